This is an optimization exercise on Yosys and OpenROAD, whose aim is small area, not a production implementation. At most, simulation tests tie the RTL to the original design; equivalence was not proved. Order is by start time. A run may have started before the one above it ended, and the first run may already hold edits. The series may have gaps, and a smaller design here may also do less where the tests do not look. For runs 5, 6 and 10 to 13, only the layout was checked, not whether the RTL still works. Power figures rest on the tool's default switching activity, not on a simulated workload.

<file path="design/flow/run.sh">
#!/bin/bash
# synth_recipe.tcl (not shown) runs the flow's synth.tcl, then flattens the netlist and writes it again
# the make line also repeats each setting of config.mk as NAME=value (left out here)
make -C /OpenROAD-flow-scripts/flow DESIGN_CONFIG=/design/flow/config.mk WORK_HOME=/design/flow/orfs CLKGATE_MAP_FILE= SYNTH_SCRIPT=/design/flow/synth_recipe.tcl finish
</file>
<file path="design/flow/config.mk">
export PLATFORM = sky130hd
export DESIGN_NAME = fire_seek_mode_sequencer
export DESIGN_NICKNAME = fire_seek_mode_sequencer
export VERILOG_FILES = /design/flow/design.v
export SDC_FILE = /design/flow/constraint.sdc
export NUM_CORES = 4
export LEC_CHECK = 0
export CAP_MARGIN = 20
export CORE_MARGIN = 2
export CORE_UTILIZATION = 40
export SLEW_MARGIN = 20
</file>
<file path="design/flow/constraint.sdc">
create_clock -name core_clock -period 10.0 [get_ports {i_clk}]
set_input_delay 2.0000 -clock core_clock [delete_from_list [all_inputs] [get_ports {i_clk}]]
set_output_delay 2.0000 -clock core_clock [all_outputs]
set_load 0.01 [all_outputs]
</file>
<file path="design/flow/design.v">
module fsms_core #(
    parameter int TICK_WIDTH  = 32,
    parameter int RANGE_WIDTH = 10,
    parameter int SWEEP_STEP  = 10
) (
    input  logic                  i_clk,
    input  logic                  i_rst_n,
    input  logic                  i_accept,
    input  logic                  i_operation,
    input  logic [9:0]            i_distance_cm,
    input  logic [31:0]           i_now_tick,
    input  logic [1:0]            i_random_pick,
    input  logic [9:0]            i_detect_limit,
    input  logic [9:0]            i_stop_limit,
    input  logic [15:0]           i_patrol_period,
    input  logic [15:0]           i_fan_max,
    input  logic [15:0]           i_pause_len,
    input  logic [15:0]           i_turn_len,
    input  logic [7:0]            i_right_sector,
    input  logic [7:0]            i_left_sector,
    output logic [7:0]            o_servo_angle,
    output logic [2:0]            o_motion,
    output logic                  o_fan_on,
    output logic [2:0]            o_mode,
    output logic                  o_fire_seen,
    output logic                  o_fire_near
);
    localparam int ANGLE_W = 8;
    localparam logic [ANGLE_W-1:0] ANGLE_MAX   = 8'd180;
    localparam logic [ANGLE_W-1:0] HOLD_CENTER = 8'd90;
    localparam logic [ANGLE_W-1:0] HOLD_HOME   = 8'd0;
    localparam logic [2:0] MODE_PATROL   = 3'd0;
    localparam logic [2:0] MODE_PAUSE    = 3'd1;
    localparam logic [2:0] MODE_TURN     = 3'd2;
    localparam logic [2:0] MODE_APPROACH = 3'd3;
    localparam logic [2:0] MODE_FAN      = 3'd4;
    localparam logic [2:0] MOT_STOP     = 3'd0;
    localparam logic [2:0] MOT_FWD      = 3'd1;
    localparam logic [2:0] MOT_REV      = 3'd2;
    localparam logic [2:0] MOT_SPIN_L   = 3'd3;
    localparam logic [2:0] MOT_SPIN_R   = 3'd4;
    localparam logic [2:0] MOT_APPROACH = 3'd5;
    localparam logic [RANGE_WIDTH-1:0] RANGE_MAX = '1;
    localparam int RANGE_RST_INT = (999 > (2**RANGE_WIDTH - 1)) ? (2**RANGE_WIDTH - 1) : 999;
    localparam logic [RANGE_WIDTH-1:0] RANGE_RST = RANGE_WIDTH'(RANGE_RST_INT);
    localparam logic [ANGLE_W-1:0] STEP = ANGLE_W'(SWEEP_STEP);
    logic [2:0]             r_mode;
    logic [2:0]             n_mode;
    logic [2:0]             r_motion;
    logic [2:0]             n_motion;
    logic [2:0]             r_patrol_motion;
    logic [2:0]             n_patrol_motion;
    logic [ANGLE_W-1:0]     r_angle;
    logic [ANGLE_W-1:0]     n_angle;
    logic [ANGLE_W-1:0]     r_hold;
    logic [ANGLE_W-1:0]     n_hold;
    logic                   r_sweep_up;
    logic                   n_sweep_up;
    logic                   r_scan;
    logic                   n_scan;
    logic                   r_fan;
    logic                   n_fan;
    logic [RANGE_WIDTH-1:0] r_range;
    logic [RANGE_WIDTH-1:0] n_range;
    logic [TICK_WIDTH-1:0]  r_patrol_dl;
    logic [TICK_WIDTH-1:0]  n_patrol_dl;
    logic [TICK_WIDTH-1:0]  r_pause_start;
    logic [TICK_WIDTH-1:0]  n_pause_start;
    logic [TICK_WIDTH-1:0]  r_turn_dl;
    logic [TICK_WIDTH-1:0]  n_turn_dl;
    logic [TICK_WIDTH-1:0]  r_fan_start;
    logic [TICK_WIDTH-1:0]  n_fan_start;
    logic [63:0]           now_wide;
    logic [TICK_WIDTH-1:0] now;
    logic                  is_ctrl;
    logic                  lost;
    logic                  far;
    logic                  patrol_due;
    logic                  turn_due;
    logic                  pause_done;
    logic                  fan_done;
    logic [TICK_WIDTH-1:0] patrol_diff;
    logic [TICK_WIDTH-1:0] turn_diff;
    logic [TICK_WIDTH-1:0] pause_el;
    logic [TICK_WIDTH-1:0] fan_el;
    logic [ANGLE_W:0]      up_sum;
    assign now_wide = {32'd0, i_now_tick};
    assign now      = now_wide[TICK_WIDTH-1:0];
    assign is_ctrl  = (i_operation == 1'b1);
    assign lost = 16'(r_range) > 16'(i_detect_limit);
    assign far  = 16'(r_range) > 16'(i_stop_limit);
    assign patrol_diff = now - r_patrol_dl;
    assign turn_diff   = now - r_turn_dl;
    assign pause_el    = now - r_pause_start;
    assign fan_el      = now - r_fan_start;
    assign patrol_due  = !patrol_diff[TICK_WIDTH-1];
    assign turn_due    = !turn_diff[TICK_WIDTH-1];
    assign pause_done  = pause_el >= TICK_WIDTH'(i_pause_len);
    assign fan_done    = fan_el >= TICK_WIDTH'(i_fan_max);
    always_comb begin
        n_mode = r_mode;
        if (is_ctrl) begin
            case (r_mode)
                MODE_PATROL: begin
                    if (!lost) n_mode = MODE_PAUSE;
                end
                MODE_PAUSE: begin
                    if (lost) begin
                        n_mode = MODE_PATROL;
                    end else if (pause_done) begin
                        if (r_angle < i_right_sector || r_angle > i_left_sector) begin
                            n_mode = MODE_TURN;
                        end else begin
                            n_mode = MODE_APPROACH;
                        end
                    end
                end
                MODE_TURN: begin
                    if (lost) n_mode = MODE_PATROL;
                    else if (turn_due) n_mode = MODE_APPROACH;
                end
                MODE_APPROACH: begin
                    if (lost) n_mode = MODE_PATROL;
                    else if (!far) n_mode = MODE_FAN;
                end
                MODE_FAN: begin
                    if (fan_done || lost) n_mode = MODE_PATROL;
                end
                default: n_mode = MODE_PATROL;
            endcase
        end
    end
    always_comb begin
        n_motion        = r_motion;
        n_patrol_motion = r_patrol_motion;
        n_hold          = r_hold;
        n_scan          = r_scan;
        n_fan           = r_fan;
        n_patrol_dl     = r_patrol_dl;
        n_pause_start   = r_pause_start;
        n_turn_dl       = r_turn_dl;
        n_fan_start     = r_fan_start;
        if (is_ctrl) begin
            case (r_mode)
                MODE_PATROL: begin
                    n_scan = 1'b1;
                    n_hold = r_angle;
                    n_fan  = 1'b0;
                    if (lost) begin
                        if (patrol_due) begin
                            n_patrol_motion = 3'(i_random_pick) + 3'd1;
                            n_patrol_dl     = now + TICK_WIDTH'(i_patrol_period);
                        end
                        n_motion = n_patrol_motion;
                    end else begin
                        n_motion      = MOT_STOP;
                        n_scan        = 1'b0;
                        n_pause_start = now;
                    end
                end
                MODE_PAUSE: begin
                    if (!lost) begin
                        if (pause_done) begin
                            if (r_angle < i_right_sector) begin
                                n_motion  = MOT_SPIN_R;
                                n_turn_dl = now + TICK_WIDTH'(i_turn_len);
                            end else if (r_angle > i_left_sector) begin
                                n_motion  = MOT_SPIN_L;
                                n_turn_dl = now + TICK_WIDTH'(i_turn_len);
                            end
                        end else begin
                            n_motion = MOT_STOP;
                        end
                    end
                end
                MODE_TURN: begin
                    if (lost || turn_due) n_motion = MOT_STOP;
                end
                MODE_APPROACH: begin
                    n_scan = 1'b0;
                    n_hold = HOLD_CENTER;
                    if (lost) begin
                        n_motion = MOT_STOP;
                        n_fan    = 1'b0;
                        n_scan   = 1'b1;
                    end else if (far) begin
                        n_motion = MOT_APPROACH;
                    end else begin
                        n_motion    = MOT_STOP;
                        n_fan       = 1'b1;
                        n_fan_start = now;
                    end
                end
                MODE_FAN: begin
                    n_motion = MOT_STOP;
                    if (fan_done || lost) begin
                        n_fan  = 1'b0;
                        n_scan = 1'b1;
                        n_hold = HOLD_HOME;
                    end
                end
                default: n_motion = MOT_STOP;
            endcase
        end
    end
    assign up_sum = {1'b0, r_angle} + {1'b0, STEP};
    always_comb begin
        n_angle    = r_angle;
        n_sweep_up = r_sweep_up;
        n_range    = r_range;
        if (!is_ctrl) begin
            if (r_scan) begin
                if (r_sweep_up) begin
                    if (up_sum >= {1'b0, ANGLE_MAX}) begin
                        n_angle    = ANGLE_MAX;
                        n_sweep_up = 1'b0;
                    end else begin
                        n_angle = up_sum[ANGLE_W-1:0];
                    end
                end else begin
                    if (r_angle <= STEP) begin
                        n_angle    = '0;
                        n_sweep_up = 1'b1;
                    end else begin
                        n_angle = r_angle - STEP;
                    end
                end
            end else begin
                n_angle = r_hold;
            end
            if (16'(i_distance_cm) > 16'(RANGE_MAX)) n_range = RANGE_MAX;
            else n_range = RANGE_WIDTH'(i_distance_cm);
        end
    end
    always_ff @(posedge i_clk) begin
        if (!i_rst_n) begin
            r_mode          <= MODE_PATROL;
            r_motion        <= MOT_STOP;
            r_patrol_motion <= MOT_STOP;
            r_angle         <= '0;
            r_hold          <= HOLD_CENTER;
            r_sweep_up      <= 1'b1;
            r_scan          <= 1'b1;
            r_fan           <= 1'b0;
            r_range         <= RANGE_RST;
            r_patrol_dl     <= '0;
            r_pause_start   <= '0;
            r_turn_dl       <= '0;
            r_fan_start     <= '0;
        end else if (i_accept) begin
            r_mode          <= n_mode;
            r_motion        <= n_motion;
            r_patrol_motion <= n_patrol_motion;
            r_angle         <= n_angle;
            r_hold          <= n_hold;
            r_sweep_up      <= n_sweep_up;
            r_scan          <= n_scan;
            r_fan           <= n_fan;
            r_range         <= n_range;
            r_patrol_dl     <= n_patrol_dl;
            r_pause_start   <= n_pause_start;
            r_turn_dl       <= n_turn_dl;
            r_fan_start     <= n_fan_start;
        end
    end
    assign o_servo_angle = n_angle;
    assign o_motion      = n_motion;
    assign o_fan_on      = n_fan;
    assign o_mode        = n_mode;
    assign o_fire_seen   = 16'(n_range) <= 16'(i_detect_limit);
    assign o_fire_near   = 16'(n_range) <= 16'(i_stop_limit);
endmodule
module fire_seek_mode_sequencer #(
    parameter int TICK_WIDTH  = 32,
    parameter int RANGE_WIDTH = 10,
    parameter int SWEEP_STEP  = 10
) (
    input  logic        i_clk,
    input  logic        i_rst_n,
    input  logic        i_in_valid,
    output logic        i_in_ready,
    input  logic        i_in_operation,
    input  logic [9:0]  i_in_distance_cm,
    input  logic [31:0] i_in_now_tick,
    input  logic [1:0]  i_in_random_pick,
    input  logic        i_cfg_valid,
    output logic        i_cfg_ready,
    input  logic [2:0]  i_cfg_index,
    input  logic [15:0] i_cfg_data,
    output logic        o_out_valid,
    input  logic        o_out_ready,
    output logic [7:0]  o_out_servo_angle,
    output logic [2:0]  o_out_motion,
    output logic        o_out_fan_on,
    output logic [2:0]  o_out_mode,
    output logic        o_out_fire_seen,
    output logic        o_out_fire_near
);
    localparam logic [2:0] CFG_DETECT_LIMIT  = 3'd0;
    localparam logic [2:0] CFG_STOP_LIMIT    = 3'd1;
    localparam logic [2:0] CFG_PATROL_PERIOD = 3'd2;
    localparam logic [2:0] CFG_FAN_MAX       = 3'd3;
    localparam logic [2:0] CFG_PAUSE         = 3'd4;
    localparam logic [2:0] CFG_TURN          = 3'd5;
    localparam logic [2:0] CFG_RIGHT_SECTOR  = 3'd6;
    localparam logic [2:0] CFG_LEFT_SECTOR   = 3'd7;
    logic [9:0]  r_detect_limit;
    logic [9:0]  r_stop_limit;
    logic [15:0] r_patrol_period;
    logic [15:0] r_fan_max;
    logic [15:0] r_pause_len;
    logic [15:0] r_turn_len;
    logic [7:0]  r_right_sector;
    logic [7:0]  r_left_sector;
    logic [7:0]  res_servo_angle;
    logic [2:0]  res_motion;
    logic        res_fan_on;
    logic [2:0]  res_mode;
    logic        res_fire_seen;
    logic        res_fire_near;
    logic [7:0]  r_out_servo_angle;
    logic [2:0]  r_out_motion;
    logic        r_out_fan_on;
    logic [2:0]  r_out_mode;
    logic        r_out_fire_seen;
    logic        r_out_fire_near;
    logic        r_out_valid;
    logic        in_acc;
    assign i_in_ready = !r_out_valid || o_out_ready;
    assign in_acc     = i_in_valid && i_in_ready;
    assign i_cfg_ready = 1'b1;
    always_ff @(posedge i_clk) begin
        if (!i_rst_n) begin
            r_detect_limit  <= 10'd300;
            r_stop_limit    <= 10'd50;
            r_patrol_period <= 16'd3000;
            r_fan_max       <= 16'd5000;
            r_pause_len     <= 16'd300;
            r_turn_len      <= 16'd1308;
            r_right_sector  <= 8'd60;
            r_left_sector   <= 8'd120;
        end else if (i_cfg_valid) begin
            case (i_cfg_index)
                CFG_DETECT_LIMIT:  r_detect_limit  <= i_cfg_data[9:0];
                CFG_STOP_LIMIT:    r_stop_limit    <= i_cfg_data[9:0];
                CFG_PATROL_PERIOD: r_patrol_period <= i_cfg_data[15:0];
                CFG_FAN_MAX:       r_fan_max       <= i_cfg_data[15:0];
                CFG_PAUSE:         r_pause_len     <= i_cfg_data[15:0];
                CFG_TURN:          r_turn_len      <= i_cfg_data[15:0];
                CFG_RIGHT_SECTOR:  r_right_sector  <= i_cfg_data[7:0];
                CFG_LEFT_SECTOR:   r_left_sector   <= i_cfg_data[7:0];
                default:           r_left_sector   <= r_left_sector;
            endcase
        end
    end
    fsms_core #(
        .TICK_WIDTH  (TICK_WIDTH),
        .RANGE_WIDTH (RANGE_WIDTH),
        .SWEEP_STEP  (SWEEP_STEP)
    ) u_core (
        .i_clk           (i_clk),
        .i_rst_n         (i_rst_n),
        .i_accept        (in_acc),
        .i_operation     (i_in_operation),
        .i_distance_cm   (i_in_distance_cm),
        .i_now_tick      (i_in_now_tick),
        .i_random_pick   (i_in_random_pick),
        .i_detect_limit  (r_detect_limit),
        .i_stop_limit    (r_stop_limit),
        .i_patrol_period (r_patrol_period),
        .i_fan_max       (r_fan_max),
        .i_pause_len     (r_pause_len),
        .i_turn_len      (r_turn_len),
        .i_right_sector  (r_right_sector),
        .i_left_sector   (r_left_sector),
        .o_servo_angle   (res_servo_angle),
        .o_motion        (res_motion),
        .o_fan_on        (res_fan_on),
        .o_mode          (res_mode),
        .o_fire_seen     (res_fire_seen),
        .o_fire_near     (res_fire_near)
    );
    always_ff @(posedge i_clk) begin
        if (!i_rst_n) begin
            r_out_valid <= 1'b0;
        end else if (in_acc) begin
            r_out_valid <= 1'b1;
        end else if (o_out_ready) begin
            r_out_valid <= 1'b0;
        end
    end
    always_ff @(posedge i_clk) begin
        if (in_acc) begin
            r_out_servo_angle <= res_servo_angle;
            r_out_motion      <= res_motion;
            r_out_fan_on      <= res_fan_on;
            r_out_mode        <= res_mode;
            r_out_fire_seen   <= res_fire_seen;
            r_out_fire_near   <= res_fire_near;
        end
    end
    assign o_out_valid       = r_out_valid;
    assign o_out_servo_angle = r_out_servo_angle;
    assign o_out_motion      = r_out_motion;
    assign o_out_fan_on      = r_out_fan_on;
    assign o_out_mode        = r_out_mode;
    assign o_out_fire_seen   = r_out_fire_seen;
    assign o_out_fire_near   = r_out_fire_near;
endmodule
</file>
==> impl_results.html, run 1 <==
<table>
<tr><th>Metric</th><th>Value</th></tr>
<tr><th colspan="2">Yosys</th></tr>
<tr><td>Fraction of registers with async set or reset after synthesis</td><td>0%</td></tr>
<tr><td>Avg Inst Size Synth</td><td>7.69 um^2</td></tr>
<tr><td>Synth Instances</td><td>2709</td></tr>
<tr><td>Cell taking the most area after synthesis</td><td>sky130_fd_sc_hd__dfxtp_1</td></tr>
<tr><td>Top-area cell type share of the netlist area</td><td>25.6%</td></tr>
<tr><td>Synth cell count leaders</td><td>395 x sky130_fd_sc_hd__nand2_1, 273 x sky130_fd_sc_hd__a21oi_1, 267 x sky130_fd_sc_hd__dfxtp_1</td></tr>
<tr><td>Number of enable flip-flop cells after synthesis</td><td>17</td></tr>
<tr><td>Post-synthesis sequential area ratio</td><td>28.1%</td></tr>
<tr><td>Cell types occupying the most area after synthesis</td><td>sky130_fd_sc_hd__dfxtp_1 26%, sky130_fd_sc_hd__ha_1 15%, sky130_fd_sc_hd__nand2_1 7.1%</td></tr>
<tr><td>Net count of the mapped netlist</td><td>3027</td></tr>
<tr><td>Flops &amp; latches, synth</td><td>roughly 280</td></tr>
<tr><td>Post-synth design cell area</td><td>0.0208 mm^2</td></tr>
<tr><td>Primary FF master, synth</td><td>sky130_fd_sc_hd__dfxtp_1</td></tr>
<tr><td>Library cell with the highest instance count after synthesis</td><td>sky130_fd_sc_hd__nand2_1</td></tr>
<tr><td>Synth warn</td><td>2</td></tr>
<tr><td>Cell variety after synth</td><td>87</td></tr>
<tr><th colspan="2">STA</th></tr>
<tr><td>Slew margin rel.</td><td>35.4%</td></tr>
<tr><td>Minimum clock period after layout</td><td>7.72 ns</td></tr>
<tr><td>RSZ-0062 raised after global routing</td><td>no</td></tr>
<tr><td>Post-Route Skew</td><td>0.0267 ns</td></tr>
<tr><td>Final Hold Violating Endpoints</td><td>0</td></tr>
<tr><td>Highest Clock Rate</td><td>130 MHz</td></tr>
<tr><td>Setup tns final</td><td>0 ns</td></tr>
<tr><td>Slew Viols, Final</td><td>0</td></tr>
<tr><td>Transition time at the pin with the least slew margin</td><td>approximately 0.97 ns</td></tr>
<tr><td>Total of endpoints with negative setup slack in the final report</td><td>0</td></tr>
<tr><td>Fraction of the cycle the final worst path needs</td><td>77.2%</td></tr>
<tr><th colspan="2">Setup path</th></tr>
<tr><td>Max stage delay on crit path</td><td>between 0.6 and 0.7 ns</td></tr>
<tr><td>Cell type of the slowest stage on the worst timing path</td><td>sky130_fd_sc_hd__a211oi_1</td></tr>
<tr><td>Category of the most critical setup path</td><td>input pin to register</td></tr>
<tr><td>Worst r2r path cells</td><td>20</td></tr>
<tr><td>Cell chain of the critical path</td><td>clkdlybuf4s50_1, ha_1, o211ai_1, a21oi_2, o21ai_2, a211oi_1, nand2b_1, xor2_1, ha_1, nand4_1, nor2_1, a2111oi_0, and4bb_1, o2111ai_1, nor4_1, o2111ai_1, nor4_4, a31o_2, nor2_2, a211oi_1</td></tr>
<tr><td>Arrival time reported for the critical path endpoint</td><td>8.17 ns</td></tr>
<tr><td>Type of element launching the critical path</td><td>input pin</td></tr>
<tr><td>Crit path capture type</td><td>register</td></tr>
<tr><td>R2R Setup Slk</td><td>~4.1 ns</td></tr>
<tr><td>Destination of the worst register-to-register timing path</td><td>u_core.r_turn_dl[27]</td></tr>
<tr><td>Launch point of the worst reg-to-reg path</td><td>u_core.r_pause_start[2]</td></tr>
<tr><td>Required time of the worst setup path</td><td>about 10 ns</td></tr>
<tr><td>Top fanout value on the critical path</td><td>18</td></tr>
<tr><th colspan="2">Cells and area</th></tr>
<tr><td>Number of filler instances in the final layout</td><td>5140</td></tr>
<tr><td>Share of layout cells above drive strength 1</td><td>a little over 5%</td></tr>
<tr><td>Number of nets in the final layout</td><td>3055</td></tr>
<tr><td>Final non-filler cell area</td><td>approximately 0.023 mm^2</td></tr>
<tr><td>Final standard cell count with taps included and fillers excluded</td><td>3443</td></tr>
<tr><td>Relative area change from synthesis to final layout</td><td>12.3%</td></tr>
<tr><th colspan="2">Place</th></tr>
<tr><td>Count of input and output buffers</td><td>87</td></tr>
<tr><td>Routability Congestion</td><td>around 0.92</td></tr>
<tr><td>Placed Instances</td><td>around 3400</td></tr>
<tr><td>HPWL after detailed placement</td><td>48000 um</td></tr>
<tr><td>Area after detailed placement</td><td>0.0223 mm^2</td></tr>
<tr><th colspan="2">Hold path</th></tr>
<tr><td>Startpoint of the tightest hold check path</td><td>u_core.r_pause_start[30]</td></tr>
<tr><td>Hold Path Stages</td><td>2</td></tr>
<tr><td>Sink of the worst hold path</td><td>u_core.r_pause_start[30]</td></tr>
<tr><td>Worst min-delay path class</td><td>register to register</td></tr>
<tr><th colspan="2">Floorplan</th></tr>
<tr><td>Starting utilization of the core area</td><td>40.5%</td></tr>
<tr><td>Placeable core region</td><td>0.0514 mm^2</td></tr>
<tr><td>Die Y</td><td>232 um</td></tr>
<tr><td>Number of top-level pins</td><td>between 80 and 90</td></tr>
<tr><td>Area of the die</td><td>0.0539 mm^2</td></tr>
<tr><td>Chip Width</td><td>about 230 um</td></tr>
<tr><td>Number of rows in the core area</td><td>83</td></tr>
<tr><th colspan="2">CTS</th></tr>
<tr><td>Clock latency of the later-clocked register in the worst-skew pair</td><td>0.56 ns</td></tr>
<tr><td>Clock-pin transition on the worst setup and hold timing paths</td><td>0.06 ns</td></tr>
<tr><td>Root buffer cell</td><td>sky130_fd_sc_hd__clkbuf_16</td></tr>
<tr><td>CTS tree</td><td>done</td></tr>
<tr><td>CTS Hold Bufs</td><td>0</td></tr>
<tr><td>Sinks on Clock Net</td><td>284</td></tr>
<tr><td>Maximum buffer depth of the clock tree</td><td>3</td></tr>
<tr><td>Number of gates given a new drive strength after cts</td><td>0</td></tr>
<tr><td>Number of buffers inserted to repair setup after CTS</td><td>0</td></tr>
<tr><td>Number of buffers inserted during clock tree synthesis</td><td>36</td></tr>
<tr><td>Maximum level of the CTS H-tree</td><td>2</td></tr>
<tr><th colspan="2">Detailed routing</th></tr>
<tr><td>Post-detailed-route DRC marker count</td><td>0</td></tr>
<tr><td>Total length of routed wires</td><td>63300 um</td></tr>
<tr><td>DR pass1 iterations</td><td>7</td></tr>
<tr><td>Count of routing violations after the opening detailed-route iteration</td><td>1616</td></tr>
<tr><td>Drt via density</td><td>5.57</td></tr>
<tr><td>Average wire per standard cell</td><td>approximately 18 um</td></tr>
<tr><td>Remaining antenna violation count after routing</td><td>0</td></tr>
<tr><td>Total via count after detailed routing</td><td>19200</td></tr>
<tr><th colspan="2">Global routing</th></tr>
<tr><td>Overflow left after global routing</td><td>0</td></tr>
<tr><td>Largest net degree at the start of global routing</td><td>88</td></tr>
<tr><td>First-pass GRT wire length</td><td>99000 um</td></tr>
<tr><td>Number of antenna violations at the first check in global routing</td><td>0</td></tr>
<tr><td>Overall Global Routing Usage</td><td>23.0%</td></tr>
<tr><td>Number of global-route vias before repair</td><td>around 18000</td></tr>
<tr><th colspan="2">Power</th></tr>
<tr><td>Pwr Total</td><td>just over 3 mW</td></tr>
<tr><td>Cell Pwr Density</td><td>approximately 130 mW/mm^2</td></tr>
<tr><td>Standby leakage power</td><td>8.91 nW</td></tr>
<tr><td>Worst supply voltage drop on vdd</td><td>0.101 mV</td></tr>
<tr><th colspan="2">Run</th></tr>
<tr><td>Max-Cap Viols</td><td>0</td></tr>
<tr><th colspan="2">Status</th></tr>
<tr><td>Result of the run</td><td>complete, no violations</td></tr>
</table>
-- power breakdown --
part / leakage, nW / internal (mW) / switching, mW
registers: 2.34 / 1.18 / 0.0261
clock network: 0.531 / 0.726 / 0.515
logic: 6.04 / 0.260 / 0.402
-- kinds of logic (layout without fill, tap and decap cells) --
logic type      count (synthesis)  in the layout  share of synthesized area (%)
xor+xnor                       96             96                           4.07
flops                         284            284                           28.1
compound gates                722            722                           21.9
simple gates                  910            910                           20.1
mux                            78             78                           3.84
buf+inv                       369            422                           6.85
fa+ha+maj                     249            249                           15.1
other cells                     1              2                         0.0180
-- cell type report --
class / instances / area, um^2 / share of cell area, %
diodes: 1 / 2.50 / 0.0107
well taps: 680 / 851 / 3.64
clock inverters: 7 / 45.0 / 0.193
inverters: 243 / 917 / 3.92
repair buffers: 116 / 1080 / 4.63
flip-flops and latches: 284 / 5860 / 25.0
multi-input cells: 2056 / 13600 / 58.1
clock buffers: 56 / 1060 / 4.52
-- sequential cells by signal, summed over array words and instances (netlist names), 16 cells and up --
signal	count
u_core.r_fan_start	32
r_patrol_period	16
r_fan_max	16
r_pause_len	16
r_turn_len	16
u_core.r_pause_start	32
u_core.r_turn_dl	32
u_core.r_patrol_dl	32
-- critical path, delay by kind of cell --
family          cells  cell delay, ns
compound gates      9            2.75
simple gates        7            1.83
fa+ha+maj           2            0.75
buf+inv             1            0.65
xor+xnor            1            0.18
-- through the flow --
stage / util [%] / setup slack (ns) / hold slack [ns]
after floorplan: - / 3.84 / 0.431
after global placement: 43.4 / 2.05 / 0.442
after detailed placement: 43.4 / 1.83 / 0.446
after CTS: 45.5 / 2.39 / 0.454
after global routing: 45.5 / 1.86 / 0.467
final: 45.5 / 2.28 / 0.452
-- per-layer routing --
layer / vias to the layer above / GRT usage (%) / routed length [um]
li1: 9579 / - / -
met1: 9108 / 31.7 / 29900
met2: 437 / 38.4 / 29700
met3: 62 / 2.30 / 2540
met4: 0 / 5.89 / 1180
met5: - / 0 / 0
-- worst max path at each step --
stage | cells after the start | start | endpoint
after floorplan | 21 | i_in_now_tick[0] | u_core.r_mode[0]
after global placement | 21 | i_in_now_tick[1] | u_core.r_turn_dl[1]
after detailed placement | 20 | i_in_now_tick[4] | u_core.r_turn_dl[1]
after CTS | 21 | i_in_now_tick[1] | u_core.r_turn_dl[1]
after global routing | 21 | i_in_now_tick[1] | u_core.r_turn_dl[27]
final | 20 | i_in_now_tick[4] | u_core.r_turn_dl[27]
-- placed cells by master (no fill, tap or decap), types with 32 or more instances in the layout --
| cell | n |
|---|---|
| sky130_fd_sc_hd__clkbuf_16 | 37 |
| sky130_fd_sc_hd__mux2i_1 | 65 |
| sky130_fd_sc_hd__ha_1 | 245 |
| sky130_fd_sc_hd__a21oi_1 | 273 |
| sky130_fd_sc_hd__xnor2_1 | 48 |
| sky130_fd_sc_hd__nand2_1 | 395 |
| sky130_fd_sc_hd__inv_1 | 241 |
| sky130_fd_sc_hd__nand2b_1 | 32 |
| sky130_fd_sc_hd__o211ai_1 | 47 |
| sky130_fd_sc_hd__o21ai_0 | 115 |
| sky130_fd_sc_hd__dfxtp_1 | 267 |
| sky130_fd_sc_hd__xor2_1 | 47 |
| sky130_fd_sc_hd__nor2_1 | 173 |
| sky130_fd_sc_hd__nand4_1 | 39 |
| sky130_fd_sc_hd__a211oi_1 | 41 |
| sky130_fd_sc_hd__a21o_1 | 66 |
| sky130_fd_sc_hd__clkdlybuf4s50_1 | 86 |
| sky130_fd_sc_hd__nand3_1 | 99 |
| sky130_fd_sc_hd__nor3_1 | 38 |
==> run 2, diff against run 1 <==
==> design/flow/design.v (replaced) <==
module fsms_core (
    input  logic        i_clk,
    input  logic        i_rst_n,
    input  logic        i_accept,
    input  logic        i_operation,
    input  logic [9:0]  i_distance_cm,
    input  logic [31:0] i_now_tick,
    input  logic [1:0]  i_random_pick,
    input  logic [9:0]  i_detect_limit,
    input  logic [9:0]  i_stop_limit,
    input  logic [15:0] i_patrol_period,
    input  logic [15:0] i_fan_max,
    input  logic [15:0] i_pause_len,
    input  logic [15:0] i_turn_len,
    input  logic [7:0]  i_right_sector,
    input  logic [7:0]  i_left_sector,
    output logic [7:0]  o_servo_angle,
    output logic [2:0]  o_motion,
    output logic        o_fan_on,
    output logic [2:0]  o_mode,
    output logic        o_fire_seen,
    output logic        o_fire_near
);
    localparam logic [2:0] MODE_PATROL   = 3'd0;
    localparam logic [2:0] MODE_PAUSE    = 3'd1;
    localparam logic [2:0] MODE_TURN     = 3'd2;
    localparam logic [2:0] MODE_APPROACH = 3'd3;
    localparam logic [2:0] MODE_FAN      = 3'd4;
    logic [2:0]  r_mode;
    logic        r_flag;       
    logic        r_scan;
    logic [4:0]  r_tens;       
    logic        r_sweep_up;
    logic [9:0]  r_range;
    logic [1:0]  r_pick;       
    logic        r_fresh;      
    logic [31:0] r_patrol_dl;
    logic [31:0] r_timer;      
    logic        r_seen;
    logic        r_near;
    logic        is_patrol, is_pause, is_turn, is_app, is_fan;
    logic [9:0]  n_range;
    logic        seen, near, lost, far;
    logic [31:0] ref_tick, diff, addend, sum;
    logic [15:0] len;
    logic        due, done;
    logic [7:0]  angle;
    logic        sec_r, sec_l;
    logic        hold90;
    assign is_patrol = (r_mode == MODE_PATROL);
    assign is_pause  = !r_mode[2] && !r_mode[1] && r_mode[0];
    assign is_turn   = r_mode[1] && !r_mode[0];
    assign is_app    = r_mode[1] && r_mode[0];
    assign is_fan    = r_mode[2];
    assign n_range = i_operation ? r_range : i_distance_cm;
    assign seen    = n_range <= i_detect_limit;
    assign near    = n_range <= i_stop_limit;
    assign lost    = !seen;
    assign far     = !near;
    assign ref_tick = is_patrol ? (r_fresh ? 32'd0 : r_patrol_dl) : r_timer;
    assign diff     = i_now_tick - ref_tick;
    assign due      = !diff[31];
    assign len      = is_pause ? i_pause_len : i_fan_max;
    assign done     = (diff[31:16] != 16'd0) || (diff[15:0] >= len);
    assign addend = {16'd0, (is_patrol && lost) ? i_patrol_period : (is_pause ? i_turn_len : 16'd0)};
    assign sum    = i_now_tick + addend;
    assign angle = {r_tens, 3'b000} + {2'b00, r_tens, 1'b0};
    assign sec_r = angle < i_right_sector;
    assign sec_l = angle > i_left_sector;
    assign hold90 = is_fan || (is_app && r_flag);
    always_ff @(posedge i_clk) begin
        if (!i_rst_n) begin
            r_mode     <= MODE_PATROL;
            r_flag     <= 1'b0;
            r_scan     <= 1'b1;
            r_tens     <= 5'd0;
            r_sweep_up <= 1'b1;
            r_range    <= 10'd999;
            r_fresh    <= 1'b1;
        end else if (i_accept) begin
            if (i_operation) begin
                case (r_mode)
                    MODE_PATROL: begin
                        r_scan <= lost;
                        if (lost) begin
                            r_flag <= due || !r_fresh;
                            if (due) r_fresh <= 1'b0;
                        end else begin
                            r_flag <= 1'b0;
                            r_mode <= MODE_PAUSE;
                        end
                    end
                    MODE_PAUSE: begin
                        if (lost) begin
                            r_mode <= MODE_PATROL;
                        end else if (done) begin
                            r_flag <= sec_r;
                            r_mode <= (sec_r || sec_l) ? MODE_TURN : MODE_APPROACH;
                        end
                    end
                    MODE_TURN: begin
                        if (lost || due) r_flag <= 1'b0;
                        if (lost) r_mode <= MODE_PATROL;
                        else if (due) r_mode <= MODE_APPROACH;
                    end
                    MODE_APPROACH: begin
                        r_flag <= !lost && far;
                        if (lost) begin
                            r_scan <= 1'b1;
                            r_mode <= MODE_PATROL;
                        end else if (!far) begin
                            r_mode <= MODE_FAN;
                        end
                    end
                    default: begin
                        if (done || lost) begin
                            r_scan <= 1'b1;
                            r_mode <= MODE_PATROL;
                        end
                    end
                endcase
            end else begin
                r_range <= i_distance_cm;
                if (r_scan) begin
                    if (r_sweep_up) begin
                        if (r_tens >= 5'd17) begin
                            r_tens     <= 5'd18;
                            r_sweep_up <= 1'b0;
                        end else begin
                            r_tens <= r_tens + 5'd1;
                        end
                    end else begin
                        if (r_tens <= 5'd1) begin
                            r_tens     <= 5'd0;
                            r_sweep_up <= 1'b1;
                        end else begin
                            r_tens <= r_tens - 5'd1;
                        end
                    end
                end else if (hold90) begin
                    r_tens <= 5'd9;
                end
            end
        end
    end
    always_ff @(posedge i_clk) begin
        if (i_accept && i_operation) begin
            if (is_patrol && lost && due) begin
                r_pick      <= i_random_pick;
                r_patrol_dl <= sum;
            end
            if ((is_patrol && !lost) || (is_pause && !lost && done && (sec_r || sec_l))
                || (is_app && !lost && !far))
                r_timer <= sum;
        end
    end
    always_ff @(posedge i_clk) begin
        if (i_accept) begin
            r_seen <= seen;
            r_near <= near;
        end
    end
    assign o_servo_angle = angle;
    assign o_mode        = r_mode;
    assign o_fan_on      = is_fan;
    assign o_fire_seen   = r_seen;
    assign o_fire_near   = r_near;
    always_comb begin
        if (is_turn)      o_motion = r_flag ? 3'd4 : 3'd3;
        else if (!r_flag) o_motion = 3'd0;
        else if (is_app)  o_motion = 3'd5;
        else              o_motion = {1'b0, r_pick} + 3'd1;
    end
endmodule
module fire_seek_mode_sequencer (
    input  logic        i_clk,
    input  logic        i_rst_n,
    input  logic        i_in_valid,
    output logic        i_in_ready,
    input  logic        i_in_operation,
    input  logic [9:0]  i_in_distance_cm,
    input  logic [31:0] i_in_now_tick,
    input  logic [1:0]  i_in_random_pick,
    input  logic        i_cfg_valid,
    output logic        i_cfg_ready,
    input  logic [2:0]  i_cfg_index,
    input  logic [15:0] i_cfg_data,
    output logic        o_out_valid,
    input  logic        o_out_ready,
    output logic [7:0]  o_out_servo_angle,
    output logic [2:0]  o_out_motion,
    output logic        o_out_fan_on,
    output logic [2:0]  o_out_mode,
    output logic        o_out_fire_seen,
    output logic        o_out_fire_near
);
    logic [9:0]  r_detect_limit;
    logic [9:0]  r_stop_limit;
    logic [15:0] r_patrol_period;
    logic [15:0] r_fan_max;
    logic [15:0] r_pause_len;
    logic [15:0] r_turn_len;
    logic [7:0]  r_right_sector;
    logic [7:0]  r_left_sector;
    logic        r_out_valid;
    logic        in_acc;
    assign i_in_ready  = !r_out_valid || o_out_ready;
    assign in_acc      = i_in_valid && i_in_ready;
    assign i_cfg_ready = 1'b1;
    always_ff @(posedge i_clk) begin
        if (!i_rst_n) begin
            r_detect_limit  <= 10'd300;
            r_stop_limit    <= 10'd50;
            r_patrol_period <= 16'd3000;
            r_fan_max       <= 16'd5000;
            r_pause_len     <= 16'd300;
            r_turn_len      <= 16'd1308;
            r_right_sector  <= 8'd60;
            r_left_sector   <= 8'd120;
        end else if (i_cfg_valid) begin
            case (i_cfg_index)
                3'd0: r_detect_limit  <= i_cfg_data[9:0];
                3'd1: r_stop_limit    <= i_cfg_data[9:0];
                3'd2: r_patrol_period <= i_cfg_data;
                3'd3: r_fan_max       <= i_cfg_data;
                3'd4: r_pause_len     <= i_cfg_data;
                3'd5: r_turn_len      <= i_cfg_data;
                3'd6: r_right_sector  <= i_cfg_data[7:0];
                default: r_left_sector <= i_cfg_data[7:0];
            endcase
        end
    end
    always_ff @(posedge i_clk) begin
        if (!i_rst_n)         r_out_valid <= 1'b0;
        else if (in_acc)      r_out_valid <= 1'b1;
        else if (o_out_ready) r_out_valid <= 1'b0;
    end
    fsms_core u_core (
        .i_clk           (i_clk),
        .i_rst_n         (i_rst_n),
        .i_accept        (in_acc),
        .i_operation     (i_in_operation),
        .i_distance_cm   (i_in_distance_cm),
        .i_now_tick      (i_in_now_tick),
        .i_random_pick   (i_in_random_pick),
        .i_detect_limit  (r_detect_limit),
        .i_stop_limit    (r_stop_limit),
        .i_patrol_period (r_patrol_period),
        .i_fan_max       (r_fan_max),
        .i_pause_len     (r_pause_len),
        .i_turn_len      (r_turn_len),
        .i_right_sector  (r_right_sector),
        .i_left_sector   (r_left_sector),
        .o_servo_angle   (o_out_servo_angle),
        .o_motion        (o_out_motion),
        .o_fan_on        (o_out_fan_on),
        .o_mode          (o_out_mode),
        .o_fire_seen     (o_out_fire_seen),
        .o_fire_near     (o_out_fire_near)
    );
    assign o_out_valid = r_out_valid;
endmodule
==> run 2 against run 1 <==
Net effect: still clean; critical path depth up 2; register-to-register slack worse by 0.59 ns; cell count fell by 47%; worst setup slack got worse by 0.56 ns; hold slack improved by 0.0020 ns; die area shrank 42%; combinational power fell by 29%; area after synthesis shrank 43%; synthesized cell count down 49%; design area down 42%; global-route usage down 2.3 points; fmax fell by 6.8%; critical path type unchanged.
==> impl_results.html, run 2 <==
<table>
<tr><th>Metric</th><th>Value</th></tr>
<tr><th colspan="2">Status</th></tr>
<tr><td>Result of the run</td><td>complete, no violations</td></tr>
<tr><th colspan="2">STA</th></tr>
<tr><td>Total of endpoints with negative setup slack in the final report</td><td>0</td></tr>
<tr><td>Transition time at the pin with the least slew margin</td><td>around 0.94 ns</td></tr>
<tr><td>Slew Viols, Final</td><td>0</td></tr>
<tr><td>Worst-case hold slack</td><td>~0.45 ns</td></tr>
<tr><td>Final setup slack of the worst path</td><td>1.72 ns</td></tr>
<tr><td>Post-Route Skew</td><td>0.0189 ns</td></tr>
<tr><td>Highest Clock Rate</td><td>121 MHz</td></tr>
<tr><td>Setup tns final</td><td>0 ns</td></tr>
<tr><td>Minimum clock period after layout</td><td>a little over 8 ns</td></tr>
<tr><td>Fraction of the cycle the final worst path needs</td><td>82.8%</td></tr>
<tr><td>Slew margin rel.</td><td>37.1%</td></tr>
<tr><td>Final Hold Violating Endpoints</td><td>0</td></tr>
<tr><td>RSZ-0062 raised after global routing</td><td>no</td></tr>
<tr><th colspan="2">Run</th></tr>
<tr><td>Max-Cap Viols</td><td>0</td></tr>
<tr><th colspan="2">Global routing</th></tr>
<tr><td>Number of antenna violations at the first check in global routing</td><td>1</td></tr>
<tr><td>First-pass GRT wire length</td><td>51200 um</td></tr>
<tr><td>Overflow left after global routing</td><td>0</td></tr>
<tr><td>Largest net degree at the start of global routing</td><td>64</td></tr>
<tr><td>Overall Global Routing Usage</td><td>20.8%</td></tr>
<tr><td>Number of global-route vias before repair</td><td>approximately 9500</td></tr>
<tr><th colspan="2">Place</th></tr>
<tr><td>Setup slack after placement</td><td>around 1.3 ns</td></tr>
<tr><td>Routability Congestion</td><td>0.873</td></tr>
<tr><td>HPWL after detailed placement</td><td>23200 um</td></tr>
<tr><td>Count of input and output buffers</td><td>86</td></tr>
<tr><th colspan="2">CTS</th></tr>
<tr><td>Clock-pin transition on the worst setup and hold timing paths</td><td>0.08 ns</td></tr>
<tr><td>CTS tree</td><td>done</td></tr>
<tr><td>Number of gates given a new drive strength after cts</td><td>0</td></tr>
<tr><td>Maximum level of the CTS H-tree</td><td>4</td></tr>
<tr><td>Number of buffers inserted during clock tree synthesis</td><td>17</td></tr>
<tr><td>Clock latency of the later-clocked register in the worst-skew pair</td><td>0.45 ns</td></tr>
<tr><td>Root buffer cell</td><td>sky130_fd_sc_hd__clkbuf_16</td></tr>
<tr><td>Number of buffers inserted to repair setup after CTS</td><td>0</td></tr>
<tr><td>Maximum buffer depth of the clock tree</td><td>2</td></tr>
<tr><td>Sinks on Clock Net</td><td>191</td></tr>
<tr><td>CTS Hold Bufs</td><td>0</td></tr>
<tr><th colspan="2">Setup path</th></tr>
<tr><td>Category of the most critical setup path</td><td>input pin to register</td></tr>
<tr><td>Launch point of the worst reg-to-reg path</td><td>u_core.r_mode[0]</td></tr>
<tr><td>R2R Setup Slk</td><td>3.55 ns</td></tr>
<tr><td>Max stage delay on crit path</td><td>0.79 ns</td></tr>
<tr><td>Crit path capture type</td><td>register</td></tr>
<tr><td>Arrival time reported for the critical path endpoint</td><td>about 8.5 ns</td></tr>
<tr><td>Cell chain of the critical path</td><td>clkdlybuf4s50_1, mux2_2, ha_1, a21o_1, a21o_1, a21oi_1, o211a_1, a31oi_1, inv_1, nor2_1, a22o_1, ha_1, a21o_1, a21oi_1, o21bai_1, a21oi_1, nor3b_1, o31ai_1, o21ai_1, a31oi_1, and3b_1, xor2_1</td></tr>
<tr><td>Launching instance or port of the critical path</td><td>i_in_operation</td></tr>
<tr><td>Worst r2r path cells</td><td>21</td></tr>
<tr><td>Logic depth of the worst path, buffers included</td><td>22</td></tr>
<tr><td>Buffer and inverter count on the worst path</td><td>2</td></tr>
<tr><td>Cell type of the slowest stage on the worst timing path</td><td>sky130_fd_sc_hd__clkdlybuf4s50_1</td></tr>
<tr><td>Kind of cell adding the most delay to the critical path</td><td>compound AO/OA/AOI/OAI gates</td></tr>
<tr><td>Destination of the worst register-to-register timing path</td><td>u_core.r_timer[9]</td></tr>
<tr><td>Type of element launching the critical path</td><td>input pin</td></tr>
<tr><td>Critical path capture point</td><td>u_core.r_timer[31]</td></tr>
<tr><td>Required time of the worst setup path</td><td>between 10 and 15 ns</td></tr>
<tr><td>Top fanout value on the critical path</td><td>13</td></tr>
<tr><th colspan="2">Detailed routing</th></tr>
<tr><td>Drt via density</td><td>5.50</td></tr>
<tr><td>Total via count after detailed routing</td><td>9998</td></tr>
<tr><td>Count of routing violations after the opening detailed-route iteration</td><td>656</td></tr>
<tr><td>Remaining antenna violation count after routing</td><td>0</td></tr>
<tr><td>Average wire per standard cell</td><td>between 15 and 20 um</td></tr>
<tr><td>Total length of routed wires</td><td>~32000 um</td></tr>
<tr><td>Post-detailed-route DRC marker count</td><td>0</td></tr>
<tr><td>DR pass1 iterations</td><td>7</td></tr>
<tr><th colspan="2">Power</th></tr>
<tr><td>Cell Pwr Density</td><td>approximately 150 mW/mm^2</td></tr>
<tr><td>Worst supply voltage drop on vdd</td><td>0.0822 mV</td></tr>
<tr><td>Standby leakage power</td><td>5.15 nW</td></tr>
<tr><td>Pwr Total</td><td>2.03 mW</td></tr>
<tr><th colspan="2">Cells and area</th></tr>
<tr><td>Commonest non-fill, non-tap cell in the layout</td><td>sky130_fd_sc_hd__nand2_1</td></tr>
<tr><td>Largest registers</td><td>u_core.r_patrol_dl x32, u_core.r_timer x32</td></tr>
<tr><td>Sequential cell area</td><td>0.00450 mm^2</td></tr>
<tr><td>Commonest non-fill, non-tap cells in the layout</td><td>261 x sky130_fd_sc_hd__nand2_1, 162 x sky130_fd_sc_hd__a21oi_1, 123 x sky130_fd_sc_hd__dfxtp_1, 104 x sky130_fd_sc_hd__ha_1, 85 x sky130_fd_sc_hd__clkdlybuf4s50_1</td></tr>
<tr><td>Number of filler instances in the final layout</td><td>about 2900</td></tr>
<tr><td>Diode insertion count for antenna repair</td><td>0</td></tr>
<tr><td>Share of layout cells above drive strength 1</td><td>between 5 and 6%</td></tr>
<tr><td>Number of nets in the final layout</td><td>roughly 1600</td></tr>
<tr><td>Area occupied by multi-input gates</td><td>0.00687 mm^2</td></tr>
<tr><td>Relative area change from synthesis to final layout</td><td>14.3%</td></tr>
<tr><th colspan="2">Yosys</th></tr>
<tr><td>Library cell with the highest instance count after synthesis</td><td>sky130_fd_sc_hd__nand2_1</td></tr>
<tr><td>Primary FF master, synth</td><td>sky130_fd_sc_hd__dfxtp_1</td></tr>
<tr><td>Avg Inst Size Synth</td><td>8.60 um^2</td></tr>
<tr><td>Fraction of registers with async set or reset after synthesis</td><td>0%</td></tr>
<tr><td>Synth cell count leaders</td><td>261 x sky130_fd_sc_hd__nand2_1, 162 x sky130_fd_sc_hd__a21oi_1, 123 x sky130_fd_sc_hd__dfxtp_1</td></tr>
<tr><td>Top-area cell type share of the netlist area</td><td>20.7%</td></tr>
<tr><td>Post-synthesis sequential area ratio</td><td>a little under two fifths</td></tr>
<tr><td>Number of enable flip-flop cells after synthesis</td><td>68</td></tr>
<tr><td>Synth Instances</td><td>roughly 1400</td></tr>
<tr><td>Post-synth design cell area</td><td>0.0119 mm^2</td></tr>
<tr><td>Cell taking the most area after synthesis</td><td>sky130_fd_sc_hd__dfxtp_1</td></tr>
<tr><td>Synth warn</td><td>2</td></tr>
<tr><td>Flops &amp; latches, synth</td><td>191</td></tr>
<tr><td>Cell types occupying the most area after synthesis</td><td>sky130_fd_sc_hd__dfxtp_1 21%, sky130_fd_sc_hd__edfxtp_1 17%, sky130_fd_sc_hd__ha_1 11%</td></tr>
<tr><td>Cell variety after synth</td><td>75</td></tr>
<tr><td>Net count of the mapped netlist</td><td>1560</td></tr>
<tr><th colspan="2">Floorplan</th></tr>
<tr><td>Chip Width</td><td>177 um</td></tr>
<tr><td>Die Y</td><td>around 180 um</td></tr>
<tr><td>Starting utilization of the core area</td><td>40.4%</td></tr>
<tr><td>Number of rows in the core area</td><td>63</td></tr>
<tr><td>Placeable core region</td><td>0.0295 mm^2</td></tr>
<tr><td>Number of top-level pins</td><td>89</td></tr>
<tr><td>Area of the die</td><td>0.0312 mm^2</td></tr>
<tr><th colspan="2">Hold path</th></tr>
<tr><td>Worst min-delay path class</td><td>register to register</td></tr>
</table>
run 2: cell types whose count changed in the layout (fill, tap and decap cells not counted), sizes merged, moves of 45 or more:
cell | previous run | this run
a21oi | 276 | 163
nand2 | 395 | 262
ha | 245 | 104
a21o | 66 | 21
inv | 245 | 59
dfxtp | 267 | 123
o21ai | 133 | 45
edfxtp | 17 | 68
nor2 | 178 | 43
nand3 | 99 | 48
run 2: per-layer routing:
layer	GRT usage, %	wire length (um)	vias to the layer above
met4	4.92	419	2
met3	3.53	1420	33
met5	0	13	-
li1	-	-	5007
met1	28.1	14900	4757
met2	34.5	15200	199
run 2: worst reg2reg max path: cells and delay by family (launching register included):
| kind | cells | cell delay [ns] |
|---|---|---|
| fa+ha+maj | 2 | 0.69 |
| simple gates | 8 | 1.80 |
| compound gates | 8 | 2.19 |
| xor+xnor | 1 | 0.11 |
| flops | 1 | 0.45 |
| buf+inv | 2 | 0.82 |
run 2: cells by family after synthesis:
logic type                 count (synthesis)  share of synthesized area [%]
DFF                                      191                           37.8
muxes                                     34                           2.98
other                                      2                         0.0631
AOI/OAI and AO/OA                        363                           19.2
and+or+nand+nor                          494                           19.6
xor gates and xnor gates                  55                           4.05
buffers and inverters                    138                           4.76
adders and majority gates                107                           11.4
run 2: per-stage QoR:
stage | util, % | cells | area, um^2
floorplan | - | 1384 | 11900
global placement | 44.1 | 1787 | 13000
detailed placement | 44.1 | 1787 | 13000
CTS | 46.1 | 1819 | 13600
global route | 46.1 | 1819 | 13600
finish | 46.1 | 1819 | 13600
run 2: worst min path at each step:
stage | start | to | slack (ns) | depth (start not counted)
finish | r_fan_max[4] | r_fan_max[4] | 0.45 | 2
floorplan | r_left_sector[0] | r_left_sector[0] | 0.43 | 2
global route | r_pause_len[13] | r_pause_len[13] | 0.47 | 2
CTS | r_pause_len[13] | r_pause_len[13] | 0.46 | 2
global placement | r_fan_max[6] | r_fan_max[6] | 0.44 | 2
detailed placement | r_pause_len[13] | r_pause_len[13] | 0.45 | 2
run 2: area by class of cell:
class / count / share of cell area, %
Clock inverter: 13 / 1.06
Sequential cell: 191 / 33.1
Tap cell: 390 / 3.59
Multi-Input combinational cell: 1055 / 50.5
Timing Repair Buffer: 98 / 6.95
Clock buffer: 19 / 3.34
Inverter: 53 / 1.46
run 2: power by group:
part	leakage [nW]	total [mW]	internal (mW)	switching (mW)
sequential	1.62	0.860	0.845	0.0154
combinational	3.24	0.467	0.191	0.277
clock	0.293	0.704	0.369	0.334
total	5.15	2.03	1.40	0.626
==> run 3, diff against run 2 <==
--- a/design/flow/config.mk
+++ b/design/flow/config.mk
@@ -7,5 +7,5 @@
 export LEC_CHECK = 0
 export CAP_MARGIN = 20
 export CORE_MARGIN = 2
-export CORE_UTILIZATION = 40
+export CORE_UTILIZATION = 70
 export SLEW_MARGIN = 20
==> run 3 against run 2 <==
Net effect: first-iteration DRC count up 66%; register-to-register slack worse by 0.35 ns; design area down 1.9%; flip-flop and latch count unchanged; via count up 5.7%; area after synthesis unchanged; clock-buffer cell count up 2; critical path depth up 1; sequential power about the same; global-route usage up 14 points.
==> impl_results.html, run 3 <==
<table>
<tr><th>Metric</th><th>Value</th></tr>
<tr><th colspan="2">Status</th></tr>
<tr><td>Result of the run</td><td>complete, no violations</td></tr>
<tr><th colspan="2">Floorplan</th></tr>
<tr><td>Number of rows in the core area</td><td>47</td></tr>
<tr><td>Placeable core region</td><td>0.0166 mm^2</td></tr>
<tr><td>Area of the die</td><td>0.0181 mm^2</td></tr>
<tr><td>Die Y</td><td>between 100 and 150 um</td></tr>
<tr><td>Chip Width</td><td>between 100 and 150 um</td></tr>
<tr><td>Number of top-level pins</td><td>around 90</td></tr>
<tr><td>Starting utilization of the core area</td><td>71.8%</td></tr>
<tr><th colspan="2">CTS</th></tr>
<tr><td>Maximum buffer depth of the clock tree</td><td>2</td></tr>
<tr><td>Number of gates given a new drive strength after cts</td><td>0</td></tr>
<tr><td>Maximum level of the CTS H-tree</td><td>4</td></tr>
<tr><td>Clock latency of the later-clocked register in the worst-skew pair</td><td>0.44 ns</td></tr>
<tr><td>Number of buffers inserted to repair setup after CTS</td><td>0</td></tr>
<tr><td>CTS tree</td><td>done</td></tr>
<tr><td>Clock-pin transition on the worst setup and hold timing paths</td><td>around 0.070 ns</td></tr>
<tr><td>CTS Hold Bufs</td><td>0</td></tr>
<tr><td>Sinks on Clock Net</td><td>191</td></tr>
<tr><td>Number of buffers inserted during clock tree synthesis</td><td>17</td></tr>
<tr><td>Root buffer cell</td><td>sky130_fd_sc_hd__clkbuf_16</td></tr>
<tr><th colspan="2">Yosys</th></tr>
<tr><td>Fraction of registers with async set or reset after synthesis</td><td>0%</td></tr>
<tr><td>Post-synthesis sequential area ratio</td><td>37.8%</td></tr>
<tr><td>Primary FF master, synth</td><td>sky130_fd_sc_hd__dfxtp_1</td></tr>
<tr><td>Library cell with the highest instance count after synthesis</td><td>sky130_fd_sc_hd__nand2_1</td></tr>
<tr><td>Top-area cell type share of the netlist area</td><td>about a fifth</td></tr>
<tr><td>Cell types occupying the most area after synthesis</td><td>sky130_fd_sc_hd__dfxtp_1 21%, sky130_fd_sc_hd__edfxtp_1 17%, sky130_fd_sc_hd__ha_1 11%</td></tr>
<tr><td>Cell variety after synth</td><td>75</td></tr>
<tr><td>Post-synth design cell area</td><td>0.0119 mm^2</td></tr>
<tr><td>Cell taking the most area after synthesis</td><td>sky130_fd_sc_hd__dfxtp_1</td></tr>
<tr><td>Number of enable flip-flop cells after synthesis</td><td>a little under 70</td></tr>
<tr><td>Net count of the mapped netlist</td><td>1560</td></tr>
<tr><td>Synth warn</td><td>2</td></tr>
<tr><td>Avg Inst Size Synth</td><td>8.60 um^2</td></tr>
<tr><td>Flops &amp; latches, synth</td><td>191</td></tr>
<tr><td>Synth cell count leaders</td><td>261 x sky130_fd_sc_hd__nand2_1, 162 x sky130_fd_sc_hd__a21oi_1, 123 x sky130_fd_sc_hd__dfxtp_1</td></tr>
<tr><td>Synth Instances</td><td>1384</td></tr>
<tr><th colspan="2">STA</th></tr>
<tr><td>Fraction of the cycle the final worst path needs</td><td>80.2%</td></tr>
<tr><td>Highest Clock Rate</td><td>~120 MHz</td></tr>
<tr><td>Transition time at the pin with the least slew margin</td><td>0.907 ns</td></tr>
<tr><td>Minimum clock period after layout</td><td>8.02 ns</td></tr>
<tr><td>Slew Viols, Final</td><td>0</td></tr>
<tr><td>RSZ-0062 raised after global routing</td><td>no</td></tr>
<tr><td>Final Hold Violating Endpoints</td><td>0</td></tr>
<tr><td>Total of endpoints with negative setup slack in the final report</td><td>0</td></tr>
<tr><td>Slew margin rel.</td><td>39.3%</td></tr>
<tr><td>Setup tns final</td><td>0 ns</td></tr>
<tr><td>Post-Route Skew</td><td>0.0110 ns</td></tr>
<tr><th colspan="2">Setup path</th></tr>
<tr><td>Worst r2r path cells</td><td>22</td></tr>
<tr><td>Launch point of the worst reg-to-reg path</td><td>u_core.r_mode[1]</td></tr>
<tr><td>Max stage delay on crit path</td><td>~0.82 ns</td></tr>
<tr><td>R2R Setup Slk</td><td>3.20 ns</td></tr>
<tr><td>Crit path capture type</td><td>register</td></tr>
<tr><td>Destination of the worst register-to-register timing path</td><td>u_core.r_timer[23]</td></tr>
<tr><td>Required time of the worst setup path</td><td>10.18 ns</td></tr>
<tr><td>Arrival time reported for the critical path endpoint</td><td>8.20 ns</td></tr>
<tr><td>Top fanout value on the critical path</td><td>16</td></tr>
<tr><td>Cell type of the slowest stage on the worst timing path</td><td>sky130_fd_sc_hd__clkdlybuf4s50_1</td></tr>
<tr><td>Kind of cell adding the most delay to the critical path</td><td>compound AO/OA/AOI/OAI gates</td></tr>
<tr><td>Buffer and inverter count on the worst path</td><td>3</td></tr>
<tr><td>Type of element launching the critical path</td><td>input pin</td></tr>
<tr><td>Cell chain of the critical path</td><td>clkdlybuf4s50_1, mux2_2, ha_1, a21o_1, a21o_1, a21oi_1, o211a_1, a31oi_1, inv_1, nor2_1, buf_4, a22o_1, ha_1, a21o_1, a21oi_1, o21bai_1, a21oi_1, nor3b_1, o31ai_1, o21ai_1, a31oi_1, and3b_1, xor2_1</td></tr>
<tr><td>Category of the most critical setup path</td><td>input pin to register</td></tr>
<tr><th colspan="2">Place</th></tr>
<tr><td>Routability Congestion</td><td>between 0.9 and 1</td></tr>
<tr><td>HPWL after detailed placement</td><td>22200 um</td></tr>
<tr><td>Count of input and output buffers</td><td>86</td></tr>
<tr><th colspan="2">Cells and area</th></tr>
<tr><td>Commonest non-fill, non-tap cells in the layout</td><td>261 x sky130_fd_sc_hd__nand2_1, 162 x sky130_fd_sc_hd__a21oi_1, 123 x sky130_fd_sc_hd__dfxtp_1, 104 x sky130_fd_sc_hd__ha_1, 85 x sky130_fd_sc_hd__clkdlybuf4s50_1</td></tr>
<tr><td>Largest registers</td><td>u_core.r_patrol_dl x32, u_core.r_timer x32</td></tr>
<tr><td>Number of nets in the final layout</td><td>1591</td></tr>
<tr><td>Share of layout cells above drive strength 1</td><td>5.11%</td></tr>
<tr><td>Relative area change from synthesis to final layout</td><td>12.1%</td></tr>
<tr><td>Post-Route Utilization</td><td>80.5%</td></tr>
<tr><td>Commonest non-fill, non-tap cell in the layout</td><td>sky130_fd_sc_hd__nand2_1</td></tr>
<tr><td>Number of filler instances in the final layout</td><td>1139</td></tr>
<tr><td>Diode insertion count for antenna repair</td><td>0</td></tr>
<tr><th colspan="2">Detailed routing</th></tr>
<tr><td>Total via count after detailed routing</td><td>10600</td></tr>
<tr><td>Count of routing violations after the opening detailed-route iteration</td><td>1092</td></tr>
<tr><td>Post-detailed-route DRC marker count</td><td>0</td></tr>
<tr><td>Remaining antenna violation count after routing</td><td>0</td></tr>
<tr><td>Total length of routed wires</td><td>31100 um</td></tr>
<tr><td>Average wire per standard cell</td><td>18.9 um</td></tr>
<tr><td>Drt via density</td><td>approximately 6.4</td></tr>
<tr><td>DR pass1 iterations</td><td>6</td></tr>
<tr><th colspan="2">Power</th></tr>
<tr><td>Cell Pwr Density</td><td>between 100 and 150 mW/mm^2</td></tr>
<tr><td>Worst supply voltage drop on vdd</td><td>0.131 mV</td></tr>
<tr><td>Standby leakage power</td><td>between 5 and 6 nW</td></tr>
<tr><th colspan="2">Hold path</th></tr>
<tr><td>Sink of the worst hold path</td><td>r_pause_len[0]</td></tr>
<tr><td>Hold Path Stages</td><td>2</td></tr>
<tr><td>Worst min-delay path class</td><td>register to register</td></tr>
<tr><td>Startpoint of the tightest hold check path</td><td>r_pause_len[0]</td></tr>
<tr><th colspan="2">Run</th></tr>
<tr><td>Max-Cap Viols</td><td>0</td></tr>
<tr><th colspan="2">Global routing</th></tr>
<tr><td>Overflow left after global routing</td><td>0</td></tr>
<tr><td>First-pass GRT wire length</td><td>49700 um</td></tr>
<tr><td>Largest net degree at the start of global routing</td><td>56</td></tr>
<tr><td>Number of global-route vias before repair</td><td>10000</td></tr>
<tr><td>Number of antenna violations at the first check in global routing</td><td>0</td></tr>
<tr><td>Overall Global Routing Usage</td><td>34.7%</td></tr>
</table>
[run 3: changes by cell type in the layout (fill, tap and decap cells not counted), sizes merged]
cell / previous run / this run
buf: 13 / 12
bufinv: 1 / 0
clkbuf: 19 / 21
clkinv: 5 / 1
clkinvlp: 1 / 3
inv: 59 / 60
[run 3: through the flow]
step / area [um^2] / instances / setup WS (ns) / hold slack, ns / total power, mW
global placement: 12800 / 1616 / 1.79 / 0.440 / 1.32
detailed placement: 12800 / 1616 / 1.68 / 0.443 / 1.34
finish: 13300 / 1648 / 1.98 / 0.456 / 1.99
floorplan: 11900 / 1384 / 1.92 / 0.431 / 1.20
CTS: 13300 / 1648 / 2.07 / 0.454 / 1.98
global route: 13300 / 1648 / 1.49 / 0.469 / 2.07
[run 3: how the worst max path moves through the flow]
stage / start / endpoint / cells after the start / slack (ns)
after floorplan: i_in_now_tick[0] / u_core.r_timer[0] / 19 / 1.92
after global placement: i_in_operation / u_core.r_patrol_dl[31] / 23 / 1.79
after detailed placement: i_in_operation / u_core.r_patrol_dl[31] / 23 / 1.68
after CTS: i_in_operation / u_core.r_patrol_dl[31] / 23 / 2.07
after global routing: i_in_operation / u_core.r_patrol_dl[31] / 23 / 1.49
final: i_in_operation / u_core.r_patrol_dl[31] / 23 / 1.98
[run 3: worst register-to-register path, cell delays in order (launching register included)]
cell	delay [ns]
sky130_fd_sc_hd__dfxtp_1	0.50
sky130_fd_sc_hd__or3_2	0.75
sky130_fd_sc_hd__nor3b_1	0.27
sky130_fd_sc_hd__a21oi_1	0.08
sky130_fd_sc_hd__ha_1	0.38
sky130_fd_sc_hd__o21a_1	0.15
sky130_fd_sc_hd__o31a_1	0.25
sky130_fd_sc_hd__o21ai_0	0.18
sky130_fd_sc_hd__o21ai_0	0.41
sky130_fd_sc_hd__nand3_1	0.16
sky130_fd_sc_hd__nand2_1	0.14
sky130_fd_sc_hd__a21oi_1	0.09
sky130_fd_sc_hd__xnor2_1	0.16
sky130_fd_sc_hd__ha_1	0.32
sky130_fd_sc_hd__nand4_1	0.13
sky130_fd_sc_hd__a2111oi_0	0.54
sky130_fd_sc_hd__a2111oi_2	0.18
sky130_fd_sc_hd__o2111ai_1	0.15
sky130_fd_sc_hd__nor3_2	0.07
sky130_fd_sc_hd__nand4bb_2	0.17
sky130_fd_sc_hd__nand3_1	0.15
sky130_fd_sc_hd__a311oi_4	0.81
sky130_fd_sc_hd__buf_4	0.44
[run 3: power breakdown]
| part | internal, mW | leakage, nW | switching, mW |
|---|---|---|---|
| Combinational | 0.192 | 3.23 | 0.283 |
| Clock | 0.339 | 0.265 | 0.315 |
| Sequential | 0.845 | 1.62 | 0.0157 |
| Total | 1.38 | 5.12 | 0.614 |
[run 3: kinds of logic (layout without fill, tap and decap cells)]
logic type / after synthesis / after routing / share of synthesized area (%)
and+or+nand+nor: 494 / 494 / 19.6
AOI/OAI and AO/OA: 363 / 363 / 19.2
DFF: 191 / 191 / 37.8
buffers and inverters: 138 / 182 / 4.76
adders and majority gates: 107 / 107 / 11.4
xor gates and xnor gates: 55 / 55 / 4.05
muxes: 34 / 34 / 2.98
other: 2 / 2 / 0.0631
[run 3: metal layers]
metal | up-vias | global-route usage (%) | wire length (um)
li1 | 5020 | - | -
met1 | 5008 | 44.9 | 13100
met2 | 448 | 57.9 | 14800
met3 | 87 | 6.12 | 2240
met4 | 0 | 13.8 | 914
met5 | - | 0 | 0
[run 3: cell type report]
| class | instances | area [um^2] | share of cell area, % |
|---|---|---|---|
| Inverter | 53 | 199 | 1.49 |
| Clock inverter | 11 | 95.1 | 0.713 |
| Sequential cell | 191 | 4500 | 33.8 |
| Timing Repair Buffer | 97 | 938 | 7.03 |
| Clock buffer | 21 | 460 | 3.45 |
| Tap cell | 220 | 275 | 2.06 |
| Multi-Input combinational cell | 1055 | 6870 | 51.5 |
==> run 4, diff against run 3 <==
--- a/design/flow/config.mk
+++ b/design/flow/config.mk
@@ -7,5 +7,5 @@
 export LEC_CHECK = 0
 export CAP_MARGIN = 20
 export CORE_MARGIN = 2
-export CORE_UTILIZATION = 70
+export CORE_UTILIZATION = 85
 export SLEW_MARGIN = 20
==> run 4 against run 3 <==
Net effect: the run now fails in 3_3_place_gp; synthesized cell count did not move; area after synthesis did not move.
==> impl_results.html, run 4 <==
<table>
<tr><th>Metric</th><th>Value</th></tr>
<tr><th colspan="2">Yosys</th></tr>
<tr><td>Synth Instances</td><td>1384</td></tr>
<tr><td>Synth warn</td><td>2</td></tr>
<tr><td>Cell variety after synth</td><td>75</td></tr>
<tr><td>Avg Inst Size Synth</td><td>8.60 um^2</td></tr>
<tr><td>Top-area cell type share of the netlist area</td><td>20.7%</td></tr>
<tr><td>Cell taking the most area after synthesis</td><td>sky130_fd_sc_hd__dfxtp_1</td></tr>
<tr><td>Primary FF master, synth</td><td>sky130_fd_sc_hd__dfxtp_1</td></tr>
<tr><td>Post-synthesis sequential area ratio</td><td>37.8%</td></tr>
<tr><td>Synth cell count leaders</td><td>261 x sky130_fd_sc_hd__nand2_1, 162 x sky130_fd_sc_hd__a21oi_1, 123 x sky130_fd_sc_hd__dfxtp_1</td></tr>
<tr><td>Library cell with the highest instance count after synthesis</td><td>sky130_fd_sc_hd__nand2_1</td></tr>
<tr><td>Cell types occupying the most area after synthesis</td><td>sky130_fd_sc_hd__dfxtp_1 21%, sky130_fd_sc_hd__edfxtp_1 17%, sky130_fd_sc_hd__ha_1 11%</td></tr>
<tr><td>Flops &amp; latches, synth</td><td>191</td></tr>
<tr><td>Number of enable flip-flop cells after synthesis</td><td>68</td></tr>
<tr><td>Fraction of registers with async set or reset after synthesis</td><td>0%</td></tr>
<tr><td>Post-synth design cell area</td><td>0.0119 mm^2</td></tr>
<tr><td>Net count of the mapped netlist</td><td>approximately 1600</td></tr>
<tr><th colspan="2">Floorplan</th></tr>
<tr><td>Chip Width</td><td>around 120 um</td></tr>
<tr><td>Number of rows in the core area</td><td>43</td></tr>
<tr><td>Number of top-level pins</td><td>89</td></tr>
<tr><td>Die Y</td><td>122 um</td></tr>
<tr><td>Starting utilization of the core area</td><td>86.4%</td></tr>
<tr><th colspan="2">Status</th></tr>
<tr><td>Stopping stage</td><td>3_3_place_gp</td></tr>
<tr><td>Result of the run</td><td>aborted with a tool error</td></tr>
<tr><td>Stop Error</td><td>[ERROR GPL-0301] Utilization 100.657 % exceeds 100%.</td></tr>
<tr><th colspan="2">Place</th></tr>
<tr><td>Count of input and output buffers</td><td>86</td></tr>
</table>
-- run 4: cell families after synthesis --
family	Yosys count	share of synthesized area [%]
XOR/XNOR	55	4.05
other	2	0.0631
multiplexers	34	2.98
buffers and inverters	138	4.76
adder cells (fa/ha/maj)	107	11.4
AO/OA/AOI/OAI	363	19.2
AND/OR/NAND/NOR	494	19.6
flip-flops	191	37.8
==> run 5, diff against run 4 <==
--- a/design/flow/design.v
+++ b/design/flow/design.v
@@ -40,33 +40,81 @@
     logic        r_near;
     logic        is_patrol, is_pause, is_turn, is_app, is_fan;
     logic [9:0]  n_range;
-    logic        seen, near, lost, far;
-    logic [31:0] ref_tick, diff, addend, sum;
-    logic [15:0] len;
+    logic        seen, near, lost, far, lost_r;
+    logic [31:0] ref_tick, sum;
+    logic [15:0] len, addend;
     logic        due, done;
     logic [7:0]  angle;
     logic        sec_r, sec_l;
     logic        hold90;
+    function automatic logic geq10(input logic [9:0] a, input logic [9:0] b);
+        logic c;
+        c = 1'b1;
+        for (int i = 0; i < 10; i++) c = (a[i] & ~b[i]) | (a[i] & c) | (~b[i] & c);
+        geq10 = c;
+    endfunction
+    function automatic logic geq8(input logic [7:0] a, input logic [7:0] b);
+        logic c;
+        c = 1'b1;
+        for (int i = 0; i < 8; i++) c = (a[i] & ~b[i]) | (a[i] & c) | (~b[i] & c);
+        geq8 = c;
+    endfunction
     assign is_patrol = (r_mode == MODE_PATROL);
     assign is_pause  = !r_mode[2] && !r_mode[1] && r_mode[0];
     assign is_turn   = r_mode[1] && !r_mode[0];
     assign is_app    = r_mode[1] && r_mode[0];
     assign is_fan    = r_mode[2];
     assign n_range = i_operation ? r_range : i_distance_cm;
-    assign seen    = n_range <= i_detect_limit;
-    assign near    = n_range <= i_stop_limit;
+    assign seen    = geq10(i_detect_limit, n_range);
+    assign near    = geq10(i_stop_limit, n_range);
     assign lost    = !seen;
     assign far     = !near;
+    assign lost_r  = !geq10(i_detect_limit, r_range);
     assign ref_tick = is_patrol ? (r_fresh ? 32'd0 : r_patrol_dl) : r_timer;
-    assign diff     = i_now_tick - ref_tick;
-    assign due      = !diff[31];
     assign len      = is_pause ? i_pause_len : i_fan_max;
-    assign done     = (diff[31:16] != 16'd0) || (diff[15:0] >= len);
-    assign addend = {16'd0, (is_patrol && lost) ? i_patrol_period : (is_pause ? i_turn_len : 16'd0)};
-    assign sum    = i_now_tick + addend;
+    logic [31:0] nx;
+    logic [31:0] cc;       
+    logic [15:0] cs, ck;   
+    logic [16:0] ce;       
+    logic        d31, done_lo, hi_zero;
+    logic [15:0] hx, ho;
+    assign nx = ~ref_tick;
+    assign cc[0] = 1'b1;
+    for (genvar i = 0; i < 31; i++) begin : g_cc
+        assign cc[i+1] = (i_now_tick[i] & nx[i]) | (i_now_tick[i] & cc[i]) | (nx[i] & cc[i]);
+    end
+    assign d31 = i_now_tick[31] ^ nx[31] ^ cc[31];
+    assign due = !d31;
+    for (genvar i = 0; i < 16; i++) begin : g_cs
+        assign cs[i] = i_now_tick[i] ^ nx[i] ^ ~len[i];
+        assign ck[i] = (i_now_tick[i] & nx[i]) | (i_now_tick[i] & ~len[i]) | (nx[i] & ~len[i]);
+    end
+    assign ce[1:0] = 2'b00;
+    assign ce[2]   = cs[1] | ck[0];
+    for (genvar i = 2; i < 16; i++) begin : g_ce
+        assign ce[i+1] = (cs[i] & ck[i-1]) | (cs[i] & ce[i]) | (ck[i-1] & ce[i]);
+    end
+    assign done_lo = cc[16] ? (ck[15] & ce[16]) : (ck[15] | ce[16]);
+    assign hx = i_now_tick[31:16] ^ nx[31:16];
+    assign ho = i_now_tick[31:16] | nx[31:16];
+    assign hi_zero = (cc[16] == hx[0]) && ((hx[15:1] ~^ ho[14:0]) == 15'h7fff);
+    assign done = !hi_zero || done_lo;
+    assign addend = (is_patrol && lost_r) ? i_patrol_period : (is_pause ? i_turn_len : 16'd0);
+    logic [16:0] ac;
+    logic [15:0] ap;
+    assign ac[0] = 1'b0;
+    for (genvar i = 0; i < 16; i++) begin : g_add
+        assign sum[i]  = i_now_tick[i] ^ addend[i] ^ ac[i];
+        assign ac[i+1] = (i_now_tick[i] & addend[i]) | (i_now_tick[i] & ac[i]) | (addend[i] & ac[i]);
+    end
+    assign ap[0] = 1'b1;
+    for (genvar i = 1; i < 16; i++) begin : g_inc
+        assign ap[i] = ap[i-1] & i_now_tick[15+i];
+    end
+    assign sum[31:16] = i_now_tick[31:16] ^ ({16{ac[16]}} & ap);
     assign angle = {r_tens, 3'b000} + {2'b00, r_tens, 1'b0};
-    assign sec_r = angle < i_right_sector;
-    assign sec_l = angle > i_left_sector;
+    assign sec_r = !geq8(angle, i_right_sector);
+    assign sec_l = !geq8(i_left_sector, angle);
     assign hold90 = is_fan || (is_app && r_flag);
     always_ff @(posedge i_clk) begin
         if (!i_rst_n) begin
--- a/design/flow/config.mk
+++ b/design/flow/config.mk
@@ -7,5 +7,5 @@
 export LEC_CHECK = 0
 export CAP_MARGIN = 20
 export CORE_MARGIN = 2
-export CORE_UTILIZATION = 85
+export CORE_UTILIZATION = 40
 export SLEW_MARGIN = 20
==> run 5 against run 4 <==
Net effect: area after synthesis decreased by 6.2%; the run now finishes clean; synthesized cell count fell by 10%.
==> impl_results.html, run 5 <==
<table>
<tr><th>Metric</th><th>Value</th></tr>
<tr><th colspan="2">Detailed routing</th></tr>
<tr><td>Post-detailed-route DRC marker count</td><td>0</td></tr>
<tr><td>DR pass1 iterations</td><td>7</td></tr>
<tr><td>Remaining antenna violation count after routing</td><td>0</td></tr>
<tr><td>Total length of routed wires</td><td>29600 um</td></tr>
<tr><td>Average wire per standard cell</td><td>around 17 um</td></tr>
<tr><td>Drt via density</td><td>5.39</td></tr>
<tr><td>Count of routing violations after the opening detailed-route iteration</td><td>687</td></tr>
<tr><td>Total via count after detailed routing</td><td>9114</td></tr>
<tr><th colspan="2">Yosys</th></tr>
<tr><td>Library cell with the highest instance count after synthesis</td><td>sky130_fd_sc_hd__nand2_1</td></tr>
<tr><td>Synth cell count leaders</td><td>257 x sky130_fd_sc_hd__nand2_1, 122 x sky130_fd_sc_hd__dfxtp_1, 95 x sky130_fd_sc_hd__a21oi_1</td></tr>
<tr><td>Primary FF master, synth</td><td>sky130_fd_sc_hd__dfxtp_1</td></tr>
<tr><td>Post-synth design cell area</td><td>0.0112 mm^2</td></tr>
<tr><td>Flops &amp; latches, synth</td><td>190</td></tr>
<tr><td>Synth Instances</td><td>1242</td></tr>
<tr><td>Number of enable flip-flop cells after synthesis</td><td>slightly below 70</td></tr>
<tr><td>Cell taking the most area after synthesis</td><td>sky130_fd_sc_hd__dfxtp_1</td></tr>
<tr><td>Top-area cell type share of the netlist area</td><td>~22%</td></tr>
<tr><td>Cell types occupying the most area after synthesis</td><td>sky130_fd_sc_hd__dfxtp_1 22%, sky130_fd_sc_hd__edfxtp_1 18%, sky130_fd_sc_hd__nand2_1 8.6%</td></tr>
<tr><td>Fraction of registers with async set or reset after synthesis</td><td>0%</td></tr>
<tr><td>Avg Inst Size Synth</td><td>8.99 um^2</td></tr>
<tr><td>Synth warn</td><td>2</td></tr>
<tr><td>Net count of the mapped netlist</td><td>between 1000 and 1500</td></tr>
<tr><td>Post-synthesis sequential area ratio</td><td>40.2%</td></tr>
<tr><td>Cell variety after synth</td><td>85</td></tr>
<tr><th colspan="2">Place</th></tr>
<tr><td>HPWL after detailed placement</td><td>~21000 um</td></tr>
<tr><td>Routability Congestion</td><td>between 0.8 and 0.9</td></tr>
<tr><td>Placed Instances</td><td>approximately 1700</td></tr>
<tr><td>Area after detailed placement</td><td>between 0.01 and 0.015 mm^2</td></tr>
<tr><td>Count of input and output buffers</td><td>86</td></tr>
<tr><th colspan="2">Setup path</th></tr>
<tr><td>Top fanout value on the critical path</td><td>5</td></tr>
<tr><td>R2R Setup Slk</td><td>about 0.34 ns</td></tr>
<tr><td>Most Frequent Cell on Critical Path</td><td>sky130_fd_sc_hd__fa_1</td></tr>
<tr><td>Category of the most critical setup path</td><td>register to register</td></tr>
<tr><td>Required time of the worst setup path</td><td>roughly 10 ns</td></tr>
<tr><td>Arrival time reported for the critical path endpoint</td><td>about 9.9 ns</td></tr>
<tr><td>Crit path capture type</td><td>register</td></tr>
<tr><td>Type of element launching the critical path</td><td>register</td></tr>
<tr><td>Max stage delay on crit path</td><td>0.40 ns</td></tr>
<tr><td>Cell type of the slowest stage on the worst timing path</td><td>sky130_fd_sc_hd__fa_1</td></tr>
<tr><th colspan="2">CTS</th></tr>
<tr><td>Clock latency of the later-clocked register in the worst-skew pair</td><td>0.44 ns</td></tr>
<tr><td>Maximum level of the CTS H-tree</td><td>4</td></tr>
<tr><td>CTS tree</td><td>done</td></tr>
<tr><td>Clock-pin transition on the worst setup and hold timing paths</td><td>0.08 ns</td></tr>
<tr><td>Maximum buffer depth of the clock tree</td><td>2</td></tr>
<tr><td>Sinks on Clock Net</td><td>190</td></tr>
<tr><td>Number of buffers inserted during clock tree synthesis</td><td>17</td></tr>
<tr><td>CTS Hold Bufs</td><td>0</td></tr>
<tr><td>Root buffer cell</td><td>sky130_fd_sc_hd__clkbuf_16</td></tr>
<tr><th colspan="2">STA</th></tr>
<tr><td>Slew margin rel.</td><td>a little under half</td></tr>
<tr><td>Post-Route Skew</td><td>approximately 0.012 ns</td></tr>
<tr><td>Final Hold Violating Endpoints</td><td>0</td></tr>
<tr><td>Minimum clock period after layout</td><td>9.66 ns</td></tr>
<tr><td>Total of endpoints with negative setup slack in the final report</td><td>0</td></tr>
<tr><td>Fraction of the cycle the final worst path needs</td><td>96.6%</td></tr>
<tr><td>Transition time at the pin with the least slew margin</td><td>0.809 ns</td></tr>
<tr><td>Highest Clock Rate</td><td>103 MHz</td></tr>
<tr><td>Slew Viols, Final</td><td>0</td></tr>
<tr><th colspan="2">Cells and area</th></tr>
<tr><td>Commonest non-fill, non-tap cell in the layout</td><td>sky130_fd_sc_hd__nand2_1</td></tr>
<tr><td>Sequential cell area</td><td>0.00449 mm^2</td></tr>
<tr><td>Share of layout cells above drive strength 1</td><td>7.15%</td></tr>
<tr><td>Largest registers</td><td>u_core.r_patrol_dl x32, u_core.r_timer x32</td></tr>
<tr><td>Number of filler instances in the final layout</td><td>2716</td></tr>
<tr><td>Number of nets in the final layout</td><td>1455</td></tr>
<tr><td>Post-Route Utilization</td><td>46.9%</td></tr>
<tr><td>Final non-filler cell area</td><td>0.0130 mm^2</td></tr>
<tr><td>Commonest non-fill, non-tap cells in the layout</td><td>257 x sky130_fd_sc_hd__nand2_1, 121 x sky130_fd_sc_hd__dfxtp_1, 95 x sky130_fd_sc_hd__a21oi_1, 84 x sky130_fd_sc_hd__clkdlybuf4s50_1, 68 x sky130_fd_sc_hd__edfxtp_1</td></tr>
<tr><td>Area occupied by multi-input gates</td><td>between 0.006 and 0.007 mm^2</td></tr>
<tr><td>Diode insertion count for antenna repair</td><td>0</td></tr>
<tr><td>Final standard cell count with taps included and fillers excluded</td><td>1692</td></tr>
<tr><td>Relative area change from synthesis to final layout</td><td>16.0%</td></tr>
<tr><th colspan="2">Global routing</th></tr>
<tr><td>First-pass GRT wire length</td><td>47300 um</td></tr>
<tr><td>Number of global-route vias before repair</td><td>8816</td></tr>
<tr><td>Overall Global Routing Usage</td><td>20.7%</td></tr>
<tr><td>Largest net degree at the start of global routing</td><td>between 50 and 60</td></tr>
<tr><td>Overflow left after global routing</td><td>0</td></tr>
<tr><td>Number of antenna violations at the first check in global routing</td><td>0</td></tr>
<tr><th colspan="2">Power</th></tr>
<tr><td>Net Switching</td><td>0.530 mW</td></tr>
<tr><td>Standby leakage power</td><td>approximately 4.9 nW</td></tr>
<tr><td>Sequential Power Share</td><td>45.8%</td></tr>
<tr><td>Switching share of power</td><td>between 20 and 30%</td></tr>
<tr><td>Total internal power</td><td>between 1 and 1.5 mW</td></tr>
<tr><td>Comb pwr share</td><td>17.3%</td></tr>
<tr><td>Part of the power in the clock network</td><td>between 30% and 40%</td></tr>
<tr><td>Worst supply voltage drop on vdd</td><td>0.0935 mV</td></tr>
<tr><td>Cell Pwr Density</td><td>144 mW/mm^2</td></tr>
<tr><th colspan="2">Floorplan</th></tr>
<tr><td>Chip Width</td><td>around 170 um</td></tr>
<tr><td>Die Y</td><td>171 um</td></tr>
<tr><td>Number of rows in the core area</td><td>between 60 and 70</td></tr>
<tr><td>Starting utilization of the core area</td><td>40.4%</td></tr>
<tr><td>Placeable core region</td><td>0.0276 mm^2</td></tr>
<tr><td>Area of the die</td><td>0.0293 mm^2</td></tr>
<tr><td>Number of top-level pins</td><td>89</td></tr>
<tr><th colspan="2">Status</th></tr>
<tr><td>Result of the run</td><td>complete, no violations</td></tr>
<tr><th colspan="2">Hold path</th></tr>
<tr><td>Worst min-delay path class</td><td>register to register</td></tr>
<tr><th colspan="2">Run</th></tr>
<tr><td>Max-Cap Viols</td><td>0</td></tr>
</table>
## run 5: changes by cell type after synthesis, sizes merged, moves of 24 or more
cell    previous run  this run
nor3b             37         3
a31oi              7        33
fa                 3        32
a21oi            163        95
ha               104        53
clkbuf            67        43
## run 5: routing by layer
layer | GRT usage (%) | vias to the layer above | share of wire [%]
met2 | 34.5 | 214 | 47
met1 | 28.8 | 4365 | 47
met4 | 5.31 | 0 | 1.2
li1 | - | 4511 | -
met3 | 2.20 | 24 | 3.9
met5 | 0 | - | 0
## run 5: worst paths after layout
path / start / endpoint / cells past startpoint
min reg2reg: r_pause_len[1] / r_pause_len[1] / 2
max: u_core.r_range[0] / u_core.r_patrol_dl[31] / 37
min: r_pause_len[1] / r_pause_len[1] / 2
max reg2reg: u_core.r_range[0] / u_core.r_patrol_dl[31] / 37
## run 5: power by group through the flow
stage	clock [mW]	sequential (mW)	combinational, mW
final	0.689	0.856	0.324
after CTS	0.701	0.856	0.323
after global placement	0	0.873	0.317
after detailed placement	0	0.874	0.321
after floorplan	0	0.870	0.210
after global routing	0.729	0.859	0.361
## run 5: area by class of cell
cell class | instances | share of cell area, %
clock inverter | 14 | 1.11
tap | 378 | 3.65
multi-input combinational | 914 | 47.2
timing repair buffer | 108 | 7.84
sequential | 190 | 34.6
clock buffer | 18 | 3.48
inverter | 70 | 2.07
## run 5: what timing repair did
| action | 4_1_cts | 5_1_grt |
|---|---|---|
| endpoints found under the hold margin | 0 | 0 |
| setup buffers | 0 | 2 |
| setup endpoints to repair | 0 | 12 |
| gates resized for setup | 0 | 8 |
## run 5: cells by family (layout without fill, tap and decap cells)
family,Yosys count,in the layout,synth area share [%]
compound gates,293,293,17.6
xor+xnor,36,36,2.82
fa+ha+maj,98,98,12.9
buf+inv,138,210,5.43
flops,190,190,40.2
mux,29,29,2.72
other cells,2,2,0.0673
simple gates,456,456,18.3
## run 5: metrics by stage
stage                     hold slack [ns]  TNS, ns  power [mW]  setup slack, ns
after floorplan                     0.431        0        1.08            0.459
after global placement              0.441        0        1.19            0.125
after detailed placement            0.446        0        1.19           0.0870
after CTS                           0.456        0        1.88           0.0626
after global routing                0.472  -0.0388        1.95          -0.0194
final                               0.451        0        1.87            0.336
## run 5: critical path, delay by kind of cell, from the launching register on
family                   cells  cell delay [ns]
AO/OA/AOI/OAI                3             0.41
XOR/XNOR                     1             0.08
adder cells (fa/ha/maj)     22             7.55
buffers and inverters        1             0.08
flip-flops                   1             0.34
AND/OR/NAND/NOR             10             0.94
==> run 6, diff against run 5 <==
--- a/design/flow/config.mk
+++ b/design/flow/config.mk
@@ -8,4 +8,5 @@
 export CAP_MARGIN = 20
 export CORE_MARGIN = 2
 export CORE_UTILIZATION = 40
+export CTS_BUF_LIST = sky130_fd_sc_hd__clkbuf_8
 export SLEW_MARGIN = 20
==> run 6 against run 5 <==
Net effect: still clean; via count is 0.50% lower; critical path depth stayed put; design area is 1.4% lower; non-clock buffer count stayed put; clock power is 23% lower; clock skew is 0.0060 ns higher; area after synthesis stayed put; total power is 8.4% lower; sequential power hardly changed; flip-flop and latch count stayed put; critical path type unchanged; largest power group unchanged.
==> impl_results.html, run 6 <==
<table>
<tr><th>Metric</th><th>Value</th></tr>
<tr><th colspan="2">Global routing</th></tr>
<tr><td>Overall Global Routing Usage</td><td>20.6%</td></tr>
<tr><td>Overflow left after global routing</td><td>0</td></tr>
<tr><td>Number of global-route vias before repair</td><td>8781</td></tr>
<tr><td>Number of antenna violations at the first check in global routing</td><td>0</td></tr>
<tr><td>First-pass GRT wire length</td><td>47000 um</td></tr>
<tr><td>Largest net degree at the start of global routing</td><td>54</td></tr>
<tr><th colspan="2">Floorplan</th></tr>
<tr><td>Number of rows in the core area</td><td>61</td></tr>
<tr><td>Chip Width</td><td>171 um</td></tr>
<tr><td>Die Y</td><td>171 um</td></tr>
<tr><td>Placeable core region</td><td>0.0276 mm^2</td></tr>
<tr><td>Number of top-level pins</td><td>89</td></tr>
<tr><td>Starting utilization of the core area</td><td>about 40%</td></tr>
<tr><td>Area of the die</td><td>0.0293 mm^2</td></tr>
<tr><th colspan="2">Power</th></tr>
<tr><td>Total internal power</td><td>1.20 mW</td></tr>
<tr><td>Worst supply voltage drop on vdd</td><td>0.0786 mV</td></tr>
<tr><td>Net Switching</td><td>between 0.5 and 0.6 mW</td></tr>
<tr><td>Part of the power in the clock network</td><td>31.0%</td></tr>
<tr><td>Pwr Total</td><td>between 1.5 and 2 mW</td></tr>
<tr><td>Switching share of power</td><td>29.8%</td></tr>
<tr><td>Comb pwr share</td><td>between 10% and 20%</td></tr>
<tr><td>Cell Pwr Density</td><td>134 mW/mm^2</td></tr>
<tr><td>Sequential Power Share</td><td>50.0%</td></tr>
<tr><td>Standby leakage power</td><td>~4.8 nW</td></tr>
<tr><th colspan="2">Cells and area</th></tr>
<tr><td>Relative area change from synthesis to final layout</td><td>14.4%</td></tr>
<tr><td>Final standard cell count with taps included and fillers excluded</td><td>1692</td></tr>
<tr><td>Largest registers</td><td>u_core.r_patrol_dl x32, u_core.r_timer x32</td></tr>
<tr><td>Number of filler instances in the final layout</td><td>2742</td></tr>
<tr><td>Diode insertion count for antenna repair</td><td>0</td></tr>
<tr><td>Share of layout cells above drive strength 1</td><td>7.15%</td></tr>
<tr><td>Final non-filler cell area</td><td>0.0128 mm^2</td></tr>
<tr><td>Number of nets in the final layout</td><td>1455</td></tr>
<tr><td>Sequential cell area</td><td>0.00449 mm^2</td></tr>
<tr><td>Area occupied by multi-input gates</td><td>slightly above 0.006 mm^2</td></tr>
<tr><td>Commonest non-fill, non-tap cell in the layout</td><td>sky130_fd_sc_hd__nand2_1</td></tr>
<tr><td>Commonest non-fill, non-tap cells in the layout</td><td>257 x sky130_fd_sc_hd__nand2_1, 121 x sky130_fd_sc_hd__dfxtp_1, 95 x sky130_fd_sc_hd__a21oi_1, 84 x sky130_fd_sc_hd__clkdlybuf4s50_1, 68 x sky130_fd_sc_hd__edfxtp_1</td></tr>
<tr><td>Post-Route Utilization</td><td>46.2%</td></tr>
<tr><th colspan="2">Setup path</th></tr>
<tr><td>Required time of the worst setup path</td><td>between 10 and 15 ns</td></tr>
<tr><td>Arrival time reported for the critical path endpoint</td><td>9.87 ns</td></tr>
<tr><td>Type of element launching the critical path</td><td>register</td></tr>
<tr><td>Max stage delay on crit path</td><td>approximately 0.4 ns</td></tr>
<tr><td>Top fanout value on the critical path</td><td>5</td></tr>
<tr><td>Cell type of the slowest stage on the worst timing path</td><td>sky130_fd_sc_hd__fa_1</td></tr>
<tr><td>Most Frequent Cell on Critical Path</td><td>sky130_fd_sc_hd__fa_1</td></tr>
<tr><td>Category of the most critical setup path</td><td>register to register</td></tr>
<tr><td>Kind of cell adding the most delay to the critical path</td><td>adder cells</td></tr>
<tr><td>Buffer and inverter count on the worst path</td><td>1</td></tr>
<tr><td>Crit path capture type</td><td>register</td></tr>
<tr><th colspan="2">STA</th></tr>
<tr><td>Fraction of the cycle the final worst path needs</td><td>a little over nine tenths</td></tr>
<tr><td>Transition time at the pin with the least slew margin</td><td>between 0.8 and 0.9 ns</td></tr>
<tr><td>Highest Clock Rate</td><td>roughly 100 MHz</td></tr>
<tr><td>Minimum clock period after layout</td><td>a little under 10 ns</td></tr>
<tr><td>Final setup slack of the worst path</td><td>0.364 ns</td></tr>
<tr><td>Post-Route Skew</td><td>0.0184 ns</td></tr>
<tr><td>Slew Viols, Final</td><td>0</td></tr>
<tr><td>Total of endpoints with negative setup slack in the final report</td><td>0</td></tr>
<tr><td>Slew margin rel.</td><td>45.6%</td></tr>
<tr><td>Worst-case hold slack</td><td>0.456 ns</td></tr>
<tr><td>Setup tns final</td><td>0 ns</td></tr>
<tr><td>Final Hold Violating Endpoints</td><td>0</td></tr>
<tr><th colspan="2">CTS</th></tr>
<tr><td>Clock-pin transition on the worst setup and hold timing paths</td><td>0.11 ns</td></tr>
<tr><td>Maximum level of the CTS H-tree</td><td>4</td></tr>
<tr><td>Clock latency of the later-clocked register in the worst-skew pair</td><td>0.48 ns</td></tr>
<tr><td>Root buffer cell</td><td>sky130_fd_sc_hd__clkbuf_8</td></tr>
<tr><td>Maximum buffer depth of the clock tree</td><td>2</td></tr>
<tr><td>CTS Hold Bufs</td><td>0</td></tr>
<tr><td>Sinks on Clock Net</td><td>190</td></tr>
<tr><td>CTS tree</td><td>done</td></tr>
<tr><td>Number of buffers inserted during clock tree synthesis</td><td>17</td></tr>
<tr><th colspan="2">Yosys</th></tr>
<tr><td>Post-synthesis sequential area ratio</td><td>40.2%</td></tr>
<tr><td>Synth cell count leaders</td><td>257 x sky130_fd_sc_hd__nand2_1, 122 x sky130_fd_sc_hd__dfxtp_1, 95 x sky130_fd_sc_hd__a21oi_1</td></tr>
<tr><td>Synth Instances</td><td>1242</td></tr>
<tr><td>Area share of and/or/nand/nor cells after synthesis</td><td>18.3%</td></tr>
<tr><td>Share of synthesized area spent on multiplexers</td><td>2.72%</td></tr>
<tr><td>Synthesized-area fraction occupied by xor and xnor cells</td><td>2.82%</td></tr>
<tr><td>Primary FF master, synth</td><td>sky130_fd_sc_hd__dfxtp_1</td></tr>
<tr><td>Cell types occupying the most area after synthesis</td><td>sky130_fd_sc_hd__dfxtp_1 22%, sky130_fd_sc_hd__edfxtp_1 18%, sky130_fd_sc_hd__nand2_1 8.6%</td></tr>
<tr><td>Post-synth design cell area</td><td>0.0112 mm^2</td></tr>
<tr><td>Net count of the mapped netlist</td><td>1396</td></tr>
<tr><td>Flops &amp; latches, synth</td><td>190</td></tr>
<tr><td>Fraction of registers with async set or reset after synthesis</td><td>0%</td></tr>
<tr><td>Library cell with the highest instance count after synthesis</td><td>sky130_fd_sc_hd__nand2_1</td></tr>
<tr><td>Cell taking the most area after synthesis</td><td>sky130_fd_sc_hd__dfxtp_1</td></tr>
<tr><td>Post-synthesis adder-cell area fraction</td><td>12.9%</td></tr>
<tr><td>Cell variety after synth</td><td>85</td></tr>
<tr><td>Avg Inst Size Synth</td><td>roughly 9.0 um^2</td></tr>
<tr><td>Top-area cell type share of the netlist area</td><td>a little over a fifth</td></tr>
<tr><td>Number of enable flip-flop cells after synthesis</td><td>roughly 70</td></tr>
<tr><td>Synth warn</td><td>2</td></tr>
<tr><td>Post-synthesis compound-gate area fraction</td><td>17.6%</td></tr>
<tr><td>Dominant combinational cell family by area after synthesis</td><td>simple AND/OR/NAND/NOR gates</td></tr>
<tr><th colspan="2">Status</th></tr>
<tr><td>Result of the run</td><td>complete, no violations</td></tr>
<tr><th colspan="2">Hold path</th></tr>
<tr><td>Worst min-delay path class</td><td>register to register</td></tr>
<tr><th colspan="2">Place</th></tr>
<tr><td>Placed Instances</td><td>1657</td></tr>
<tr><td>Area after detailed placement</td><td>0.0123 mm^2</td></tr>
<tr><td>Count of input and output buffers</td><td>86</td></tr>
<tr><td>Setup slack after placement</td><td>approximately 0.087 ns</td></tr>
<tr><td>Routability Congestion</td><td>0.852</td></tr>
<tr><td>HPWL after detailed placement</td><td>20900 um</td></tr>
<tr><th colspan="2">Run</th></tr>
<tr><td>Max-Cap Viols</td><td>0</td></tr>
<tr><th colspan="2">Detailed routing</th></tr>
<tr><td>Post-detailed-route DRC marker count</td><td>0</td></tr>
<tr><td>Drt via density</td><td>5.36</td></tr>
<tr><td>DR pass1 iterations</td><td>5</td></tr>
<tr><td>Count of routing violations after the opening detailed-route iteration</td><td>~630</td></tr>
<tr><td>Average wire per standard cell</td><td>17.4 um</td></tr>
<tr><td>Remaining antenna violation count after routing</td><td>0</td></tr>
<tr><td>Total via count after detailed routing</td><td>9068</td></tr>
<tr><td>Total length of routed wires</td><td>slightly below 30000 um</td></tr>
</table>
[run 6: timing repair]
| item | CTS | global route |
|---|---|---|
| resized for setup | 0 | 8 |
| setup buffers | 0 | 2 |
| endpoints found under the setup margin | 0 | 12 |
[run 6: power by group through the flow]
stage	clock network (mW)	registers, mW	logic, mW
after floorplan	0	0.870	0.210
after global placement	0	0.873	0.317
after detailed placement	0	0.874	0.321
after CTS	0.543	0.856	0.323
after global routing	0.569	0.860	0.361
final	0.531	0.856	0.324
[run 6: logic make-up after synthesis]
family / count (synthesis)
flip-flops: 190
XOR/XNOR: 36
AO/OA/AOI/OAI: 293
other: 2
AND/OR/NAND/NOR: 456
multiplexers: 29
buffers and inverters: 138
adder cells (fa/ha/maj): 98
[run 6: final timing paths]
kind | slack (ns) | startpoint | endpoint | cells past startpoint
max | 0.36 | u_core.r_range[0] | u_core.r_patrol_dl[31] | 37
max reg2reg | 0.36 | u_core.r_range[0] | u_core.r_patrol_dl[31] | 37
min reg2reg | 0.46 | r_pause_len[1] | r_pause_len[1] | 2
min | 0.46 | r_pause_len[1] | r_pause_len[1] | 2
[run 6: worst reg2reg max path: cells and delay by family, from the launching register on]
kind	cells	cell delay [ns]
fa+ha+maj	22	7.54
simple gates	10	0.94
compound gates	3	0.41
flops	1	0.35
xor+xnor	1	0.09
buf+inv	1	0.08
[run 6: cell type report]
class | instances | share of cell area, %
repair buffers | 108 | 7.96
well taps | 378 | 3.70
clock buffers | 17 | 1.83
clock inverters | 15 | 1.36
multi-input cells | 914 | 47.9
flip-flops and latches | 190 | 35.1
inverters | 70 | 2.10
[run 6: per-layer routing]
metal  vias up  share of wire (%)  wire length (um)  global-route usage, %
met5         -                  0                 0                      0
met3        20                4.0              1180                   2.73
li1       4501                  -                 -                      -
met2       188                 47             14000                   34.4
met4         0               0.84               246                   4.20
met1      4359                 48             14100                   28.5
==> run 7, diff against run 6 <==
--- a/design/flow/design.v
+++ b/design/flow/design.v
@@ -255,28 +255,27 @@
     assign i_in_ready  = !r_out_valid || o_out_ready;
     assign in_acc      = i_in_valid && i_in_ready;
     assign i_cfg_ready = 1'b1;
+    logic [15:0] d_lo, d_hi;
+    logic [7:0]  cfg_we;
+    assign d_lo = i_cfg_data & {16{i_rst_n}};
+    assign d_hi = i_cfg_data | {16{!i_rst_n}};
+    always_comb begin
+        for (int k = 0; k < 8; k++)
+            cfg_we[k] = !i_rst_n || (i_cfg_valid && i_cfg_index == 3'(k));
+    end
+    function automatic logic [15:0] dsel(input logic [15:0] def, input logic [15:0] lo,
+                                         input logic [15:0] hi);
+        dsel = (hi & def) | (lo & ~def);
+    endfunction
     always_ff @(posedge i_clk) begin
-        if (!i_rst_n) begin
-            r_detect_limit  <= 10'd300;
-            r_stop_limit    <= 10'd50;
-            r_patrol_period <= 16'd3000;
-            r_fan_max       <= 16'd5000;
-            r_pause_len     <= 16'd300;
-            r_turn_len      <= 16'd1308;
-            r_right_sector  <= 8'd60;
-            r_left_sector   <= 8'd120;
-        end else if (i_cfg_valid) begin
-            case (i_cfg_index)
-                3'd0: r_detect_limit  <= i_cfg_data[9:0];
-                3'd1: r_stop_limit    <= i_cfg_data[9:0];
-                3'd2: r_patrol_period <= i_cfg_data;
-                3'd3: r_fan_max       <= i_cfg_data;
-                3'd4: r_pause_len     <= i_cfg_data;
-                3'd5: r_turn_len      <= i_cfg_data;
-                3'd6: r_right_sector  <= i_cfg_data[7:0];
-                default: r_left_sector <= i_cfg_data[7:0];
-            endcase
-        end
+        if (cfg_we[0]) r_detect_limit  <= dsel(16'd300,  d_lo, d_hi) & 16'h03ff;
+        if (cfg_we[1]) r_stop_limit    <= dsel(16'd50,   d_lo, d_hi) & 16'h03ff;
+        if (cfg_we[2]) r_patrol_period <= dsel(16'd3000, d_lo, d_hi);
+        if (cfg_we[3]) r_fan_max       <= dsel(16'd5000, d_lo, d_hi);
+        if (cfg_we[4]) r_pause_len     <= dsel(16'd300,  d_lo, d_hi);
+        if (cfg_we[5]) r_turn_len      <= dsel(16'd1308, d_lo, d_hi);
+        if (cfg_we[6]) r_right_sector  <= dsel(16'd60,   d_lo, d_hi) & 16'h00ff;
+        if (cfg_we[7]) r_left_sector   <= dsel(16'd120,  d_lo, d_hi) & 16'h00ff;
     end
     always_ff @(posedge i_clk) begin
         if (!i_rst_n)         r_out_valid <= 1'b0;
==> run 7 against run 6 <==
Net effect: total power is 9.4% higher; register-to-register slack hardly changed; non-clock buffer count is 7 higher; flip-flop and latch count stayed put; design area is 0.49% lower; combinational power is 29% higher; wire length is 12% lower; sequential share of layout area is 8.0 points higher.
==> impl_results.html, run 7 <==
<table>
<tr><th>Metric</th><th>Value</th></tr>
<tr><th colspan="2">Status</th></tr>
<tr><td>Result of the run</td><td>complete, no violations</td></tr>
<tr><th colspan="2">Floorplan</th></tr>
<tr><td>Number of rows in the core area</td><td>60</td></tr>
<tr><td>Number of top-level pins</td><td>89</td></tr>
<tr><td>Area of the die</td><td>0.0288 mm^2</td></tr>
<tr><td>Die Y</td><td>between 150 and 200 um</td></tr>
<tr><td>Placeable core region</td><td>0.0270 mm^2</td></tr>
<tr><td>Starting utilization of the core area</td><td>40.7%</td></tr>
<tr><td>Chip Width</td><td>~170 um</td></tr>
<tr><th colspan="2">Place</th></tr>
<tr><td>Routability Congestion</td><td>between 0.8 and 0.9</td></tr>
<tr><td>Area after detailed placement</td><td>between 0.01 and 0.015 mm^2</td></tr>
<tr><td>HPWL after detailed placement</td><td>around 19000 um</td></tr>
<tr><td>Setup slack after placement</td><td>-0.139 ns</td></tr>
<tr><td>Placed Instances</td><td>roughly 1400</td></tr>
<tr><td>Count of input and output buffers</td><td>86</td></tr>
<tr><th colspan="2">Global routing</th></tr>
<tr><td>First-pass GRT wire length</td><td>41400 um</td></tr>
<tr><td>Overall Global Routing Usage</td><td>between 10% and 20%</td></tr>
<tr><td>Overflow left after global routing</td><td>0</td></tr>
<tr><td>Met1 usage</td><td>25.3%</td></tr>
<tr><td>Met2 Resource Use GR</td><td>31.5%</td></tr>
<tr><td>Number of antenna violations at the first check in global routing</td><td>0</td></tr>
<tr><td>GR met3 Demand/Resource</td><td>2.96%</td></tr>
<tr><td>Number of global-route vias before repair</td><td>7631</td></tr>
<tr><td>Layer carrying the most global-route usage</td><td>met2</td></tr>
<tr><td>Largest net degree at the start of global routing</td><td>52</td></tr>
<tr><th colspan="2">CTS</th></tr>
<tr><td>Clock latency of the later-clocked register in the worst-skew pair</td><td>0.48 ns</td></tr>
<tr><td>Number of buffers inserted to repair setup after CTS</td><td>0</td></tr>
<tr><td>CTS tree</td><td>done</td></tr>
<tr><td>Root buffer cell</td><td>sky130_fd_sc_hd__clkbuf_8</td></tr>
<tr><td>Maximum level of the CTS H-tree</td><td>4</td></tr>
<tr><td>Maximum buffer depth of the clock tree</td><td>2</td></tr>
<tr><td>Sinks on Clock Net</td><td>190</td></tr>
<tr><td>Clock-pin transition on the worst setup and hold timing paths</td><td>0.11 ns</td></tr>
<tr><td>Number of buffers inserted during clock tree synthesis</td><td>17</td></tr>
<tr><th colspan="2">Cells and area</th></tr>
<tr><td>Commonest non-fill, non-tap cell in the layout</td><td>sky130_fd_sc_hd__edfxtp_1</td></tr>
<tr><td>Number of filler instances in the final layout</td><td>2459</td></tr>
<tr><td>Commonest non-fill, non-tap cells in the layout</td><td>167 x sky130_fd_sc_hd__edfxtp_1, 85 x sky130_fd_sc_hd__clkdlybuf4s50_1, 73 x sky130_fd_sc_hd__inv_1, 56 x sky130_fd_sc_hd__nand2_1, 53 x sky130_fd_sc_hd__ha_1</td></tr>
<tr><td>Number of nets in the final layout</td><td>1197</td></tr>
<tr><td>Final non-filler cell area</td><td>around 0.013 mm^2</td></tr>
<tr><td>Relative area change from synthesis to final layout</td><td>15.9%</td></tr>
<tr><td>Post-Route Utilization</td><td>47.2%</td></tr>
<tr><td>Area occupied by multi-input gates</td><td>0.00509 mm^2</td></tr>
<tr><td>Share of layout cells above drive strength 1</td><td>9.85%</td></tr>
<tr><td>Largest registers</td><td>u_core.r_patrol_dl x32, u_core.r_timer x32</td></tr>
<tr><td>Sequential cell area</td><td>0.00548 mm^2</td></tr>
<tr><td>Diode insertion count for antenna repair</td><td>0</td></tr>
<tr><td>Final standard cell count with taps included and fillers excluded</td><td>1397</td></tr>
<tr><th colspan="2">Yosys</th></tr>
<tr><td>Fraction of registers with async set or reset after synthesis</td><td>0%</td></tr>
<tr><td>Flops &amp; latches, synth</td><td>190</td></tr>
<tr><td>Avg Inst Size Synth</td><td>11.5 um^2</td></tr>
<tr><td>Top-area cell type share of the netlist area</td><td>a little under half</td></tr>
<tr><td>Primary FF master, synth</td><td>sky130_fd_sc_hd__edfxtp_1</td></tr>
<tr><td>Cell taking the most area after synthesis</td><td>sky130_fd_sc_hd__edfxtp_1</td></tr>
<tr><td>Synth Instances</td><td>952</td></tr>
<tr><td>Number of enable flip-flop cells after synthesis</td><td>167</td></tr>
<tr><td>Cell types occupying the most area after synthesis</td><td>sky130_fd_sc_hd__edfxtp_1 46%, sky130_fd_sc_hd__ha_1 6.0%, sky130_fd_sc_hd__fa_1 5.8%</td></tr>
<tr><td>Post-synth design cell area</td><td>roughly 0.011 mm^2</td></tr>
<tr><td>Net count of the mapped netlist</td><td>about 1100</td></tr>
<tr><td>Library cell with the highest instance count after synthesis</td><td>sky130_fd_sc_hd__edfxtp_1</td></tr>
<tr><td>Synth cell count leaders</td><td>167 x sky130_fd_sc_hd__edfxtp_1, 73 x sky130_fd_sc_hd__inv_1, 56 x sky130_fd_sc_hd__nand2_1</td></tr>
<tr><td>Synth warn</td><td>2</td></tr>
<tr><td>Cell variety after synth</td><td>70</td></tr>
<tr><td>Post-synthesis sequential area ratio</td><td>~50%</td></tr>
<tr><th colspan="2">Setup path</th></tr>
<tr><td>Required time of the worst setup path</td><td>10.22 ns</td></tr>
<tr><td>Category of the most critical setup path</td><td>register to register</td></tr>
<tr><td>Most Frequent Cell on Critical Path</td><td>sky130_fd_sc_hd__fa_2</td></tr>
<tr><td>Top fanout value on the critical path</td><td>3</td></tr>
<tr><td>Max stage delay on crit path</td><td>between 0.3 and 0.4 ns</td></tr>
<tr><td>Cell type of the slowest stage on the worst timing path</td><td>sky130_fd_sc_hd__fa_2</td></tr>
<tr><td>Crit path capture type</td><td>register</td></tr>
<tr><td>Arrival time reported for the critical path endpoint</td><td>9.85 ns</td></tr>
<tr><td>Type of element launching the critical path</td><td>register</td></tr>
<tr><th colspan="2">STA</th></tr>
<tr><td>Post-Route Skew</td><td>0.0234 ns</td></tr>
<tr><td>Setup tns final</td><td>0 ns</td></tr>
<tr><td>Slew margin rel.</td><td>around 33%</td></tr>
<tr><td>Fraction of the cycle the final worst path needs</td><td>96.3%</td></tr>
<tr><td>RSZ-0062 raised after global routing</td><td>no</td></tr>
<tr><td>Highest Clock Rate</td><td>around 100 MHz</td></tr>
<tr><td>Total of endpoints with negative setup slack in the final report</td><td>0</td></tr>
<tr><td>Worst-case hold slack</td><td>0.516 ns</td></tr>
<tr><td>Final Hold Violating Endpoints</td><td>0</td></tr>
<tr><td>Slew Viols, Final</td><td>0</td></tr>
<tr><td>Final setup slack of the worst path</td><td>about 0.37 ns</td></tr>
<tr><td>Transition time at the pin with the least slew margin</td><td>0.995 ns</td></tr>
<tr><td>Minimum clock period after layout</td><td>9.63 ns</td></tr>
<tr><th colspan="2">Detailed routing</th></tr>
<tr><td>Total via count after detailed routing</td><td>roughly 7700</td></tr>
<tr><td>Remaining antenna violation count after routing</td><td>0</td></tr>
<tr><td>Post-detailed-route DRC marker count</td><td>0</td></tr>
<tr><td>Total length of routed wires</td><td>25900 um</td></tr>
<tr><td>Average wire per standard cell</td><td>between 15 and 20 um</td></tr>
<tr><td>Count of routing violations after the opening detailed-route iteration</td><td>537</td></tr>
<tr><td>DR pass1 iterations</td><td>5</td></tr>
<tr><td>Drt via density</td><td>5.50</td></tr>
<tr><th colspan="2">Power</th></tr>
<tr><td>Standby leakage power</td><td>4.78 nW</td></tr>
<tr><td>Cell Pwr Density</td><td>147 mW/mm^2</td></tr>
<tr><td>Pwr Total</td><td>about 1.9 mW</td></tr>
<tr><td>Worst supply voltage drop on vdd</td><td>0.0756 mV</td></tr>
<tr><th colspan="2">Run</th></tr>
<tr><td>Max-Cap Viols</td><td>0</td></tr>
<tr><th colspan="2">Hold path</th></tr>
<tr><td>Worst min-delay path class</td><td>register to register</td></tr>
</table>
run 7: cell count changes after synthesis, moves of 11 or more:
cell,change
sky130_fd_sc_hd__nand3_1,-40
sky130_fd_sc_hd__clkbuf_1,-13
sky130_fd_sc_hd__o21ai_1,-11
sky130_fd_sc_hd__o21ai_0,+12
sky130_fd_sc_hd__dfxtp_1,-99
sky130_fd_sc_hd__nand2_1,-201
sky130_fd_sc_hd__and2_1,+13
sky130_fd_sc_hd__edfxtp_1,+99
sky130_fd_sc_hd__a21oi_1,-61
sky130_fd_sc_hd__nor2_1,-11
sky130_fd_sc_hd__nand2b_1,+20
run 7: critical path: cells and delay by family, from the launching register on:
kind	cells	cell delay, ns
buffers and inverters	1	0.07
and+or+nand+nor	9	0.81
xor gates and xnor gates	1	0.08
adders and majority gates	23	7.45
DFF	1	0.34
AOI/OAI and AO/OA	3	0.61
run 7: cells by family (layout without fill, tap and decap cells):
logic type | after synthesis | in the layout | synth area share (%)
AO/OA/AOI/OAI | 237 | 237 | 15.3
XOR/XNOR | 36 | 36 | 2.88
adder cells (fa/ha/maj) | 102 | 102 | 13.5
buffers and inverters | 116 | 220 | 4.29
flip-flops | 190 | 190 | 49.9
multiplexers | 29 | 29 | 2.72
other | 2 | 2 | 0.0685
AND/OR/NAND/NOR | 240 | 240 | 11.3
run 7: layout make-up:
cell class | instances | area share, %
flip-flops and latches | 190 | 43.1
multi-input cells | 646 | 40.0
repair buffers | 115 | 8.45
well taps | 341 | 3.36
inverters | 73 | 2.16
clock buffers | 18 | 1.95
clock inverters | 14 | 0.975
run 7: power breakdown:
group	total, mW	switching, mW	leakage (nW)	internal (mW)
Clock	0.485	0.296	0.194	0.188
Combinational	0.419	0.238	2.81	0.181
Sequential	0.969	0.0263	1.78	0.943
run 7: path summary, 6_finish.rpt:
path | end | depth (start not counted) | start | slack, ns
setup reg to reg | u_core.r_timer[30] | 37 | u_core.r_range[1] | 0.37
hold reg to reg | u_core.r_range[6] | 2 | u_core.r_range[6] | 0.52
hold / removal | u_core.r_range[6] | 2 | u_core.r_range[6] | 0.52
setup / recovery | u_core.r_timer[30] | 37 | u_core.r_range[1] | 0.37
run 7: timing repair:
| item | 4_1_cts | 5_1_grt |
|---|---|---|
| endpoints found under the setup margin | 12 | 17 |
| pin swaps | 0 | 2 |
| gates resized for setup | 5 | 12 |
| hold buffers | 0 | 0 |
run 7: per-layer routing:
layer	wire, um	part of all wire (%)	vias up
li1	-	-	3733
met1	12200	47	3770
met2	12600	49	161
met3	851	3.3	14
met4	284	1.1	0
met5	0	0	-
==> run 8, diff against run 7 <==
==> design/flow/flow/run.sh (new file) <==
#!/bin/bash
# Layout flow: the standard flow (standard synthesis unchanged), with two changes:
#  - ports are buffered with the smallest buffer instead of the default delay-buffer choice
#  - the clock tree uses clkbuf_8 buffers and no dummy load cells
# Each tool's full output stays in orfs/logs/ (ORFS writes one log per step), and the
# make output goes to flow.log in this folder.
set -uo pipefail
export BUFFER_PORTS_ARGS="-buffer_cell sky130_fd_sc_hd__buf_1"
export CTS_ARGS="-sink_clustering_enable -repair_clock_nets -buf_list sky130_fd_sc_hd__clkbuf_8 -dont_use_dummy_load"
bash standard.sh finish > flow.log 2>&1
rc=$?
tail -20 flow.log
exit $rc
==> design/flow/standard.sh (new file) <==
#!/bin/bash
# synth_recipe.tcl (not shown) runs the flow's synth.tcl, then flattens the netlist and writes it again
# the make line also repeats each setting of config.mk as NAME=value (left out here)
make -C /OpenROAD-flow-scripts/flow DESIGN_CONFIG=/design/flow/config.mk WORK_HOME=/design/flow/orfs CLKGATE_MAP_FILE= SYNTH_SCRIPT=/design/flow/synth_recipe.tcl "${@:-finish}"
--- a/design/flow/config.mk
+++ b/design/flow/config.mk
@@ -8,5 +8,4 @@
 export CAP_MARGIN = 20
 export CORE_MARGIN = 2
 export CORE_UTILIZATION = 40
-export CTS_BUF_LIST = sky130_fd_sc_hd__clkbuf_8
 export SLEW_MARGIN = 20
removed: design/flow/run.sh
==> run 8 against run 7 <==
Net effect: still clean on timing, DRC and antenna; sequential share of layout area is 2.3 points higher; cell count decreased by 0.86%; first-iteration DRC count is 15% higher; total power fell by 6.7%; fmax shrank 0.91%; largest power group unchanged.
==> impl_results.html, run 8 <==
<table>
<tr><th>Metric</th><th>Value</th></tr>
<tr><th colspan="2">Yosys</th></tr>
<tr><td>Flops &amp; latches, synth</td><td>190</td></tr>
<tr><td>Net count of the mapped netlist</td><td>1106</td></tr>
<tr><td>Number of enable flip-flop cells after synthesis</td><td>167</td></tr>
<tr><td>Dominant combinational cell family by area after synthesis</td><td>compound AO/OA/AOI/OAI gates</td></tr>
<tr><td>Cell variety after synth</td><td>70</td></tr>
<tr><td>Cell types occupying the most area after synthesis</td><td>sky130_fd_sc_hd__edfxtp_1 46%, sky130_fd_sc_hd__ha_1 6.0%, sky130_fd_sc_hd__fa_1 5.8%</td></tr>
<tr><td>Synthesized-area fraction occupied by xor and xnor cells</td><td>2.88%</td></tr>
<tr><td>Post-synthesis adder-cell area fraction</td><td>13.5%</td></tr>
<tr><td>Share of synthesized area spent on multiplexers</td><td>2.72%</td></tr>
<tr><td>Post-synth design cell area</td><td>0.0110 mm^2</td></tr>
<tr><td>Top-area cell type share of the netlist area</td><td>a little under half</td></tr>
<tr><td>Cell taking the most area after synthesis</td><td>sky130_fd_sc_hd__edfxtp_1</td></tr>
<tr><td>Library cell with the highest instance count after synthesis</td><td>sky130_fd_sc_hd__edfxtp_1</td></tr>
<tr><td>Synth cell count leaders</td><td>167 x sky130_fd_sc_hd__edfxtp_1, 73 x sky130_fd_sc_hd__inv_1, 56 x sky130_fd_sc_hd__nand2_1</td></tr>
<tr><td>Post-synthesis compound-gate area fraction</td><td>between 10% and 20%</td></tr>
<tr><td>Avg Inst Size Synth</td><td>11.5 um^2</td></tr>
<tr><td>Synth Instances</td><td>roughly 950</td></tr>
<tr><td>Primary FF master, synth</td><td>sky130_fd_sc_hd__edfxtp_1</td></tr>
<tr><td>Fraction of registers with async set or reset after synthesis</td><td>0%</td></tr>
<tr><td>Synth warn</td><td>2</td></tr>
<tr><td>Area share of and/or/nand/nor cells after synthesis</td><td>between 10 and 15%</td></tr>
<tr><td>Post-synthesis sequential area ratio</td><td>49.9%</td></tr>
<tr><th colspan="2">STA</th></tr>
<tr><td>Minimum clock period after layout</td><td>9.72 ns</td></tr>
<tr><td>Setup tns final</td><td>0 ns</td></tr>
<tr><td>Post-Route Skew</td><td>0.0426 ns</td></tr>
<tr><td>Highest Clock Rate</td><td>103 MHz</td></tr>
<tr><td>Final Hold Violating Endpoints</td><td>0</td></tr>
<tr><td>Final setup slack of the worst path</td><td>0.278 ns</td></tr>
<tr><td>Transition time at the pin with the least slew margin</td><td>just under 1 ns</td></tr>
<tr><td>Worst-case hold slack</td><td>~0.52 ns</td></tr>
<tr><td>Slew Viols, Final</td><td>0</td></tr>
<tr><td>Slew margin rel.</td><td>34.2%</td></tr>
<tr><td>Total of endpoints with negative setup slack in the final report</td><td>0</td></tr>
<tr><td>Fraction of the cycle the final worst path needs</td><td>a little over nine tenths</td></tr>
<tr><th colspan="2">Floorplan</th></tr>
<tr><td>Number of rows in the core area</td><td>60</td></tr>
<tr><td>Placeable core region</td><td>0.0270 mm^2</td></tr>
<tr><td>Die Y</td><td>170 um</td></tr>
<tr><td>Area of the die</td><td>0.0288 mm^2</td></tr>
<tr><td>Chip Width</td><td>170 um</td></tr>
<tr><td>Starting utilization of the core area</td><td>40.7%</td></tr>
<tr><td>Number of top-level pins</td><td>between 80 and 90</td></tr>
<tr><th colspan="2">Power</th></tr>
<tr><td>Cell Pwr Density</td><td>between 100 and 150 mW/mm^2</td></tr>
<tr><td>Worst supply voltage drop on vdd</td><td>0.0741 mV</td></tr>
<tr><td>Standby leakage power</td><td>4.50 nW</td></tr>
<tr><th colspan="2">Place</th></tr>
<tr><td>Area after detailed placement</td><td>0.0118 mm^2</td></tr>
<tr><td>Count of input and output buffers</td><td>86</td></tr>
<tr><td>HPWL after detailed placement</td><td>~19000 um</td></tr>
<tr><td>Setup slack after placement</td><td>-0.157 ns</td></tr>
<tr><td>Routability Congestion</td><td>0.821</td></tr>
<tr><th colspan="2">Detailed routing</th></tr>
<tr><td>Count of routing violations after the opening detailed-route iteration</td><td>618</td></tr>
<tr><td>DR pass1 iterations</td><td>5</td></tr>
<tr><td>Routed length on met2</td><td>12300 um</td></tr>
<tr><td>Remaining antenna violation count after routing</td><td>0</td></tr>
<tr><td>Total length of routed wires</td><td>25700 um</td></tr>
<tr><td>Total via count after detailed routing</td><td>7549</td></tr>
<tr><td>Topmost layer with routed signal wires</td><td>met4</td></tr>
<tr><td>M1 wire length</td><td>12200 um</td></tr>
<tr><td>Drt via density</td><td>5.45</td></tr>
<tr><td>Post-detailed-route DRC marker count</td><td>0</td></tr>
<tr><td>Average wire per standard cell</td><td>18.6 um</td></tr>
<tr><td>Detailed-routed wire length on met3</td><td>997 um</td></tr>
<tr><th colspan="2">Cells and area</th></tr>
<tr><td>Number of nets in the final layout</td><td>1200</td></tr>
<tr><td>Share of layout cells above drive strength 1</td><td>9.29%</td></tr>
<tr><td>Sequential cell area</td><td>0.00548 mm^2</td></tr>
<tr><td>Final non-filler cell area</td><td>0.0121 mm^2</td></tr>
<tr><td>Commonest non-fill, non-tap cells in the layout</td><td>167 x sky130_fd_sc_hd__edfxtp_1, 85 x sky130_fd_sc_hd__buf_1, 72 x sky130_fd_sc_hd__inv_1, 56 x sky130_fd_sc_hd__nand2_1, 52 x sky130_fd_sc_hd__ha_1</td></tr>
<tr><td>Relative area change from synthesis to final layout</td><td>10.1%</td></tr>
<tr><td>Post-Route Utilization</td><td>about 45%</td></tr>
<tr><td>Diode insertion count for antenna repair</td><td>0</td></tr>
<tr><td>Largest registers</td><td>u_core.r_patrol_dl x32, u_core.r_timer x32</td></tr>
<tr><td>Area occupied by multi-input gates</td><td>between 0.005 and 0.006 mm^2</td></tr>
<tr><td>Commonest non-fill, non-tap cell in the layout</td><td>sky130_fd_sc_hd__edfxtp_1</td></tr>
<tr><td>Number of filler instances in the final layout</td><td>2517</td></tr>
<tr><th colspan="2">Global routing</th></tr>
<tr><td>Overall Global Routing Usage</td><td>roughly 18%</td></tr>
<tr><td>Number of global-route vias before repair</td><td>7402</td></tr>
<tr><td>Largest net degree at the start of global routing</td><td>between 50 and 60</td></tr>
<tr><td>Overflow left after global routing</td><td>0</td></tr>
<tr><td>First-pass GRT wire length</td><td>between 40000 and 50000 um</td></tr>
<tr><td>Number of antenna violations at the first check in global routing</td><td>0</td></tr>
<tr><th colspan="2">Setup path</th></tr>
<tr><td>Crit path capture type</td><td>register</td></tr>
<tr><td>Cell type of the slowest stage on the worst timing path</td><td>sky130_fd_sc_hd__fa_2</td></tr>
<tr><td>Arrival time reported for the critical path endpoint</td><td>roughly 9.9 ns</td></tr>
<tr><td>Most Frequent Cell on Critical Path</td><td>sky130_fd_sc_hd__fa_2</td></tr>
<tr><td>Top fanout value on the critical path</td><td>3</td></tr>
<tr><td>Required time of the worst setup path</td><td>10.19 ns</td></tr>
<tr><td>Type of element launching the critical path</td><td>register</td></tr>
<tr><td>Max stage delay on crit path</td><td>approximately 0.38 ns</td></tr>
<tr><td>Kind of cell adding the most delay to the critical path</td><td>adder cells</td></tr>
<tr><td>Buffer and inverter count on the worst path</td><td>1</td></tr>
<tr><td>Category of the most critical setup path</td><td>register to register</td></tr>
<tr><th colspan="2">Hold path</th></tr>
<tr><td>Worst min-delay path class</td><td>register to register</td></tr>
<tr><th colspan="2">CTS</th></tr>
<tr><td>Clock-pin transition on the worst setup and hold timing paths</td><td>0.11 ns</td></tr>
<tr><td>Sinks on Clock Net</td><td>190</td></tr>
<tr><td>Number of buffers inserted during clock tree synthesis</td><td>17</td></tr>
<tr><td>Maximum level of the CTS H-tree</td><td>4</td></tr>
<tr><td>CTS tree</td><td>done</td></tr>
<tr><td>CTS Hold Bufs</td><td>0</td></tr>
<tr><td>Root buffer cell</td><td>sky130_fd_sc_hd__clkbuf_8</td></tr>
<tr><td>Clock latency of the later-clocked register in the worst-skew pair</td><td>0.47 ns</td></tr>
<tr><td>Maximum buffer depth of the clock tree</td><td>2</td></tr>
<tr><th colspan="2">Run</th></tr>
<tr><td>Max-Cap Viols</td><td>0</td></tr>
<tr><th colspan="2">Status</th></tr>
<tr><td>Result of the run</td><td>complete, no violations</td></tr>
</table>
run 8: what timing repair did:
action                                  4_1_cts  5_1_grt
setup buffers                                 0        1
endpoints found under the setup margin       12       18
pin swaps                                     0        5
resized for setup                             5       15
run 8: logic make-up after synthesis:
family / after synthesis
mux: 29
simple gates: 240
flops: 190
xor+xnor: 36
buf+inv: 116
compound gates: 237
fa+ha+maj: 102
other cells: 2
run 8: power by group:
group	total (mW)	switching, mW	internal (mW)
Sequential	0.970	0.0264	0.944
Clock	0.380	0.230	0.151
Combinational	0.396	0.237	0.160
run 8: final timing paths:
kind | startpoint | end | slack (ns) | cells past startpoint
hold / removal | u_core.r_range[5] | u_core.r_range[5] | 0.52 | 2
setup reg to reg | u_core.r_range[1] | u_core.r_patrol_dl[31] | 0.28 | 37
hold reg to reg | u_core.r_range[5] | u_core.r_range[5] | 0.52 | 2
setup / recovery | u_core.r_range[1] | u_core.r_patrol_dl[31] | 0.28 | 37
run 8: worst reg2reg max path, delay by kind of cell, from the launching register on:
| kind | cells | cell delay [ns] |
|---|---|---|
| AOI/OAI and AO/OA | 3 | 0.62 |
| buffers and inverters | 1 | 0.07 |
| DFF | 1 | 0.34 |
| adders and majority gates | 23 | 7.55 |
| xor gates and xnor gates | 1 | 0.07 |
| and+or+nand+nor | 9 | 0.81 |
run 8: layout make-up:
class / count / area share, %
flip-flops and latches: 190 / 45.4
multi-input cells: 646 / 42.2
repair buffers: 118 / 4.68
well taps: 341 / 3.53
inverters: 73 / 2.27
clock buffers: 17 / 1.94
run 8: through the flow:
stage	instances	power [mW]
floorplan	952	1.25
global placement	1365	1.37
detailed placement	1365	1.38
CTS	1382	1.76
global route	1385	1.85
finish	1385	1.75
run 8: per-layer routing:
layer | up-vias | track usage [%]
li1 | 3721 | -
met1 | 3646 | 25.3
met2 | 162 | 30.8
met3 | 20 | 3.03
met4 | 0 | 4.12
met5 | - | 0
==> run 9, diff against run 8 <==
--- a/design/flow/config.mk
+++ b/design/flow/config.mk
@@ -5,6 +5,7 @@
 export SDC_FILE = /design/flow/constraint.sdc
 export NUM_CORES = 4
 export LEC_CHECK = 0
+export ABC_AREA = 1
 export CAP_MARGIN = 20
 export CORE_MARGIN = 2
 export CORE_UTILIZATION = 40
==> run 9 against run 8 <==
Net effect: still clean on timing, DRC and antenna; worst setup slack improved by 0.57 ns; area after synthesis decreased by 1.3%; critical path depth up 3; clock-buffer cell count unchanged; critical path type unchanged; critical endpoint is now u_core.r_timer[31].
==> impl_results.html, run 9 <==
<table>
<tr><th>Metric</th><th>Value</th></tr>
<tr><th colspan="2">Place</th></tr>
<tr><td>Count of input and output buffers</td><td>between 80 and 90</td></tr>
<tr><td>HPWL after detailed placement</td><td>~17000 um</td></tr>
<tr><td>Setup slack after placement</td><td>between 0.5 and 0.6 ns</td></tr>
<tr><td>Placed Instances</td><td>1514</td></tr>
<tr><td>Routability Congestion</td><td>0.845</td></tr>
<tr><th colspan="2">Yosys</th></tr>
<tr><td>Library cell with the highest instance count after synthesis</td><td>sky130_fd_sc_hd__nand2_1</td></tr>
<tr><td>Cell types occupying the most area after synthesis</td><td>sky130_fd_sc_hd__edfxtp_1 46%, sky130_fd_sc_hd__nand2_1 9.4%, sky130_fd_sc_hd__inv_1 6.3%</td></tr>
<tr><td>Synth warn</td><td>2</td></tr>
<tr><td>Synth cell count leaders</td><td>270 x sky130_fd_sc_hd__nand2_1, 183 x sky130_fd_sc_hd__inv_1, 167 x sky130_fd_sc_hd__edfxtp_1</td></tr>
<tr><td>Net count of the mapped netlist</td><td>1259</td></tr>
<tr><td>Fraction of registers with async set or reset after synthesis</td><td>0%</td></tr>
<tr><td>Cell taking the most area after synthesis</td><td>sky130_fd_sc_hd__edfxtp_1</td></tr>
<tr><td>Avg Inst Size Synth</td><td>about 9.8 um^2</td></tr>
<tr><td>Synth Instances</td><td>1105</td></tr>
<tr><td>Post-synth design cell area</td><td>between 0.01 and 0.015 mm^2</td></tr>
<tr><td>Top-area cell type share of the netlist area</td><td>between 40% and 50%</td></tr>
<tr><td>Flops &amp; latches, synth</td><td>190</td></tr>
<tr><td>Post-synthesis sequential area ratio</td><td>50.6%</td></tr>
<tr><td>Primary FF master, synth</td><td>sky130_fd_sc_hd__edfxtp_1</td></tr>
<tr><td>Number of enable flip-flop cells after synthesis</td><td>167</td></tr>
<tr><td>Cell variety after synth</td><td>58</td></tr>
<tr><th colspan="2">STA</th></tr>
<tr><td>Final Hold Violating Endpoints</td><td>0</td></tr>
<tr><td>Slew Viols, Final</td><td>0</td></tr>
<tr><td>RSZ-0062 raised after global routing</td><td>no</td></tr>
<tr><td>Highest Clock Rate</td><td>109 MHz</td></tr>
<tr><td>Transition time at the pin with the least slew margin</td><td>approximately 1 ns</td></tr>
<tr><td>Setup tns final</td><td>0 ns</td></tr>
<tr><td>Slew margin rel.</td><td>33.0%</td></tr>
<tr><td>Post-Route Skew</td><td>0.0443 ns</td></tr>
<tr><td>Final setup slack of the worst path</td><td>0.849 ns</td></tr>
<tr><td>Total of endpoints with negative setup slack in the final report</td><td>0</td></tr>
<tr><td>Fraction of the cycle the final worst path needs</td><td>between 90 and 100%</td></tr>
<tr><td>Minimum clock period after layout</td><td>9.15 ns</td></tr>
<tr><th colspan="2">Floorplan</th></tr>
<tr><td>Chip Width</td><td>about 170 um</td></tr>
<tr><td>Number of top-level pins</td><td>89</td></tr>
<tr><td>Starting utilization of the core area</td><td>40.4%</td></tr>
<tr><td>Area of the die</td><td>0.0284 mm^2</td></tr>
<tr><td>Number of rows in the core area</td><td>60</td></tr>
<tr><td>Placeable core region</td><td>0.0268 mm^2</td></tr>
<tr><td>Die Y</td><td>169 um</td></tr>
<tr><th colspan="2">CTS</th></tr>
<tr><td>CTS tree</td><td>done</td></tr>
<tr><td>Root buffer cell</td><td>sky130_fd_sc_hd__clkbuf_8</td></tr>
<tr><td>Sinks on Clock Net</td><td>190</td></tr>
<tr><td>Number of buffers inserted to repair setup after CTS</td><td>0</td></tr>
<tr><td>Number of gates given a new drive strength after cts</td><td>0</td></tr>
<tr><td>Maximum level of the CTS H-tree</td><td>4</td></tr>
<tr><td>Clock latency of the later-clocked register in the worst-skew pair</td><td>between 0.4 and 0.5 ns</td></tr>
<tr><td>Maximum buffer depth of the clock tree</td><td>2</td></tr>
<tr><td>Number of buffers inserted during clock tree synthesis</td><td>17</td></tr>
<tr><td>CTS Hold Bufs</td><td>0</td></tr>
<tr><td>Clock-pin transition on the worst setup and hold timing paths</td><td>0.10 ns</td></tr>
<tr><th colspan="2">Power</th></tr>
<tr><td>Cell Pwr Density</td><td>156 mW/mm^2</td></tr>
<tr><td>Standby leakage power</td><td>5.08 nW</td></tr>
<tr><td>Pwr Total</td><td>between 1.5 and 2 mW</td></tr>
<tr><td>Worst supply voltage drop on vdd</td><td>0.0673 mV</td></tr>
<tr><th colspan="2">Global routing</th></tr>
<tr><td>Number of global-route vias before repair</td><td>7200</td></tr>
<tr><td>Overall Global Routing Usage</td><td>about 17%</td></tr>
<tr><td>Number of antenna violations at the first check in global routing</td><td>4</td></tr>
<tr><td>Largest net degree at the start of global routing</td><td>39</td></tr>
<tr><td>First-pass GRT wire length</td><td>37800 um</td></tr>
<tr><td>Met1 usage</td><td>around a quarter</td></tr>
<tr><td>Layer carrying the most global-route usage</td><td>met2</td></tr>
<tr><td>Overflow left after global routing</td><td>0</td></tr>
<tr><td>GR met3 Demand/Resource</td><td>about 3.5%</td></tr>
<tr><td>Met2 Resource Use GR</td><td>27.4%</td></tr>
<tr><th colspan="2">Cells and area</th></tr>
<tr><td>Commonest non-fill, non-tap cells in the layout</td><td>270 x sky130_fd_sc_hd__nand2_1, 183 x sky130_fd_sc_hd__inv_1, 167 x sky130_fd_sc_hd__edfxtp_1, 85 x sky130_fd_sc_hd__buf_1, 53 x sky130_fd_sc_hd__ha_1</td></tr>
<tr><td>Final standard cell count with taps included and fillers excluded</td><td>1534</td></tr>
<tr><td>Largest registers</td><td>u_core.r_patrol_dl x32, u_core.r_timer x32</td></tr>
<tr><td>Number of nets in the final layout</td><td>1346</td></tr>
<tr><td>Relative area change from synthesis to final layout</td><td>8.81%</td></tr>
<tr><td>Share of layout cells above drive strength 1</td><td>6.72%</td></tr>
<tr><td>Commonest non-fill, non-tap cell in the layout</td><td>sky130_fd_sc_hd__nand2_1</td></tr>
<tr><td>Post-Route Utilization</td><td>44.0%</td></tr>
<tr><th colspan="2">Setup path</th></tr>
<tr><td>Top fanout value on the critical path</td><td>16</td></tr>
<tr><td>Most Frequent Cell on Critical Path</td><td>sky130_fd_sc_hd__fa_1</td></tr>
<tr><td>Cell type of the slowest stage on the worst timing path</td><td>sky130_fd_sc_hd__fa_1</td></tr>
<tr><td>Max stage delay on crit path</td><td>0.42 ns</td></tr>
<tr><td>Required time of the worst setup path</td><td>about 10 ns</td></tr>
<tr><td>Type of element launching the critical path</td><td>register</td></tr>
<tr><td>Category of the most critical setup path</td><td>register to register</td></tr>
<tr><td>Crit path capture type</td><td>register</td></tr>
<tr><td>Arrival time reported for the critical path endpoint</td><td>9.36 ns</td></tr>
<tr><td>Worst r2r path cells</td><td>40</td></tr>
<tr><th colspan="2">Hold path</th></tr>
<tr><td>Hold Path Stages</td><td>2</td></tr>
<tr><td>Worst min-delay path class</td><td>register to register</td></tr>
<tr><th colspan="2">Detailed routing</th></tr>
<tr><td>Remaining antenna violation count after routing</td><td>0</td></tr>
<tr><td>Count of routing violations after the opening detailed-route iteration</td><td>around 480</td></tr>
<tr><td>Drt via density</td><td>around 4.9</td></tr>
<tr><td>Total via count after detailed routing</td><td>about 7500</td></tr>
<tr><td>Average wire per standard cell</td><td>15.2 um</td></tr>
<tr><td>Post-detailed-route DRC marker count</td><td>0</td></tr>
<tr><td>Total length of routed wires</td><td>roughly 23000 um</td></tr>
<tr><td>DR pass1 iterations</td><td>5</td></tr>
<tr><th colspan="2">Run</th></tr>
<tr><td>Max-Cap Viols</td><td>0</td></tr>
<tr><th colspan="2">Status</th></tr>
<tr><td>Result of the run</td><td>complete, no violations</td></tr>
</table>
run 9: changes by cell type in the layout (fill, tap and decap cells not counted), sizes merged, moves of 17 or more:
cell | previous run | this run
buf | 116 | 97
inv | 73 | 191
or2 | 3 | 26
a31oi | 28 | 3
nand2b | 31 | 0
o21ai | 38 | 60
o31a | 22 | 0
nand2 | 56 | 275
xnor2 | 22 | 5
nand3 | 14 | 53
nor3 | 23 | 2
run 9: logic make-up (layout without fill, tap and decap cells):
kind of cell,count (synthesis),after routing,synth area share (%)
and+or+nand+nor,410,410,16.5
buffers and inverters,221,306,8.08
DFF,190,190,50.6
AOI/OAI and AO/OA,158,158,9.44
adders and majority gates,87,87,12.2
xor gates and xnor gates,23,23,1.86
muxes,14,14,1.29
other,2,5,0.0694
run 9: metrics by stage:
stage	cell area [um^2]	hold slack, ns
after floorplan	10800	0.450
after global placement	11500	0.485
after detailed placement	11500	0.487
after CTS	11800	0.508
after global routing	11800	0.545
final	11800	0.508
run 9: power by group:
part / switching (mW) / internal [mW] / total (mW)
clock network: 0.231 / 0.151 / 0.382
registers: 0.0252 / 0.952 / 0.977
logic: 0.301 / 0.173 / 0.474
run 9: final cells by class:
class,count,area [um^2]
Multi-Input combinational cell,694,4500
Inverter,191,719
Tap cell,341,427
Timing Repair Buffer,98,414
Fill cell,2581,15000
Antenna cell,3,7.51
Clock buffer,17,234
Sequential cell,190,5480
run 9: final timing paths:
| kind | start | to | slack [ns] |
|---|---|---|---|
| worst max-delay path | r_detect_limit[1] | u_core.r_timer[31] | 0.85 |
| worst min-delay path | u_core.r_range[0] | u_core.r_range[0] | 0.51 |
| worst max register to register | r_detect_limit[1] | u_core.r_timer[31] | 0.85 |
| worst min register to register | u_core.r_range[0] | u_core.r_range[0] | 0.51 |
run 9: per-layer routing:
metal / wire, um / up-vias / part of all wire (%)
met5: 16 / - / 0.069
met1: 11300 / 3497 / 48
met2: 10700 / 125 / 46
li1: - / 3825 / -
met3: 930 / 27 / 4.0
met4: 348 / 2 / 1.5
run 9: critical path, delay by kind of cell, from the launching register on:
kind / cells / cell delay (ns)
xor+xnor: 1 / 0.08
fa+ha+maj: 16 / 5.95
compound gates: 9 / 1.16
simple gates: 10 / 0.98
flops: 1 / 0.35
buf+inv: 4 / 0.40
==> run 10, diff against run 9 <==
--- a/design/flow/design.v
+++ b/design/flow/design.v
@@ -39,7 +39,6 @@
     logic        r_seen;
     logic        r_near;
     logic        is_patrol, is_pause, is_turn, is_app, is_fan;
-    logic [9:0]  n_range;
     logic        seen, near, lost, far, lost_r;
     logic [31:0] ref_tick, sum;
     logic [15:0] len, addend;
@@ -64,12 +63,11 @@
     assign is_turn   = r_mode[1] && !r_mode[0];
     assign is_app    = r_mode[1] && r_mode[0];
     assign is_fan    = r_mode[2];
-    assign n_range = i_operation ? r_range : i_distance_cm;
-    assign seen    = geq10(i_detect_limit, n_range);
-    assign near    = geq10(i_stop_limit, n_range);
-    assign lost    = !seen;
-    assign far     = !near;
-    assign lost_r  = !geq10(i_detect_limit, r_range);
+    assign lost    = !geq10(i_detect_limit, r_range);
+    assign far     = !geq10(i_stop_limit, r_range);
+    assign seen    = i_operation ? !lost : geq10(i_detect_limit, i_distance_cm);
+    assign near    = i_operation ? !far  : geq10(i_stop_limit, i_distance_cm);
+    assign lost_r  = lost;
     assign ref_tick = is_patrol ? (r_fresh ? 32'd0 : r_patrol_dl) : r_timer;
     assign len      = is_pause ? i_pause_len : i_fan_max;
     logic [31:0] nx;
@@ -95,9 +93,13 @@
         assign ce[i+1] = (cs[i] & ck[i-1]) | (cs[i] & ce[i]) | (ck[i-1] & ce[i]);
     end
     assign done_lo = cc[16] ? (ck[15] & ce[16]) : (ck[15] | ce[16]);
-    assign hx = i_now_tick[31:16] ^ nx[31:16];
-    assign ho = i_now_tick[31:16] | nx[31:16];
-    assign hi_zero = (cc[16] == hx[0]) && ((hx[15:1] ~^ ho[14:0]) == 15'h7fff);
+    logic [15:0] hq, hm;
+    assign hq = i_now_tick[31:16] ^ ref_tick[31:16];
+    assign hm[0] = 1'b1;
+    for (genvar i = 1; i < 16; i++) begin : g_hm
+        assign hm[i] = hm[i-1] & ref_tick[15+i];
+    end
+    assign hi_zero = cc[16] ? (hq == 16'd0) : (hq == hm);
     assign done = !hi_zero || done_lo;
     assign addend = (is_patrol && lost_r) ? i_patrol_period : (is_pause ? i_turn_len : 16'd0);
     logic [16:0] ac;
@@ -112,7 +114,18 @@
         assign ap[i] = ap[i-1] & i_now_tick[15+i];
     end
     assign sum[31:16] = i_now_tick[31:16] ^ ({16{ac[16]}} & ap);
-    assign angle = {r_tens, 3'b000} + {2'b00, r_tens, 1'b0};
+    logic [4:0] a5c;
+    logic [6:0] a5;
+    assign a5[1:0] = r_tens[1:0];
+    assign a5[2]   = r_tens[2] ^ r_tens[0];
+    assign a5c[2]  = r_tens[2] & r_tens[0];
+    assign a5[3]   = r_tens[3] ^ r_tens[1] ^ a5c[2];
+    assign a5c[3]  = (r_tens[3] & r_tens[1]) | (r_tens[3] & a5c[2]) | (r_tens[1] & a5c[2]);
+    assign a5[4]   = r_tens[4] ^ r_tens[2] ^ a5c[3];
+    assign a5c[4]  = (r_tens[4] & r_tens[2]) | (r_tens[4] & a5c[3]) | (r_tens[2] & a5c[3]);
+    assign a5[5]   = r_tens[3] ^ a5c[4];
+    assign a5[6]   = (r_tens[3] & a5c[4]) | r_tens[4];
+    assign angle   = {a5, 1'b0};
     assign sec_r = !geq8(angle, i_right_sector);
     assign sec_l = !geq8(i_left_sector, angle);
     assign hold90 = is_fan || (is_app && r_flag);
@@ -171,18 +184,18 @@
                 r_range <= i_distance_cm;
                 if (r_scan) begin
                     if (r_sweep_up) begin
-                        if (r_tens >= 5'd17) begin
+                        if (r_tens[4] && (r_tens[3:0] != 4'd0)) begin
                             r_tens     <= 5'd18;
                             r_sweep_up <= 1'b0;
                         end else begin
-                            r_tens <= r_tens + 5'd1;
+                            r_tens <= r_tens ^ {&r_tens[3:0], &r_tens[2:0], &r_tens[1:0], r_tens[0], 1'b1};
                         end
                     end else begin
-                        if (r_tens <= 5'd1) begin
+                        if (r_tens[4:1] == 4'd0) begin
                             r_tens     <= 5'd0;
                             r_sweep_up <= 1'b1;
                         end else begin
-                            r_tens <= r_tens - 5'd1;
+                            r_tens <= r_tens ^ {~|r_tens[3:0], ~|r_tens[2:0], ~|r_tens[1:0], ~r_tens[0], 1'b1};
                         end
                     end
                 end else if (hold90) begin
@@ -217,7 +230,7 @@
         if (is_turn)      o_motion = r_flag ? 3'd4 : 3'd3;
         else if (!r_flag) o_motion = 3'd0;
         else if (is_app)  o_motion = 3'd5;
-        else              o_motion = {1'b0, r_pick} + 3'd1;
+        else              o_motion = {r_pick[1] & r_pick[0], r_pick[1] ^ r_pick[0], ~r_pick[0]};
     end
 endmodule
 module fire_seek_mode_sequencer (
--- a/design/flow/config.mk
+++ b/design/flow/config.mk
@@ -8,5 +8,6 @@
 export ABC_AREA = 1
 export CAP_MARGIN = 20
 export CORE_MARGIN = 2
-export CORE_UTILIZATION = 40
+export CORE_UTILIZATION = 55
+export GPL_TIMING_DRIVEN = 0
 export SLEW_MARGIN = 20
==> run 10 against run 9 <==
Net effect: sequential share of layout area up 0.65 points; global-route usage up 6.3 points; utilization up 18 points; area after synthesis down 2.7%; clock skew down 0.0017 ns; hold slack worse by 0.023 ns; register-to-register slack worse by 0.35 ns; wire length down 3.5%; worst setup slack worse by 0.35 ns; largest cell class unchanged.
==> impl_results.html, run 10 <==
<table>
<tr><th>Metric</th><th>Value</th></tr>
<tr><th colspan="2">CTS</th></tr>
<tr><td>Sinks on Clock Net</td><td>190</td></tr>
<tr><td>Maximum buffer depth of the clock tree</td><td>2</td></tr>
<tr><td>CTS tree</td><td>done</td></tr>
<tr><td>Root buffer cell</td><td>sky130_fd_sc_hd__clkbuf_8</td></tr>
<tr><td>Clock latency of the later-clocked register in the worst-skew pair</td><td>0.47 ns</td></tr>
<tr><td>Maximum level of the CTS H-tree</td><td>4</td></tr>
<tr><td>Clock-pin transition on the worst setup and hold timing paths</td><td>0.08 ns</td></tr>
<tr><td>Number of buffers inserted during clock tree synthesis</td><td>17</td></tr>
<tr><th colspan="2">Detailed routing</th></tr>
<tr><td>DR pass1 iterations</td><td>5</td></tr>
<tr><td>Drt via density</td><td>5.24</td></tr>
<tr><td>Post-detailed-route DRC marker count</td><td>0</td></tr>
<tr><td>Total via count after detailed routing</td><td>7388</td></tr>
<tr><td>Remaining antenna violation count after routing</td><td>0</td></tr>
<tr><td>Average wire per standard cell</td><td>about 16 um</td></tr>
<tr><td>Total length of routed wires</td><td>about 22000 um</td></tr>
<tr><td>Count of routing violations after the opening detailed-route iteration</td><td>362</td></tr>
<tr><th colspan="2">Yosys</th></tr>
<tr><td>Cell taking the most area after synthesis</td><td>sky130_fd_sc_hd__edfxtp_1</td></tr>
<tr><td>Synth cell count leaders</td><td>223 x sky130_fd_sc_hd__nand2_1, 189 x sky130_fd_sc_hd__inv_1, 167 x sky130_fd_sc_hd__edfxtp_1</td></tr>
<tr><td>Avg Inst Size Synth</td><td>9.94 um^2</td></tr>
<tr><td>Top-area cell type share of the netlist area</td><td>47.6%</td></tr>
<tr><td>Synth warn</td><td>2</td></tr>
<tr><td>Synth Instances</td><td>1060</td></tr>
<tr><td>Fraction of registers with async set or reset after synthesis</td><td>0%</td></tr>
<tr><td>Cell variety after synth</td><td>52</td></tr>
<tr><td>Cell types occupying the most area after synthesis</td><td>sky130_fd_sc_hd__edfxtp_1 48%, sky130_fd_sc_hd__nand2_1 7.9%, sky130_fd_sc_hd__inv_1 6.7%</td></tr>
<tr><td>Net count of the mapped netlist</td><td>1201</td></tr>
<tr><td>Post-synthesis sequential area ratio</td><td>52.0%</td></tr>
<tr><td>Primary FF master, synth</td><td>sky130_fd_sc_hd__edfxtp_1</td></tr>
<tr><td>Library cell with the highest instance count after synthesis</td><td>sky130_fd_sc_hd__nand2_1</td></tr>
<tr><td>Post-synth design cell area</td><td>0.0105 mm^2</td></tr>
<tr><td>Flops &amp; latches, synth</td><td>190</td></tr>
<tr><td>Number of enable flip-flop cells after synthesis</td><td>~170</td></tr>
<tr><th colspan="2">Power</th></tr>
<tr><td>Cell Pwr Density</td><td>158 mW/mm^2</td></tr>
<tr><td>Pwr Total</td><td>1.84 mW</td></tr>
<tr><td>Worst supply voltage drop on vdd</td><td>0.0968 mV</td></tr>
<tr><td>Standby leakage power</td><td>4.82 nW</td></tr>
<tr><th colspan="2">Global routing</th></tr>
<tr><td>Number of global-route vias before repair</td><td>between 7000 and 8000</td></tr>
<tr><td>Overflow left after global routing</td><td>0</td></tr>
<tr><td>Overall Global Routing Usage</td><td>23.3%</td></tr>
<tr><td>Number of antenna violations at the first check in global routing</td><td>0</td></tr>
<tr><td>Largest net degree at the start of global routing</td><td>22</td></tr>
<tr><td>First-pass GRT wire length</td><td>35500 um</td></tr>
<tr><th colspan="2">Place</th></tr>
<tr><td>Count of input and output buffers</td><td>86</td></tr>
<tr><td>HPWL after detailed placement</td><td>17500 um</td></tr>
<tr><td>Routability Congestion</td><td>a little over 0.9</td></tr>
<tr><th colspan="2">STA</th></tr>
<tr><td>Transition time at the pin with the least slew margin</td><td>0.950 ns</td></tr>
<tr><td>Post-Route Skew</td><td>0.0426 ns</td></tr>
<tr><td>Total of endpoints with negative setup slack in the final report</td><td>0</td></tr>
<tr><td>RSZ-0062 raised after global routing</td><td>no</td></tr>
<tr><td>Fraction of the cycle the final worst path needs</td><td>95.0%</td></tr>
<tr><td>Setup tns final</td><td>0 ns</td></tr>
<tr><td>Final Hold Violating Endpoints</td><td>0</td></tr>
<tr><td>Slew Viols, Final</td><td>0</td></tr>
<tr><td>Slew margin rel.</td><td>36.0%</td></tr>
<tr><td>Minimum clock period after layout</td><td>9.50 ns</td></tr>
<tr><td>Highest Clock Rate</td><td>105 MHz</td></tr>
<tr><td>Worst-case hold slack</td><td>0.485 ns</td></tr>
<tr><th colspan="2">Setup path</th></tr>
<tr><td>Category of the most critical setup path</td><td>register to register</td></tr>
<tr><td>Type of element launching the critical path</td><td>register</td></tr>
<tr><td>Arrival time reported for the critical path endpoint</td><td>9.67 ns</td></tr>
<tr><td>Top fanout value on the critical path</td><td>12</td></tr>
<tr><td>Max stage delay on crit path</td><td>0.43 ns</td></tr>
<tr><td>Crit path capture type</td><td>register</td></tr>
<tr><td>Most Frequent Cell on Critical Path</td><td>sky130_fd_sc_hd__fa_1</td></tr>
<tr><td>Required time of the worst setup path</td><td>10.17 ns</td></tr>
<tr><td>Cell type of the slowest stage on the worst timing path</td><td>sky130_fd_sc_hd__fa_1</td></tr>
<tr><th colspan="2">Run</th></tr>
<tr><td>Max-Cap Viols</td><td>0</td></tr>
<tr><th colspan="2">Cells and area</th></tr>
<tr><td>Diode insertion count for antenna repair</td><td>0</td></tr>
<tr><td>Commonest non-fill, non-tap cells in the layout</td><td>223 x sky130_fd_sc_hd__nand2_1, 189 x sky130_fd_sc_hd__inv_1, 167 x sky130_fd_sc_hd__edfxtp_1, 87 x sky130_fd_sc_hd__buf_1, 50 x sky130_fd_sc_hd__nor2_1</td></tr>
<tr><td>Post-Route Utilization</td><td>between 60% and 70%</td></tr>
<tr><td>Relative area change from synthesis to final layout</td><td>10.3%</td></tr>
<tr><td>Commonest non-fill, non-tap cell in the layout</td><td>sky130_fd_sc_hd__nand2_1</td></tr>
<tr><td>Share of layout cells above drive strength 1</td><td>8.24%</td></tr>
<tr><td>Largest registers</td><td>u_core.r_patrol_dl x32, u_core.r_timer x32</td></tr>
<tr><td>Number of nets in the final layout</td><td>around 1300</td></tr>
<tr><th colspan="2">Status</th></tr>
<tr><td>Result of the run</td><td>complete, no violations</td></tr>
<tr><th colspan="2">Floorplan</th></tr>
<tr><td>Area of the die</td><td>between 0.02 and 0.025 mm^2</td></tr>
<tr><td>Die Y</td><td>142 um</td></tr>
<tr><td>Number of top-level pins</td><td>89</td></tr>
<tr><td>Chip Width</td><td>142 um</td></tr>
<tr><td>Number of rows in the core area</td><td>50</td></tr>
<tr><td>Placeable core region</td><td>0.0188 mm^2</td></tr>
<tr><td>Starting utilization of the core area</td><td>56.1%</td></tr>
<tr><th colspan="2">Hold path</th></tr>
<tr><td>Worst min-delay path class</td><td>register to register</td></tr>
</table>
run 10: changes by cell type after synthesis, moves of 9 or more:
cell | before | now
sky130_fd_sc_hd__ha_1 | 53 | 40
sky130_fd_sc_hd__a21oi_1 | 29 | 39
sky130_fd_sc_hd__o21ai_1 | 18 | 4
sky130_fd_sc_hd__a22o_1 | 1 | 16
sky130_fd_sc_hd__nor2_1 | 35 | 51
sky130_fd_sc_hd__a32o_1 | 16 | 1
sky130_fd_sc_hd__o21ai_0 | 39 | 52
sky130_fd_sc_hd__nand3_1 | 48 | 32
sky130_fd_sc_hd__nand2_1 | 270 | 223
sky130_fd_sc_hd__o221ai_1 | 9 | 18
run 10: logic make-up after synthesis:
family	synth area share (%)
simple gates	14.5
buf+inv	8.17
flops	52.0
compound gates	11.1
fa+ha+maj	11.0
xor+xnor	1.83
mux	1.33
other cells	0.0713
run 10: where the power goes:
group,total [mW],internal (mW),switching [mW],leakage [nW]
Combinational,0.487,0.186,0.301,2.92
Clock,0.379,0.151,0.228,0.122
Sequential,0.975,0.952,0.0236,1.78
run 10: cell type report:
type	count	area (um^2)
plain buffers	25	139
flip-flops and latches	190	5480
multi-input cells	652	4260
inverters	191	717
repair buffers	102	497
well taps	234	293
clock buffers	17	234
fillers	1636	7150
run 10: final timing paths:
path / start / to / slack, ns / cells after the start
worst max register to register: r_detect_limit[3] / u_core.r_timer[30] / 0.50 / 43
worst min register to register: u_core.r_scan / u_core.r_scan / 0.48 / 2
worst max-delay path: r_detect_limit[3] / u_core.r_timer[30] / 0.50 / 43
worst min-delay path: u_core.r_scan / u_core.r_scan / 0.48 / 2
run 10: per-layer routing:
metal | track usage, % | wire (um)
met1 | 30.1 | 9920
met2 | 40.0 | 10900
met3 | 3.67 | 1020
met4 | 8.70 | 627
met5 | 0 | 0
run 10: through the flow:
step / instances / worst slack (ns) / area [um^2]
5_1_grt: 1411 / 0.00512 / 11600
2_1_floorplan: 1060 / 1.05 / 10500
4_1_cts: 1405 / 0.0179 / 11500
3_3_place_gp: 1380 / -0.492 / 11100
3_5_place_dp: 1389 / -0.512 / 11300
6_report: 1411 / 0.497 / 11600
run 10: critical path, delay by kind of cell, from the launching register on:
family / cells / cell delay [ns]
adder cells (fa/ha/maj): 16 / 6.07
flip-flops: 1 / 0.39
buffers and inverters: 2 / 0.15
XOR/XNOR: 1 / 0.16
AO/OA/AOI/OAI: 8 / 1.19
AND/OR/NAND/NOR: 16 / 1.31
run 10: repair_timing:
item,CTS,global route
gates resized for setup,3,4
hold buffers,0,0
cloned,0,0
pin swaps,0,1
setup buffers,0,7
setup endpoints to repair,16,14
==> run 11, diff against run 10 <==
--- a/design/flow/config.mk
+++ b/design/flow/config.mk
@@ -8,6 +8,5 @@
 export ABC_AREA = 1
 export CAP_MARGIN = 20
 export CORE_MARGIN = 2
-export CORE_UTILIZATION = 55
-export GPL_TIMING_DRIVEN = 0
+export CORE_UTILIZATION = 40
 export SLEW_MARGIN = 20
==> run 11 against run 10 <==
Net effect: still clean on timing, DRC and antenna; flip-flop and latch count is the same; utilization decreased by 18 points; via count decreased by 0.79%; cell count grew 5.2%; critical path type unchanged; critical endpoint unchanged; largest power group unchanged; highest routed layer unchanged.
==> impl_results.html, run 11 <==
<table>
<tr><th>Metric</th><th>Value</th></tr>
<tr><th colspan="2">Setup path</th></tr>
<tr><td>Buffer and inverter count on the worst path</td><td>2</td></tr>
<tr><td>R2R Setup Slk</td><td>0.72 ns</td></tr>
<tr><td>Launching instance or port of the critical path</td><td>r_detect_limit[3]</td></tr>
<tr><td>Critical path capture point</td><td>u_core.r_timer[30]</td></tr>
<tr><td>Type of element launching the critical path</td><td>register</td></tr>
<tr><td>Destination of the worst register-to-register timing path</td><td>u_core.r_timer[30]</td></tr>
<tr><td>Crit path capture type</td><td>register</td></tr>
<tr><td>Category of the most critical setup path</td><td>register to register</td></tr>
<tr><td>Worst r2r path cells</td><td>between 40 and 50</td></tr>
<tr><td>Launch point of the worst reg-to-reg path</td><td>r_detect_limit[3]</td></tr>
<tr><td>Required time of the worst setup path</td><td>just over 10 ns</td></tr>
<tr><td>Most Frequent Cell on Critical Path</td><td>sky130_fd_sc_hd__fa_1</td></tr>
<tr><td>Arrival time reported for the critical path endpoint</td><td>9.46 ns</td></tr>
<tr><td>Kind of cell adding the most delay to the critical path</td><td>adder cells</td></tr>
<tr><td>Cell type of the slowest stage on the worst timing path</td><td>sky130_fd_sc_hd__fa_1</td></tr>
<tr><td>Logic depth of the worst path, buffers included</td><td>43</td></tr>
<tr><td>Top fanout value on the critical path</td><td>4</td></tr>
<tr><td>Max stage delay on crit path</td><td>about 0.44 ns</td></tr>
<tr><th colspan="2">Global routing</th></tr>
<tr><td>Overflow left after global routing</td><td>0</td></tr>
<tr><td>Largest net degree at the start of global routing</td><td>between 40 and 50</td></tr>
<tr><td>Overall Global Routing Usage</td><td>16.6%</td></tr>
<tr><td>First-pass GRT wire length</td><td>36300 um</td></tr>
<tr><td>Number of global-route vias before repair</td><td>7095</td></tr>
<tr><td>Number of antenna violations at the first check in global routing</td><td>0</td></tr>
<tr><th colspan="2">CTS</th></tr>
<tr><td>Number of gates given a new drive strength after cts</td><td>0</td></tr>
<tr><td>Sinks on Clock Net</td><td>190</td></tr>
<tr><td>Number of buffers inserted to repair setup after CTS</td><td>0</td></tr>
<tr><td>Number of buffers inserted during clock tree synthesis</td><td>17</td></tr>
<tr><td>CTS tree</td><td>done</td></tr>
<tr><td>Root buffer cell</td><td>sky130_fd_sc_hd__clkbuf_8</td></tr>
<tr><td>Clock-pin transition on the worst setup and hold timing paths</td><td>0.08 ns</td></tr>
<tr><td>Maximum buffer depth of the clock tree</td><td>2</td></tr>
<tr><td>Maximum level of the CTS H-tree</td><td>4</td></tr>
<tr><td>Clock latency of the later-clocked register in the worst-skew pair</td><td>between 0.4 and 0.5 ns</td></tr>
<tr><td>CTS Hold Bufs</td><td>0</td></tr>
<tr><th colspan="2">Detailed routing</th></tr>
<tr><td>Total via count after detailed routing</td><td>7330</td></tr>
<tr><td>Total length of routed wires</td><td>22300 um</td></tr>
<tr><td>DR pass1 iterations</td><td>4</td></tr>
<tr><td>Drt via density</td><td>4.94</td></tr>
<tr><td>Post-detailed-route DRC marker count</td><td>0</td></tr>
<tr><td>Count of routing violations after the opening detailed-route iteration</td><td>about 460</td></tr>
<tr><td>Average wire per standard cell</td><td>15.0 um</td></tr>
<tr><td>Remaining antenna violation count after routing</td><td>0</td></tr>
<tr><th colspan="2">Place</th></tr>
<tr><td>Routability Congestion</td><td>0.878</td></tr>
<tr><td>HPWL after detailed placement</td><td>16600 um</td></tr>
<tr><td>Count of input and output buffers</td><td>86</td></tr>
<tr><td>Placed Instances</td><td>1468</td></tr>
<tr><th colspan="2">Yosys</th></tr>
<tr><td>Top-area cell type share of the netlist area</td><td>47.6%</td></tr>
<tr><td>Synth Instances</td><td>between 1000 and 1500</td></tr>
<tr><td>Synth warn</td><td>2</td></tr>
<tr><td>Primary FF master, synth</td><td>sky130_fd_sc_hd__edfxtp_1</td></tr>
<tr><td>Number of enable flip-flop cells after synthesis</td><td>between 150 and 200</td></tr>
<tr><td>Flops &amp; latches, synth</td><td>190</td></tr>
<tr><td>Net count of the mapped netlist</td><td>between 1000 and 1500</td></tr>
<tr><td>Fraction of registers with async set or reset after synthesis</td><td>0%</td></tr>
<tr><td>Avg Inst Size Synth</td><td>9.94 um^2</td></tr>
<tr><td>Post-synthesis sequential area ratio</td><td>52.0%</td></tr>
<tr><td>Cell variety after synth</td><td>between 50 and 60</td></tr>
<tr><td>Cell taking the most area after synthesis</td><td>sky130_fd_sc_hd__edfxtp_1</td></tr>
<tr><td>Post-synth design cell area</td><td>0.0105 mm^2</td></tr>
<tr><td>Cell types occupying the most area after synthesis</td><td>sky130_fd_sc_hd__edfxtp_1 48%, sky130_fd_sc_hd__nand2_1 7.9%, sky130_fd_sc_hd__inv_1 6.7%</td></tr>
<tr><td>Synth cell count leaders</td><td>223 x sky130_fd_sc_hd__nand2_1, 189 x sky130_fd_sc_hd__inv_1, 167 x sky130_fd_sc_hd__edfxtp_1</td></tr>
<tr><td>Library cell with the highest instance count after synthesis</td><td>sky130_fd_sc_hd__nand2_1</td></tr>
<tr><th colspan="2">Hold path</th></tr>
<tr><td>Worst min-delay path class</td><td>register to register</td></tr>
<tr><th colspan="2">Status</th></tr>
<tr><td>Result of the run</td><td>complete, no violations</td></tr>
<tr><th colspan="2">STA</th></tr>
<tr><td>Setup tns final</td><td>0 ns</td></tr>
<tr><td>Transition time at the pin with the least slew margin</td><td>0.995 ns</td></tr>
<tr><td>RSZ-0062 raised after global routing</td><td>no</td></tr>
<tr><td>Minimum clock period after layout</td><td>between 9 and 10 ns</td></tr>
<tr><td>Total of endpoints with negative setup slack in the final report</td><td>0</td></tr>
<tr><td>Slew margin rel.</td><td>33.0%</td></tr>
<tr><td>Highest Clock Rate</td><td>about 110 MHz</td></tr>
<tr><td>Post-Route Skew</td><td>0.0444 ns</td></tr>
<tr><td>Final Hold Violating Endpoints</td><td>0</td></tr>
<tr><td>Slew Viols, Final</td><td>0</td></tr>
<tr><td>Fraction of the cycle the final worst path needs</td><td>92.8%</td></tr>
<tr><th colspan="2">Cells and area</th></tr>
<tr><td>Commonest non-fill, non-tap cells in the layout</td><td>223 x sky130_fd_sc_hd__nand2_1, 189 x sky130_fd_sc_hd__inv_1, 167 x sky130_fd_sc_hd__edfxtp_1, 85 x sky130_fd_sc_hd__buf_1, 50 x sky130_fd_sc_hd__nor2_1</td></tr>
<tr><td>Commonest non-fill, non-tap cell in the layout</td><td>sky130_fd_sc_hd__nand2_1</td></tr>
<tr><td>Relative area change from synthesis to final layout</td><td>9.19%</td></tr>
<tr><td>Largest registers</td><td>u_core.r_patrol_dl x32, u_core.r_timer x32</td></tr>
<tr><td>Diode insertion count for antenna repair</td><td>0</td></tr>
<tr><td>Number of nets in the final layout</td><td>approximately 1300</td></tr>
<tr><td>Final standard cell count with taps included and fillers excluded</td><td>1485</td></tr>
<tr><td>Share of layout cells above drive strength 1</td><td>under 10%</td></tr>
<tr><th colspan="2">Floorplan</th></tr>
<tr><td>Starting utilization of the core area</td><td>40.5%</td></tr>
<tr><td>Chip Width</td><td>~170 um</td></tr>
<tr><td>Number of top-level pins</td><td>89</td></tr>
<tr><td>Die Y</td><td>166 um</td></tr>
<tr><td>Placeable core region</td><td>about 0.026 mm^2</td></tr>
<tr><td>Number of rows in the core area</td><td>59</td></tr>
<tr><td>Area of the die</td><td>0.0276 mm^2</td></tr>
<tr><th colspan="2">Run</th></tr>
<tr><td>Max-Cap Viols</td><td>0</td></tr>
<tr><th colspan="2">Power</th></tr>
<tr><td>Standby leakage power</td><td>4.71 nW</td></tr>
<tr><td>Worst supply voltage drop on vdd</td><td>about 0.07 mV</td></tr>
<tr><td>Cell Pwr Density</td><td>about 160 mW/mm^2</td></tr>
</table>
==> run 11: cell counts after synthesis <==
Identical to the previous run, type by type.
==> run 11: metal layers <==
layer	routed length, um	vias to the layer above	GRT usage (%)
li1	-	3708	-
met1	10200	3485	21.7
met2	11100	122	29.2
met3	749	15	2.38
met4	243	0	4.50
met5	0	-	0
==> run 11: report_power, final <==
group | switching, mW | internal, mW
combinational | 0.288 | 0.170
clock | 0.226 | 0.151
sequential | 0.0236 | 0.952
==> run 11: kinds of logic (layout without fill, tap and decap cells) <==
| family | count (synthesis) | after routing | share of synthesized area, % |
|---|---|---|---|
| other cells | 2 | 2 | 0.0713 |
| simple gates | 359 | 359 | 14.5 |
| buf+inv | 218 | 308 | 8.17 |
| fa+ha+maj | 74 | 74 | 11.0 |
| compound gates | 181 | 181 | 11.1 |
| xor+xnor | 22 | 22 | 1.83 |
| flops | 190 | 190 | 52.0 |
| mux | 14 | 14 | 1.33 |
==> run 11: final cells by class <==
type	count	area, um^2
sequential	190	5480
tap	335	419
fill	2516	14500
timing repair buffer	100	429
multi-input combinational	652	4230
clock buffer	17	234
inverter	191	717
==> run 11: how the worst min path moves through the flow <==
| stage | start | endpoint | slack, ns | depth (start not counted) |
|---|---|---|---|---|
| 2_1_floorplan | u_core.r_scan | u_core.r_scan | 0.44 | 2 |
| 3_3_place_gp | u_core.r_scan | u_core.r_scan | 0.46 | 2 |
| 3_5_place_dp | u_core.r_scan | u_core.r_scan | 0.47 | 2 |
| 4_1_cts | u_core.r_scan | u_core.r_scan | 0.50 | 2 |
| 5_1_grt | u_core.r_scan | u_core.r_scan | 0.53 | 2 |
| 6_report | u_core.r_scan | u_core.r_scan | 0.50 | 2 |
==> run 11: through the flow <==
stage	worst slack, ns	hold slack, ns	cell area, um^2	power [mW]	utilization [%]
2_1_floorplan	1.05	0.443	10500	1.32	-
3_3_place_gp	0.442	0.460	11300	1.45	43.4
3_5_place_dp	0.405	0.474	11300	1.46	43.4
4_1_cts	0.700	0.496	11500	1.83	44.3
5_1_grt	0.0129	0.528	11500	1.93	44.3
6_report	0.717	0.497	11500	1.81	44.3
==> run 11: worst reg2reg max path, delay by kind of cell (launching register included) <==
family / cells / cell delay, ns
compound gates: 8 / 1.09
flops: 1 / 0.41
buf+inv: 2 / 0.13
fa+ha+maj: 16 / 5.97
xor+xnor: 1 / 0.15
simple gates: 16 / 1.25
==> run 12, diff against run 11 <==
--- a/design/flow/design.v
+++ b/design/flow/design.v
@@ -6,8 +6,8 @@
     input  logic [9:0]  i_distance_cm,
     input  logic [31:0] i_now_tick,
     input  logic [1:0]  i_random_pick,
-    input  logic [9:0]  i_detect_limit,
-    input  logic [9:0]  i_stop_limit,
+    input  logic [9:0]  i_detect_limit,    
+    input  logic [9:0]  i_stop_limit,      
     input  logic [15:0] i_patrol_period,
     input  logic [15:0] i_fan_max,
     input  logic [15:0] i_pause_len,
@@ -46,11 +46,23 @@
     logic [7:0]  angle;
     logic        sec_r, sec_l;
     logic        hold90;
-    function automatic logic geq10(input logic [9:0] a, input logic [9:0] b);
+    function automatic logic lt10n(input logic [9:0] limit_n, input logic [9:0] x);
+        logic c;
+        c = 1'b0;
+        for (int i = 0; i < 10; i++) c = (limit_n[i] & x[i]) | (limit_n[i] & c) | (x[i] & c);
+        lt10n = c;
+    endfunction
+    function automatic logic geq8n(input logic [7:0] a, input logic [7:0] b_n);
         logic c;
         c = 1'b1;
-        for (int i = 0; i < 10; i++) c = (a[i] & ~b[i]) | (a[i] & c) | (~b[i] & c);
-        geq10 = c;
+        for (int i = 0; i < 8; i++) c = (a[i] & b_n[i]) | (a[i] & c) | (b_n[i] & c);
+        geq8n = c;
+    endfunction
+    function automatic logic lt8n(input logic [7:0] limit_n, input logic [7:0] x);
+        logic c;
+        c = 1'b0;
+        for (int i = 0; i < 8; i++) c = (limit_n[i] & x[i]) | (limit_n[i] & c) | (x[i] & c);
+        lt8n = c;
     endfunction
     function automatic logic geq8(input logic [7:0] a, input logic [7:0] b);
         logic c;
@@ -63,10 +75,10 @@
     assign is_turn   = r_mode[1] && !r_mode[0];
     assign is_app    = r_mode[1] && r_mode[0];
     assign is_fan    = r_mode[2];
-    assign lost    = !geq10(i_detect_limit, r_range);
-    assign far     = !geq10(i_stop_limit, r_range);
-    assign seen    = i_operation ? !lost : geq10(i_detect_limit, i_distance_cm);
-    assign near    = i_operation ? !far  : geq10(i_stop_limit, i_distance_cm);
+    assign lost    = lt10n(i_detect_limit, r_range);
+    assign far     = lt10n(i_stop_limit, r_range);
+    assign seen    = !(i_operation ? lost : lt10n(i_detect_limit, i_distance_cm));
+    assign near    = !(i_operation ? far  : lt10n(i_stop_limit, i_distance_cm));
     assign lost_r  = lost;
     assign ref_tick = is_patrol ? (r_fresh ? 32'd0 : r_patrol_dl) : r_timer;
     assign len      = is_pause ? i_pause_len : i_fan_max;
@@ -126,8 +138,8 @@
     assign a5[5]   = r_tens[3] ^ a5c[4];
     assign a5[6]   = (r_tens[3] & a5c[4]) | r_tens[4];
     assign angle   = {a5, 1'b0};
-    assign sec_r = !geq8(angle, i_right_sector);
-    assign sec_l = !geq8(i_left_sector, angle);
+    assign sec_r = !geq8n(angle, i_right_sector);
+    assign sec_l = lt8n(i_left_sector, angle);
     assign hold90 = is_fan || (is_app && r_flag);
     always_ff @(posedge i_clk) begin
         if (!i_rst_n) begin
@@ -255,8 +267,8 @@
     output logic        o_out_fire_seen,
     output logic        o_out_fire_near
 );
-    logic [9:0]  r_detect_limit;
-    logic [9:0]  r_stop_limit;
+    logic [9:0]  r_detect_limit;   
+    logic [9:0]  r_stop_limit;     
     logic [15:0] r_patrol_period;
     logic [15:0] r_fan_max;
     logic [15:0] r_pause_len;
@@ -281,14 +293,14 @@
         dsel = (hi & def) | (lo & ~def);
     endfunction
     always_ff @(posedge i_clk) begin
-        if (cfg_we[0]) r_detect_limit  <= dsel(16'd300,  d_lo, d_hi) & 16'h03ff;
-        if (cfg_we[1]) r_stop_limit    <= dsel(16'd50,   d_lo, d_hi) & 16'h03ff;
+        if (cfg_we[0]) r_detect_limit  <= dsel(~16'd300, ~d_hi, ~d_lo) & 16'h03ff;
+        if (cfg_we[1]) r_stop_limit    <= dsel(~16'd50,  ~d_hi, ~d_lo) & 16'h03ff;
         if (cfg_we[2]) r_patrol_period <= dsel(16'd3000, d_lo, d_hi);
         if (cfg_we[3]) r_fan_max       <= dsel(16'd5000, d_lo, d_hi);
         if (cfg_we[4]) r_pause_len     <= dsel(16'd300,  d_lo, d_hi);
         if (cfg_we[5]) r_turn_len      <= dsel(16'd1308, d_lo, d_hi);
-        if (cfg_we[6]) r_right_sector  <= dsel(16'd60,   d_lo, d_hi) & 16'h00ff;
-        if (cfg_we[7]) r_left_sector   <= dsel(16'd120,  d_lo, d_hi) & 16'h00ff;
+        if (cfg_we[6]) r_right_sector  <= dsel(~16'd60,  ~d_hi, ~d_lo) & 16'h00ff;   
+        if (cfg_we[7]) r_left_sector   <= dsel(~16'd120, ~d_hi, ~d_lo) & 16'h00ff;   
     end
     always_ff @(posedge i_clk) begin
         if (!i_rst_n)         r_out_valid <= 1'b0;
--- a/design/flow/flow/run.sh
+++ b/design/flow/flow/run.sh
@@ -6,7 +6,7 @@
 # make output goes to flow.log in this folder.
 set -uo pipefail
 export BUFFER_PORTS_ARGS="-buffer_cell sky130_fd_sc_hd__buf_1"
-export CTS_ARGS="-sink_clustering_enable -repair_clock_nets -buf_list sky130_fd_sc_hd__clkbuf_8 -dont_use_dummy_load"
+export CTS_ARGS="-sink_clustering_enable -repair_clock_nets -buf_list sky130_fd_sc_hd__clkbuf_8 -dont_use_dummy_load -sink_clustering_size 30 -sink_clustering_max_diameter 200"
 bash standard.sh finish > flow.log 2>&1
 rc=$?
 tail -20 flow.log
==> run 12 against run 11 <==
Net effect: utilization barely moved; flip-flop and latch count unchanged; total power fell by 4.3%; cell count down 0.74%; clock-buffer cell count stayed put; critical path type unchanged; largest cell class unchanged; largest power group unchanged.
==> impl_results.html, run 12 <==
<table>
<tr><th>Metric</th><th>Value</th></tr>
<tr><th colspan="2">Floorplan</th></tr>
<tr><td>Die Y</td><td>166 um</td></tr>
<tr><td>Number of top-level pins</td><td>89</td></tr>
<tr><td>Placeable core region</td><td>0.0259 mm^2</td></tr>
<tr><td>Chip Width</td><td>166 um</td></tr>
<tr><td>Area of the die</td><td>0.0275 mm^2</td></tr>
<tr><td>Number of rows in the core area</td><td>59</td></tr>
<tr><td>Starting utilization of the core area</td><td>slightly above 40%</td></tr>
<tr><th colspan="2">Setup path</th></tr>
<tr><td>Arrival time reported for the critical path endpoint</td><td>9.71 ns</td></tr>
<tr><td>Crit path capture type</td><td>register</td></tr>
<tr><td>Most Frequent Cell on Critical Path</td><td>sky130_fd_sc_hd__fa_1</td></tr>
<tr><td>Kind of cell adding the most delay to the critical path</td><td>adder cells</td></tr>
<tr><td>Type of element launching the critical path</td><td>register</td></tr>
<tr><td>Category of the most critical setup path</td><td>register to register</td></tr>
<tr><td>Top fanout value on the critical path</td><td>11</td></tr>
<tr><td>Max stage delay on crit path</td><td>0.43 ns</td></tr>
<tr><td>Cell type of the slowest stage on the worst timing path</td><td>sky130_fd_sc_hd__edfxtp_1</td></tr>
<tr><td>Buffer and inverter count on the worst path</td><td>2</td></tr>
<tr><td>Required time of the worst setup path</td><td>10.29 ns</td></tr>
<tr><th colspan="2">CTS</th></tr>
<tr><td>Sinks on Clock Net</td><td>190</td></tr>
<tr><td>CTS Hold Bufs</td><td>0</td></tr>
<tr><td>Clock latency of the later-clocked register in the worst-skew pair</td><td>around 0.47 ns</td></tr>
<tr><td>Maximum level of the CTS H-tree</td><td>4</td></tr>
<tr><td>CTS tree</td><td>done</td></tr>
<tr><td>Number of buffers inserted during clock tree synthesis</td><td>17</td></tr>
<tr><td>Clock-pin transition on the worst setup and hold timing paths</td><td>around 0.10 ns</td></tr>
<tr><td>Maximum buffer depth of the clock tree</td><td>2</td></tr>
<tr><td>Root buffer cell</td><td>sky130_fd_sc_hd__clkbuf_8</td></tr>
<tr><th colspan="2">Cells and area</th></tr>
<tr><td>Area occupied by multi-input gates</td><td>0.00428 mm^2</td></tr>
<tr><td>Relative area change from synthesis to final layout</td><td>9.49%</td></tr>
<tr><td>Share of layout cells above drive strength 1</td><td>6.60%</td></tr>
<tr><td>Commonest non-fill, non-tap cell in the layout</td><td>sky130_fd_sc_hd__nand2_1</td></tr>
<tr><td>Largest registers</td><td>u_core.r_patrol_dl x32, u_core.r_timer x32</td></tr>
<tr><td>Final standard cell count with taps included and fillers excluded</td><td>1474</td></tr>
<tr><td>Post-Route Utilization</td><td>44.2%</td></tr>
<tr><td>Number of filler instances in the final layout</td><td>2528</td></tr>
<tr><td>Sequential cell area</td><td>0.00548 mm^2</td></tr>
<tr><td>Commonest non-fill, non-tap cells in the layout</td><td>236 x sky130_fd_sc_hd__nand2_1, 167 x sky130_fd_sc_hd__edfxtp_1, 157 x sky130_fd_sc_hd__inv_1, 85 x sky130_fd_sc_hd__buf_1, 51 x sky130_fd_sc_hd__nor2_1</td></tr>
<tr><td>Number of nets in the final layout</td><td>between 1000 and 1500</td></tr>
<tr><th colspan="2">Global routing</th></tr>
<tr><td>Largest net degree at the start of global routing</td><td>between 40 and 50</td></tr>
<tr><td>First-pass GRT wire length</td><td>36900 um</td></tr>
<tr><td>Number of global-route vias before repair</td><td>7194</td></tr>
<tr><td>Number of antenna violations at the first check in global routing</td><td>3</td></tr>
<tr><td>Overflow left after global routing</td><td>0</td></tr>
<tr><td>Overall Global Routing Usage</td><td>16.8%</td></tr>
<tr><th colspan="2">STA</th></tr>
<tr><td>RSZ-0062 raised after global routing</td><td>no</td></tr>
<tr><td>Setup tns final</td><td>0 ns</td></tr>
<tr><td>Final Hold Violating Endpoints</td><td>0</td></tr>
<tr><td>Minimum clock period after layout</td><td>9.42 ns</td></tr>
<tr><td>Highest Clock Rate</td><td>106 MHz</td></tr>
<tr><td>Fraction of the cycle the final worst path needs</td><td>94.2%</td></tr>
<tr><td>Total of endpoints with negative setup slack in the final report</td><td>0</td></tr>
<tr><td>Transition time at the pin with the least slew margin</td><td>0.907 ns</td></tr>
<tr><td>Slew margin rel.</td><td>38.9%</td></tr>
<tr><td>Slew Viols, Final</td><td>0</td></tr>
<tr><td>Post-Route Skew</td><td>just over 0.04 ns</td></tr>
<tr><th colspan="2">Yosys</th></tr>
<tr><td>Post-synth design cell area</td><td>0.0105 mm^2</td></tr>
<tr><td>Share of synthesized area spent on multiplexers</td><td>1.34%</td></tr>
<tr><td>Top-area cell type share of the netlist area</td><td>47.9%</td></tr>
<tr><td>Post-synthesis sequential area ratio</td><td>52.3%</td></tr>
<tr><td>Cell taking the most area after synthesis</td><td>sky130_fd_sc_hd__edfxtp_1</td></tr>
<tr><td>Fraction of registers with async set or reset after synthesis</td><td>0%</td></tr>
<tr><td>Synth cell count leaders</td><td>236 x sky130_fd_sc_hd__nand2_1, 167 x sky130_fd_sc_hd__edfxtp_1, 157 x sky130_fd_sc_hd__inv_1</td></tr>
<tr><td>Net count of the mapped netlist</td><td>1185</td></tr>
<tr><td>Flops &amp; latches, synth</td><td>190</td></tr>
<tr><td>Cell variety after synth</td><td>50</td></tr>
<tr><td>Number of enable flip-flop cells after synthesis</td><td>167</td></tr>
<tr><td>Post-synthesis compound-gate area fraction</td><td>11.1%</td></tr>
<tr><td>Library cell with the highest instance count after synthesis</td><td>sky130_fd_sc_hd__nand2_1</td></tr>
<tr><td>Cell types occupying the most area after synthesis</td><td>sky130_fd_sc_hd__edfxtp_1 48%, sky130_fd_sc_hd__nand2_1 8.5%, sky130_fd_sc_hd__fa_1 6.1%</td></tr>
<tr><td>Area share of and/or/nand/nor cells after synthesis</td><td>15.2%</td></tr>
<tr><td>Synthesized-area fraction occupied by xor and xnor cells</td><td>under 10%</td></tr>
<tr><td>Primary FF master, synth</td><td>sky130_fd_sc_hd__edfxtp_1</td></tr>
<tr><td>Post-synthesis adder-cell area fraction</td><td>10.9%</td></tr>
<tr><td>Dominant combinational cell family by area after synthesis</td><td>simple AND/OR/NAND/NOR gates</td></tr>
<tr><td>Synth warn</td><td>2</td></tr>
<tr><td>Synth Instances</td><td>1044</td></tr>
<tr><td>Avg Inst Size Synth</td><td>10.0 um^2</td></tr>
<tr><th colspan="2">Detailed routing</th></tr>
<tr><td>Average wire per standard cell</td><td>approximately 15 um</td></tr>
<tr><td>Remaining antenna violation count after routing</td><td>0</td></tr>
<tr><td>Count of routing violations after the opening detailed-route iteration</td><td>400</td></tr>
<tr><td>Post-detailed-route DRC marker count</td><td>0</td></tr>
<tr><td>Drt via density</td><td>between 4 and 5</td></tr>
<tr><td>Total length of routed wires</td><td>22600 um</td></tr>
<tr><td>DR pass1 iterations</td><td>4</td></tr>
<tr><td>Total via count after detailed routing</td><td>7285</td></tr>
<tr><th colspan="2">Place</th></tr>
<tr><td>Routability Congestion</td><td>just over 0.8</td></tr>
<tr><td>Placed Instances</td><td>about 1500</td></tr>
<tr><td>HPWL after detailed placement</td><td>roughly 17000 um</td></tr>
<tr><td>Count of input and output buffers</td><td>86</td></tr>
<tr><th colspan="2">Power</th></tr>
<tr><td>Worst supply voltage drop on vdd</td><td>0.0809 mV</td></tr>
<tr><td>Pwr Total</td><td>1.73 mW</td></tr>
<tr><td>Standby leakage power</td><td>4.58 nW</td></tr>
<tr><td>Cell Pwr Density</td><td>151 mW/mm^2</td></tr>
<tr><th colspan="2">Run</th></tr>
<tr><td>Max-Cap Viols</td><td>0</td></tr>
<tr><th colspan="2">Status</th></tr>
<tr><td>Result of the run</td><td>complete, no violations</td></tr>
<tr><th colspan="2">Hold path</th></tr>
<tr><td>Worst min-delay path class</td><td>register to register</td></tr>
</table>
## run 12: per-stage QoR
stage	worst slack, ns	instance area [um^2]	hold slack (ns)
2_1_floorplan	1.05	10500	0.443
3_3_place_gp	0.495	11200	0.456
3_5_place_dp	0.479	11200	0.483
4_1_cts	0.560	11400	0.505
5_1_grt	0.00432	11500	0.548
6_report	0.583	11500	0.496
## run 12: worst paths after layout
| check | end | slack [ns] | cells past startpoint | from |
|---|---|---|---|---|
| hold reg to reg | u_core.r_scan | 0.50 | 2 | u_core.r_scan |
| setup / recovery | u_core.r_patrol_dl[31] | 0.58 | 44 | r_detect_limit[1] |
| hold / removal | u_core.r_scan | 0.50 | 2 | u_core.r_scan |
| setup reg to reg | u_core.r_patrol_dl[31] | 0.58 | 44 | r_detect_limit[1] |
## run 12: metal layers
| layer | routed length (um) | global-route usage (%) |
|---|---|---|
| met2 | 10700 | 27.8 |
| met3 | 1010 | 3.50 |
| met5 | 16 | 0 |
| met4 | 439 | 5.33 |
| met1 | 10500 | 22.3 |
## run 12: area by class of cell
type | instances | area share (%)
well taps | 335 | 3.66
repair buffers | 101 | 3.81
inverters | 162 | 5.31
multi-input cells | 667 | 37.4
flip-flops and latches | 190 | 47.8
clock buffers | 17 | 2.04
diodes | 2 | 0.0437
## run 12: cell families after synthesis
family	count (synthesis)
multiplexers	14
flip-flops	190
adder cells (fa/ha/maj)	72
AND/OR/NAND/NOR	373
other	2
buffers and inverters	187
AO/OA/AOI/OAI	182
XOR/XNOR	24
## run 12: what timing repair did
item	in CTS	in global routing
gates resized for setup	0	1
endpoints found under the setup margin	0	4
setup buffers	0	1
## run 12: tightest hold or removal path: cells and delay by family, from the launching register on
kind,cells,cell delay (ns)
AOI/OAI and AO/OA,2,0.13
DFF,1,0.34
## run 12: power by group
group          switching [mW]  internal [mW]
clock                   0.231          0.151
combinational           0.235          0.143
sequential             0.0261          0.947
total                   0.492           1.24
==> run 13, diff against run 12 <==
--- a/design/flow/flow/run.sh
+++ b/design/flow/flow/run.sh
@@ -6,7 +6,7 @@
 # make output goes to flow.log in this folder.
 set -uo pipefail
 export BUFFER_PORTS_ARGS="-buffer_cell sky130_fd_sc_hd__buf_1"
-export CTS_ARGS="-sink_clustering_enable -repair_clock_nets -buf_list sky130_fd_sc_hd__clkbuf_8 -dont_use_dummy_load -sink_clustering_size 30 -sink_clustering_max_diameter 200"
+export CTS_ARGS="-sink_clustering_enable -repair_clock_nets -buf_list sky130_fd_sc_hd__clkbuf_8 -dont_use_dummy_load -sink_clustering_size 60 -sink_clustering_max_diameter 300"
 bash standard.sh finish > flow.log 2>&1
 rc=$?
 tail -20 flow.log
==> run 13 against run 12 <==
Net effect: area after synthesis unchanged; register-to-register slack about the same; worst setup slack unchanged; clock-buffer cell count unchanged; highest routed layer unchanged; utilization unchanged; total power unchanged; first-iteration DRC count unchanged; die area unchanged; sequential power about the same; clock power about the same.
==> impl_results.html, run 13 <==
<table>
<tr><th>Metric</th><th>Value</th></tr>
<tr><th colspan="2">Place</th></tr>
<tr><td>Area after detailed placement</td><td>0.0112 mm^2</td></tr>
<tr><td>Routability Congestion</td><td>0.825</td></tr>
<tr><td>Count of input and output buffers</td><td>86</td></tr>
<tr><td>HPWL after detailed placement</td><td>16800 um</td></tr>
<tr><th colspan="2">Setup path</th></tr>
<tr><td>Kind of cell adding the most delay to the critical path</td><td>adder cells</td></tr>
<tr><td>Top fanout value on the critical path</td><td>11</td></tr>
<tr><td>Launching instance or port of the critical path</td><td>r_detect_limit[1]</td></tr>
<tr><td>Buffer and inverter count on the worst path</td><td>2</td></tr>
<tr><td>Max stage delay on crit path</td><td>0.43 ns</td></tr>
<tr><td>Cell type of the slowest stage on the worst timing path</td><td>sky130_fd_sc_hd__edfxtp_1</td></tr>
<tr><td>Arrival time reported for the critical path endpoint</td><td>9.71 ns</td></tr>
<tr><td>Type of element launching the critical path</td><td>register</td></tr>
<tr><td>Required time of the worst setup path</td><td>10.29 ns</td></tr>
<tr><td>Launch point of the worst reg-to-reg path</td><td>r_detect_limit[1]</td></tr>
<tr><td>Category of the most critical setup path</td><td>register to register</td></tr>
<tr><td>Crit path capture type</td><td>register</td></tr>
<tr><td>Most Frequent Cell on Critical Path</td><td>sky130_fd_sc_hd__fa_1</td></tr>
<tr><th colspan="2">Yosys</th></tr>
<tr><td>Number of enable flip-flop cells after synthesis</td><td>167</td></tr>
<tr><td>Synth Instances</td><td>about 1000</td></tr>
<tr><td>Synth cell count leaders</td><td>236 x sky130_fd_sc_hd__nand2_1, 167 x sky130_fd_sc_hd__edfxtp_1, 157 x sky130_fd_sc_hd__inv_1</td></tr>
<tr><td>Primary FF master, synth</td><td>sky130_fd_sc_hd__edfxtp_1</td></tr>
<tr><td>Top-area cell type share of the netlist area</td><td>a little under half</td></tr>
<tr><td>Post-synth design cell area</td><td>0.0105 mm^2</td></tr>
<tr><td>Library cell with the highest instance count after synthesis</td><td>sky130_fd_sc_hd__nand2_1</td></tr>
<tr><td>Cell types occupying the most area after synthesis</td><td>sky130_fd_sc_hd__edfxtp_1 48%, sky130_fd_sc_hd__nand2_1 8.5%, sky130_fd_sc_hd__fa_1 6.1%</td></tr>
<tr><td>Cell taking the most area after synthesis</td><td>sky130_fd_sc_hd__edfxtp_1</td></tr>
<tr><td>Avg Inst Size Synth</td><td>10.0 um^2</td></tr>
<tr><td>Post-synthesis sequential area ratio</td><td>between 50% and 60%</td></tr>
<tr><td>Flops &amp; latches, synth</td><td>190</td></tr>
<tr><td>Cell variety after synth</td><td>50</td></tr>
<tr><td>Net count of the mapped netlist</td><td>1185</td></tr>
<tr><td>Fraction of registers with async set or reset after synthesis</td><td>0%</td></tr>
<tr><td>Synth warn</td><td>2</td></tr>
<tr><th colspan="2">Floorplan</th></tr>
<tr><td>Starting utilization of the core area</td><td>40.4%</td></tr>
<tr><td>Placeable core region</td><td>roughly 0.026 mm^2</td></tr>
<tr><td>Number of rows in the core area</td><td>between 50 and 60</td></tr>
<tr><td>Die Y</td><td>166 um</td></tr>
<tr><td>Chip Width</td><td>166 um</td></tr>
<tr><td>Area of the die</td><td>0.0275 mm^2</td></tr>
<tr><td>Number of top-level pins</td><td>89</td></tr>
<tr><th colspan="2">Power</th></tr>
<tr><td>Cell Pwr Density</td><td>approximately 150 mW/mm^2</td></tr>
<tr><td>Standby leakage power</td><td>4.58 nW</td></tr>
<tr><td>Sequential Power Share</td><td>around 56%</td></tr>
<tr><td>Comb pwr share</td><td>about 22%</td></tr>
<tr><td>Total internal power</td><td>1.24 mW</td></tr>
<tr><td>Part of the power in the clock network</td><td>22.0%</td></tr>
<tr><td>Worst supply voltage drop on vdd</td><td>0.0809 mV</td></tr>
<tr><td>Switching share of power</td><td>28.4%</td></tr>
<tr><td>Net Switching</td><td>a little under 0.5 mW</td></tr>
<tr><th colspan="2">Hold path</th></tr>
<tr><td>Startpoint of the tightest hold check path</td><td>u_core.r_scan</td></tr>
<tr><td>Worst min-delay path class</td><td>register to register</td></tr>
<tr><th colspan="2">STA</th></tr>
<tr><td>Fraction of the cycle the final worst path needs</td><td>94.2%</td></tr>
<tr><td>Setup tns final</td><td>0 ns</td></tr>
<tr><td>Transition time at the pin with the least slew margin</td><td>0.907 ns</td></tr>
<tr><td>Final Hold Violating Endpoints</td><td>0</td></tr>
<tr><td>Minimum clock period after layout</td><td>between 9 and 10 ns</td></tr>
<tr><td>RSZ-0062 raised after global routing</td><td>no</td></tr>
<tr><td>Slew Viols, Final</td><td>0</td></tr>
<tr><td>Slew margin rel.</td><td>about two fifths</td></tr>
<tr><td>Highest Clock Rate</td><td>around 110 MHz</td></tr>
<tr><td>Post-Route Skew</td><td>0.0409 ns</td></tr>
<tr><td>Total of endpoints with negative setup slack in the final report</td><td>0</td></tr>
<tr><td>Worst-case hold slack</td><td>0.496 ns</td></tr>
<tr><th colspan="2">CTS</th></tr>
<tr><td>CTS Hold Bufs</td><td>0</td></tr>
<tr><td>Clock-pin transition on the worst setup and hold timing paths</td><td>0.10 ns</td></tr>
<tr><td>Sinks on Clock Net</td><td>190</td></tr>
<tr><td>Number of buffers inserted during clock tree synthesis</td><td>17</td></tr>
<tr><td>Maximum level of the CTS H-tree</td><td>4</td></tr>
<tr><td>Maximum buffer depth of the clock tree</td><td>2</td></tr>
<tr><td>Clock latency of the later-clocked register in the worst-skew pair</td><td>roughly 0.47 ns</td></tr>
<tr><td>CTS tree</td><td>done</td></tr>
<tr><td>Root buffer cell</td><td>sky130_fd_sc_hd__clkbuf_8</td></tr>
<tr><th colspan="2">Cells and area</th></tr>
<tr><td>Number of nets in the final layout</td><td>1280</td></tr>
<tr><td>Share of layout cells above drive strength 1</td><td>6.60%</td></tr>
<tr><td>Commonest non-fill, non-tap cell in the layout</td><td>sky130_fd_sc_hd__nand2_1</td></tr>
<tr><td>Relative area change from synthesis to final layout</td><td>9.49%</td></tr>
<tr><td>Largest registers</td><td>u_core.r_patrol_dl x32, u_core.r_timer x32</td></tr>
<tr><td>Number of filler instances in the final layout</td><td>roughly 2500</td></tr>
<tr><td>Commonest non-fill, non-tap cells in the layout</td><td>236 x sky130_fd_sc_hd__nand2_1, 167 x sky130_fd_sc_hd__edfxtp_1, 157 x sky130_fd_sc_hd__inv_1, 85 x sky130_fd_sc_hd__buf_1, 51 x sky130_fd_sc_hd__nor2_1</td></tr>
<tr><td>Final non-filler cell area</td><td>0.0115 mm^2</td></tr>
<tr><th colspan="2">Global routing</th></tr>
<tr><td>Largest net degree at the start of global routing</td><td>41</td></tr>
<tr><td>Number of global-route vias before repair</td><td>between 7000 and 8000</td></tr>
<tr><td>Number of antenna violations at the first check in global routing</td><td>3</td></tr>
<tr><td>Overall Global Routing Usage</td><td>16.8%</td></tr>
<tr><td>First-pass GRT wire length</td><td>36900 um</td></tr>
<tr><td>Layer carrying the most global-route usage</td><td>met2</td></tr>
<tr><td>GR met3 Demand/Resource</td><td>roughly 3.5%</td></tr>
<tr><td>Overflow left after global routing</td><td>0</td></tr>
<tr><td>Met2 Resource Use GR</td><td>27.8%</td></tr>
<tr><td>Met1 usage</td><td>22.3%</td></tr>
<tr><th colspan="2">Detailed routing</th></tr>
<tr><td>Drt via density</td><td>4.94</td></tr>
<tr><td>Total via count after detailed routing</td><td>7285</td></tr>
<tr><td>DR pass1 iterations</td><td>4</td></tr>
<tr><td>Total length of routed wires</td><td>roughly 23000 um</td></tr>
<tr><td>Count of routing violations after the opening detailed-route iteration</td><td>400</td></tr>
<tr><td>Average wire per standard cell</td><td>15.3 um</td></tr>
<tr><td>Post-detailed-route DRC marker count</td><td>0</td></tr>
<tr><td>Remaining antenna violation count after routing</td><td>0</td></tr>
<tr><th colspan="2">Run</th></tr>
<tr><td>Max-Cap Viols</td><td>0</td></tr>
<tr><th colspan="2">Status</th></tr>
<tr><td>Result of the run</td><td>complete, no violations</td></tr>
</table>
[run 13: worst reg2reg max path: cells and delay by family (launching register included)]
| family | cells | cell delay (ns) |
|---|---|---|
| compound gates | 10 | 1.31 |
| xor+xnor | 1 | 0.18 |
| fa+ha+maj | 15 | 5.73 |
| buf+inv | 2 | 0.28 |
| flops | 1 | 0.43 |
| simple gates | 16 | 1.25 |
[run 13: kinds of logic (layout without fill, tap and decap cells)]
logic type      count (synthesis)  count (layout)  synth area share [%]
buf+inv                       187             280                  7.10
mux                            14              14                  1.34
flops                         190             190                  52.3
compound gates                182             182                  11.1
other cells                     2               4                0.0717
simple gates                  373             373                  15.2
xor+xnor                       24              24                  2.01
fa+ha+maj                      72              72                  10.9
[run 13: per-stage QoR]
step / total power [mW] / cells / worst slack (ns) / utilization (%)
detailed placement: 1.37 / 1454 / 0.479 / 43.3
floorplan: 1.25 / 1044 / 1.05 / -
global route: 1.84 / 1472 / 0.00432 / 44.2
global placement: 1.36 / 1454 / 0.495 / 43.3
CTS: 1.75 / 1471 / 0.560 / 44.2
finish: 1.73 / 1474 / 0.583 / 44.2
[run 13: path summary, 6_finish.rpt]
path / slack, ns / endpoint / depth (start not counted)
worst max-delay path: 0.58 / u_core.r_patrol_dl[31] / 44
worst max register to register: 0.58 / u_core.r_patrol_dl[31] / 44
worst min register to register: 0.50 / u_core.r_scan / 2
worst min-delay path: 0.50 / u_core.r_scan / 2
[run 13: cell type report]
cell class / count / area (um^2) / share of cell area (%)
Antenna cell: 2 / 5.00 / 0.0437
Sequential cell: 190 / 5480 / 47.8
Clock buffer: 17 / 234 / 2.04
Inverter: 162 / 608 / 5.31
Timing Repair Buffer: 101 / 437 / 3.81
Tap cell: 335 / 419 / 3.66
Multi-Input combinational cell: 667 / 4280 / 37.4
[run 13: repair_timing]
item | CTS | global route
setup buffers | 0 | 1
endpoints found under the hold margin | 0 | 0
resized for setup | 0 | 1
setup endpoints to repair | 0 | 4
[run 13: power by group through the flow]
stage,clock network [mW],registers [mW],logic [mW]
2_1_floorplan,0,0.985,0.267
3_3_place_gp,0,0.989,0.373
3_5_place_dp,0,0.991,0.380
4_1_cts,0.394,0.973,0.382
5_1_grt,0.420,0.978,0.439
6_report,0.381,0.973,0.378
[run 13: layer usage]
| layer | routed length [um] | vias up | part of all wire (%) |
|---|---|---|---|
| li1 | - | 3696 | - |
| met1 | 10500 | 3420 | 46 |
| met2 | 10700 | 137 | 47 |
| met3 | 1010 | 30 | 4.5 |
| met4 | 439 | 2 | 1.9 |
| met5 | 16 | - | 0.071 |
==> run 14, diff against run 13 <==
--- a/design/flow/design.v
+++ b/design/flow/design.v
@@ -90,8 +90,11 @@
     logic [15:0] hx, ho;
     assign nx = ~ref_tick;
     assign cc[0] = 1'b1;
+    logic [31:0] cp, cg;
+    assign cp = i_now_tick ^ nx;
+    assign cg = i_now_tick & nx;
     for (genvar i = 0; i < 31; i++) begin : g_cc
-        assign cc[i+1] = (i_now_tick[i] & nx[i]) | (i_now_tick[i] & cc[i]) | (nx[i] & cc[i]);
+        assign cc[i+1] = cg[i] | (cp[i] & cc[i]);
     end
     assign d31 = i_now_tick[31] ^ nx[31] ^ cc[31];
     assign due = !d31;
--- a/design/flow/flow/run.sh
+++ b/design/flow/flow/run.sh
@@ -6,7 +6,7 @@
 # make output goes to flow.log in this folder.
 set -uo pipefail
 export BUFFER_PORTS_ARGS="-buffer_cell sky130_fd_sc_hd__buf_1"
-export CTS_ARGS="-sink_clustering_enable -repair_clock_nets -buf_list sky130_fd_sc_hd__clkbuf_8 -dont_use_dummy_load -sink_clustering_size 60 -sink_clustering_max_diameter 300"
+export CTS_ARGS="-sink_clustering_enable -repair_clock_nets -buf_list sky130_fd_sc_hd__clkbuf_8 -dont_use_dummy_load"
 bash standard.sh finish > flow.log 2>&1
 rc=$?
 tail -20 flow.log
==> run 14 against run 13 <==
Net effect: sequential share of layout area about the same; non-clock buffer count did not move; largest cell class unchanged; area after synthesis decreased by 0.39%; first-iteration DRC count up 5.8%; worst setup slack got worse by 0.0084 ns; hold slack worse by 0.022 ns; still clean on timing, DRC and antenna; combinational power grew 3%; global-route usage down 0.083 points; register-to-register slack about the same.
==> impl_results.html, run 14 <==
<table>
<tr><th>Metric</th><th>Value</th></tr>
<tr><th colspan="2">STA</th></tr>
<tr><td>Worst-case hold slack</td><td>between 0.4 and 0.5 ns</td></tr>
<tr><td>Transition time at the pin with the least slew margin</td><td>1.11 ns</td></tr>
<tr><td>RSZ-0062 raised after global routing</td><td>no</td></tr>
<tr><td>Final Hold Violating Endpoints</td><td>0</td></tr>
<tr><td>Post-Route Skew</td><td>0.0433 ns</td></tr>
<tr><td>Setup tns final</td><td>0 ns</td></tr>
<tr><td>Fraction of the cycle the final worst path needs</td><td>between 90% and 100%</td></tr>
<tr><td>Slew margin rel.</td><td>25.4%</td></tr>
<tr><td>Minimum clock period after layout</td><td>9.43 ns</td></tr>
<tr><td>Highest Clock Rate</td><td>about 110 MHz</td></tr>
<tr><td>Total of endpoints with negative setup slack in the final report</td><td>0</td></tr>
<tr><td>Slew Viols, Final</td><td>0</td></tr>
<tr><th colspan="2">Setup path</th></tr>
<tr><td>Type of element launching the critical path</td><td>register</td></tr>
<tr><td>Required time of the worst setup path</td><td>10.27 ns</td></tr>
<tr><td>Launch point of the worst reg-to-reg path</td><td>r_detect_limit[1]</td></tr>
<tr><td>Cell type of the slowest stage on the worst timing path</td><td>sky130_fd_sc_hd__edfxtp_1</td></tr>
<tr><td>R2R Setup Slk</td><td>0.57 ns</td></tr>
<tr><td>Max stage delay on crit path</td><td>between 0.4 and 0.5 ns</td></tr>
<tr><td>Worst r2r path cells</td><td>46</td></tr>
<tr><td>Arrival time reported for the critical path endpoint</td><td>9.69 ns</td></tr>
<tr><td>Category of the most critical setup path</td><td>register to register</td></tr>
<tr><td>Destination of the worst register-to-register timing path</td><td>u_core.r_timer[31]</td></tr>
<tr><td>Top fanout value on the critical path</td><td>8</td></tr>
<tr><td>Crit path capture type</td><td>register</td></tr>
<tr><td>Most Frequent Cell on Critical Path</td><td>sky130_fd_sc_hd__fa_1</td></tr>
<tr><th colspan="2">Global routing</th></tr>
<tr><td>Overall Global Routing Usage</td><td>16.8%</td></tr>
<tr><td>Largest net degree at the start of global routing</td><td>49</td></tr>
<tr><td>Number of antenna violations at the first check in global routing</td><td>2</td></tr>
<tr><td>First-pass GRT wire length</td><td>roughly 35000 um</td></tr>
<tr><td>Overflow left after global routing</td><td>0</td></tr>
<tr><td>Number of global-route vias before repair</td><td>6927</td></tr>
<tr><th colspan="2">Yosys</th></tr>
<tr><td>Synth Instances</td><td>1020</td></tr>
<tr><td>Library cell with the highest instance count after synthesis</td><td>sky130_fd_sc_hd__nand2_1</td></tr>
<tr><td>Post-synth design cell area</td><td>0.0104 mm^2</td></tr>
<tr><td>Cell taking the most area after synthesis</td><td>sky130_fd_sc_hd__edfxtp_1</td></tr>
<tr><td>Net count of the mapped netlist</td><td>roughly 1200</td></tr>
<tr><td>Top-area cell type share of the netlist area</td><td>48.1%</td></tr>
<tr><td>Synth warn</td><td>2</td></tr>
<tr><td>Number of enable flip-flop cells after synthesis</td><td>167</td></tr>
<tr><td>Synth cell count leaders</td><td>231 x sky130_fd_sc_hd__nand2_1, 167 x sky130_fd_sc_hd__edfxtp_1, 159 x sky130_fd_sc_hd__inv_1</td></tr>
<tr><td>Post-synthesis sequential area ratio</td><td>around 53%</td></tr>
<tr><td>Primary FF master, synth</td><td>sky130_fd_sc_hd__edfxtp_1</td></tr>
<tr><td>Avg Inst Size Synth</td><td>between 10 and 15 um^2</td></tr>
<tr><td>Fraction of registers with async set or reset after synthesis</td><td>0%</td></tr>
<tr><td>Cell variety after synth</td><td>47</td></tr>
<tr><td>Cell types occupying the most area after synthesis</td><td>sky130_fd_sc_hd__edfxtp_1 48%, sky130_fd_sc_hd__nand2_1 8.3%, sky130_fd_sc_hd__ha_1 6.4%</td></tr>
<tr><td>Flops &amp; latches, synth</td><td>190</td></tr>
<tr><th colspan="2">Hold path</th></tr>
<tr><td>Startpoint of the tightest hold check path</td><td>u_core.r_scan</td></tr>
<tr><td>Sink of the worst hold path</td><td>u_core.r_scan</td></tr>
<tr><td>Hold Path Stages</td><td>2</td></tr>
<tr><td>Worst min-delay path class</td><td>register to register</td></tr>
<tr><th colspan="2">CTS</th></tr>
<tr><td>Clock-pin transition on the worst setup and hold timing paths</td><td>0.11 ns</td></tr>
<tr><td>Number of gates given a new drive strength after cts</td><td>0</td></tr>
<tr><td>Sinks on Clock Net</td><td>190</td></tr>
<tr><td>Clock latency of the later-clocked register in the worst-skew pair</td><td>around 0.47 ns</td></tr>
<tr><td>Maximum level of the CTS H-tree</td><td>4</td></tr>
<tr><td>Number of buffers inserted to repair setup after CTS</td><td>0</td></tr>
<tr><td>Maximum buffer depth of the clock tree</td><td>2</td></tr>
<tr><td>CTS Hold Bufs</td><td>0</td></tr>
<tr><td>CTS tree</td><td>done</td></tr>
<tr><td>Number of buffers inserted during clock tree synthesis</td><td>17</td></tr>
<tr><td>Root buffer cell</td><td>sky130_fd_sc_hd__clkbuf_8</td></tr>
<tr><th colspan="2">Power</th></tr>
<tr><td>Part of the power in the clock network</td><td>21.8%</td></tr>
<tr><td>Switching share of power</td><td>28.6%</td></tr>
<tr><td>Standby leakage power</td><td>4.58 nW</td></tr>
<tr><td>Pwr Total</td><td>between 1.5 and 2 mW</td></tr>
<tr><td>Net Switching</td><td>0.497 mW</td></tr>
<tr><td>Worst supply voltage drop on vdd</td><td>0.0745 mV</td></tr>
<tr><td>Comb pwr share</td><td>22.3%</td></tr>
<tr><td>Total internal power</td><td>1.24 mW</td></tr>
<tr><td>Cell Pwr Density</td><td>152 mW/mm^2</td></tr>
<tr><td>Sequential Power Share</td><td>a little under three fifths</td></tr>
<tr><th colspan="2">Detailed routing</th></tr>
<tr><td>Post-detailed-route DRC marker count</td><td>0</td></tr>
<tr><td>Count of routing violations after the opening detailed-route iteration</td><td>423</td></tr>
<tr><td>DR pass1 iterations</td><td>4</td></tr>
<tr><td>Remaining antenna violation count after routing</td><td>0</td></tr>
<tr><td>Average wire per standard cell</td><td>around 15 um</td></tr>
<tr><td>Total via count after detailed routing</td><td>7132</td></tr>
<tr><td>Total length of routed wires</td><td>about 22000 um</td></tr>
<tr><td>Drt via density</td><td>4.92</td></tr>
<tr><th colspan="2">Run</th></tr>
<tr><td>Max-Cap Viols</td><td>0</td></tr>
<tr><th colspan="2">Floorplan</th></tr>
<tr><td>Area of the die</td><td>0.0274 mm^2</td></tr>
<tr><td>Die Y</td><td>around 170 um</td></tr>
<tr><td>Number of rows in the core area</td><td>59</td></tr>
<tr><td>Starting utilization of the core area</td><td>around two fifths</td></tr>
<tr><td>Placeable core region</td><td>0.0258 mm^2</td></tr>
<tr><td>Number of top-level pins</td><td>89</td></tr>
<tr><td>Chip Width</td><td>165 um</td></tr>
<tr><th colspan="2">Cells and area</th></tr>
<tr><td>Share of layout cells above drive strength 1</td><td>4.67%</td></tr>
<tr><td>Number of nets in the final layout</td><td>1270</td></tr>
<tr><td>Largest registers</td><td>u_core.r_patrol_dl x32, u_core.r_timer x32</td></tr>
<tr><td>Relative area change from synthesis to final layout</td><td>9.98%</td></tr>
<tr><td>Commonest non-fill, non-tap cell in the layout</td><td>sky130_fd_sc_hd__nand2_1</td></tr>
<tr><td>Final non-filler cell area</td><td>0.0115 mm^2</td></tr>
<tr><td>Commonest non-fill, non-tap cells in the layout</td><td>231 x sky130_fd_sc_hd__nand2_1, 167 x sky130_fd_sc_hd__edfxtp_1, 159 x sky130_fd_sc_hd__inv_1, 85 x sky130_fd_sc_hd__buf_1, 53 x sky130_fd_sc_hd__ha_1</td></tr>
<tr><th colspan="2">Place</th></tr>
<tr><td>Area after detailed placement</td><td>0.0112 mm^2</td></tr>
<tr><td>Count of input and output buffers</td><td>86</td></tr>
<tr><td>Routability Congestion</td><td>0.897</td></tr>
<tr><td>HPWL after detailed placement</td><td>16700 um</td></tr>
<tr><th colspan="2">Status</th></tr>
<tr><td>Result of the run</td><td>complete, no violations</td></tr>
</table>
run 14: how the worst max path moves through the flow:
stage / start / to / slack (ns) / cells after the start
finish: r_detect_limit[1] / u_core.r_timer[31] / 0.57 / 46
floorplan: i_in_now_tick[0] / u_core.r_patrol_dl[30] / 1.14 / 32
global placement: i_in_now_tick[0] / u_core.r_patrol_dl[30] / 0.41 / 33
detailed placement: i_in_now_tick[0] / u_core.r_patrol_dl[30] / 0.40 / 33
global route: r_detect_limit[1] / u_core.r_patrol_dl[31] / 0.05 / 46
CTS: r_detect_limit[1] / u_core.r_timer[30] / 0.51 / 44
run 14: layout make-up:
class | count | area [um^2]
timing repair buffer | 101 | 457
clock buffer | 17 | 234
inverter | 162 | 608
tap | 335 | 419
antenna | 2 | 5.00
fill | 2526 | 14400
multi-input combinational | 644 | 4270
sequential | 190 | 5480
run 14: critical path: cells and delay by family (launching register included):
family                   cells  cell delay (ns)
AND/OR/NAND/NOR             15             1.61
buffers and inverters        6             0.48
adder cells (fa/ha/maj)     16             5.50
XOR/XNOR                     1             0.19
AO/OA/AOI/OAI                8             0.97
flip-flops                   1             0.44
run 14: stage by stage:
| stage | util, % | setup WS, ns | instances |
|---|---|---|---|
| 2_1_floorplan | - | 1.14 | 1020 |
| 3_3_place_gp | 43.3 | 0.408 | 1431 |
| 3_5_place_dp | 43.4 | 0.401 | 1432 |
| 4_1_cts | 44.3 | 0.510 | 1449 |
| 5_1_grt | 44.4 | 0.0513 | 1451 |
| 6_report | 44.4 | 0.575 | 1451 |
run 14: cell families after synthesis:
kind of cell	synth area share, %
fa+ha+maj	12.5
other cells	0.0720
simple gates	13.2
mux	1.44
buf+inv	6.88
xor+xnor	1.85
flops	52.5
compound gates	11.6
run 14: power by group through the flow:
stage | logic [mW] | clock network [mW] | registers (mW)
finish | 0.388 | 0.380 | 0.971
global route | 0.449 | 0.419 | 0.977
CTS | 0.393 | 0.389 | 0.971
detailed placement | 0.391 | 0 | 0.989
global placement | 0.381 | 0 | 0.988
floorplan | 0.269 | 0 | 0.983
run 14: routing by layer:
metal  wire length (um)  up-vias  global-route usage [%]  share of wire, %
met3                656       13                    2.72               2.9
met1              10400     3349                    21.6                47
met5                  0        -                       0                 0
li1                   -     3643                       -                 -
met2              10900      127                    29.3                49
met4                308        0                    4.51               1.4
==> run 15, diff against run 14 <==
--- a/design/flow/flow/run.sh
+++ b/design/flow/flow/run.sh
@@ -6,7 +6,7 @@
 # make output goes to flow.log in this folder.
 set -uo pipefail
 export BUFFER_PORTS_ARGS="-buffer_cell sky130_fd_sc_hd__buf_1"
-export CTS_ARGS="-sink_clustering_enable -repair_clock_nets -buf_list sky130_fd_sc_hd__clkbuf_8 -dont_use_dummy_load"
+export CTS_ARGS="-sink_clustering_enable -repair_clock_nets -buf_list {sky130_fd_sc_hd__clkbuf_4 sky130_fd_sc_hd__clkbuf_8} -root_buf sky130_fd_sc_hd__clkbuf_8 -dont_use_dummy_load"
 bash standard.sh finish > flow.log 2>&1
 rc=$?
 tail -20 flow.log
==> run 15 against run 14 <==
Net effect: register-to-register slack barely moved; sequential share of layout area did not move; critical endpoint unchanged; clock skew did not move.
==> impl_results.html, run 15 <==
<table>
<tr><th>Metric</th><th>Value</th></tr>
<tr><th colspan="2">Yosys</th></tr>
<tr><td>Fraction of registers with async set or reset after synthesis</td><td>0%</td></tr>
<tr><td>Synth Instances</td><td>around 1000</td></tr>
<tr><td>Synth cell count leaders</td><td>231 x sky130_fd_sc_hd__nand2_1, 167 x sky130_fd_sc_hd__edfxtp_1, 159 x sky130_fd_sc_hd__inv_1</td></tr>
<tr><td>Library cell with the highest instance count after synthesis</td><td>sky130_fd_sc_hd__nand2_1</td></tr>
<tr><td>Cell taking the most area after synthesis</td><td>sky130_fd_sc_hd__edfxtp_1</td></tr>
<tr><td>Net count of the mapped netlist</td><td>~1200</td></tr>
<tr><td>Cell types occupying the most area after synthesis</td><td>sky130_fd_sc_hd__edfxtp_1 48%, sky130_fd_sc_hd__nand2_1 8.3%, sky130_fd_sc_hd__ha_1 6.4%</td></tr>
<tr><td>Post-synthesis sequential area ratio</td><td>a little over half</td></tr>
<tr><td>Post-synth design cell area</td><td>0.0104 mm^2</td></tr>
<tr><td>Cell variety after synth</td><td>47</td></tr>
<tr><td>Synth warn</td><td>2</td></tr>
<tr><td>Primary FF master, synth</td><td>sky130_fd_sc_hd__edfxtp_1</td></tr>
<tr><td>Avg Inst Size Synth</td><td>10.2 um^2</td></tr>
<tr><td>Flops &amp; latches, synth</td><td>190</td></tr>
<tr><td>Top-area cell type share of the netlist area</td><td>48.1%</td></tr>
<tr><td>Number of enable flip-flop cells after synthesis</td><td>167</td></tr>
<tr><th colspan="2">Cells and area</th></tr>
<tr><td>Post-Route Utilization</td><td>44.4%</td></tr>
<tr><td>Relative area change from synthesis to final layout</td><td>9.98%</td></tr>
<tr><td>Share of layout cells above drive strength 1</td><td>4.67%</td></tr>
<tr><td>Commonest non-fill, non-tap cells in the layout</td><td>231 x sky130_fd_sc_hd__nand2_1, 167 x sky130_fd_sc_hd__edfxtp_1, 159 x sky130_fd_sc_hd__inv_1, 85 x sky130_fd_sc_hd__buf_1, 53 x sky130_fd_sc_hd__ha_1</td></tr>
<tr><td>Largest registers</td><td>u_core.r_patrol_dl x32, u_core.r_timer x32</td></tr>
<tr><td>Final non-filler cell area</td><td>0.0115 mm^2</td></tr>
<tr><td>Final standard cell count with taps included and fillers excluded</td><td>1451</td></tr>
<tr><td>Number of nets in the final layout</td><td>~1300</td></tr>
<tr><td>Commonest non-fill, non-tap cell in the layout</td><td>sky130_fd_sc_hd__nand2_1</td></tr>
<tr><td>Number of filler instances in the final layout</td><td>about 2500</td></tr>
<tr><th colspan="2">STA</th></tr>
<tr><td>Slew margin rel.</td><td>25.4%</td></tr>
<tr><td>Total of endpoints with negative setup slack in the final report</td><td>0</td></tr>
<tr><td>Transition time at the pin with the least slew margin</td><td>1.11 ns</td></tr>
<tr><td>Final setup slack of the worst path</td><td>0.575 ns</td></tr>
<tr><td>Minimum clock period after layout</td><td>approximately 9.4 ns</td></tr>
<tr><td>Fraction of the cycle the final worst path needs</td><td>94.3%</td></tr>
<tr><td>Slew Viols, Final</td><td>0</td></tr>
<tr><td>Highest Clock Rate</td><td>106 MHz</td></tr>
<tr><td>Setup tns final</td><td>0 ns</td></tr>
<tr><td>RSZ-0062 raised after global routing</td><td>no</td></tr>
<tr><td>Post-Route Skew</td><td>0.0433 ns</td></tr>
<tr><td>Final Hold Violating Endpoints</td><td>0</td></tr>
<tr><td>Worst-case hold slack</td><td>0.473 ns</td></tr>
<tr><th colspan="2">Setup path</th></tr>
<tr><td>Top fanout value on the critical path</td><td>8</td></tr>
<tr><td>Buffer and inverter count on the worst path</td><td>6</td></tr>
<tr><td>Required time of the worst setup path</td><td>10.27 ns</td></tr>
<tr><td>Max stage delay on crit path</td><td>0.44 ns</td></tr>
<tr><td>Kind of cell adding the most delay to the critical path</td><td>adder cells</td></tr>
<tr><td>Cell type of the slowest stage on the worst timing path</td><td>sky130_fd_sc_hd__edfxtp_1</td></tr>
<tr><td>R2R Setup Slk</td><td>0.57 ns</td></tr>
<tr><td>Crit path capture type</td><td>register</td></tr>
<tr><td>Type of element launching the critical path</td><td>register</td></tr>
<tr><td>Category of the most critical setup path</td><td>register to register</td></tr>
<tr><td>Arrival time reported for the critical path endpoint</td><td>9.69 ns</td></tr>
<tr><td>Most Frequent Cell on Critical Path</td><td>sky130_fd_sc_hd__fa_1</td></tr>
<tr><th colspan="2">Detailed routing</th></tr>
<tr><td>Topmost layer with routed signal wires</td><td>met4</td></tr>
<tr><td>Total length of routed wires</td><td>around 22000 um</td></tr>
<tr><td>Drt via density</td><td>4.92</td></tr>
<tr><td>Average wire per standard cell</td><td>~15 um</td></tr>
<tr><td>Total via count after detailed routing</td><td>about 7100</td></tr>
<tr><td>DR pass1 iterations</td><td>4</td></tr>
<tr><td>Remaining antenna violation count after routing</td><td>0</td></tr>
<tr><td>Routed length on met2</td><td>10900 um</td></tr>
<tr><td>M1 wire length</td><td>10400 um</td></tr>
<tr><td>Post-detailed-route DRC marker count</td><td>0</td></tr>
<tr><td>Detailed-routed wire length on met3</td><td>656 um</td></tr>
<tr><td>Count of routing violations after the opening detailed-route iteration</td><td>423</td></tr>
<tr><th colspan="2">Floorplan</th></tr>
<tr><td>Placeable core region</td><td>0.0258 mm^2</td></tr>
<tr><td>Die Y</td><td>between 150 and 200 um</td></tr>
<tr><td>Number of top-level pins</td><td>between 80 and 90</td></tr>
<tr><td>Area of the die</td><td>0.0274 mm^2</td></tr>
<tr><td>Chip Width</td><td>~170 um</td></tr>
<tr><td>Number of rows in the core area</td><td>just under 60</td></tr>
<tr><td>Starting utilization of the core area</td><td>around 40%</td></tr>
<tr><th colspan="2">Global routing</th></tr>
<tr><td>First-pass GRT wire length</td><td>35000 um</td></tr>
<tr><td>Overflow left after global routing</td><td>0</td></tr>
<tr><td>Overall Global Routing Usage</td><td>~17%</td></tr>
<tr><td>Number of antenna violations at the first check in global routing</td><td>2</td></tr>
<tr><td>Largest net degree at the start of global routing</td><td>49</td></tr>
<tr><td>Number of global-route vias before repair</td><td>6927</td></tr>
<tr><th colspan="2">Place</th></tr>
<tr><td>Setup slack after placement</td><td>0.401 ns</td></tr>
<tr><td>HPWL after detailed placement</td><td>between 15000 and 20000 um</td></tr>
<tr><td>Area after detailed placement</td><td>0.0112 mm^2</td></tr>
<tr><td>Routability Congestion</td><td>0.897</td></tr>
<tr><td>Count of input and output buffers</td><td>between 80 and 90</td></tr>
<tr><td>Placed Instances</td><td>~1400</td></tr>
<tr><th colspan="2">CTS</th></tr>
<tr><td>Clock-pin transition on the worst setup and hold timing paths</td><td>around 0.11 ns</td></tr>
<tr><td>Maximum buffer depth of the clock tree</td><td>2</td></tr>
<tr><td>Clock latency of the later-clocked register in the worst-skew pair</td><td>0.47 ns</td></tr>
<tr><td>CTS Hold Bufs</td><td>0</td></tr>
<tr><td>Number of buffers inserted during clock tree synthesis</td><td>17</td></tr>
<tr><td>Sinks on Clock Net</td><td>190</td></tr>
<tr><td>Root buffer cell</td><td>sky130_fd_sc_hd__clkbuf_8</td></tr>
<tr><td>Maximum level of the CTS H-tree</td><td>4</td></tr>
<tr><td>CTS tree</td><td>done</td></tr>
<tr><th colspan="2">Power</th></tr>
<tr><td>Pwr Total</td><td>1.74 mW</td></tr>
<tr><td>Cell Pwr Density</td><td>152 mW/mm^2</td></tr>
<tr><td>Worst supply voltage drop on vdd</td><td>between 0.07 and 0.08 mV</td></tr>
<tr><td>Standby leakage power</td><td>4.58 nW</td></tr>
<tr><th colspan="2">Hold path</th></tr>
<tr><td>Worst min-delay path class</td><td>register to register</td></tr>
<tr><th colspan="2">Status</th></tr>
<tr><td>Result of the run</td><td>complete, no violations</td></tr>
<tr><th colspan="2">Run</th></tr>
<tr><td>Max-Cap Viols</td><td>0</td></tr>
</table>
-- run 15: kinds of logic after synthesis --
logic type,Yosys count,share of synthesized area [%]
DFF,190,52.5
other,2,0.0720
and+or+nand+nor,336,13.2
muxes,15,1.44
buffers and inverters,186,6.88
xor gates and xnor gates,22,1.85
AOI/OAI and AO/OA,184,11.6
adders and majority gates,85,12.5
-- run 15: path summary, 6_finish.rpt --
check | from | end | depth (start not counted)
max | r_detect_limit[1] | u_core.r_timer[31] | 46
min | u_core.r_scan | u_core.r_scan | 2
max reg2reg | r_detect_limit[1] | u_core.r_timer[31] | 46
min reg2reg | u_core.r_scan | u_core.r_scan | 2
-- run 15: power by group --
group / leakage [nW] / internal, mW / switching [mW] / total, mW
registers: 1.78 / 0.946 / 0.0254 / 0.971
clock network: 0.122 / 0.151 / 0.229 / 0.380
logic: 2.68 / 0.145 / 0.243 / 0.388
total: 4.58 / 1.24 / 0.497 / 1.74
-- run 15: area by class of cell --
type	count	area (um^2)	area share [%]
Tap cell	335	419	3.65
Inverter	162	608	5.30
Antenna cell	2	5.00	0.0436
Timing Repair Buffer	101	457	3.98
Multi-Input combinational cell	644	4270	37.2
Sequential cell	190	5480	47.7
Clock buffer	17	234	2.04
-- run 15: layer usage --
| metal | track usage (%) | vias to the layer above |
|---|---|---|
| met4 | 4.51 | 0 |
| met1 | 21.6 | 3349 |
| li1 | - | 3643 |
| met5 | 0 | - |
| met3 | 2.72 | 13 |
| met2 | 29.3 | 127 |
-- run 15: what timing repair did --
action,CTS,global route
gates resized for setup,0,1
setup endpoints to repair,0,2
setup buffers,0,0
-- run 15: worst reg2reg max path: cells and delay by family, from the launching register on --
family,cells,cell delay [ns]
flops,1,0.44
xor+xnor,1,0.19
buf+inv,6,0.48
compound gates,8,0.97
fa+ha+maj,16,5.50
simple gates,15,1.62
==> run 16, diff against run 15 <==
--- a/design/flow/design.v
+++ b/design/flow/design.v
@@ -36,6 +36,9 @@
     logic        r_fresh;      
     logic [31:0] r_patrol_dl;
     logic [31:0] r_timer;      
+    logic        r_patrol_k;
+    logic        r_timer_k;
+    logic        ref_k;
     logic        r_seen;
     logic        r_near;
     logic        is_patrol, is_pause, is_turn, is_app, is_fan;
@@ -81,6 +84,7 @@
     assign near    = !(i_operation ? far  : lt10n(i_stop_limit, i_distance_cm));
     assign lost_r  = lost;
     assign ref_tick = is_patrol ? (r_fresh ? 32'd0 : r_patrol_dl) : r_timer;
+    assign ref_k    = is_patrol ? (!r_fresh && r_patrol_k) : r_timer_k;
     assign len      = is_pause ? i_pause_len : i_fan_max;
     logic [31:0] nx;
     logic [31:0] cc;       
@@ -97,7 +101,6 @@
         assign cc[i+1] = cg[i] | (cp[i] & cc[i]);
     end
     assign d31 = i_now_tick[31] ^ nx[31] ^ cc[31];
-    assign due = !d31;
     for (genvar i = 0; i < 16; i++) begin : g_cs
         assign cs[i] = i_now_tick[i] ^ nx[i] ^ ~len[i];
         assign ck[i] = (i_now_tick[i] & nx[i]) | (i_now_tick[i] & ~len[i]) | (nx[i] & ~len[i]);
@@ -114,21 +117,19 @@
     for (genvar i = 1; i < 16; i++) begin : g_hm
         assign hm[i] = hm[i-1] & ref_tick[15+i];
     end
-    assign hi_zero = cc[16] ? (hq == 16'd0) : (hq == hm);
+    logic z15;
+    assign z15     = cc[16] ? (hq[14:0] == 15'd0) : (hq[14:0] == hm[14:0]);
+    assign hi_zero = z15 && (hq[15] == (cc[16] ? 1'b0 : hm[15]));
+    assign due = !(d31 ^ (ref_k && z15));
     assign done = !hi_zero || done_lo;
     assign addend = (is_patrol && lost_r) ? i_patrol_period : (is_pause ? i_turn_len : 16'd0);
     logic [16:0] ac;
-    logic [15:0] ap;
     assign ac[0] = 1'b0;
     for (genvar i = 0; i < 16; i++) begin : g_add
         assign sum[i]  = i_now_tick[i] ^ addend[i] ^ ac[i];
         assign ac[i+1] = (i_now_tick[i] & addend[i]) | (i_now_tick[i] & ac[i]) | (addend[i] & ac[i]);
     end
-    assign ap[0] = 1'b1;
-    for (genvar i = 1; i < 16; i++) begin : g_inc
-        assign ap[i] = ap[i-1] & i_now_tick[15+i];
-    end
-    assign sum[31:16] = i_now_tick[31:16] ^ ({16{ac[16]}} & ap);
+    assign sum[31:16] = i_now_tick[31:16];
     logic [4:0] a5c;
     logic [6:0] a5;
     assign a5[1:0] = r_tens[1:0];
@@ -224,10 +225,14 @@
             if (is_patrol && lost && due) begin
                 r_pick      <= i_random_pick;
                 r_patrol_dl <= sum;
+                r_patrol_k  <= ac[16];
             end
             if ((is_patrol && !lost) || (is_pause && !lost && done && (sec_r || sec_l))
                 || (is_app && !lost && !far))
-                r_timer <= sum;
+            begin
+                r_timer   <= sum;
+                r_timer_k <= ac[16];
+            end
         end
     end
     always_ff @(posedge i_clk) begin
--- a/design/flow/flow/run.sh
+++ b/design/flow/flow/run.sh
@@ -6,7 +6,7 @@
 # make output goes to flow.log in this folder.
 set -uo pipefail
 export BUFFER_PORTS_ARGS="-buffer_cell sky130_fd_sc_hd__buf_1"
-export CTS_ARGS="-sink_clustering_enable -repair_clock_nets -buf_list {sky130_fd_sc_hd__clkbuf_4 sky130_fd_sc_hd__clkbuf_8} -root_buf sky130_fd_sc_hd__clkbuf_8 -dont_use_dummy_load"
+export CTS_ARGS="-sink_clustering_enable -repair_clock_nets -buf_list sky130_fd_sc_hd__clkbuf_8 -dont_use_dummy_load"
 bash standard.sh finish > flow.log 2>&1
 rc=$?
 tail -20 flow.log
==> run 16 against run 15 <==
Net effect: flip-flop and latch count grew 2; combinational power grew about 20%; hold slack gained 0.038 ns; clock power is essentially flat; critical path type unchanged; highest routed layer is now met5.
==> impl_results.html, run 16 <==
<table>
<tr><th>Metric</th><th>Value</th></tr>
<tr><th colspan="2">STA</th></tr>
<tr><td>Setup tns final</td><td>0 ns</td></tr>
<tr><td>Final Hold Violating Endpoints</td><td>0</td></tr>
<tr><td>Minimum clock period after layout</td><td>8.23 ns</td></tr>
<tr><td>Slew Viols, Final</td><td>0</td></tr>
<tr><td>RSZ-0062 raised after global routing</td><td>no</td></tr>
<tr><td>Transition time at the pin with the least slew margin</td><td>around 1.1 ns</td></tr>
<tr><td>Fraction of the cycle the final worst path needs</td><td>~82%</td></tr>
<tr><td>Post-Route Skew</td><td>0.0402 ns</td></tr>
<tr><td>Slew margin rel.</td><td>23.0%</td></tr>
<tr><td>Total of endpoints with negative setup slack in the final report</td><td>0</td></tr>
<tr><td>Highest Clock Rate</td><td>122 MHz</td></tr>
<tr><th colspan="2">CTS</th></tr>
<tr><td>Number of gates given a new drive strength after cts</td><td>0</td></tr>
<tr><td>Number of buffers inserted to repair setup after CTS</td><td>0</td></tr>
<tr><td>Clock latency of the later-clocked register in the worst-skew pair</td><td>0.47 ns</td></tr>
<tr><td>Clock-pin transition on the worst setup and hold timing paths</td><td>0.11 ns</td></tr>
<tr><td>Sinks on Clock Net</td><td>192</td></tr>
<tr><td>CTS tree</td><td>done</td></tr>
<tr><td>Number of buffers inserted during clock tree synthesis</td><td>17</td></tr>
<tr><td>CTS Hold Bufs</td><td>0</td></tr>
<tr><td>Maximum level of the CTS H-tree</td><td>4</td></tr>
<tr><td>Maximum buffer depth of the clock tree</td><td>2</td></tr>
<tr><td>Root buffer cell</td><td>sky130_fd_sc_hd__clkbuf_8</td></tr>
<tr><th colspan="2">Yosys</th></tr>
<tr><td>Synth cell count leaders</td><td>223 x sky130_fd_sc_hd__nand2_1, 169 x sky130_fd_sc_hd__edfxtp_1, 153 x sky130_fd_sc_hd__inv_1</td></tr>
<tr><td>Cell taking the most area after synthesis</td><td>sky130_fd_sc_hd__edfxtp_1</td></tr>
<tr><td>Avg Inst Size Synth</td><td>10.4 um^2</td></tr>
<tr><td>Synth warn</td><td>2</td></tr>
<tr><td>Cell types occupying the most area after synthesis</td><td>sky130_fd_sc_hd__edfxtp_1 49%, sky130_fd_sc_hd__nand2_1 8.1%, sky130_fd_sc_hd__ha_1 6.3%</td></tr>
<tr><td>Flops &amp; latches, synth</td><td>192</td></tr>
<tr><td>Net count of the mapped netlist</td><td>1142</td></tr>
<tr><td>Synth Instances</td><td>989</td></tr>
<tr><td>Cell variety after synth</td><td>48</td></tr>
<tr><td>Library cell with the highest instance count after synthesis</td><td>sky130_fd_sc_hd__nand2_1</td></tr>
<tr><td>Post-synth design cell area</td><td>0.0103 mm^2</td></tr>
<tr><td>Primary FF master, synth</td><td>sky130_fd_sc_hd__edfxtp_1</td></tr>
<tr><td>Top-area cell type share of the netlist area</td><td>slightly below 50%</td></tr>
<tr><td>Fraction of registers with async set or reset after synthesis</td><td>0%</td></tr>
<tr><td>Number of enable flip-flop cells after synthesis</td><td>between 150 and 200</td></tr>
<tr><td>Post-synthesis sequential area ratio</td><td>a little over half</td></tr>
<tr><th colspan="2">Cells and area</th></tr>
<tr><td>Sequential cell area</td><td>0.00554 mm^2</td></tr>
<tr><td>Number of filler instances in the final layout</td><td>2471</td></tr>
<tr><td>Area occupied by multi-input gates</td><td>0.00408 mm^2</td></tr>
<tr><td>Relative area change from synthesis to final layout</td><td>9.63%</td></tr>
<tr><td>Largest registers</td><td>u_core.r_patrol_dl x32, u_core.r_timer x32</td></tr>
<tr><td>Share of layout cells above drive strength 1</td><td>5.19%</td></tr>
<tr><td>Final standard cell count with taps included and fillers excluded</td><td>1410</td></tr>
<tr><td>Commonest non-fill, non-tap cells in the layout</td><td>223 x sky130_fd_sc_hd__nand2_1, 169 x sky130_fd_sc_hd__edfxtp_1, 153 x sky130_fd_sc_hd__inv_1, 85 x sky130_fd_sc_hd__buf_1, 52 x sky130_fd_sc_hd__ha_1</td></tr>
<tr><td>Number of nets in the final layout</td><td>1234</td></tr>
<tr><td>Commonest non-fill, non-tap cell in the layout</td><td>sky130_fd_sc_hd__nand2_1</td></tr>
<tr><th colspan="2">Hold path</th></tr>
<tr><td>Worst min-delay path class</td><td>register to register</td></tr>
<tr><th colspan="2">Power</th></tr>
<tr><td>Part of the power in the clock network</td><td>20.8%</td></tr>
<tr><td>Cell Pwr Density</td><td>163 mW/mm^2</td></tr>
<tr><td>Sequential Power Share</td><td>a little over half</td></tr>
<tr><td>Total internal power</td><td>1.29 mW</td></tr>
<tr><td>Standby leakage power</td><td>4.54 nW</td></tr>
<tr><td>Comb pwr share</td><td>25.3%</td></tr>
<tr><td>Switching share of power</td><td>30.0%</td></tr>
<tr><td>Worst supply voltage drop on vdd</td><td>0.0759 mV</td></tr>
<tr><td>Net Switching</td><td>between 0.5 and 0.6 mW</td></tr>
<tr><th colspan="2">Global routing</th></tr>
<tr><td>Largest net degree at the start of global routing</td><td>49</td></tr>
<tr><td>Number of global-route vias before repair</td><td>6933</td></tr>
<tr><td>Overflow left after global routing</td><td>0</td></tr>
<tr><td>Overall Global Routing Usage</td><td>17.3%</td></tr>
<tr><td>Number of antenna violations at the first check in global routing</td><td>2</td></tr>
<tr><td>First-pass GRT wire length</td><td>approximately 36000 um</td></tr>
<tr><th colspan="2">Detailed routing</th></tr>
<tr><td>Total via count after detailed routing</td><td>6971</td></tr>
<tr><td>Drt via density</td><td>4.94</td></tr>
<tr><td>Count of routing violations after the opening detailed-route iteration</td><td>about 530</td></tr>
<tr><td>DR pass1 iterations</td><td>5</td></tr>
<tr><td>Post-detailed-route DRC marker count</td><td>0</td></tr>
<tr><td>Total length of routed wires</td><td>22300 um</td></tr>
<tr><td>Average wire per standard cell</td><td>15.8 um</td></tr>
<tr><td>Remaining antenna violation count after routing</td><td>0</td></tr>
<tr><th colspan="2">Setup path</th></tr>
<tr><td>Category of the most critical setup path</td><td>register to register</td></tr>
<tr><td>Max stage delay on crit path</td><td>between 0.4 and 0.5 ns</td></tr>
<tr><td>Cell type of the slowest stage on the worst timing path</td><td>sky130_fd_sc_hd__edfxtp_1</td></tr>
<tr><td>Most Frequent Cell on Critical Path</td><td>sky130_fd_sc_hd__fa_1</td></tr>
<tr><td>Arrival time reported for the critical path endpoint</td><td>roughly 8.6 ns</td></tr>
<tr><td>Type of element launching the critical path</td><td>register</td></tr>
<tr><td>Crit path capture type</td><td>register</td></tr>
<tr><td>Top fanout value on the critical path</td><td>18</td></tr>
<tr><td>Required time of the worst setup path</td><td>10.32 ns</td></tr>
<tr><th colspan="2">Floorplan</th></tr>
<tr><td>Placeable core region</td><td>0.0253 mm^2</td></tr>
<tr><td>Number of rows in the core area</td><td>58</td></tr>
<tr><td>Area of the die</td><td>0.0271 mm^2</td></tr>
<tr><td>Chip Width</td><td>about 160 um</td></tr>
<tr><td>Die Y</td><td>between 150 and 200 um</td></tr>
<tr><td>Number of top-level pins</td><td>89</td></tr>
<tr><td>Starting utilization of the core area</td><td>40.8%</td></tr>
<tr><th colspan="2">Place</th></tr>
<tr><td>HPWL after detailed placement</td><td>16500 um</td></tr>
<tr><td>Routability Congestion</td><td>between 0.8 and 0.9</td></tr>
<tr><td>Count of input and output buffers</td><td>86</td></tr>
<tr><td>Placed Instances</td><td>1391</td></tr>
<tr><th colspan="2">Run</th></tr>
<tr><td>Max-Cap Viols</td><td>0</td></tr>
<tr><th colspan="2">Status</th></tr>
<tr><td>Result of the run</td><td>complete, no violations</td></tr>
</table>
## run 16: cell types whose count changed after synthesis, sizes merged, moves of 3 or more
cell / previous run / this run
a21oi: 38 / 33
and3: 3 / 0
buf: 7 / 11
inv: 160 / 155
nand2: 235 / 229
nor2: 52 / 46
xnor2: 3 / 6
xor2: 19 / 10
## run 16: path summary, 6_finish.rpt
path	from	end	slack (ns)	depth (start not counted)
worst min-delay path	u_core.r_range[4]	u_core.r_range[4]	0.51	2
worst max-delay path	r_detect_limit[1]	u_core.r_patrol_dl[15]	1.77	33
worst min register to register	u_core.r_range[4]	u_core.r_range[4]	0.51	2
worst max register to register	r_detect_limit[1]	u_core.r_patrol_dl[15]	1.77	33
## run 16: power groups by stage
stage | Combinational [mW] | Sequential [mW] | Clock [mW]
finish | 0.465 | 0.991 | 0.382
global route | 0.541 | 0.998 | 0.423
CTS | 0.469 | 0.991 | 0.396
detailed placement | 0.466 | 1.01 | 0
floorplan | 0.330 | 1.00 | 0
global placement | 0.455 | 1.01 | 0
## run 16: routing by layer
metal / GRT usage (%) / routed length (um) / up-vias
li1: - / - / 3535
met5: 0 / 11 / -
met4: 5.30 / 367 / 2
met2: 29.3 / 10800 / 115
met3: 2.99 / 806 / 23
met1: 22.7 / 10300 / 3296
## run 16: kinds of logic after synthesis
family,synth area share (%)
AO/OA/AOI/OAI,11.1
flip-flops,53.7
other,0.0729
XOR/XNOR,1.36
adder cells (fa/ha/maj),12.5
multiplexers,1.46
AND/OR/NAND/NOR,12.9
buffers and inverters,6.86
## run 16: cell type report
class | instances | area share [%]
timing repair buffer | 99 | 3.91
clock buffer | 17 | 2.07
sequential | 192 | 49.0
inverter | 156 | 5.19
antenna | 1 | 0.0222
tap | 330 | 3.66
multi-input combinational | 615 | 36.1
## run 16: stage by stage
step	area [um^2]	total power, mW	hold slack [ns]	worst slack, ns	utilization, %
after floorplan	10300	1.33	0.465	2.24	-
after global placement	11000	1.46	0.491	1.81	43.7
after detailed placement	11000	1.47	0.491	1.77	43.7
after CTS	11300	1.86	0.508	1.78	44.6
after global routing	11300	1.96	0.532	1.28	44.7
final	11300	1.84	0.511	1.77	44.7
## run 16: worst max-delay path: cells and delay by family, from the launching register on
kind | cells | cell delay [ns]
simple gates | 5 | 0.48
compound gates | 7 | 0.98
buf+inv | 5 | 0.50
flops | 1 | 0.43
fa+ha+maj | 16 | 5.69
==> run 17, diff against run 16 <==
--- a/design/flow/flow/run.sh
+++ b/design/flow/flow/run.sh
@@ -6,7 +6,7 @@
 # make output goes to flow.log in this folder.
 set -uo pipefail
 export BUFFER_PORTS_ARGS="-buffer_cell sky130_fd_sc_hd__buf_1"
-export CTS_ARGS="-sink_clustering_enable -repair_clock_nets -buf_list sky130_fd_sc_hd__clkbuf_8 -dont_use_dummy_load"
+export CTS_ARGS="-repair_clock_nets -buf_list sky130_fd_sc_hd__clkbuf_8 -dont_use_dummy_load"
 bash standard.sh finish > flow.log 2>&1
 rc=$?
 tail -20 flow.log
==> run 17 against run 16 <==
Net effect: critical path depth unchanged; design area unchanged; global-route usage unchanged; critical path type unchanged; largest cell class unchanged; via count unchanged; still clean on timing, DRC and antenna; worst setup slack unchanged; synthesized cell count unchanged; non-clock buffer count unchanged; hold slack unchanged; total power unchanged.
==> impl_results.html, run 17 <==
<table>
<tr><th>Metric</th><th>Value</th></tr>
<tr><th colspan="2">Yosys</th></tr>
<tr><td>Avg Inst Size Synth</td><td>10.4 um^2</td></tr>
<tr><td>Post-synthesis sequential area ratio</td><td>a little over half</td></tr>
<tr><td>Synth cell count leaders</td><td>223 x sky130_fd_sc_hd__nand2_1, 169 x sky130_fd_sc_hd__edfxtp_1, 153 x sky130_fd_sc_hd__inv_1</td></tr>
<tr><td>Net count of the mapped netlist</td><td>1142</td></tr>
<tr><td>Fraction of registers with async set or reset after synthesis</td><td>0%</td></tr>
<tr><td>Library cell with the highest instance count after synthesis</td><td>sky130_fd_sc_hd__nand2_1</td></tr>
<tr><td>Post-synth design cell area</td><td>between 0.01 and 0.015 mm^2</td></tr>
<tr><td>Cell taking the most area after synthesis</td><td>sky130_fd_sc_hd__edfxtp_1</td></tr>
<tr><td>Cell types occupying the most area after synthesis</td><td>sky130_fd_sc_hd__edfxtp_1 49%, sky130_fd_sc_hd__nand2_1 8.1%, sky130_fd_sc_hd__ha_1 6.3%</td></tr>
<tr><td>Primary FF master, synth</td><td>sky130_fd_sc_hd__edfxtp_1</td></tr>
<tr><td>Number of enable flip-flop cells after synthesis</td><td>169</td></tr>
<tr><td>Flops &amp; latches, synth</td><td>roughly 190</td></tr>
<tr><td>Synth warn</td><td>2</td></tr>
<tr><td>Top-area cell type share of the netlist area</td><td>49.3%</td></tr>
<tr><td>Synth Instances</td><td>989</td></tr>
<tr><td>Cell variety after synth</td><td>48</td></tr>
<tr><th colspan="2">Cells and area</th></tr>
<tr><td>Share of layout cells above drive strength 1</td><td>5.19%</td></tr>
<tr><td>Number of filler instances in the final layout</td><td>2471</td></tr>
<tr><td>Sequential cell area</td><td>0.00554 mm^2</td></tr>
<tr><td>Commonest non-fill, non-tap cells in the layout</td><td>223 x sky130_fd_sc_hd__nand2_1, 169 x sky130_fd_sc_hd__edfxtp_1, 153 x sky130_fd_sc_hd__inv_1, 85 x sky130_fd_sc_hd__buf_1, 52 x sky130_fd_sc_hd__ha_1</td></tr>
<tr><td>Commonest non-fill, non-tap cell in the layout</td><td>sky130_fd_sc_hd__nand2_1</td></tr>
<tr><td>Final standard cell count with taps included and fillers excluded</td><td>around 1400</td></tr>
<tr><td>Final non-filler cell area</td><td>about 0.011 mm^2</td></tr>
<tr><td>Number of nets in the final layout</td><td>between 1000 and 1500</td></tr>
<tr><td>Largest registers</td><td>u_core.r_patrol_dl x32, u_core.r_timer x32</td></tr>
<tr><td>Area occupied by multi-input gates</td><td>0.00408 mm^2</td></tr>
<tr><td>Relative area change from synthesis to final layout</td><td>9.63%</td></tr>
<tr><th colspan="2">Power</th></tr>
<tr><td>Worst supply voltage drop on vdd</td><td>0.0759 mV</td></tr>
<tr><td>Standby leakage power</td><td>4.54 nW</td></tr>
<tr><td>Cell Pwr Density</td><td>163 mW/mm^2</td></tr>
<tr><td>Pwr Total</td><td>about 1.8 mW</td></tr>
<tr><th colspan="2">STA</th></tr>
<tr><td>Post-Route Skew</td><td>a little over 0.04 ns</td></tr>
<tr><td>Total of endpoints with negative setup slack in the final report</td><td>0</td></tr>
<tr><td>Fraction of the cycle the final worst path needs</td><td>between 80 and 90%</td></tr>
<tr><td>Transition time at the pin with the least slew margin</td><td>1.14 ns</td></tr>
<tr><td>Final Hold Violating Endpoints</td><td>0</td></tr>
<tr><td>Minimum clock period after layout</td><td>8.23 ns</td></tr>
<tr><td>RSZ-0062 raised after global routing</td><td>no</td></tr>
<tr><td>Slew margin rel.</td><td>23.0%</td></tr>
<tr><td>Slew Viols, Final</td><td>0</td></tr>
<tr><td>Setup tns final</td><td>0 ns</td></tr>
<tr><td>Highest Clock Rate</td><td>122 MHz</td></tr>
<tr><th colspan="2">Status</th></tr>
<tr><td>Result of the run</td><td>complete, no violations</td></tr>
<tr><th colspan="2">CTS</th></tr>
<tr><td>Number of gates given a new drive strength after cts</td><td>0</td></tr>
<tr><td>Maximum level of the CTS H-tree</td><td>4</td></tr>
<tr><td>CTS Hold Bufs</td><td>0</td></tr>
<tr><td>Maximum buffer depth of the clock tree</td><td>2</td></tr>
<tr><td>Clock latency of the later-clocked register in the worst-skew pair</td><td>0.47 ns</td></tr>
<tr><td>Sinks on Clock Net</td><td>between 150 and 200</td></tr>
<tr><td>Clock-pin transition on the worst setup and hold timing paths</td><td>approximately 0.11 ns</td></tr>
<tr><td>Root buffer cell</td><td>sky130_fd_sc_hd__clkbuf_8</td></tr>
<tr><td>Number of buffers inserted during clock tree synthesis</td><td>17</td></tr>
<tr><td>CTS tree</td><td>done</td></tr>
<tr><td>Number of buffers inserted to repair setup after CTS</td><td>0</td></tr>
<tr><th colspan="2">Place</th></tr>
<tr><td>Area after detailed placement</td><td>about 0.011 mm^2</td></tr>
<tr><td>HPWL after detailed placement</td><td>16500 um</td></tr>
<tr><td>Routability Congestion</td><td>0.851</td></tr>
<tr><td>Count of input and output buffers</td><td>86</td></tr>
<tr><td>Placed Instances</td><td>1391</td></tr>
<tr><th colspan="2">Detailed routing</th></tr>
<tr><td>Total via count after detailed routing</td><td>~7000</td></tr>
<tr><td>Total length of routed wires</td><td>approximately 22000 um</td></tr>
<tr><td>Post-detailed-route DRC marker count</td><td>0</td></tr>
<tr><td>DR pass1 iterations</td><td>5</td></tr>
<tr><td>Remaining antenna violation count after routing</td><td>0</td></tr>
<tr><td>Drt via density</td><td>around 5</td></tr>
<tr><td>Count of routing violations after the opening detailed-route iteration</td><td>between 500 and 600</td></tr>
<tr><td>Average wire per standard cell</td><td>15.8 um</td></tr>
<tr><th colspan="2">Floorplan</th></tr>
<tr><td>Starting utilization of the core area</td><td>40.8%</td></tr>
<tr><td>Area of the die</td><td>between 0.02 and 0.03 mm^2</td></tr>
<tr><td>Number of rows in the core area</td><td>58</td></tr>
<tr><td>Chip Width</td><td>164 um</td></tr>
<tr><td>Number of top-level pins</td><td>89</td></tr>
<tr><td>Die Y</td><td>164 um</td></tr>
<tr><td>Placeable core region</td><td>0.0253 mm^2</td></tr>
<tr><th colspan="2">Global routing</th></tr>
<tr><td>Number of global-route vias before repair</td><td>6933</td></tr>
<tr><td>First-pass GRT wire length</td><td>36000 um</td></tr>
<tr><td>Overflow left after global routing</td><td>0</td></tr>
<tr><td>Largest net degree at the start of global routing</td><td>slightly below 50</td></tr>
<tr><td>Number of antenna violations at the first check in global routing</td><td>2</td></tr>
<tr><td>Overall Global Routing Usage</td><td>approximately 17%</td></tr>
<tr><th colspan="2">Run</th></tr>
<tr><td>Max-Cap Viols</td><td>0</td></tr>
<tr><th colspan="2">Setup path</th></tr>
<tr><td>Category of the most critical setup path</td><td>register to register</td></tr>
<tr><td>Top fanout value on the critical path</td><td>18</td></tr>
<tr><td>Required time of the worst setup path</td><td>10.32 ns</td></tr>
<tr><td>Arrival time reported for the critical path endpoint</td><td>8.55 ns</td></tr>
<tr><td>Crit path capture type</td><td>register</td></tr>
<tr><td>Most Frequent Cell on Critical Path</td><td>sky130_fd_sc_hd__fa_1</td></tr>
<tr><td>Type of element launching the critical path</td><td>register</td></tr>
<tr><td>Max stage delay on crit path</td><td>0.43 ns</td></tr>
<tr><td>Cell type of the slowest stage on the worst timing path</td><td>sky130_fd_sc_hd__edfxtp_1</td></tr>
<tr><th colspan="2">Hold path</th></tr>
<tr><td>Worst min-delay path class</td><td>register to register</td></tr>
</table>
-- run 17: cell counts in the layout (fill, tap and decap cells not counted) --
No cell type changed its count.
-- run 17: cell families (layout without fill, tap and decap cells) --
| logic type | count (synthesis) | after routing | synth area share (%) |
|---|---|---|---|
| compound gates | 176 | 176 | 11.1 |
| xor+xnor | 16 | 16 | 1.36 |
| fa+ha+maj | 84 | 84 | 12.5 |
| buf+inv | 182 | 272 | 6.86 |
| flops | 192 | 192 | 53.7 |
| mux | 15 | 15 | 1.46 |
| other cells | 2 | 3 | 0.0729 |
| simple gates | 322 | 322 | 12.9 |
-- run 17: final cells by class --
class,instances,share of cell area (%)
diodes,1,0.0222
clock buffers,17,2.07
inverters,156,5.19
multi-input cells,615,36.1
flip-flops and latches,192,49.0
well taps,330,3.66
repair buffers,99,3.91
-- run 17: power breakdown --
group / switching, mW / internal [mW] / total [mW]
Sequential: 0.0283 / 0.963 / 0.991
Combinational: 0.291 / 0.173 / 0.465
Clock: 0.231 / 0.151 / 0.382
-- run 17: per-stage QoR --
stage / hold WS [ns] / setup WS [ns] / util (%)
2_1_floorplan: 0.465 / 2.24 / -
3_3_place_gp: 0.491 / 1.81 / 43.7
3_5_place_dp: 0.491 / 1.77 / 43.7
4_1_cts: 0.508 / 1.78 / 44.6
5_1_grt: 0.532 / 1.28 / 44.7
6_report: 0.511 / 1.77 / 44.7
-- run 17: worst max-delay path, delay by kind of cell (launching register included) --
| family | cells | cell delay, ns |
|---|---|---|
| fa+ha+maj | 16 | 5.69 |
| compound gates | 7 | 0.98 |
| buf+inv | 5 | 0.50 |
| simple gates | 5 | 0.48 |
| flops | 1 | 0.43 |
-- run 17: path summary, 6_finish.rpt --
check                     from                      to  slack (ns)  cells after the start
max          r_detect_limit[1]  u_core.r_patrol_dl[15]        1.77                     33
max reg2reg  r_detect_limit[1]  u_core.r_patrol_dl[15]        1.77                     33
min          u_core.r_range[4]       u_core.r_range[4]        0.51                      2
min reg2reg  u_core.r_range[4]       u_core.r_range[4]        0.51                      2
-- run 17: routing by layer --
layer	vias up	routed length [um]	global-route usage [%]
met5	-	11	0
met3	23	806	2.99
met1	3296	10300	22.7
li1	3535	-	-
met4	2	367	5.30
met2	115	10800	29.3
==> run 18, diff against run 17 <==
--- a/design/flow/flow/run.sh
+++ b/design/flow/flow/run.sh
@@ -6,7 +6,7 @@
 # make output goes to flow.log in this folder.
 set -uo pipefail
 export BUFFER_PORTS_ARGS="-buffer_cell sky130_fd_sc_hd__buf_1"
-export CTS_ARGS="-repair_clock_nets -buf_list sky130_fd_sc_hd__clkbuf_8 -dont_use_dummy_load"
+export CTS_ARGS="-sink_clustering_enable -repair_clock_nets -buf_list sky130_fd_sc_hd__clkbuf_8 -dont_use_dummy_load -sink_clustering_size 40 -sink_clustering_levels 1 -sink_buffer_max_cap_derate 1.0"
 bash standard.sh finish > flow.log 2>&1
 rc=$?
 tail -20 flow.log
==> run 18 against run 17 <==
Net effect: largest power group unchanged; cell count unchanged; clock skew is the same; design area is the same; utilization unchanged; still clean; flip-flop and latch count stayed put; critical path depth is the same; highest routed layer unchanged; synthesized cell count unchanged; via count unchanged; non-clock buffer count unchanged.
==> impl_results.html, run 18 <==
<table>
<tr><th>Metric</th><th>Value</th></tr>
<tr><th colspan="2">Yosys</th></tr>
<tr><td>Synth Instances</td><td>a little under 1000</td></tr>
<tr><td>Cell variety after synth</td><td>48</td></tr>
<tr><td>Flops &amp; latches, synth</td><td>around 190</td></tr>
<tr><td>Synth warn</td><td>2</td></tr>
<tr><td>Post-synthesis sequential area ratio</td><td>between 50% and 60%</td></tr>
<tr><td>Post-synth design cell area</td><td>0.0103 mm^2</td></tr>
<tr><td>Net count of the mapped netlist</td><td>1142</td></tr>
<tr><td>Top-area cell type share of the netlist area</td><td>about half</td></tr>
<tr><td>Primary FF master, synth</td><td>sky130_fd_sc_hd__edfxtp_1</td></tr>
<tr><td>Cell taking the most area after synthesis</td><td>sky130_fd_sc_hd__edfxtp_1</td></tr>
<tr><td>Fraction of registers with async set or reset after synthesis</td><td>0%</td></tr>
<tr><td>Synth cell count leaders</td><td>223 x sky130_fd_sc_hd__nand2_1, 169 x sky130_fd_sc_hd__edfxtp_1, 153 x sky130_fd_sc_hd__inv_1</td></tr>
<tr><td>Avg Inst Size Synth</td><td>roughly 10 um^2</td></tr>
<tr><td>Library cell with the highest instance count after synthesis</td><td>sky130_fd_sc_hd__nand2_1</td></tr>
<tr><td>Cell types occupying the most area after synthesis</td><td>sky130_fd_sc_hd__edfxtp_1 49%, sky130_fd_sc_hd__nand2_1 8.1%, sky130_fd_sc_hd__ha_1 6.3%</td></tr>
<tr><td>Number of enable flip-flop cells after synthesis</td><td>169</td></tr>
<tr><th colspan="2">Global routing</th></tr>
<tr><td>Overall Global Routing Usage</td><td>approximately 17%</td></tr>
<tr><td>Largest net degree at the start of global routing</td><td>49</td></tr>
<tr><td>Overflow left after global routing</td><td>0</td></tr>
<tr><td>First-pass GRT wire length</td><td>36000 um</td></tr>
<tr><td>Number of global-route vias before repair</td><td>6933</td></tr>
<tr><td>Number of antenna violations at the first check in global routing</td><td>2</td></tr>
<tr><th colspan="2">CTS</th></tr>
<tr><td>CTS tree</td><td>done</td></tr>
<tr><td>Number of buffers inserted during clock tree synthesis</td><td>17</td></tr>
<tr><td>Clock-pin transition on the worst setup and hold timing paths</td><td>between 0.1 and 0.15 ns</td></tr>
<tr><td>Root buffer cell</td><td>sky130_fd_sc_hd__clkbuf_8</td></tr>
<tr><td>Maximum level of the CTS H-tree</td><td>4</td></tr>
<tr><td>Number of gates given a new drive strength after cts</td><td>0</td></tr>
<tr><td>Number of buffers inserted to repair setup after CTS</td><td>0</td></tr>
<tr><td>Maximum buffer depth of the clock tree</td><td>2</td></tr>
<tr><td>CTS Hold Bufs</td><td>0</td></tr>
<tr><td>Sinks on Clock Net</td><td>192</td></tr>
<tr><td>Clock latency of the later-clocked register in the worst-skew pair</td><td>0.47 ns</td></tr>
<tr><th colspan="2">Floorplan</th></tr>
<tr><td>Number of top-level pins</td><td>89</td></tr>
<tr><td>Number of rows in the core area</td><td>58</td></tr>
<tr><td>Area of the die</td><td>0.0271 mm^2</td></tr>
<tr><td>Die Y</td><td>164 um</td></tr>
<tr><td>Starting utilization of the core area</td><td>40.8%</td></tr>
<tr><td>Chip Width</td><td>approximately 160 um</td></tr>
<tr><td>Placeable core region</td><td>0.0253 mm^2</td></tr>
<tr><th colspan="2">STA</th></tr>
<tr><td>Highest Clock Rate</td><td>122 MHz</td></tr>
<tr><td>Transition time at the pin with the least slew margin</td><td>roughly 1.1 ns</td></tr>
<tr><td>Slew Viols, Final</td><td>0</td></tr>
<tr><td>Minimum clock period after layout</td><td>8.23 ns</td></tr>
<tr><td>Setup tns final</td><td>0 ns</td></tr>
<tr><td>Fraction of the cycle the final worst path needs</td><td>between 80% and 90%</td></tr>
<tr><td>Final setup slack of the worst path</td><td>1.77 ns</td></tr>
<tr><td>RSZ-0062 raised after global routing</td><td>no</td></tr>
<tr><td>Post-Route Skew</td><td>0.0402 ns</td></tr>
<tr><td>Total of endpoints with negative setup slack in the final report</td><td>0</td></tr>
<tr><td>Slew margin rel.</td><td>23.0%</td></tr>
<tr><td>Final Hold Violating Endpoints</td><td>0</td></tr>
<tr><th colspan="2">Power</th></tr>
<tr><td>Sequential Power Share</td><td>53.9%</td></tr>
<tr><td>Total internal power</td><td>1.29 mW</td></tr>
<tr><td>Switching share of power</td><td>30.0%</td></tr>
<tr><td>Standby leakage power</td><td>approximately 4.5 nW</td></tr>
<tr><td>Pwr Total</td><td>about 1.8 mW</td></tr>
<tr><td>Part of the power in the clock network</td><td>20.8%</td></tr>
<tr><td>Worst supply voltage drop on vdd</td><td>0.0759 mV</td></tr>
<tr><td>Net Switching</td><td>0.551 mW</td></tr>
<tr><td>Cell Pwr Density</td><td>163 mW/mm^2</td></tr>
<tr><td>Comb pwr share</td><td>25.3%</td></tr>
<tr><th colspan="2">Detailed routing</th></tr>
<tr><td>Post-detailed-route DRC marker count</td><td>0</td></tr>
<tr><td>Total length of routed wires</td><td>22300 um</td></tr>
<tr><td>Remaining antenna violation count after routing</td><td>0</td></tr>
<tr><td>Drt via density</td><td>4.94</td></tr>
<tr><td>Count of routing violations after the opening detailed-route iteration</td><td>roughly 530</td></tr>
<tr><td>Average wire per standard cell</td><td>15.8 um</td></tr>
<tr><td>Total via count after detailed routing</td><td>6971</td></tr>
<tr><td>DR pass1 iterations</td><td>5</td></tr>
<tr><th colspan="2">Setup path</th></tr>
<tr><td>Worst r2r path cells</td><td>33</td></tr>
<tr><td>Buffer and inverter count on the worst path</td><td>5</td></tr>
<tr><td>Arrival time reported for the critical path endpoint</td><td>roughly 8.6 ns</td></tr>
<tr><td>Category of the most critical setup path</td><td>register to register</td></tr>
<tr><td>Launch point of the worst reg-to-reg path</td><td>r_detect_limit[1]</td></tr>
<tr><td>Logic depth of the worst path, buffers included</td><td>33</td></tr>
<tr><td>R2R Setup Slk</td><td>1.77 ns</td></tr>
<tr><td>Top fanout value on the critical path</td><td>18</td></tr>
<tr><td>Kind of cell adding the most delay to the critical path</td><td>adder cells</td></tr>
<tr><td>Destination of the worst register-to-register timing path</td><td>u_core.r_patrol_dl[15]</td></tr>
<tr><td>Most Frequent Cell on Critical Path</td><td>sky130_fd_sc_hd__fa_1</td></tr>
<tr><td>Cell type of the slowest stage on the worst timing path</td><td>sky130_fd_sc_hd__edfxtp_1</td></tr>
<tr><td>Launching instance or port of the critical path</td><td>r_detect_limit[1]</td></tr>
<tr><td>Crit path capture type</td><td>register</td></tr>
<tr><td>Required time of the worst setup path</td><td>10.32 ns</td></tr>
<tr><td>Type of element launching the critical path</td><td>register</td></tr>
<tr><td>Max stage delay on crit path</td><td>0.43 ns</td></tr>
<tr><td>Critical path capture point</td><td>u_core.r_patrol_dl[15]</td></tr>
<tr><th colspan="2">Cells and area</th></tr>
<tr><td>Relative area change from synthesis to final layout</td><td>9.63%</td></tr>
<tr><td>Commonest non-fill, non-tap cell in the layout</td><td>sky130_fd_sc_hd__nand2_1</td></tr>
<tr><td>Largest registers</td><td>u_core.r_patrol_dl x32, u_core.r_timer x32</td></tr>
<tr><td>Share of layout cells above drive strength 1</td><td>5.19%</td></tr>
<tr><td>Number of nets in the final layout</td><td>1234</td></tr>
<tr><td>Number of filler instances in the final layout</td><td>2471</td></tr>
<tr><td>Final non-filler cell area</td><td>0.0113 mm^2</td></tr>
<tr><td>Commonest non-fill, non-tap cells in the layout</td><td>223 x sky130_fd_sc_hd__nand2_1, 169 x sky130_fd_sc_hd__edfxtp_1, 153 x sky130_fd_sc_hd__inv_1, 85 x sky130_fd_sc_hd__buf_1, 52 x sky130_fd_sc_hd__ha_1</td></tr>
<tr><th colspan="2">Place</th></tr>
<tr><td>Routability Congestion</td><td>0.851</td></tr>
<tr><td>Count of input and output buffers</td><td>86</td></tr>
<tr><td>HPWL after detailed placement</td><td>16500 um</td></tr>
<tr><td>Setup slack after placement</td><td>~1.8 ns</td></tr>
<tr><td>Area after detailed placement</td><td>0.0110 mm^2</td></tr>
<tr><th colspan="2">Hold path</th></tr>
<tr><td>Worst min-delay path class</td><td>register to register</td></tr>
<tr><th colspan="2">Run</th></tr>
<tr><td>Max-Cap Viols</td><td>0</td></tr>
<tr><th colspan="2">Status</th></tr>
<tr><td>Result of the run</td><td>complete, no violations</td></tr>
</table>
run 18: cell counts after synthesis:
Identical to the previous run, type by type.
run 18: power by group through the flow:
| stage | clock network (mW) | logic, mW | registers [mW] |
|---|---|---|---|
| 6_report | 0.382 | 0.465 | 0.991 |
| 5_1_grt | 0.423 | 0.541 | 0.998 |
| 3_3_place_gp | 0 | 0.455 | 1.01 |
| 2_1_floorplan | 0 | 0.330 | 1.00 |
| 3_5_place_dp | 0 | 0.466 | 1.01 |
| 4_1_cts | 0.396 | 0.469 | 0.991 |
run 18: worst reg2reg max path: cells and delay by family, from the launching register on:
family / cells / cell delay, ns
buffers and inverters: 5 / 0.50
AO/OA/AOI/OAI: 7 / 0.99
flip-flops: 1 / 0.43
AND/OR/NAND/NOR: 5 / 0.48
adder cells (fa/ha/maj): 16 / 5.70
run 18: how the worst min path moves through the flow:
| stage | from | end | slack, ns | cells past startpoint |
|---|---|---|---|---|
| after global routing | u_core.r_range[4] | u_core.r_range[4] | 0.53 | 2 |
| after global placement | u_core.r_range[4] | u_core.r_range[4] | 0.49 | 2 |
| after CTS | u_core.r_range[4] | u_core.r_range[4] | 0.51 | 2 |
| final | u_core.r_range[4] | u_core.r_range[4] | 0.51 | 2 |
| after detailed placement | u_core.r_range[4] | u_core.r_range[4] | 0.49 | 2 |
| after floorplan | u_core.r_range[3] | u_core.r_range[3] | 0.46 | 2 |
run 18: layer usage:
metal / wire length, um / up-vias / track usage, %
li1: - / 3535 / -
met3: 806 / 23 / 2.99
met1: 10300 / 3296 / 22.7
met2: 10800 / 115 / 29.3
met5: 11 / - / 0
met4: 367 / 2 / 5.30
run 18: layout make-up:
| cell class | instances | area (um^2) | area share, % |
|---|---|---|---|
| tap | 330 | 413 | 3.66 |
| timing repair buffer | 99 | 442 | 3.91 |
| multi-input combinational | 615 | 4080 | 36.1 |
| inverter | 156 | 586 | 5.19 |
| sequential | 192 | 5540 | 49.0 |
| antenna | 1 | 2.50 | 0.0222 |
| clock buffer | 17 | 234 | 2.07 |
run 18: logic make-up (layout without fill, tap and decap cells):
group                    after synthesis  after routing  share of synthesized area, %
multiplexers                          15             15                          1.46
flip-flops                           192            192                          53.7
other                                  2              3                        0.0729
AO/OA/AOI/OAI                        176            176                          11.1
buffers and inverters                182            272                          6.86
XOR/XNOR                              16             16                          1.36
adder cells (fa/ha/maj)               84             84                          12.5
AND/OR/NAND/NOR                      322            322                          12.9
run 18: metrics by stage:
step / util, % / hold WS, ns / cells
CTS: 44.6 / 0.508 / 1408
detailed placement: 43.7 / 0.491 / 1391
global route: 44.7 / 0.532 / 1409
floorplan: - / 0.465 / 989
finish: 44.7 / 0.511 / 1410
global placement: 43.7 / 0.491 / 1391
==> run 19, diff against run 18 <==
--- a/design/flow/flow/run.sh
+++ b/design/flow/flow/run.sh
@@ -6,7 +6,7 @@
 # make output goes to flow.log in this folder.
 set -uo pipefail
 export BUFFER_PORTS_ARGS="-buffer_cell sky130_fd_sc_hd__buf_1"
-export CTS_ARGS="-sink_clustering_enable -repair_clock_nets -buf_list sky130_fd_sc_hd__clkbuf_8 -dont_use_dummy_load -sink_clustering_size 40 -sink_clustering_levels 1 -sink_buffer_max_cap_derate 1.0"
+export CTS_ARGS="-sink_clustering_enable -repair_clock_nets -buf_list sky130_fd_sc_hd__clkbuf_8 -dont_use_dummy_load"
 bash standard.sh finish > flow.log 2>&1
 rc=$?
 tail -20 flow.log
--- a/design/flow/config.mk
+++ b/design/flow/config.mk
@@ -8,5 +8,6 @@
 export ABC_AREA = 1
 export CAP_MARGIN = 20
 export CORE_MARGIN = 2
-export CORE_UTILIZATION = 40
+export CORE_UTILIZATION = 50
+export PLACE_DENSITY = 0.75
 export SLEW_MARGIN = 20
==> run 19 against run 18 <==
Net effect: largest cell class unchanged; clock skew increased by 0.0093 ns; global-route usage increased by 3.1 points; area after synthesis unchanged; sequential power about the same; synthesized cell count unchanged; clock-buffer cell count unchanged; sequential share of layout area increased by 0.32 points; first-iteration DRC count decreased by 4.1%; utilization increased by 11 points; worst setup slack improved by 0.032 ns; largest power group unchanged; highest routed layer unchanged.
==> impl_results.html, run 19 <==
<table>
<tr><th>Metric</th><th>Value</th></tr>
<tr><th colspan="2">Global routing</th></tr>
<tr><td>Overall Global Routing Usage</td><td>20.3%</td></tr>
<tr><td>Number of global-route vias before repair</td><td>6800</td></tr>
<tr><td>Largest net degree at the start of global routing</td><td>slightly below 50</td></tr>
<tr><td>Number of antenna violations at the first check in global routing</td><td>2</td></tr>
<tr><td>Overflow left after global routing</td><td>0</td></tr>
<tr><td>First-pass GRT wire length</td><td>around 35000 um</td></tr>
<tr><th colspan="2">Detailed routing</th></tr>
<tr><td>Total via count after detailed routing</td><td>a little over 7000</td></tr>
<tr><td>DR pass1 iterations</td><td>4</td></tr>
<tr><td>Count of routing violations after the opening detailed-route iteration</td><td>512</td></tr>
<tr><td>Total length of routed wires</td><td>between 20000 and 25000 um</td></tr>
<tr><td>Post-detailed-route DRC marker count</td><td>0</td></tr>
<tr><td>Remaining antenna violation count after routing</td><td>0</td></tr>
<tr><td>Average wire per standard cell</td><td>16.0 um</td></tr>
<tr><td>Drt via density</td><td>5.28</td></tr>
<tr><th colspan="2">Floorplan</th></tr>
<tr><td>Die Y</td><td>148 um</td></tr>
<tr><td>Starting utilization of the core area</td><td>50.9%</td></tr>
<tr><td>Area of the die</td><td>~0.022 mm^2</td></tr>
<tr><td>Chip Width</td><td>148 um</td></tr>
<tr><td>Number of rows in the core area</td><td>52</td></tr>
<tr><td>Number of top-level pins</td><td>89</td></tr>
<tr><td>Placeable core region</td><td>between 0.02 and 0.025 mm^2</td></tr>
<tr><th colspan="2">STA</th></tr>
<tr><td>Worst-case hold slack</td><td>0.510 ns</td></tr>
<tr><td>Final Hold Violating Endpoints</td><td>0</td></tr>
<tr><td>Highest Clock Rate</td><td>122 MHz</td></tr>
<tr><td>Post-Route Skew</td><td>0.0496 ns</td></tr>
<tr><td>Fraction of the cycle the final worst path needs</td><td>82.0%</td></tr>
<tr><td>RSZ-0062 raised after global routing</td><td>no</td></tr>
<tr><td>Minimum clock period after layout</td><td>8.20 ns</td></tr>
<tr><td>Slew margin rel.</td><td>29.0%</td></tr>
<tr><td>Setup tns final</td><td>0 ns</td></tr>
<tr><td>Total of endpoints with negative setup slack in the final report</td><td>0</td></tr>
<tr><td>Transition time at the pin with the least slew margin</td><td>approximately 1.1 ns</td></tr>
<tr><td>Slew Viols, Final</td><td>0</td></tr>
<tr><td>Final setup slack of the worst path</td><td>1.80 ns</td></tr>
<tr><th colspan="2">Yosys</th></tr>
<tr><td>Post-synth design cell area</td><td>around 0.010 mm^2</td></tr>
<tr><td>Synth warn</td><td>2</td></tr>
<tr><td>Cell variety after synth</td><td>48</td></tr>
<tr><td>Cell taking the most area after synthesis</td><td>sky130_fd_sc_hd__edfxtp_1</td></tr>
<tr><td>Primary FF master, synth</td><td>sky130_fd_sc_hd__edfxtp_1</td></tr>
<tr><td>Synth Instances</td><td>989</td></tr>
<tr><td>Flops &amp; latches, synth</td><td>192</td></tr>
<tr><td>Fraction of registers with async set or reset after synthesis</td><td>0%</td></tr>
<tr><td>Avg Inst Size Synth</td><td>approximately 10 um^2</td></tr>
<tr><td>Number of enable flip-flop cells after synthesis</td><td>169</td></tr>
<tr><td>Post-synthesis sequential area ratio</td><td>53.7%</td></tr>
<tr><td>Library cell with the highest instance count after synthesis</td><td>sky130_fd_sc_hd__nand2_1</td></tr>
<tr><td>Synth cell count leaders</td><td>223 x sky130_fd_sc_hd__nand2_1, 169 x sky130_fd_sc_hd__edfxtp_1, 153 x sky130_fd_sc_hd__inv_1</td></tr>
<tr><td>Cell types occupying the most area after synthesis</td><td>sky130_fd_sc_hd__edfxtp_1 49%, sky130_fd_sc_hd__nand2_1 8.1%, sky130_fd_sc_hd__ha_1 6.3%</td></tr>
<tr><td>Top-area cell type share of the netlist area</td><td>49.3%</td></tr>
<tr><td>Net count of the mapped netlist</td><td>~1100</td></tr>
<tr><th colspan="2">Place</th></tr>
<tr><td>Count of input and output buffers</td><td>86</td></tr>
<tr><td>Setup slack after placement</td><td>1.77 ns</td></tr>
<tr><td>Routability Congestion</td><td>~0.9</td></tr>
<tr><td>HPWL after detailed placement</td><td>16000 um</td></tr>
<tr><td>Placed Instances</td><td>1331</td></tr>
<tr><th colspan="2">Setup path</th></tr>
<tr><td>Crit path capture type</td><td>register</td></tr>
<tr><td>Arrival time reported for the critical path endpoint</td><td>8.51 ns</td></tr>
<tr><td>Launch point of the worst reg-to-reg path</td><td>u_core.r_mode[2]</td></tr>
<tr><td>Type of element launching the critical path</td><td>register</td></tr>
<tr><td>Launching instance or port of the critical path</td><td>u_core.r_mode[2]</td></tr>
<tr><td>Category of the most critical setup path</td><td>register to register</td></tr>
<tr><td>Required time of the worst setup path</td><td>10.31 ns</td></tr>
<tr><td>Top fanout value on the critical path</td><td>20</td></tr>
<tr><th colspan="2">Cells and area</th></tr>
<tr><td>Post-Route Utilization</td><td>55.5%</td></tr>
<tr><td>Share of layout cells above drive strength 1</td><td>5.28%</td></tr>
<tr><td>Diode insertion count for antenna repair</td><td>0</td></tr>
<tr><td>Number of filler instances in the final layout</td><td>around 1700</td></tr>
<tr><td>Commonest non-fill, non-tap cells in the layout</td><td>223 x sky130_fd_sc_hd__nand2_1, 169 x sky130_fd_sc_hd__edfxtp_1, 153 x sky130_fd_sc_hd__inv_1, 85 x sky130_fd_sc_hd__buf_1, 52 x sky130_fd_sc_hd__ha_1</td></tr>
<tr><td>Number of nets in the final layout</td><td>1235</td></tr>
<tr><td>Relative area change from synthesis to final layout</td><td>8.93%</td></tr>
<tr><td>Largest registers</td><td>u_core.r_patrol_dl x32, u_core.r_timer x32</td></tr>
<tr><td>Final standard cell count with taps included and fillers excluded</td><td>between 1000 and 1500</td></tr>
<tr><td>Commonest non-fill, non-tap cell in the layout</td><td>sky130_fd_sc_hd__nand2_1</td></tr>
<tr><th colspan="2">CTS</th></tr>
<tr><td>CTS tree</td><td>done</td></tr>
<tr><td>Number of buffers inserted to repair setup after CTS</td><td>0</td></tr>
<tr><td>Clock latency of the later-clocked register in the worst-skew pair</td><td>0.48 ns</td></tr>
<tr><td>Root buffer cell</td><td>sky130_fd_sc_hd__clkbuf_8</td></tr>
<tr><td>Maximum buffer depth of the clock tree</td><td>2</td></tr>
<tr><td>Maximum level of the CTS H-tree</td><td>4</td></tr>
<tr><td>Number of buffers inserted during clock tree synthesis</td><td>17</td></tr>
<tr><td>Number of gates given a new drive strength after cts</td><td>0</td></tr>
<tr><td>Sinks on Clock Net</td><td>192</td></tr>
<tr><td>Clock-pin transition on the worst setup and hold timing paths</td><td>0.08 ns</td></tr>
<tr><td>CTS Hold Bufs</td><td>0</td></tr>
<tr><th colspan="2">Power</th></tr>
<tr><td>Standby leakage power</td><td>around 4.5 nW</td></tr>
<tr><td>Cell Pwr Density</td><td>164 mW/mm^2</td></tr>
<tr><td>Worst supply voltage drop on vdd</td><td>0.100 mV</td></tr>
<tr><th colspan="2">Hold path</th></tr>
<tr><td>Worst min-delay path class</td><td>register to register</td></tr>
<tr><td>Startpoint of the tightest hold check path</td><td>u_core.r_range[0]</td></tr>
<tr><th colspan="2">Run</th></tr>
<tr><td>Max-Cap Viols</td><td>0</td></tr>
<tr><th colspan="2">Status</th></tr>
<tr><td>Result of the run</td><td>complete, no violations</td></tr>
</table>
run 19: layer usage:
metal | vias to the layer above | part of all wire, % | track usage (%) | wire (um)
met5 | - | 0.055 | 0 | 12
met4 | 2 | 1.4 | 6.01 | 313
met3 | 24 | 5.4 | 3.64 | 1170
met2 | 196 | 49 | 34.4 | 10600
met1 | 3370 | 44 | 27.0 | 9580
li1 | 3535 | - | - | -
run 19: layout make-up:
cell class              count  area (um^2)  area share (%)
clock buffers              17          234            2.09
inverters                 156          586            5.22
multi-input cells         615         4080            36.4
flip-flops and latches    192         5540            49.3
well taps                 270          338            3.01
repair buffers            100          447            3.98
run 19: worst max-delay path: stages (launching register included):
cell	delay [ns]
sky130_fd_sc_hd__dfxtp_1	0.51
sky130_fd_sc_hd__nor2_2	0.11
sky130_fd_sc_hd__nand2_1	0.78
sky130_fd_sc_hd__clkinv_1	0.27
sky130_fd_sc_hd__buf_4	0.27
sky130_fd_sc_hd__a22oi_1	0.31
sky130_fd_sc_hd__fa_1	0.25
sky130_fd_sc_hd__fa_1	0.16
sky130_fd_sc_hd__inv_1	0.05
sky130_fd_sc_hd__fa_1	0.39
sky130_fd_sc_hd__fa_1	0.40
sky130_fd_sc_hd__fa_1	0.40
sky130_fd_sc_hd__fa_1	0.39
sky130_fd_sc_hd__fa_1	0.39
sky130_fd_sc_hd__fa_1	0.39
sky130_fd_sc_hd__fa_1	0.40
sky130_fd_sc_hd__fa_1	0.40
sky130_fd_sc_hd__fa_1	0.40
sky130_fd_sc_hd__fa_1	0.42
sky130_fd_sc_hd__fa_1	0.40
sky130_fd_sc_hd__fa_1	0.38
sky130_fd_sc_hd__inv_1	0.08
sky130_fd_sc_hd__fa_1	0.40
sky130_fd_sc_hd__inv_1	0.08
run 19: final timing paths:
check             cells after the start                      to  slack, ns
setup / recovery                     23  u_core.r_patrol_dl[15]       1.80
hold / removal                        2       u_core.r_range[0]       0.51
setup reg to reg                     23  u_core.r_patrol_dl[15]       1.80
hold reg to reg                       2       u_core.r_range[0]       0.51
run 19: through the flow:
stage          power (mW)  cell area [um^2]
2_1_floorplan        1.33             10300
3_3_place_gp         1.45             11000
3_5_place_dp         1.47             11000
4_1_cts              1.84             11200
5_1_grt              1.94             11200
6_report             1.84             11200
run 19: cells by family (layout without fill, tap and decap cells):
| family | Yosys count | count (layout) | share of synthesized area [%] |
|---|---|---|---|
| AOI/OAI and AO/OA | 176 | 176 | 11.1 |
| DFF | 192 | 192 | 53.7 |
| and+or+nand+nor | 322 | 322 | 12.9 |
| muxes | 15 | 15 | 1.46 |
| buffers and inverters | 182 | 273 | 6.86 |
| other | 2 | 2 | 0.0729 |
| adders and majority gates | 84 | 84 | 12.5 |
| xor gates and xnor gates | 16 | 16 | 1.36 |
run 19: where the power goes:
group	switching [mW]	internal, mW	total [mW]
Clock	0.226	0.150	0.376
Sequential	0.0286	0.963	0.992
Combinational	0.293	0.175	0.468
Total	0.547	1.29	1.84
==> run 20, diff against run 19 <==
--- a/design/flow/config.mk
+++ b/design/flow/config.mk
@@ -8,6 +8,5 @@
 export ABC_AREA = 1
 export CAP_MARGIN = 20
 export CORE_MARGIN = 2
-export CORE_UTILIZATION = 50
-export PLACE_DENSITY = 0.75
+export CORE_UTILIZATION = 60
 export SLEW_MARGIN = 20
==> run 20 against run 19 <==
Net effect: clock power barely moved; total power rose by 0.13%; first-iteration DRC count fell by 16%; via count fell by 1.5%; global-route usage rose by 4.7 points; design area fell by 0.78%; cell count fell by 3.8%; clock skew rose by 0.0067 ns; still clean on timing, DRC and antenna; fmax rose by 0.42%; area after synthesis did not move; synthesized cell count did not move; non-clock buffer count fell by 1; critical path type unchanged; critical endpoint unchanged.
==> impl_results.html, run 20 <==
<table>
<tr><th>Metric</th><th>Value</th></tr>
<tr><th colspan="2">Status</th></tr>
<tr><td>Result of the run</td><td>complete, no violations</td></tr>
<tr><th colspan="2">STA</th></tr>
<tr><td>Post-Route Skew</td><td>0.0563 ns</td></tr>
<tr><td>RSZ-0062 raised after global routing</td><td>no</td></tr>
<tr><td>Total of endpoints with negative setup slack in the final report</td><td>0</td></tr>
<tr><td>Transition time at the pin with the least slew margin</td><td>1.07 ns</td></tr>
<tr><td>Setup tns final</td><td>0 ns</td></tr>
<tr><td>Fraction of the cycle the final worst path needs</td><td>81.6%</td></tr>
<tr><td>Final Hold Violating Endpoints</td><td>0</td></tr>
<tr><td>Minimum clock period after layout</td><td>8.16 ns</td></tr>
<tr><td>Highest Clock Rate</td><td>123 MHz</td></tr>
<tr><td>Slew Viols, Final</td><td>0</td></tr>
<tr><td>Slew margin rel.</td><td>28.2%</td></tr>
<tr><th colspan="2">Cells and area</th></tr>
<tr><td>Area occupied by multi-input gates</td><td>0.00408 mm^2</td></tr>
<tr><td>Largest registers</td><td>u_core.r_patrol_dl x32, u_core.r_timer x32</td></tr>
<tr><td>Diode insertion count for antenna repair</td><td>0</td></tr>
<tr><td>Share of layout cells above drive strength 1</td><td>5.19%</td></tr>
<tr><td>Commonest non-fill, non-tap cells in the layout</td><td>223 x sky130_fd_sc_hd__nand2_1, 169 x sky130_fd_sc_hd__edfxtp_1, 153 x sky130_fd_sc_hd__inv_1, 85 x sky130_fd_sc_hd__buf_1, 52 x sky130_fd_sc_hd__ha_1</td></tr>
<tr><td>Commonest non-fill, non-tap cell in the layout</td><td>sky130_fd_sc_hd__nand2_1</td></tr>
<tr><td>Number of nets in the final layout</td><td>between 1000 and 1500</td></tr>
<tr><td>Number of filler instances in the final layout</td><td>1354</td></tr>
<tr><td>Sequential cell area</td><td>about 0.0055 mm^2</td></tr>
<tr><td>Relative area change from synthesis to final layout</td><td>8.08%</td></tr>
<tr><th colspan="2">Detailed routing</th></tr>
<tr><td>Post-detailed-route DRC marker count</td><td>0</td></tr>
<tr><td>Drt via density</td><td>5.40</td></tr>
<tr><td>Remaining antenna violation count after routing</td><td>0</td></tr>
<tr><td>Total length of routed wires</td><td>21400 um</td></tr>
<tr><td>Average wire per standard cell</td><td>16.4 um</td></tr>
<tr><td>DR pass1 iterations</td><td>4</td></tr>
<tr><td>Count of routing violations after the opening detailed-route iteration</td><td>429</td></tr>
<tr><td>Total via count after detailed routing</td><td>about 7000</td></tr>
<tr><th colspan="2">Hold path</th></tr>
<tr><td>Hold Path Stages</td><td>2</td></tr>
<tr><td>Worst min-delay path class</td><td>register to register</td></tr>
<tr><th colspan="2">Yosys</th></tr>
<tr><td>Cell variety after synth</td><td>48</td></tr>
<tr><td>Post-synth design cell area</td><td>a little over 0.01 mm^2</td></tr>
<tr><td>Synth warn</td><td>2</td></tr>
<tr><td>Net count of the mapped netlist</td><td>1142</td></tr>
<tr><td>Library cell with the highest instance count after synthesis</td><td>sky130_fd_sc_hd__nand2_1</td></tr>
<tr><td>Synth Instances</td><td>989</td></tr>
<tr><td>Fraction of registers with async set or reset after synthesis</td><td>0%</td></tr>
<tr><td>Synth cell count leaders</td><td>223 x sky130_fd_sc_hd__nand2_1, 169 x sky130_fd_sc_hd__edfxtp_1, 153 x sky130_fd_sc_hd__inv_1</td></tr>
<tr><td>Cell types occupying the most area after synthesis</td><td>sky130_fd_sc_hd__edfxtp_1 49%, sky130_fd_sc_hd__nand2_1 8.1%, sky130_fd_sc_hd__ha_1 6.3%</td></tr>
<tr><td>Post-synthesis sequential area ratio</td><td>about 54%</td></tr>
<tr><td>Flops &amp; latches, synth</td><td>~190</td></tr>
<tr><td>Top-area cell type share of the netlist area</td><td>49.3%</td></tr>
<tr><td>Primary FF master, synth</td><td>sky130_fd_sc_hd__edfxtp_1</td></tr>
<tr><td>Number of enable flip-flop cells after synthesis</td><td>roughly 170</td></tr>
<tr><td>Avg Inst Size Synth</td><td>10.4 um^2</td></tr>
<tr><td>Cell taking the most area after synthesis</td><td>sky130_fd_sc_hd__edfxtp_1</td></tr>
<tr><th colspan="2">Power</th></tr>
<tr><td>Cell Pwr Density</td><td>165 mW/mm^2</td></tr>
<tr><td>Standby leakage power</td><td>4.53 nW</td></tr>
<tr><td>Worst supply voltage drop on vdd</td><td>0.123 mV</td></tr>
<tr><td>Pwr Total</td><td>1.84 mW</td></tr>
<tr><th colspan="2">CTS</th></tr>
<tr><td>CTS Hold Bufs</td><td>0</td></tr>
<tr><td>Number of gates given a new drive strength after cts</td><td>0</td></tr>
<tr><td>Root buffer cell</td><td>sky130_fd_sc_hd__clkbuf_8</td></tr>
<tr><td>Clock-pin transition on the worst setup and hold timing paths</td><td>0.10 ns</td></tr>
<tr><td>Clock latency of the later-clocked register in the worst-skew pair</td><td>0.49 ns</td></tr>
<tr><td>Number of buffers inserted during clock tree synthesis</td><td>17</td></tr>
<tr><td>Maximum level of the CTS H-tree</td><td>4</td></tr>
<tr><td>Maximum buffer depth of the clock tree</td><td>2</td></tr>
<tr><td>Number of buffers inserted to repair setup after CTS</td><td>0</td></tr>
<tr><td>Sinks on Clock Net</td><td>between 150 and 200</td></tr>
<tr><td>CTS tree</td><td>done</td></tr>
<tr><th colspan="2">Run</th></tr>
<tr><td>Max-Cap Viols</td><td>0</td></tr>
<tr><th colspan="2">Global routing</th></tr>
<tr><td>Met1 usage</td><td>a little over a third</td></tr>
<tr><td>First-pass GRT wire length</td><td>roughly 34000 um</td></tr>
<tr><td>Met2 Resource Use GR</td><td>39.6%</td></tr>
<tr><td>Overall Global Routing Usage</td><td>25.0%</td></tr>
<tr><td>Number of global-route vias before repair</td><td>between 6000 and 7000</td></tr>
<tr><td>GR met3 Demand/Resource</td><td>6.31%</td></tr>
<tr><td>Number of antenna violations at the first check in global routing</td><td>0</td></tr>
<tr><td>Largest net degree at the start of global routing</td><td>49</td></tr>
<tr><td>Layer carrying the most global-route usage</td><td>met2</td></tr>
<tr><td>Overflow left after global routing</td><td>0</td></tr>
<tr><th colspan="2">Setup path</th></tr>
<tr><td>Crit path capture type</td><td>register</td></tr>
<tr><td>Most Frequent Cell on Critical Path</td><td>sky130_fd_sc_hd__fa_1</td></tr>
<tr><td>Worst r2r path cells</td><td>33</td></tr>
<tr><td>Max stage delay on crit path</td><td>0.44 ns</td></tr>
<tr><td>Arrival time reported for the critical path endpoint</td><td>8.50 ns</td></tr>
<tr><td>Top fanout value on the critical path</td><td>18</td></tr>
<tr><td>Cell type of the slowest stage on the worst timing path</td><td>sky130_fd_sc_hd__edfxtp_1</td></tr>
<tr><td>Type of element launching the critical path</td><td>register</td></tr>
<tr><td>Required time of the worst setup path</td><td>~10 ns</td></tr>
<tr><td>Category of the most critical setup path</td><td>register to register</td></tr>
<tr><th colspan="2">Floorplan</th></tr>
<tr><td>Placeable core region</td><td>0.0167 mm^2</td></tr>
<tr><td>Die Y</td><td>~140 um</td></tr>
<tr><td>Number of top-level pins</td><td>89</td></tr>
<tr><td>Starting utilization of the core area</td><td>61.7%</td></tr>
<tr><td>Number of rows in the core area</td><td>47</td></tr>
<tr><td>Chip Width</td><td>135 um</td></tr>
<tr><td>Area of the die</td><td>0.0182 mm^2</td></tr>
<tr><th colspan="2">Place</th></tr>
<tr><td>Count of input and output buffers</td><td>86</td></tr>
<tr><td>Routability Congestion</td><td>0.859</td></tr>
<tr><td>HPWL after detailed placement</td><td>roughly 16000 um</td></tr>
</table>
==> run 20: cell counts after synthesis <==
No cell type changed its count.
==> run 20: worst paths after layout <==
path                          start                     end  slack, ns
hold / removal          r_out_valid             r_out_valid       0.51
hold reg to reg         r_out_valid             r_out_valid       0.51
setup reg to reg  r_detect_limit[1]  u_core.r_patrol_dl[15]       1.84
setup / recovery  r_detect_limit[1]  u_core.r_patrol_dl[15]       1.84
==> run 20: per-stage QoR <==
stage / cell area [um^2] / cells / setup slack [ns] / util [%] / hold WS, ns
6_report: 11100 / 1299 / 1.84 / 66.7 / 0.506
2_1_floorplan: 10300 / 989 / 2.24 / - / 0.465
3_3_place_gp: 10900 / 1282 / 1.85 / 65.3 / 0.493
3_5_place_dp: 10900 / 1282 / 1.81 / 65.3 / 0.498
4_1_cts: 11100 / 1299 / 1.88 / 66.7 / 0.509
5_1_grt: 11100 / 1299 / 1.48 / 66.7 / 0.542
==> run 20: layout make-up <==
type | count | share of cell area, %
repair buffers | 99 | 3.79
inverters | 156 | 5.26
well taps | 220 | 2.47
multi-input cells | 615 | 36.7
flip-flops and latches | 192 | 49.7
clock buffers | 17 | 2.10
==> run 20: critical path: cells and delay by family (launching register included) <==
family	cells	cell delay, ns
fa+ha+maj	16	5.66
compound gates	7	0.96
buf+inv	5	0.51
simple gates	5	0.46
flops	1	0.44
==> run 20: cell families after synthesis <==
group / share of synthesized area (%)
AO/OA/AOI/OAI: 11.1
XOR/XNOR: 1.36
adder cells (fa/ha/maj): 12.5
buffers and inverters: 6.86
flip-flops: 53.7
multiplexers: 1.46
other: 0.0729
AND/OR/NAND/NOR: 12.9
==> run 20: power by group <==
part           switching, mW  internal (mW)  leakage (nW)
Combinational          0.297          0.172          2.61
Sequential            0.0284          0.963          1.80
Clock                  0.227          0.151         0.122
==> run 20: routing by layer <==
layer | share of wire, % | vias up | wire [um]
met5 | 0 | - | 0
met2 | 47 | 165 | 9950
met1 | 46 | 3292 | 9930
met4 | 1.5 | 0 | 327
met3 | 5.4 | 27 | 1150
li1 | - | 3534 | -

## static timing again, ports no longer ideal
The results above use ideal ports. As a check the final layouts listed here were re-extracted and re-timed, cells and wires unchanged. Step 1: set_driving_cell puts a clkbuf_16 on i_clk and a buf_2 on each other input, an assumption about the parent block. Step 2 also shifts input and output timing later by t, the mid clock arrival at the registers, as if the neighbouring blocks saw the same clock. Three values: ideal, step 1, step 2; two values: the first two.
run	shift t [ns]	slack for setup (ns)	hold WS [ns]	worst setup path at the end	clock arrival spread, ns
run 1	0.601	2.281 / 2.314 / 1.713	0.452 / 0.452 / 0.452	input to register	0.026 / 0.027
run 2	0.489	1.719 / 1.740 / 1.250	0.454 / 0.454 / 0.454	input to register	0.019 / 0.019
run 3	0.482	1.977 / 2.000 / 1.518	0.456 / 0.456 / 0.456	input to register	0.011 / 0.011
run 5	0.483	0.336 / 0.336 / 0.336	0.451 / 0.451 / 0.451	register to register	0.013 / 0.012
run 6	0.514	0.364 / 0.364 / 0.364	0.456 / 0.456 / 0.456	register to register	0.018 / 0.019
run 7	0.509	0.366 / 0.367 / 0.367	0.516 / 0.516 / 0.516	register to register	0.023 / 0.024
run 8	0.490	0.278 / 0.278 / 0.278	0.519 / 0.519 / 0.519	register to register	0.042 / 0.043
run 9	0.490	0.849 / 0.850 / 0.514	0.508 / 0.508 / 0.508	input to register	0.047 / 0.047
run 10	0.488	0.497 / 0.497 / 0.229	0.485 / 0.485 / 0.485	input to register	0.043 / 0.042
run 11	0.482	0.717 / 0.717 / 0.362	0.497 / 0.497 / 0.497	input to register	0.044 / 0.045
run 12	0.491	0.583 / 0.583 / 0.405	0.496 / 0.496 / 0.496	input to register	0.041 / 0.041
run 13	0.491	0.583 / 0.583 / 0.405	0.496 / 0.496 / 0.496	input to register	0.041 / 0.041
run 14	0.490	0.575 / 0.575 / 0.357	0.473 / 0.473 / 0.473	input to register	0.043 / 0.043
run 15	0.490	0.575 / 0.575 / 0.357	0.473 / 0.473 / 0.473	input to register	0.043 / 0.043
run 16	0.493	1.772 / 1.772 / 1.746	0.511 / 0.511 / 0.511	input to register	0.040 / 0.041
run 17	0.493	1.772 / 1.772 / 1.746	0.511 / 0.511 / 0.511	input to register	0.040 / 0.041
run 18	0.493	1.772 / 1.772 / 1.746	0.511 / 0.511 / 0.511	input to register	0.040 / 0.041
run 19	0.500	1.804 / 1.804 / 1.721	0.510 / 0.510 / 0.510	input to register	0.050 / 0.050
run 20	0.498	1.839 / 1.839 / 1.755	0.506 / 0.506 / 0.506	input to register	0.057 / 0.057
After both steps setup and hold are still met in every run listed. The setup slack of run 1, which loses most, moves by +0.033 ns with the drivers and by -0.568 ns with both steps.
